From an optimization exercise on the open Yosys and OpenROAD flow, aimed at small area, a short achievable clock period and few clock cycles; shortcuts taken in it are not production practice.
Only simulation tests tie the RTL to the original design; equivalence was not proved.
Order is by start time. A run may have started before the one above it ended, and the first run may already hold edits.
Not every run is shown, and edits may drop behaviour that the tests do not exercise.
Power and IR drop assume default switching activity.

===== flow/design.v =====
package cmsr_pkg;
   localparam int COORD_BITS_DEF = 16;
   localparam int SLOTS          = 4;
   localparam int SLOT_BITS      = 2;
   localparam int DEPTH_BITS     = 16;
   localparam int COUNT_BITS     = 3;
   localparam int MODE_BITS      = 2;
   localparam int RSP_BITS       = 8;
   localparam logic [MODE_BITS-1:0] MODE_ADD    = 2'd0;
   localparam logic [MODE_BITS-1:0] MODE_REMOVE = 2'd1;
   localparam logic [MODE_BITS-1:0] MODE_CLEAR  = 2'd2;
   typedef struct packed {
      logic start;
   } area_ctl_type;
   typedef struct packed {
      logic busy;
      logic done;
   } area_sts_type;
endpackage
module cmsr_mul #(
   parameter int WIDTH = 18
) (
   input  logic                      clock,
   input  logic signed [WIDTH-1:0]   op_a,
   input  logic signed [WIDTH-1:0]   op_b,
   output logic signed [2*WIDTH-1:0] prod
);
   logic signed [2*WIDTH-1:0] prod_ff;
   always_ff @(posedge clock) begin
      prod_ff <= op_a * op_b;
   end
   assign prod = prod_ff;
endmodule
import cmsr_pkg::*;
module cmsr_area #(
   parameter int COORD_BITS = cmsr_pkg::COORD_BITS_DEF
) (
   input  logic                         clock,
   input  logic                         reset,
   input  cmsr_pkg::area_ctl_type       ctl,
   input  logic [3:0][2:0][COORD_BITS-1:0] quad,
   output cmsr_pkg::area_sts_type       sts,
   output logic [4*COORD_BITS+3:0]      score
);
   localparam int DW   = COORD_BITS + 1;
   localparam int MW   = COORD_BITS + 2;
   localparam int PW   = 2 * MW;
   localparam int H    = COORD_BITS + 1;
   localparam int MAGW = 2 * COORD_BITS + 1;
   localparam int SUMW = 4 * COORD_BITS + 4;
   logic [1:0] p_ff, k_ff;
   logic [2:0] op_ff;
   logic       ph_ff, busy_ff, done_ff;
   logic signed [PW-1:0] comp_ff;
   logic [MAGW-1:0]      mag_ff;
   logic [SUMW-1:0]      sum_ff, area_ff;
   logic [1:0] b_idx, c_idx, d_idx, x_idx, y_idx;
   logic signed [DW-1:0] u [3];
   logic signed [DW-1:0] v [3];
   logic signed [MW-1:0] op_a, op_b, hi_op, lo_op;
   logic signed [PW-1:0] prod, diff;
   logic [SUMW-1:0]      prod_w, sum_new;
   logic                 last_term, finish;
   always_comb begin
      case (p_ff)
         2'd0:    begin b_idx = 2'd1; c_idx = 2'd2; d_idx = 2'd3; end
         2'd1:    begin b_idx = 2'd2; c_idx = 2'd1; d_idx = 2'd3; end
         default: begin b_idx = 2'd3; c_idx = 2'd1; d_idx = 2'd2; end
      endcase
      case (k_ff)
         2'd0:    begin x_idx = 2'd1; y_idx = 2'd2; end
         2'd1:    begin x_idx = 2'd2; y_idx = 2'd0; end
         default: begin x_idx = 2'd0; y_idx = 2'd1; end
      endcase
   end
   always_comb begin
      for (int k = 0; k < 3; k++) begin
         u[k] = DW'($signed(quad[0][k])) - DW'($signed(quad[b_idx][k]));
         v[k] = DW'($signed(quad[c_idx][k])) - DW'($signed(quad[d_idx][k]));
      end
   end
   assign hi_op = MW'({1'b0, mag_ff[MAGW-1:H]});
   assign lo_op = MW'({1'b0, mag_ff[H-1:0]});
   always_comb begin
      case (op_ff)
         3'd0:    begin op_a = MW'(u[x_idx]); op_b = MW'(v[y_idx]); end
         3'd1:    begin op_a = MW'(u[y_idx]); op_b = MW'(v[x_idx]); end
         3'd2:    begin op_a = hi_op; op_b = hi_op; end
         3'd3:    begin op_a = hi_op; op_b = lo_op; end
         default: begin op_a = lo_op; op_b = lo_op; end
      endcase
   end
   cmsr_mul #(.WIDTH(MW)) u_mul (
      .clock (clock),
      .op_a  (op_a),
      .op_b  (op_b),
      .prod  (prod)
   );
   assign diff   = comp_ff - prod;
   assign prod_w = {{(SUMW-PW){1'b0}}, prod};
   assign last_term = (op_ff == 3'd4) && (k_ff == 2'd2);
   assign finish    = busy_ff && ph_ff && last_term && (p_ff == 2'd2);
   always_comb begin
      case (op_ff)
         3'd2:    sum_new = sum_ff + (prod_w << (2 * H));
         3'd3:    sum_new = sum_ff + (prod_w << (H + 1));
         default: sum_new = sum_ff + prod_w;
      endcase
   end
   always_ff @(posedge clock) begin
      if (reset) begin
         busy_ff <= 1'b0;
         done_ff <= 1'b0;
      end else begin
         done_ff <= finish && !ctl.start;
         if (ctl.start) begin
            busy_ff <= 1'b1;
            p_ff    <= '0;
            k_ff    <= '0;
            op_ff   <= '0;
            ph_ff   <= 1'b0;
            sum_ff  <= '0;
            area_ff <= '0;
         end else if (busy_ff) begin
            ph_ff <= ~ph_ff;
            if (ph_ff) begin
               case (op_ff)
                  3'd0: comp_ff <= prod;
                  3'd1: mag_ff  <= diff[PW-1] ? MAGW'(-diff) : MAGW'(diff);
                  default: sum_ff <= last_term ? '0 : sum_new;
               endcase
               if (op_ff == 3'd4) begin
                  op_ff <= '0;
                  if (k_ff == 2'd2) begin
                     k_ff <= '0;
                     if (sum_new > area_ff) begin
                        area_ff <= sum_new;
                     end
                     if (p_ff == 2'd2) begin
                        busy_ff <= 1'b0;
                     end else begin
                        p_ff <= p_ff + 2'd1;
                     end
                  end else begin
                     k_ff <= k_ff + 2'd1;
                  end
               end else begin
                  op_ff <= op_ff + 3'd1;
               end
            end
         end
      end
   end
   assign sts.busy = busy_ff;
   assign sts.done = done_ff;
   assign score    = area_ff;
endmodule
import cmsr_pkg::*;
module contact_manifold_slot_replacer #(
   parameter int COORD_BITS = cmsr_pkg::COORD_BITS_DEF
) (
   input  logic clock,
   input  logic reset,
   input  logic req_tvalid,
   output logic req_tready,
   input  logic [((cmsr_pkg::DEPTH_BITS + 3*COORD_BITS + 2 + 7) / 8) * 8 - 1:0] req_tdata,
   input  logic [cmsr_pkg::MODE_BITS-1:0] req_tuser,
   output logic rsp_tvalid,
   input  logic rsp_tready,
   output logic [cmsr_pkg::RSP_BITS-1:0] rsp_tdata
);
   localparam int SUMW = 4 * COORD_BITS + 4;
   localparam int X_LO = DEPTH_BITS;
   localparam int Y_LO = DEPTH_BITS + COORD_BITS;
   localparam int Z_LO = DEPTH_BITS + 2 * COORD_BITS;
   localparam int R_LO = DEPTH_BITS + 3 * COORD_BITS;
   typedef enum logic [2:0] {
      ST_IDLE, ST_PROT, ST_AREA_START, ST_AREA_WAIT, ST_WRITE, ST_DEEP, ST_RESP
   } state_type;
   state_type state_ff;
   logic [MODE_BITS-1:0]         mode_ff;
   logic signed [DEPTH_BITS-1:0] depth_ff, best_depth_ff, deep_val_ff;
   logic signed [COORD_BITS-1:0] pt_ff [3];
   logic [SLOT_BITS-1:0]         rslot_ff, idx_ff, protect_ff, pick_ff;
   logic [SLOT_BITS-1:0]         wslot_ff, deep_ff, written_ff;
   logic [COUNT_BITS-1:0]        count_ff;
   logic                         prot_valid_ff, full_ff, rsp_valid_ff;
   logic [SUMW-1:0]              best_score_ff;
   logic [RSP_BITS-1:0]          rsp_data_ff;
   logic signed [DEPTH_BITS-1:0] slot_depth_ff [SLOTS];
   logic signed [COORD_BITS-1:0] slot_point_ff [SLOTS][3];
   cmsr_pkg::area_ctl_type               area_ctl;
   cmsr_pkg::area_sts_type               area_sts;
   logic [SUMW-1:0]              area_score;
   logic [3:0][2:0][COORD_BITS-1:0] quad;
   logic [SLOT_BITS-1:0]         other [3];
   logic [SLOT_BITS-1:0]         last_slot, wslot;
   logic                         in_accept, load_rsp;
   assign in_accept = req_tvalid && req_tready;
   assign req_tready = (state_ff == ST_IDLE);
   assign load_rsp = (state_ff == ST_RESP) && (!rsp_valid_ff || rsp_tready);
   assign last_slot = SLOT_BITS'(count_ff - COUNT_BITS'(1));
   assign wslot = full_ff ? pick_ff : wslot_ff;
   always_comb begin
      for (int n = 0; n < 3; n++) begin
         other[n] = (SLOT_BITS'(n) < idx_ff) ? SLOT_BITS'(n) : SLOT_BITS'(n + 1);
      end
      for (int k = 0; k < 3; k++) begin
         quad[0][k] = pt_ff[k];
         for (int n = 0; n < 3; n++) begin
            quad[n + 1][k] = slot_point_ff[other[n]][k];
         end
      end
   end
   assign area_ctl.start = (state_ff == ST_AREA_START) &&
                           !(prot_valid_ff && idx_ff == protect_ff);
   cmsr_area #(.COORD_BITS(COORD_BITS)) u_area (
      .clock (clock),
      .reset (reset),
      .ctl   (area_ctl),
      .quad  (quad),
      .sts   (area_sts),
      .score (area_score)
   );
   always_ff @(posedge clock) begin
      if (reset) begin
         state_ff     <= ST_IDLE;
         count_ff     <= '0;
         rsp_valid_ff <= 1'b0;
      end else begin
         rsp_valid_ff <= (rsp_valid_ff && !rsp_tready) || load_rsp;
         case (state_ff)
            ST_IDLE: begin
               if (in_accept) begin
                  mode_ff    <= req_tuser;
                  depth_ff   <= req_tdata[DEPTH_BITS-1:0];
                  pt_ff[0]   <= req_tdata[X_LO +: COORD_BITS];
                  pt_ff[1]   <= req_tdata[Y_LO +: COORD_BITS];
                  pt_ff[2]   <= req_tdata[Z_LO +: COORD_BITS];
                  rslot_ff   <= req_tdata[R_LO +: SLOT_BITS];
                  written_ff <= '0;
                  full_ff    <= 1'b0;
                  idx_ff     <= '0;
                  case (req_tuser)
                     MODE_ADD: begin
                        if (count_ff < COUNT_BITS'(SLOTS)) begin
                           wslot_ff <= SLOT_BITS'(count_ff);
                           count_ff <= count_ff + COUNT_BITS'(1);
                           state_ff <= ST_WRITE;
                        end else begin
                           full_ff       <= 1'b1;
                           best_depth_ff <= req_tdata[DEPTH_BITS-1:0];
                           prot_valid_ff <= 1'b0;
                           state_ff      <= ST_PROT;
                        end
                     end
                     MODE_REMOVE: state_ff <= ST_WRITE;
                     MODE_CLEAR: begin
                        count_ff <= '0;
                        state_ff <= ST_DEEP;
                     end
                     default: state_ff <= ST_DEEP;
                  endcase
               end
            end
            ST_PROT: begin
               if (slot_depth_ff[idx_ff] > best_depth_ff) begin
                  best_depth_ff <= slot_depth_ff[idx_ff];
                  protect_ff    <= idx_ff;
                  prot_valid_ff <= 1'b1;
               end
               idx_ff <= idx_ff + SLOT_BITS'(1);
               if (idx_ff == SLOT_BITS'(SLOTS - 1)) begin
                  best_score_ff <= '0;
                  pick_ff       <= '0;
                  state_ff      <= ST_AREA_START;
               end
            end
            ST_AREA_START: begin
               if (area_ctl.start) begin
                  state_ff <= ST_AREA_WAIT;
               end else begin
                  idx_ff <= idx_ff + SLOT_BITS'(1);
                  if (idx_ff == SLOT_BITS'(SLOTS - 1)) begin
                     state_ff <= ST_WRITE;
                  end
               end
            end
            ST_AREA_WAIT: begin
               if (area_sts.done) begin
                  if (area_score > best_score_ff) begin
                     best_score_ff <= area_score;
                     pick_ff       <= idx_ff;
                  end
                  idx_ff <= idx_ff + SLOT_BITS'(1);
                  state_ff <= (idx_ff == SLOT_BITS'(SLOTS - 1)) ? ST_WRITE : ST_AREA_START;
               end
            end
            ST_WRITE: begin
               if (mode_ff == MODE_ADD) begin
                  slot_depth_ff[wslot]    <= depth_ff;
                  slot_point_ff[wslot][0] <= pt_ff[0];
                  slot_point_ff[wslot][1] <= pt_ff[1];
                  slot_point_ff[wslot][2] <= pt_ff[2];
                  written_ff              <= wslot;
               end else if (COUNT_BITS'(rslot_ff) < count_ff) begin
                  slot_depth_ff[rslot_ff]    <= slot_depth_ff[last_slot];
                  slot_point_ff[rslot_ff][0] <= slot_point_ff[last_slot][0];
                  slot_point_ff[rslot_ff][1] <= slot_point_ff[last_slot][1];
                  slot_point_ff[rslot_ff][2] <= slot_point_ff[last_slot][2];
                  count_ff                   <= count_ff - COUNT_BITS'(1);
               end
               idx_ff   <= '0;
               state_ff <= ST_DEEP;
            end
            ST_DEEP: begin
               if (COUNT_BITS'(idx_ff) < count_ff) begin
                  if (idx_ff == '0) begin
                     deep_val_ff <= slot_depth_ff[0];
                     deep_ff     <= '0;
                  end else if (slot_depth_ff[idx_ff] > deep_val_ff) begin
                     deep_val_ff <= slot_depth_ff[idx_ff];
                     deep_ff     <= idx_ff;
                  end
               end else if (idx_ff == '0) begin
                  deep_ff <= '0;
               end
               idx_ff <= idx_ff + SLOT_BITS'(1);
               if (idx_ff == SLOT_BITS'(SLOTS - 1)) begin
                  state_ff <= ST_RESP;
               end
            end
            ST_RESP: begin
               if (load_rsp) begin
                  rsp_data_ff <= {(count_ff == '0), deep_ff, count_ff, written_ff};
                  state_ff    <= ST_IDLE;
               end
            end
            default: state_ff <= ST_IDLE;
         endcase
      end
   end
   assign rsp_tvalid = rsp_valid_ff;
   assign rsp_tdata  = rsp_data_ff;
endmodule

===== flow/run.sh =====
#!/bin/bash
# synth_recipe.tcl (not shown) runs the flow's synth.tcl, then flattens the netlist and writes it again
# the make line also repeats each setting of config.mk as NAME=value (left out here)
make -C /OpenROAD-flow-scripts/flow DESIGN_CONFIG=/design/flow/config.mk WORK_HOME=/design/flow/orfs CLKGATE_MAP_FILE= SYNTH_SCRIPT=/design/flow/synth_recipe.tcl finish

===== flow/config.mk =====
export PLATFORM = sky130hd
export DESIGN_NAME = contact_manifold_slot_replacer
export DESIGN_NICKNAME = contact_manifold_slot_replacer
export VERILOG_FILES = /design/flow/design.v
export SDC_FILE = /design/flow/constraint.sdc
export NUM_CORES = 4
export LEC_CHECK = 0
export CAP_MARGIN = 20
export CORE_MARGIN = 2
export CORE_UTILIZATION = 40
export SLEW_MARGIN = 20

===== flow/constraint.sdc =====
create_clock -name core_clock -period 12.0 [get_ports {clock}]
set_input_delay 2.4000 -clock core_clock [delete_from_list [all_inputs] [get_ports {clock}]]
set_output_delay 2.4000 -clock core_clock [all_outputs]
set_load 0.01 [all_outputs]

==> results.txt, run 1 <==
Fin. Hold Viols - 0
WP data arrival - 11,960 ps
Grt ovf - 0
Core Region - 173,000 sq um
CP peak stage delay - 600 ps
CP Data Required Time - 12,650 ps
Flop2flop setup slack - 690 ps
Drt total wl - 232 mm
Commonest non-fill, non-tap cell in the layout - nor2_1
Post-route cell area - 76,300 sq um
Final worst setup slack - 685 ps
Final weighted congestion in routability-driven placement - 0.952
Initial antenna violation count - 3
Crit-path max FO - 21
Crit path top cell by count - fa_1
Cell row count - 153
Synth top area share - 28.4%
Pwr per Cell Area - 245 nW/um^2
CP startpoint - idx_ff[0]$_DFFE_PP_
Seq cells post-synth - 706
Clk_skew - 56.0 ps
Setup slack at placement - 575 ps
Status - timing/DRC/antenna clean
Worst Tran Pin Value - 1140 ps
Critical path startpoint category - flop
Clk root buf - clkbuf_16
Fraction of the cycle the final worst path needs - 94.3%
Remaining antenna violation count after routing - 0
Largest net degree at the start of global routing - 90
Max Slew Vio Count - 0
Post-DR vias/cell - 5.84
Synth async-reset ratio - 0%
RSZ-0062 raised after global routing - no
Max-capacitance violation count - 0
Synth cell types - 112
Reg clk slew, reported paths - 60 ps
Total CTS buffers - 86
Share of layout cells above drive strength 1 - 9.44%
# setup viols final - 0
Critical path class - flop to flop
Worst slew margin - 23.8%
Cell taking the most area after synthesis - edfxtp_1
Initial Util - 40.2%
Critical path's slowest cell - fa_1
Worst-Skew Late Latency - 760 ps
Placed inst area - 73,400 sq um
Synthesized area per cell - 9.32 sq um
Synthesis warning total - 7
TritonRoute pass-1 iters - 6
Tot Pwr - 18.7 mW
Syn Inst Count - 7,483
EDFF count, synth - 659
Leading cell types in the layout, fill and taps excluded - nor2_1, inv_1, a21oi_1
DIE WIDTH - 421 microns
CTS tree - built
DR iter-0 viols - 5,818
First-pass GRT wire length - 349 mm
Clock buffer depth - 3
Via count - 57,300
Num Clock Sinks - 706
HP Class - flop to flop
I/O pin cnt - 88
R2R cell count - 39
Port buffer count - 81
Mapped cell area - 69,700 sq um
Worst VDD drop - 430 uV
Full die area - 178,000 sq um
WL per Instance - 23.6 microns
CTS Hold Bufs - 0
Synth area leaders - edfxtp_1, fa_1, ha_1, mux2i_1, mux4_2
Top FF cell, synth - edfxtp_1
Reg2reg end - u_area.u_mul.prod_ff[35]$_DFF_P_
HPWL Detailed - 173 mm
Vias in the first global route - 56,100
Nets - 8,359
Gr usage total - 25.6%
Drt drc - 0
Achievable Freq - 0.0884 GHz
R2r startpoint - idx_ff[0]$_DFFE_PP_
Pleak - 32.2 nW
Die Span Y - 421 microns
Final min period - 11,310 ps
Syn-to-layout area delta - 9.38%
CP endpoint kind - flop
Crit path to - u_area.u_mul.prod_ff[35]$_DFF_P_
Sequential fraction of the synthesis area - 29.7%
H-Tree Level Count - 3
Setup TNS - 0 ps
[worst min-delay path by stage]
stage / from / endpoint / slack, ps / cells past startpoint
detailed placement: deep_ff[0]$_SDFFCE_PP0P_ / rsp_data_ff[5]$_DFFE_PP_ / 460 / 0
CTS: deep_ff[0]$_SDFFCE_PP0P_ / rsp_data_ff[5]$_DFFE_PP_ / 470 / 0
global placement: written_ff[0]$_SDFFCE_PN0P_ / rsp_data_ff[0]$_DFFE_PP_ / 470 / 0
finish: deep_ff[0]$_SDFFCE_PP0P_ / rsp_data_ff[5]$_DFFE_PP_ / 450 / 0
global route: deep_ff[0]$_SDFFCE_PP0P_ / rsp_data_ff[5]$_DFFE_PP_ / 480 / 0
floorplan: written_ff[0]$_SDFFCE_PN0P_ / rsp_data_ff[0]$_DFFE_PP_ / 400 / 0
[Yosys cell counts (all sizes together) (114+ instances only)]
cell type / count
a21o: 160
nand2: 556
fa: 339
xnor2: 189
o21ai: 314
edfxtp: 659
a21oi: 674
ha: 530
inv: 801
mux2: 114
mux2i: 367
nor2: 889
mux4: 152
clkbuf: 303
[report_power, final]
group          switching, mW  leakage, nW  internal (mW)
registers              0.426         6.26           3.17
logic                   7.28         24.6           5.17
clock network           1.19         1.33           1.45
total                   8.89         32.2           9.80
[sequential cells by signal, indices dropped and copies added (netlist names), 3 cells and up, named ones only]
signal	flops
u_area.op_ff	3
u_area.mag_ff	33
deep_val_ff	16
best_score_ff	68
u_area.comp_ff	36
u_area.u_mul.prod_ff	36
u_area.sum_ff	68
rsp_data_ff	8
state_ff	3
slot_point_ff	192
pt_ff	48
best_depth_ff	16
count_ff	3
depth_ff	16
slot_depth_ff	64
u_area.area_ff	68
[area by class of cell]
| type | instances | area, sq um |
|---|---|---|
| antenna | 4 | 10.0 |
| clock buffer | 103 | 2230 |
| clock inverter | 54 | 571 |
| fill | 16800 | 97200 |
| inverter | 803 | 3010 |
| multi-input combinational | 5568 | 44700 |
| sequential | 706 | 20700 |
| tap | 2325 | 2910 |
| timing repair buffer | 247 | 2080 |
[routing by layer]
metal	share of wire (%)	track usage, %
met1	41	33.8
met2	46	41.5
met3	8.5	4.50
met4	4.5	10.6
met5	0	0
[kinds of logic after synthesis]
family / after synthesis / synth area share, %
compound gates: 1681 / 15.1
xor+xnor: 290 / 3.67
fa+ha+maj: 869 / 19.2
buf+inv: 1209 / 6.69
flops: 706 / 29.7
mux: 633 / 12.0
simple gates: 2095 / 13.5
[through the flow]
step	hold WS (ps)	cells	util (%)
2_1_floorplan	400	7483	-
3_3_place_gp	469	9646	42.3
3_5_place_dp	461	9646	42.3
4_1_cts	474	9803	43.9
5_1_grt	475	9806	44.0
6_report	454	9810	44.0
[critical path: cells and delay by family (launching register included)]
| family | cells | cell delay (ps) |
|---|---|---|
| adder cells (fa/ha/maj) | 9 | 4080 |
| AO/OA/AOI/OAI | 15 | 3730 |
| multiplexers | 2 | 930 |
| AND/OR/NAND/NOR | 6 | 890 |
| buffers and inverters | 5 | 790 |
| flip-flops | 1 | 530 |
| XOR/XNOR | 2 | 240 |
[repair_timing]
item                       4_1_cts  5_1_grt
resized for setup                0        5
setup endpoints to repair        0        4
setup buffers                    0        2
Testbench counts, summed over its fixed seeds: cycles 344,331.
==> inputs of run 2 (changes only) <==
==> flow/design.v (replaced) <==
package cmsr_pkg;
   localparam int COORD_BITS_DEF = 16;
   localparam int SLOTS          = 4;
   localparam int SLOT_BITS      = 2;
   localparam int DEPTH_BITS     = 16;
   localparam int COUNT_BITS     = 3;
   localparam int MODE_BITS      = 2;
   localparam int RSP_BITS       = 8;
   localparam logic [MODE_BITS-1:0] MODE_ADD    = 2'd0;
   localparam logic [MODE_BITS-1:0] MODE_REMOVE = 2'd1;
   localparam logic [MODE_BITS-1:0] MODE_CLEAR  = 2'd2;
endpackage
module cmsr_mul #(
   parameter int WIDTH = 17
) (
   input  logic signed [WIDTH-1:0]   a,
   input  logic signed [WIDTH-1:0]   b,
   input  logic signed [WIDTH-1:0]   c,
   input  logic signed [WIDTH-1:0]   d,
   output logic signed [2*WIDTH:0]   y
);
   assign y = (2*WIDTH+1)'(a * b) - (2*WIDTH+1)'(c * d);
endmodule
module cmsr_area #(
   parameter int W = 34                
) (
   input  logic signed [W-1:0]   x,
   output logic [2*W-3:0]        sq
);
   localparam int M  = W - 1;          
   localparam int OW = 2 * W - 2;
   logic            s;
   logic [M-1:0]    y;
   logic [OW-1:0]   acc;
   assign s = x[W-1];
   assign y = x[M-1:0] ^ {M{s}};
   always_comb begin
      acc = '0;
      for (int i = 0; i < M; i++) begin
         acc = acc + (OW'(y[i]) << (2 * i));
         for (int j = i + 1; j < M; j++) begin
            acc = acc + (OW'(y[i] & y[j]) << (i + j + 1));
         end
      end
      acc = acc + ((OW'(y) << 1) & {OW{s}}) + OW'(s);
   end
   assign sq = acc;
endmodule
import cmsr_pkg::*;
module contact_manifold_slot_replacer #(
   parameter int COORD_BITS = cmsr_pkg::COORD_BITS_DEF
) (
   input  logic clock,
   input  logic reset,
   input  logic req_tvalid,
   output logic req_tready,
   input  logic [((cmsr_pkg::DEPTH_BITS + 3*COORD_BITS + 2 + 7) / 8) * 8 - 1:0] req_tdata,
   input  logic [cmsr_pkg::MODE_BITS-1:0] req_tuser,
   output logic rsp_tvalid,
   input  logic rsp_tready,
   output logic [cmsr_pkg::RSP_BITS-1:0] rsp_tdata
);
   localparam int CW   = COORD_BITS;
   localparam int DW   = CW + 1;             
   localparam int XW   = 2 * DW + 1;         
   localparam int QW   = 2 * XW - 2;         
   localparam int TW   = QW + 2;             
   localparam int X_LO = DEPTH_BITS;
   localparam int Y_LO = DEPTH_BITS + CW;
   localparam int Z_LO = DEPTH_BITS + 2 * CW;
   localparam int R_LO = DEPTH_BITS + 3 * CW;
   logic signed [DEPTH_BITS-1:0] sd [SLOTS];
   logic signed [CW-1:0]         sp [SLOTS][3];
   logic [COUNT_BITS-1:0]        count_ff;
   logic                         x_valid, x_started, x_computed;
   logic [MODE_BITS-1:0]         x_mode;
   logic signed [DEPTH_BITS-1:0] x_depth;
   logic signed [CW-1:0]         x_pt [3];
   logic [SLOT_BITS-1:0]         x_rslot, x_pick;
   logic                         r_valid;
   logic [SLOT_BITS-1:0]         r_written;
   logic [1:0]                   f_cnt;
   logic [RSP_BITS-1:0]          f_data0, f_data1;
   logic                         prot_valid;
   logic [SLOT_BITS-1:0]         prot_slot;
   logic                         uv_valid;
   logic [SLOT_BITS-1:0]         q_s;
   logic [1:0]                   q_t, q_k;
   logic signed [DW-1:0]         u [3];
   logic signed [DW-1:0]         v [3];
   logic                         c_valid, c_first, c_last, c_final;
   logic [SLOT_BITS-1:0]         c_s;
   logic signed [XW-1:0]         c_ff;
   logic                         g_valid, g_first, g_last, g_final;
   logic [SLOT_BITS-1:0]         g_s;
   logic [QW-1:0]                g_ff;
   logic [TW-1:0]                acc_ff, best_ff;
   logic [SLOT_BITS-1:0]         pick_ff;
   logic [SLOT_BITS-1:0]         deep_a, deep_b, deep;
   logic                         deep_b_ok;
   always_comb begin
      deep_a = (count_ff > 3'd1 && sd[1] > sd[0]) ? 2'd1 : 2'd0;
      if (count_ff > 3'd3 && sd[3] > sd[2]) deep_b = 2'd3;
      else                                  deep_b = 2'd2;
      deep_b_ok = (count_ff > 3'd2);
      deep = (deep_b_ok && sd[deep_b] > sd[deep_a]) ? deep_b : deep_a;
   end
   logic x_full, x_first, x_final, x_done, r_push, pop, r_free, r_free_safe, accept, x_fire;
   logic [SLOT_BITS-1:0] wslot, last_slot;
   logic [TW-1:0] t_sum;
   logic t_better;
   assign x_full      = x_valid && (x_mode == MODE_ADD) && (count_ff == COUNT_BITS'(SLOTS));
   assign x_first     = x_full && !x_started;
   assign x_final     = g_valid && g_final;
   assign x_done      = x_valid && (!x_full || x_final || x_computed);
   assign pop         = (f_cnt != 2'd0) && rsp_tready;
   assign r_push      = r_valid && ((f_cnt != 2'd2) || pop);
   assign r_free      = !r_valid || r_push;
   assign r_free_safe = !r_valid || (f_cnt != 2'd2);
   assign x_fire      = x_done && r_free;
   assign req_tready  = !x_valid || (x_done && r_free_safe);
   assign accept      = req_tvalid && req_tready;
   assign last_slot   = SLOT_BITS'(count_ff - COUNT_BITS'(1));
   assign t_sum    = (g_first ? TW'(0) : acc_ff) + TW'(g_ff);
   assign t_better = g_valid && g_last && (t_sum > best_ff);
   assign wslot    = x_computed ? x_pick : (t_better ? g_s : pick_ff);
   logic                 cur_prot, load_now, n_exists;
   logic [SLOT_BITS-1:0] n_s, s1;
   logic [1:0]           n_t;
   logic [SLOT_BITS-1:0] o0, o1, o2, ti, tj, tk;
   logic signed [DW-1:0] nu [3];
   logic signed [DW-1:0] nv [3];
   assign cur_prot = uv_valid && prot_valid && (q_s == prot_slot);
   assign load_now = x_first || (uv_valid && ((q_k == 2'd2) || cur_prot));
   always_comb begin
      n_s = '0;
      n_t = '0;
      n_exists = 1'b1;
      s1 = '0;
      if (x_first) begin
         n_s = '0;
         n_t = '0;
      end else if (!cur_prot && q_t != 2'd2) begin
         n_s = q_s;
         n_t = q_t + 2'd1;
      end else begin
         s1 = q_s + 2'd1;
         if (prot_valid && s1 == prot_slot) begin
            n_exists = (q_s < 2'd2);
            n_s = q_s + 2'd2;
         end else begin
            n_exists = (q_s != 2'd3);
            n_s = s1;
         end
      end
      o0 = (n_s == 2'd0) ? 2'd1 : 2'd0;
      o1 = (n_s <= 2'd1) ? 2'd2 : 2'd1;
      o2 = (n_s <= 2'd2) ? 2'd3 : 2'd2;
      case (n_t)
         2'd0:    begin ti = o0; tj = o1; tk = o2; end
         2'd1:    begin ti = o1; tj = o0; tk = o2; end
         default: begin ti = o2; tj = o0; tk = o1; end
      endcase
      for (int k = 0; k < 3; k++) begin
         nu[k] = DW'(x_pt[k]) - DW'(sp[ti][k]);
         nv[k] = DW'(sp[tj][k]) - DW'(sp[tk][k]);
      end
   end
   logic signed [XW-1:0] xcomp;
   logic [QW-1:0]        sq;
   cmsr_mul #(.WIDTH(DW)) u_mul (
      .a (u[1]), .b (v[2]), .c (u[2]), .d (v[1]), .y (xcomp)
   );
   cmsr_area #(.W(XW)) u_sq (
      .x (c_ff), .sq (sq)
   );
   always_ff @(posedge clock) begin
      if (load_now) begin
         q_s <= n_s;
         q_t <= n_t;
         q_k <= '0;
         for (int k = 0; k < 3; k++) begin
            u[k] <= nu[k];
            v[k] <= nv[k];
         end
      end else if (uv_valid) begin
         q_k <= q_k + 2'd1;
         u[0] <= u[1]; u[1] <= u[2]; u[2] <= u[0];
         v[0] <= v[1]; v[1] <= v[2]; v[2] <= v[0];
      end
      c_ff    <= xcomp;
      c_first <= (q_k == 2'd0);
      c_last  <= (q_k == 2'd2);
      c_final <= (q_k == 2'd2) && !n_exists;
      c_s     <= q_s;
      g_ff    <= sq;
      g_first <= c_first;
      g_last  <= c_last;
      g_final <= c_final;
      g_s     <= c_s;
      if (g_valid) acc_ff <= t_sum;
      if (x_first) begin
         best_ff <= '0;
         pick_ff <= '0;
         prot_valid <= (sd[deep] > x_depth);
         prot_slot  <= deep;
      end else if (t_better) begin
         best_ff <= t_sum;
         pick_ff <= g_s;
      end
      if (x_final) x_pick <= wslot;
      if (accept) begin
         x_mode  <= req_tuser;
         x_depth <= req_tdata[DEPTH_BITS-1:0];
         x_pt[0] <= req_tdata[X_LO +: CW];
         x_pt[1] <= req_tdata[Y_LO +: CW];
         x_pt[2] <= req_tdata[Z_LO +: CW];
         x_rslot <= req_tdata[R_LO +: SLOT_BITS];
      end
      if (x_fire) begin
         case (x_mode)
            MODE_ADD: begin
               if (x_full) begin
                  sd[wslot] <= x_depth;
                  for (int k = 0; k < 3; k++) sp[wslot][k] <= x_pt[k];
                  r_written <= wslot;
               end else begin
                  sd[SLOT_BITS'(count_ff)] <= x_depth;
                  for (int k = 0; k < 3; k++) sp[SLOT_BITS'(count_ff)][k] <= x_pt[k];
                  r_written <= SLOT_BITS'(count_ff);
               end
            end
            MODE_REMOVE: begin
               if (COUNT_BITS'(x_rslot) < count_ff) begin
                  sd[x_rslot] <= sd[last_slot];
                  for (int k = 0; k < 3; k++) sp[x_rslot][k] <= sp[last_slot][k];
               end
               r_written <= '0;
            end
            default: r_written <= '0;
         endcase
      end
      if (r_push) begin
         if (f_cnt == 2'd0 || (f_cnt == 2'd1 && pop)) f_data0 <= {(count_ff == '0), deep, count_ff, r_written};
         else                                        f_data1 <= {(count_ff == '0), deep, count_ff, r_written};
      end
      if (pop && f_cnt == 2'd2) f_data0 <= f_data1;
      if (reset) begin
         count_ff   <= '0;
         x_valid    <= 1'b0;
         x_started  <= 1'b0;
         x_computed <= 1'b0;
         r_valid    <= 1'b0;
         f_cnt      <= '0;
         uv_valid   <= 1'b0;
         c_valid    <= 1'b0;
         g_valid    <= 1'b0;
      end else begin
         if (x_fire) begin
            case (x_mode)
               MODE_ADD:    if (!x_full) count_ff <= count_ff + COUNT_BITS'(1);
               MODE_REMOVE: if (COUNT_BITS'(x_rslot) < count_ff) count_ff <= count_ff - COUNT_BITS'(1);
               MODE_CLEAR:  count_ff <= '0;
               default: ;
            endcase
         end
         x_valid    <= accept || (x_valid && !x_fire);
         x_started  <= x_valid && !x_fire && (x_started || x_first);
         x_computed <= x_valid && !x_fire && (x_computed || x_final);
         r_valid    <= x_fire || (r_valid && !r_push);
         f_cnt      <= f_cnt + 2'(r_push) - 2'(pop);
         if (load_now) uv_valid <= n_exists;
         c_valid    <= uv_valid && !cur_prot;
         g_valid    <= c_valid;
      end
   end
   assign rsp_tvalid = (f_cnt != 2'd0);
   assign rsp_tdata  = f_data0;
endmodule
==> run 2 against run 1 <==
Against the previous run:
- register-to-register slack gained 490 ps
- still clean
- via count up 34%
- cell count grew 35%
- flip-flop and latch count is 15 higher
- critical path type unchanged
- clock skew increased by 17 ps
- utilization is 0.79 points lower
- die area is 39% higher
- global-route usage decreased by 0.46 points
- wire length rose by 34%
- synthesized cell count grew 37%
- design area increased by 36%
==> results.txt, run 2 <==
Status - timing/DRC/antenna clean
Critical path's slowest cell - a221oi_1
Port buffer count - 81 (unchanged)
I/O pin cnt - 88 (unchanged)
Gr usage total - 25.1% (-0.46 points)
CTS tree - built
Max-capacitance violation count - 0 (unchanged)
Worst Tran Pin Value - 1210 ps (+68.5 ps)
Worst slew margin - 19.0% (-4.9 points)
HP Class - flop to flop
Via count - 76,500 (+34%)
Cell row count - 180 (+18%)
Synth async-reset ratio - 0% (unchanged)
Setup slack at placement - 1390 ps (+813 ps)
Post-CTS Setup Bufs - 0 (unchanged)
WP data arrival - 11,280 ps (-680 ps)
DIE WIDTH - 497 microns (+18%)
Regs by FF count - sp x192, acc_ff x70, best_ff x70
Leading cell types in the layout, fill and taps excluded - inv_1, fa_1, nand2_1
Largest net degree at the start of global routing - 153 (+70%)
CP endpoint kind - flop
Max Slew Vio Count - 0 (unchanged)
Register area - 19,700 sq um (-5.1%)
Syn Inst Count - 10,300 (+37%)
Multi-input logic area - 69,900 sq um (+56%)
Clock buffer depth - 3 (unchanged)
Initial antenna violation count - 11 (+8)
Clk root buf - clkbuf_16
Initial Util - 40.3% (+0.088 points)
Total CTS buffers - 89 (+3.5%)
Top-count cell post-synth - inv_1
Fin. Hold Viols - 0 (unchanged)
WL per Instance - 23.4 microns (-1.0%)
Drt drc - 0 (unchanged)
Biggest register - sp
Core Region - 241,000 sq um (+39%)
Final worst setup slack - 1180 ps (+493 ps)
CTS Hold Bufs - 0 (unchanged)
Worst-Skew Late Latency - 780 ps (+20 ps)
Commonest non-fill, non-tap cell in the layout - inv_1
PostCTS Resize Cnt - 0 (unchanged)
Max reg flops - 192 (unchanged)
Synth area leaders - fa_1, edfxtp_1, ha_1, mux2i_1, inv_1
Share of layout cells above drive strength 1 - 8.27% (-1.2 points)
Minimum hold slack - 320 ps (-134 ps)
Synthesis warning total - 12 (+5)
Crit-path max FO - 18 (-14%)
Die Span Y - 497 microns (+18%)
Full die area - 247,000 sq um (+39%)
Remaining antenna violation count after routing - 0 (unchanged)
CP peak stage delay - 720 ps (+120 ps)
Synthesized area per cell - 9.46 sq um (+1.6%)
# setup viols final - 0 (unchanged)
HPWL Detailed - 230 mm (+33%)
Vias in the first global route - 78,100 (+39%)
Cell taking the most area after synthesis - fa_1
Setup TNS - 0 ps (unchanged)
Mapped cell area - 97,100 sq um (+39%)
Synth top cells by count - inv_1, fa_1, nand2_1
Sequential fraction of the synthesis area - 20.3% (-9.5 points)
Seq cells post-synth - 721 (+2.1%)
Clk_skew - 72.6 ps (+16.5 ps)
Post-DR vias/cell - 5.76 (-1.3%)
Final min period - 10,820 ps (-493 ps)
Final weighted congestion in routability-driven placement - 0.941 (-1.1%)
Filler instances - 23,300 (+38%)
Drt total wl - 310 mm (+34%)
CP Data Required Time - 12,450 ps (-200 ps)
Fraction of the cycle the final worst path needs - 90.2% (-4.1 points)
Syn-to-layout area delta - 7.19%
Critical path class - flop to flop
EDFF count, synth - 523 (-21%)
Num Clock Sinks - 721 (+2.1%)
Achievable Freq - 0.0924 GHz (+4.6%)
Top FF cell, synth - edfxtp_1
RSZ-0062 raised after global routing - no
Critical path startpoint category - flop
Synth cell types - 110 (-1.8%)
First-pass GRT wire length - 475 mm (+36%)
Synth top area share - 22.6% (-5.8 points)
H-Tree Level Count - 3 (unchanged)
Reg clk slew, reported paths - 60 ps (about the same)
Grt ovf - 0 (unchanged)
DR iter-0 viols - 6,752 (+16%)
Nets - 12,000 (+43%)
TritonRoute pass-1 iters - 6 (unchanged)
## run 2: changes by cell type after synthesis, moves of 54 or more
cell and change:
a21oi_1 -132, dfxtp_1 +151, or2_2 +208, fa_1 +758, mux2_2 -100, ha_1 +256
edfxtp_1 -136, clkbuf_1 +134, mux2i_1 +393, nor2_1 -165, nand2_1 +405, nand3_1 +54
and2_1 +165, inv_1 +582
## run 2: final cells by class
| class | instances | area share [%] |
|---|---|---|
| Clock buffer | 117 | 2.32 |
| Multi-Input combinational cell | 7543 | 67.2 |
| Timing Repair Buffer | 270 | 2.23 |
| Tap cell | 3185 | 3.83 |
| Inverter | 1393 | 5.03 |
| Antenna cell | 4 | 0.00962 |
| Sequential cell | 721 | 18.9 |
| Clock inverter | 49 | 0.464 |
## run 2: stage by stage
stage | cell area [sq um] | std cells | utilization [%]
2_1_floorplan | 97100 | 10300 | -
3_3_place_gp | 101000 | 13100 | 42.0
3_5_place_dp | 101000 | 13100 | 42.0
4_1_cts | 104000 | 13300 | 43.2
5_1_grt | 104000 | 13300 | 43.2
6_report | 104000 | 13300 | 43.2
## run 2: worst paths after layout
check	from	to	slack [ps]	cells past startpoint
max	g_first$_DFF_P_	sp[10][10]$_DFFE_PP_	1180	36
min	c_s[1]$_DFF_P_	g_s[1]$_DFF_P_	320	0
max reg2reg	g_first$_DFF_P_	sp[10][10]$_DFFE_PP_	1180	36
min reg2reg	c_s[1]$_DFF_P_	g_s[1]$_DFF_P_	320	0
## run 2: metal layers
metal	routed length [microns]	part of all wire, %	vias to the layer above	global-route usage, %
met5	31	0.010	-	0
met4	16900	5.5	4	12.0
met3	25800	8.3	764	4.70
met2	142000	46	3301	40.3
met1	125000	40	38400	32.7
li1	-	-	34000	-
## run 2: worst max-delay path, delay by kind of cell, from the launching register on
family	cells	cell delay [ps]
AOI/OAI and AO/OA	11	3650
xor gates and xnor gates	1	390
buffers and inverters	5	1110
DFF	1	600
muxes	5	1050
adders and majority gates	4	1160
and+or+nand+nor	10	2530
## run 2: logic make-up after synthesis
family | Yosys count | share of synthesized area (%)
compound gates | 1555 | 10.3
xor+xnor | 290 | 2.64
fa+ha+maj | 1883 | 32.8
buf+inv | 1993 | 8.02
flops | 721 | 20.3
mux | 944 | 11.9
simple gates | 2871 | 14.1
Testbench counts for the RTL of run 2, summed over its fixed seeds: cycles 36,301.
Power of run 2 is not shown: default switching activity piles up to over one toggle a cycle in this logic, so the estimate is an artifact.
==> inputs of run 3 (changes only) <==
--- a/flow/design.v
+++ b/flow/design.v
@@ -87,12 +87,12 @@
    logic [SLOT_BITS-1:0]         q_s;
-   logic [1:0]                   q_t, q_k;
+   logic [1:0]                   q_t;
    logic signed [DW-1:0]         u [3];
    logic signed [DW-1:0]         v [3];
-   logic                         c_valid, c_first, c_last, c_final;
+   logic                         c_valid, c_final;
    logic [SLOT_BITS-1:0]         c_s;
-   logic signed [XW-1:0]         c_ff;
-   logic                         g_valid, g_first, g_last, g_final;
+   logic signed [XW-1:0]         c_ff [3];
+   logic                         g_valid, g_final;
    logic [SLOT_BITS-1:0]         g_s;
-   logic [QW-1:0]                g_ff;
-   logic [TW-1:0]                acc_ff, best_ff;
+   logic [QW-1:0]                g_ff [3];
+   logic [TW-1:0]                best_ff;
    logic [SLOT_BITS-1:0]         pick_ff;
@@ -123,6 +123,6 @@
    assign last_slot   = SLOT_BITS'(count_ff - COUNT_BITS'(1));
-   assign t_sum    = (g_first ? TW'(0) : acc_ff) + TW'(g_ff);
-   assign t_better = g_valid && g_last && (t_sum > best_ff);
+   assign t_sum    = TW'(g_ff[0]) + TW'(g_ff[1]) + TW'(g_ff[2]);
+   assign t_better = g_valid && (t_sum > best_ff);
    assign wslot    = x_computed ? x_pick : (t_better ? g_s : pick_ff);
-   logic                 cur_prot, load_now, n_exists;
+   logic                 cur_prot, n_exists;
    logic [SLOT_BITS-1:0] n_s, s1;
@@ -133,3 +133,2 @@
    assign cur_prot = uv_valid && prot_valid && (q_s == prot_slot);
-   assign load_now = x_first || (uv_valid && ((q_k == 2'd2) || cur_prot));
    always_comb begin
@@ -168,15 +167,16 @@
    end
-   logic signed [XW-1:0] xcomp;
-   logic [QW-1:0]        sq;
-   cmsr_mul #(.WIDTH(DW)) u_mul (
-      .a (u[1]), .b (v[2]), .c (u[2]), .d (v[1]), .y (xcomp)
-   );
-   cmsr_area #(.W(XW)) u_sq (
-      .x (c_ff), .sq (sq)
-   );
+   logic signed [XW-1:0] xcomp [3];
+   logic [QW-1:0]        sq [3];
+   for (genvar k = 0; k < 3; k++) begin : g_comp
+      cmsr_mul #(.WIDTH(DW)) u_mul (
+         .a (u[(k+1)%3]), .b (v[(k+2)%3]), .c (u[(k+2)%3]), .d (v[(k+1)%3]), .y (xcomp[k])
+      );
+      cmsr_area #(.W(XW)) u_sq (
+         .x (c_ff[k]), .sq (sq[k])
+      );
+   end
    always_ff @(posedge clock) begin
-      if (load_now) begin
+      if (x_first || uv_valid) begin
          q_s <= n_s;
          q_t <= n_t;
-         q_k <= '0;
          for (int k = 0; k < 3; k++) begin
@@ -185,18 +185,11 @@
          end
-      end else if (uv_valid) begin
-         q_k <= q_k + 2'd1;
-         u[0] <= u[1]; u[1] <= u[2]; u[2] <= u[0];
-         v[0] <= v[1]; v[1] <= v[2]; v[2] <= v[0];
-      end
-      c_ff    <= xcomp;
-      c_first <= (q_k == 2'd0);
-      c_last  <= (q_k == 2'd2);
-      c_final <= (q_k == 2'd2) && !n_exists;
+      end
+      for (int k = 0; k < 3; k++) begin
+         c_ff[k] <= xcomp[k];
+         g_ff[k] <= sq[k];
+      end
+      c_final <= !n_exists;
       c_s     <= q_s;
-      g_ff    <= sq;
-      g_first <= c_first;
-      g_last  <= c_last;
       g_final <= c_final;
       g_s     <= c_s;
-      if (g_valid) acc_ff <= t_sum;
       if (x_first) begin
@@ -271,3 +264,3 @@
          f_cnt      <= f_cnt + 2'(r_push) - 2'(pop);
-         if (load_now) uv_valid <= n_exists;
+         if (x_first || uv_valid) uv_valid <= n_exists;
          c_valid    <= uv_valid && !cur_prot;
==> run 3 against run 2 <==
Against the previous run:
- utilization is 0.57 points lower
- maximum frequency grew 1.2%
- register-to-register slack gained 130 ps
- cell count up 93%
- still clean
- sequential share of layout area is 7.8 points lower
- area after synthesis up 89%
- hold slack improved by 5.9 ps
- highest routed layer unchanged
- via count is 80% higher
- count of clock-buffer cells in the layout is 19 higher
- non-clock buffer count grew 139
- critical path type unchanged
- die area up 88%
- global-route usage fell by 1.4 points
==> results.txt, run 3 <==
Core Region - 457,000 sq um (+90%)
Max-capacitance violation count - 0 (unchanged)
Gr usage total - 23.7% (-1.4 points)
Synthesized area per cell - 9.26 sq um (-2.1%)
Reg2reg end - sp[3][15]$_DFFE_PP_
Synth cell types - 103 (-6.4%)
Fraction of the cycle the final worst path needs - 89.1% (-1.1 points)
CP Buf/Inv Count - 2 (-3)
PostCTS Resize Cnt - 0 (unchanged)
WP data arrival - 11,250 ps (-30 ps)
Synth top cells by count - inv_1, fa_1, nand2_1
Cell taking the most area after synthesis - fa_1
Max Slew Vio Count - 0 (unchanged)
Port buffer count - 81 (unchanged)
Clk root buf - clkbuf_16
Syn Inst Count - 19,800 (+93%)
WHS Path Cells - 0 (unchanged)
Vias in the first global route - 143,000 (+83%)
Kind of cell adding the most delay to the critical path - simple AND/OR/NAND/NOR gates
Setup slack at placement - 1390 ps (-3.03 ps)
WL per Instance - 21.4 microns (-8.5%)
Drt drc - 0 (unchanged)
CTS tree - built
CP Data Required Time - 12,550 ps (+100 ps)
Drt total wl - 547 mm (+76%)
DR iter-0 viols - 10,400 (+55%)
Remaining antenna violation count after routing - 0 (unchanged)
Max reg flops - 201 (+4.7%)
# setup viols final - 0 (unchanged)
Nets - 24,500 (+100%)
Worst Tran Pin Value - 1170 ps (-40.1 ps)
Biggest register - g_ff
CTS Hold Bufs - 0 (unchanged)
Full die area - 465,000 sq um (+88%)
Critical path class - flop to flop
Post-layout util - 42.6% (-0.57 points)
Commonest non-fill, non-tap cell in the layout - inv_1
Critical path startpoint category - flop
Post-CTS Setup Bufs - 0 (unchanged)
Seq cells post-synth - 849 (+18%)
Sequential fraction of the synthesis area - 11.7% (-8.5 points)
Top FF cell, synth - edfxtp_1
Worst-Skew Late Latency - 900 ps (+120 ps)
I/O pin cnt - 88 (unchanged)
Synth async-reset ratio - 0% (unchanged)
Mapped cell area - 184,000 sq um (+89%)
Cell row count - 248 (+38%)
Setup TNS - 0 ps (unchanged)
Hold Crit Endpoint - g_s[1]$_DFF_P_
R2R cell count - 33 (-8.3%)
Num Clock Sinks - 849 (+18%)
Status - timing/DRC/antenna clean
Leading cell types in the layout, fill and taps excluded - inv_1, fa_1, nand2_1
First-pass GRT wire length - 851 mm (+79%)
Synth area leaders - fa_1, ha_1, edfxtp_1, inv_1, dfxtp_1
Via count - 138,000 (+80%)
HPWL Detailed - 427 mm (+86%)
Flop2flop setup slack - 1310 ps (+130 ps)
Worst slew margin - 21.1% (+2.2 points)
TritonRoute pass-1 iters - 6 (unchanged)
Clk_skew - 101 ps (+28.0 ps)
Fin. Hold Viols - 0 (unchanged)
Syn-to-layout area delta - 5.97%
Synthesis warning total - 18 (+6)
Crit-path max FO - 23 (+5)
Final weighted congestion in routability-driven placement - 0.921 (-2.1%)
Top-count cell post-synth - inv_1
Initial Util - 40.2% (-0.075 points)
Clock buffer depth - 4 (+1)
Grt ovf - 0 (unchanged)
Total CTS buffers - 109 (+22%)
RSZ-0062 raised after global routing - no
EDFF count, synth - 453 (-13%)
Initial antenna violation count - 49 (+38)
Die Span Y - 682 microns (+37%)
H-Tree Level Count - 3 (unchanged)
CP peak stage delay - 640 ps (-80 ps)
Min-delay src - c_s[1]$_DFF_P_
Final worst setup slack - 1310 ps (+127 ps)
Reg clk slew, reported paths - 60 ps (about the same)
DIE WIDTH - 682 microns (+37%)
R2r startpoint - g_ff[0][10]$_DFF_P_
Critical path's slowest cell - nor2b_1
CP endpoint kind - flop
Regs by FF count - g_ff x201, sp x192, c_ff x105
Largest net degree at the start of global routing - 96 (-37%)
HP Class - flop to flop
Share of layout cells above drive strength 1 - 7.93% (-0.34 points)
Final min period - 10,690 ps (-127 ps)
Synth top area share - 36.5% (+14 points)
Achievable Freq - 0.0935 GHz (+1.2%)
Post-DR vias/cell - 5.39 (-6.4%)
## run 3: cell count changes in the layout (fill, tap and decap cells not counted), sizes merged, moves of 458 or more
| cell | delta |
|---|---|
| o21ai | +458 |
| and2 | +499 |
| fa | +2250 |
| nand2 | +1087 |
| ha | +921 |
| inv | +2203 |
## run 3: how the worst max path moves through the flow
stage	start	to	slack (ps)	cells past startpoint
3_3_place_gp	g_ff[0][5]$_DFF_P_	sp[3][13]$_DFFE_PP_	1380	32
5_1_grt	g_ff[0][5]$_DFF_P_	sp[6][11]$_DFFE_PP_	640	35
2_1_floorplan	g_ff[0][10]$_DFF_P_	sp[10][0]$_DFFE_PP_	3600	34
3_5_place_dp	g_ff[0][5]$_DFF_P_	sp[3][13]$_DFFE_PP_	1390	32
6_report	g_ff[0][10]$_DFF_P_	sp[3][15]$_DFFE_PP_	1310	33
4_1_cts	g_ff[0][5]$_DFF_P_	sp[3][9]$_DFFE_PP_	1300	32
## run 3: logic make-up (layout without fill, tap and decap cells)
| logic type | after synthesis | after routing | share of synthesized area (%) |
|---|---|---|---|
| flip-flops | 849 | 849 | 11.7 |
| AND/OR/NAND/NOR | 5429 | 5429 | 14.1 |
| multiplexers | 622 | 622 | 4.67 |
| buffers and inverters | 4607 | 4227 | 9.49 |
| AO/OA/AOI/OAI | 2677 | 2677 | 9.11 |
| XOR/XNOR | 591 | 591 | 2.82 |
| other | 2 | 30 | 0.00409 |
| adder cells (fa/ha/maj) | 5054 | 5054 | 48.1 |
## run 3: cell type report
type / count / area, sq um
multi-input cells: 14400 / 145000
repair buffers: 409 / 3310
diodes: 27 / 67.6
well taps: 6125 / 7660
clock inverters: 63 / 657
fillers: 45000 / 262000
flip-flops and latches: 849 / 21500
inverters: 3619 / 13600
clock buffers: 136 / 2960
## run 3: per-layer routing
metal | part of all wire, % | vias up | global-route usage (%)
met2 | 47 | 5092 | 38.9
met5 | 0.0026 | - | 0
met4 | 4.7 | 2 | 9.81
met3 | 7.6 | 954 | 3.75
li1 | - | 61700 | -
met1 | 41 | 70300 | 31.3
## run 3: per-stage QoR
stage          hold slack (ps)  std cells  area [sq um]
6_report                   326      25600        195000
4_1_cts                    327      25600        195000
2_1_floorplan              310      19800        184000
5_1_grt                    332      25600        195000
3_5_place_dp               314      25400        191000
3_3_place_gp               312      25400        191000
Testbench counts for the RTL of run 3, summed over its fixed seeds: cycles 15,079.
Power of run 3 is left out for the same reason.
--- run 4: outline of the changes from run 3 ---
flow/design.v: 272 -> 3144 lines; modules unchanged: 0
  cmsr_mul: edited, 11 -> 1174 lines, shown in part
  cmsr_area: edited, 25 -> 1134 lines, not shown
  cmsr_sum: new, 574 lines, not shown
  contact_manifold_slot_replacer: edited, 223 -> 249 lines
==> module cmsr_mul, changes in run 4, first 31 of 1184 lines <==
@@ -1,11 +1,1174 @@
-module cmsr_mul #(
-   parameter int WIDTH = 17
-) (
-   input  logic signed [WIDTH-1:0]   a,
-   input  logic signed [WIDTH-1:0]   b,
-   input  logic signed [WIDTH-1:0]   c,
-   input  logic signed [WIDTH-1:0]   d,
-   output logic signed [2*WIDTH:0]   y
+module cmsr_mul (
+   input  logic [16:0] a,
+   input  logic [16:0] b,
+   input  logic [16:0] c,
+   input  logic [16:0] d,
+   output logic [34:0] y0,
+   output logic [34:0] y1
 );
-   assign y = (2*WIDTH+1)'(a * b) - (2*WIDTH+1)'(c * d);
+   logic n1, n2, n3, n4, n5, n6, n7, n8, n9, n10, n11, n12, n13, n14, n15, n16;
+   logic n17, n18, n19, n20, n21, n22, n23, n24, n25, n26, n27, n28, n29, n30, n31, n32;
+   logic n33, n34, n35, n36, n37, n38, n39, n40, n41, n42, n43, n44, n45, n46, n47, n48;
+   logic n49, n50, n51, n52, n53, n54, n55, n56, n57, n58, n59, n60, n61, n62, n63, n64;
+   logic n65, n66, n67, n68, n69, n70, n71, n72, n73, n74, n75, n76, n77, n78, n79, n80;
+   logic n81, n82, n83, n84, n85, n86, n87, n88, n89, n90, n91, n92, n93, n94, n95, n96;
+   logic n97, n98, n99, n100, n101, n102, n103, n104, n105, n106, n107, n108, n109, n110, n111, n112;
+   logic n113, n114, n115, n116, n117, n118, n119, n120, n121, n122, n123, n124, n125, n126, n127, n128;
+   logic n129, n130, n131, n132, n133, n134, n135, n136, n137, n138, n139, n140, n141, n142, n143, n144;
+   logic n145, n146, n147, n148, n149, n150, n151, n152, n153, n154, n155, n156, n157, n158, n159, n160;
+   logic n161, n162, n163, n164, n165, n166, n167, n168, n169, n170, n171, n172, n173, n174, n175, n176;
+   logic n177, n178, n179, n180, n181, n182, n183, n184, n185, n186, n187, n188, n189, n190, n191, n192;
+   logic n193, n194, n195, n196, n197, n198, n199, n200, n201, n202, n203, n204, n205, n206, n207, n208;
==> module contact_manifold_slot_replacer, changes in run 4 <==
@@ -41,8 +41,16 @@
    logic signed [DW-1:0]         v [3];
+   logic                         k_valid, k_final;
+   logic [SLOT_BITS-1:0]         k_s;
+   logic [XW-1:0]                k0_ff [3];
+   logic [XW-1:0]                k1_ff [3];
    logic                         c_valid, c_final;
    logic [SLOT_BITS-1:0]         c_s;
-   logic signed [XW-1:0]         c_ff [3];
+   logic [XW-1:0]                c_ff [3];
+   logic                         h_valid, h_final;
+   logic [SLOT_BITS-1:0]         h_s;
+   logic [QW-1:0]                h0_ff [3];
+   logic [QW-1:0]                h1_ff [3];
    logic                         g_valid, g_final;
    logic [SLOT_BITS-1:0]         g_s;
-   logic [QW-1:0]                g_ff [3];
+   logic [TW-1:0]                t_ff;
    logic [TW-1:0]                best_ff;
@@ -60,3 +68,3 @@
    logic [SLOT_BITS-1:0] wslot, last_slot;
-   logic [TW-1:0] t_sum;
+   logic [TW-1:0] t_sum0, t_sum1;
    logic t_better;
@@ -74,4 +82,3 @@
    assign last_slot   = SLOT_BITS'(count_ff - COUNT_BITS'(1));
-   assign t_sum    = TW'(g_ff[0]) + TW'(g_ff[1]) + TW'(g_ff[2]);
-   assign t_better = g_valid && (t_sum > best_ff);
+   assign t_better = g_valid && (t_ff > best_ff);
    assign wslot    = x_computed ? x_pick : (t_better ? g_s : pick_ff);
@@ -118,12 +125,19 @@
    end
-   logic signed [XW-1:0] xcomp [3];
-   logic [QW-1:0]        sq [3];
+   logic [XW-1:0] xc0 [3];
+   logic [XW-1:0] xc1 [3];
+   logic [QW-1:0] sq0 [3];
+   logic [QW-1:0] sq1 [3];
    for (genvar k = 0; k < 3; k++) begin : g_comp
-      cmsr_mul #(.WIDTH(DW)) u_mul (
-         .a (u[(k+1)%3]), .b (v[(k+2)%3]), .c (u[(k+2)%3]), .d (v[(k+1)%3]), .y (xcomp[k])
+      cmsr_mul u_mul (
+         .a (u[(k+1)%3]), .b (v[(k+2)%3]), .c (u[(k+2)%3]), .d (v[(k+1)%3]),
+         .y0 (xc0[k]), .y1 (xc1[k])
       );
-      cmsr_area #(.W(XW)) u_sq (
-         .x (c_ff[k]), .sq (sq[k])
+      cmsr_area u_sq (
+         .x (c_ff[k]), .q0 (sq0[k]), .q1 (sq1[k])
       );
    end
+   cmsr_sum u_sum (
+      .r0 (h0_ff[0]), .r1 (h1_ff[0]), .r2 (h0_ff[1]), .r3 (h1_ff[1]), .r4 (h0_ff[2]), .r5 (h1_ff[2]),
+      .t0 (t_sum0), .t1 (t_sum1)
+   );
    always_ff @(posedge clock) begin
@@ -138,9 +152,17 @@
       for (int k = 0; k < 3; k++) begin
-         c_ff[k] <= xcomp[k];
-         g_ff[k] <= sq[k];
-      end
-      c_final <= !n_exists;
-      c_s     <= q_s;
-      g_final <= c_final;
-      g_s     <= c_s;
+         k0_ff[k] <= xc0[k];
+         k1_ff[k] <= xc1[k];
+         c_ff[k]  <= k0_ff[k] + k1_ff[k];
+         h0_ff[k] <= sq0[k];
+         h1_ff[k] <= sq1[k];
+      end
+      t_ff    <= t_sum0 + t_sum1;
+      k_final <= !n_exists;
+      k_s     <= q_s;
+      c_final <= k_final;
+      c_s     <= k_s;
+      h_final <= c_final;
+      h_s     <= c_s;
+      g_final <= h_final;
+      g_s     <= h_s;
       if (x_first) begin
@@ -151,3 +173,3 @@
       end else if (t_better) begin
-         best_ff <= t_sum;
+         best_ff <= t_ff;
          pick_ff <= g_s;
@@ -199,3 +221,5 @@
          uv_valid   <= 1'b0;
+         k_valid    <= 1'b0;
          c_valid    <= 1'b0;
+         h_valid    <= 1'b0;
          g_valid    <= 1'b0;
@@ -216,4 +240,6 @@
          if (x_first || uv_valid) uv_valid <= n_exists;
-         c_valid    <= uv_valid && !cur_prot;
-         g_valid    <= c_valid;
+         k_valid    <= uv_valid && !cur_prot;
+         c_valid    <= k_valid;
+         h_valid    <= c_valid;
+         g_valid    <= h_valid;
       end
==> run 4 against run 3 <==
Against the previous run:
- still clean on timing, DRC and antenna
- worst setup slack gained 550 ps
- maximum frequency grew 5.4%
- register-to-register slack gained 550 ps
- first-iteration DRC count grew 32%
- via count shrank 2.2%
- wire length grew 11%
- non-clock buffer count shrank 7
- critical path depth shrank 5
- critical path type unchanged
==> results.txt, run 4 <==
Status - timing/DRC/antenna clean
Critical path startpoint category - flop
First-pass GRT wire length - 891 mm (+4.7%)
Max Slew Vio Count - 0 (unchanged)
RSZ-0062 raised after global routing - no
CTS Hold Bufs - 0 (unchanged)
Gr usage total - 27.6% (+3.9 points)
TritonRoute pass-1 iters - 6 (unchanged)
HPWL Detailed - 423 mm (-0.93%)
Max-capacitance violation count - 0 (unchanged)
Port buffer count - 81 (unchanged)
HP Class - flop to flop
Vias in the first global route - 136,000 (-4.9%)
WP data arrival - 10,780 ps (-470 ps)
CP endpoint kind - flop
Final weighted congestion in routability-driven placement - 0.968 (+5.1%)
Worst Tran Pin Value - 1240 ps (+65.4 ps)
Synth top area share - 27.3% (-9.2 points)
R2R cell count - 28 (-15%)
Regs by FF count - h0_ff x198, h1_ff x192, sp x192
Initial antenna violation count - 57 (+16%)
Fin. Hold Viols - 0 (unchanged)
Min-delay src - k_final$_DFF_P_
Grt ovf - 0 (unchanged)
I/O pin cnt - 88 (unchanged)
Flop2flop setup slack - 1850 ps (+550 ps)
Synth cell types - 94 (-8.7%)
CTS tree - built
EDFF count, synth - 453 (unchanged)
H-Tree Level Count - 4 (+1)
Clk root buf - clkbuf_16
Syn-to-layout area delta - 6.92%
Sequential fraction of the synthesis area - 18.0% (+6.3 points)
Critical path class - flop to flop
Drt drc - 0 (unchanged)
Remaining antenna violation count after routing - 0 (unchanged)
Biggest register - h0_ff
Num Clock Sinks - 1,312 (+55%)
Critical path's slowest cell - buf_4
# setup viols final - 0 (unchanged)
Leading cell types in the layout, fill and taps excluded - inv_1, fa_1, nor2_1
Share of layout cells above drive strength 1 - 5.48% (-2.5 points)
CP peak stage delay - 800 ps (+160 ps)
Clock buffer depth - 4 (unchanged)
Initial Util - 40.1% (-0.14 points)
Top-count cell post-synth - inv_1
CP startpoint - count_ff[0]$_SDFFE_PP0P_
Syn Inst Count - 18,800 (-5.1%)
Final min period - 10,150 ps (-548 ps)
Via count - 135,000 (-2.2%)
Total CTS buffers - 169 (+55%)
Drt total wl - 607 mm (+11%)
Crit path top cell by count - o21ai_0
CP Data Required Time - 12,630 ps (+80 ps)
Fraction of the cycle the final worst path needs - 84.6% (-4.6 points)
Hold Crit Endpoint - c_final$_DFF_P_
Full die area - 432,000 sq um (-6.9%)
Die Span Y - 658 microns (-3.5%)
Synthesized area per cell - 9.08 sq um (-2.0%)
Achievable Freq - 0.0986 GHz (+5.4%)
Post-DR vias/cell - 5.60 (+3.8%)
Reg2reg end - v[1][16]$_DFFE_PP_
Largest net degree at the start of global routing - 87 (-9.4%)
PostCTS Resize Cnt - 0 (unchanged)
WHS Path Cells - 0 (unchanged)
Max reg flops - 198 (-1.5%)
Setup TNS - 0 ps (unchanged)
Worst slew margin - 17.3% (-3.8 points)
Synth async-reset ratio - 0% (unchanged)
Seq cells post-synth - 1,312 (+55%)
Core Region - 426,000 sq um (-6.6%)
Mapped cell area - 171,000 sq um (-7.0%)
Clk_skew - 85.1 ps (-15.5 ps)
Commonest non-fill, non-tap cell in the layout - inv_1
Post-CTS Setup Bufs - 0 (unchanged)
Cell row count - 240 (-3.2%)
DR iter-0 viols - 13,800 (+32%)
Crit-path max FO - 64 (+180%)
Synth area leaders - fa_1, dfxtp_1, edfxtp_1, xnor2_1, inv_1
R2r startpoint - count_ff[0]$_SDFFE_PP0P_
WL per Instance - 25.2 microns (+18%)
DIE WIDTH - 658 microns (-3.5%)
Synthesis warning total - 27 (+9)
Synth top cells by count - inv_1, fa_1, nor2_1
Cell taking the most area after synthesis - fa_1
Nets - 21,300 (-13%)
Worst-Skew Late Latency - 940 ps (+40 ps)
Reg clk slew, reported paths - 60 ps (about the same)
Top FF cell, synth - dfxtp_1
==> run 4: cell count changes after synthesis, moves of 125 or more <==
cell | before | now
fa_1 | 3347 | 2326
ha_1 | 1707 | 714
or2_2 | 656 | 47
maj3_1 | 0 | 303
xor2_1 | 160 | 473
nand2_1 | 2045 | 1637
nor2_1 | 1160 | 2047
dfxtp_1 | 396 | 859
mux2i_1 | 318 | 745
buf_1 | 50 | 218
xnor2_1 | 430 | 1480
o211ai_1 | 159 | 34
inv_1 | 3590 | 2486
==> run 4: area by class of cell <==
| type | count | area (sq um) |
|---|---|---|
| clock inverters | 89 | 988 |
| well taps | 5687 | 7120 |
| inverters | 2489 | 9350 |
| fillers | 41400 | 244000 |
| repair buffers | 402 | 3230 |
| clock buffers | 219 | 4710 |
| flip-flops and latches | 1312 | 30800 |
| diodes | 73 | 183 |
| multi-input cells | 13800 | 126000 |
==> run 4: layer usage <==
metal,global-route usage (%),up-vias,share of wire [%]
met5,0.0222,-,0.017
li1,-,59100,-
met4,18.8,16,8.2
met1,35.3,67100,39
met2,42.2,7109,43
met3,5.63,1687,9.9
==> run 4: cells by family (layout without fill, tap and decap cells) <==
group | Yosys count | count (layout) | share of synthesized area, %
other cells | 0 | 73 | 0
buf+inv | 3673 | 3199 | 8.21
compound gates | 2399 | 2399 | 8.78
mux | 1002 | 1002 | 7.36
simple gates | 5143 | 5143 | 13.3
xor+xnor | 1954 | 1954 | 10.0
fa+ha+maj | 3343 | 3343 | 34.3
flops | 1312 | 1312 | 18.0
==> run 4: worst max-delay path by stage <==
stage | endpoint | slack [ps] | depth (start not counted)
final | v[1][16]$_DFFE_PP_ | 1850 | 28
after detailed placement | v[1][16]$_DFFE_PP_ | 2280 | 28
after global placement | v[1][16]$_DFFE_PP_ | 2300 | 28
after floorplan | v[0][16]$_DFFE_PP_ | 4520 | 33
after CTS | v[1][16]$_DFFE_PP_ | 2190 | 28
after global routing | v[0][16]$_DFFE_PP_ | 1210 | 28
==> run 4: critical path, delay by kind of cell (launching register included) <==
family | cells | cell delay [ps]
simple gates | 7 | 1590
flops | 1 | 530
fa+ha+maj | 3 | 1650
buf+inv | 5 | 2380
compound gates | 13 | 3600
==> run 4: through the flow <==
step / setup slack (ps) / instances / instance area, sq um / hold slack, ps / util, %
final: 1850 / 24100 / 183000 / 325 / 42.8
after global routing: 1210 / 24100 / 183000 / 333 / 42.8
after CTS: 2190 / 24000 / 182000 / 326 / 42.8
after detailed placement: 2280 / 23700 / 177000 / 312 / 41.5
after global placement: 2300 / 23700 / 177000 / 311 / 41.5
after floorplan: 4520 / 18800 / 171000 / 310 / -
Testbench counts for the RTL of run 4, summed over its fixed seeds: cycles 17,361.
Power of run 4 is left out for the same reason.
==> inputs of run 5 (changes only) <==
--- a/flow/design.v
+++ b/flow/design.v
@@ -2911,3 +2911,3 @@
    localparam int XW   = 2 * DW + 1;         
-   localparam int QW   = 2 * XW - 2;         
+   localparam int QW   = 2 * XW - 4;         
    localparam int TW   = QW + 2;             
@@ -2920,3 +2920,3 @@
    logic [COUNT_BITS-1:0]        count_ff;
-   logic                         x_valid, x_started, x_computed;
+   logic                         x_valid, x_fullr, x_computed;
    logic [MODE_BITS-1:0]         x_mode;
@@ -2931,5 +2931,8 @@
    logic [SLOT_BITS-1:0]         prot_slot;
-   logic                         uv_valid;
-   logic [SLOT_BITS-1:0]         q_s;
-   logic [1:0]                   q_t;
+   logic                         sq_go, sq_first;
+   logic [SLOT_BITS-1:0]         sq_s;
+   logic [1:0]                   sq_t;
+   logic [SLOTS-1:0]             sel_i, sel_j, sel_k;
+   logic                         uv_valid, uv_last;
+   logic [SLOT_BITS-1:0]         uv_s;
    logic signed [DW-1:0]         u [3];
@@ -2961,8 +2964,7 @@
    end
-   logic x_full, x_first, x_final, x_done, r_push, pop, r_free, r_free_safe, accept, x_fire;
+   logic x_full, x_final, x_done, r_push, pop, r_free_safe, accept, x_fire, acc_full;
    logic [SLOT_BITS-1:0] wslot, last_slot;
-   logic [TW-1:0] t_sum0, t_sum1;
-   logic t_better;
-   assign x_full      = x_valid && (x_mode == MODE_ADD) && (count_ff == COUNT_BITS'(SLOTS));
-   assign x_first     = x_full && !x_started;
+   logic [COUNT_BITS-1:0] count_x, count_acc;
+   logic t_better, rm_ok;
+   assign x_full      = x_valid && x_fullr;
    assign x_final     = g_valid && g_final;
@@ -2971,42 +2973,53 @@
    assign r_push      = r_valid && ((f_cnt != 2'd2) || pop);
-   assign r_free      = !r_valid || r_push;
    assign r_free_safe = !r_valid || (f_cnt != 2'd2);
-   assign x_fire      = x_done && r_free;
-   assign req_tready  = !x_valid || (x_done && r_free_safe);
+   assign x_fire      = x_done && r_free_safe;
+   assign req_tready  = !x_valid || x_fire;
    assign accept      = req_tvalid && req_tready;
    assign last_slot   = SLOT_BITS'(count_ff - COUNT_BITS'(1));
+   assign rm_ok       = (COUNT_BITS'(x_rslot) < count_ff);
+   always_comb begin
+      count_x = count_ff;
+      case (x_mode)
+         MODE_ADD:    if (!x_fullr) count_x = count_ff + COUNT_BITS'(1);
+         MODE_REMOVE: if (rm_ok) count_x = count_ff - COUNT_BITS'(1);
+         MODE_CLEAR:  count_x = '0;
+         default: ;
+      endcase
+      count_acc = x_valid ? count_x : count_ff;
+   end
+   assign acc_full = accept && (req_tuser == MODE_ADD) && (count_acc == COUNT_BITS'(SLOTS));
    assign t_better = g_valid && (t_ff > best_ff);
    assign wslot    = x_computed ? x_pick : (t_better ? g_s : pick_ff);
-   logic                 cur_prot, n_exists;
+   logic                 n_exists, n_go, prot0;
    logic [SLOT_BITS-1:0] n_s, s1;
    logic [1:0]           n_t;
-   logic [SLOT_BITS-1:0] o0, o1, o2, ti, tj, tk;
-   logic signed [DW-1:0] nu [3];
-   logic signed [DW-1:0] nv [3];
-   assign cur_prot = uv_valid && prot_valid && (q_s == prot_slot);
+   logic deeper_any;
+   assign deeper_any = (sd[0] > x_depth) || (sd[1] > x_depth) || (sd[2] > x_depth) || (sd[3] > x_depth);
+   assign prot0 = (deep == 2'd0) && (sd[0] > x_depth);
    always_comb begin
-      n_s = '0;
-      n_t = '0;
       n_exists = 1'b1;
-      s1 = '0;
-      if (x_first) begin
-         n_s = '0;
+      s1 = sq_s + 2'd1;
+      if (sq_first) begin
+         n_s = prot0 ? 2'd1 : 2'd0;
+         n_t = prot0 ? 2'd0 : 2'd1;
+      end else if (sq_t != 2'd2) begin
+         n_s = sq_s;
+         n_t = sq_t + 2'd1;
+      end else if (prot_valid && s1 == prot_slot) begin
+         n_exists = (sq_s < 2'd2);
+         n_s = sq_s + 2'd2;
          n_t = '0;
-      end else if (!cur_prot && q_t != 2'd2) begin
-         n_s = q_s;
-         n_t = q_t + 2'd1;
       end else begin
-         s1 = q_s + 2'd1;
-         if (prot_valid && s1 == prot_slot) begin
-            n_exists = (q_s < 2'd2);
-            n_s = q_s + 2'd2;
-         end else begin
-            n_exists = (q_s != 2'd3);
-            n_s = s1;
-         end
+         n_exists = (sq_s != 2'd3);
+         n_s = s1;
+         n_t = '0;
       end
-      o0 = (n_s == 2'd0) ? 2'd1 : 2'd0;
-      o1 = (n_s <= 2'd1) ? 2'd2 : 2'd1;
-      o2 = (n_s <= 2'd2) ? 2'd3 : 2'd2;
-      case (n_t)
+   end
+   function automatic logic [3*SLOTS-1:0] term_sel(input logic [SLOT_BITS-1:0] s, input logic [1:0] t);
+      logic [SLOT_BITS-1:0] o0, o1, o2, ti, tj, tk;
+      logic [SLOTS-1:0]     hi, hj, hk;
+      o0 = (s == 2'd0) ? 2'd1 : 2'd0;
+      o1 = (s <= 2'd1) ? 2'd2 : 2'd1;
+      o2 = (s <= 2'd2) ? 2'd3 : 2'd2;
+      case (t)
          2'd0:    begin ti = o0; tj = o1; tk = o2; end
@@ -3015,5 +3028,22 @@
       endcase
+      hi = 4'b0001 << ti;
+      hj = 4'b0001 << tj;
+      hk = 4'b0001 << tk;
+      term_sel = {hi, hj, hk};
+   endfunction
+   logic [3*SLOTS-1:0] n_sel;
+   assign n_sel = sq_go ? term_sel(n_s, n_t) : term_sel(2'd0, 2'd0);
+   logic signed [CW-1:0] pi [3];
+   logic signed [CW-1:0] pj [3];
+   logic signed [CW-1:0] pk [3];
+   always_comb begin
       for (int k = 0; k < 3; k++) begin
-         nu[k] = DW'(x_pt[k]) - DW'(sp[ti][k]);
-         nv[k] = DW'(sp[tj][k]) - DW'(sp[tk][k]);
+         pi[k] = '0;
+         pj[k] = '0;
+         pk[k] = '0;
+         for (int n = 0; n < SLOTS; n++) begin
+            pi[k] = pi[k] | (sp[n][k] & {CW{sel_i[n]}});
+            pj[k] = pj[k] | (sp[n][k] & {CW{sel_j[n]}});
+            pk[k] = pk[k] | (sp[n][k] & {CW{sel_k[n]}});
+         end
       end
@@ -3024,2 +3054,3 @@
    logic [QW-1:0] sq1 [3];
+   logic [TW-1:0] t_sum0, t_sum1;
    for (genvar k = 0; k < 3; k++) begin : g_comp
@@ -3038,8 +3069,21 @@
    always_ff @(posedge clock) begin
-      if (x_first || uv_valid) begin
-         q_s <= n_s;
-         q_t <= n_t;
+      sq_s <= sq_go ? n_s : 2'd0;
+      sq_t <= sq_go ? n_t : 2'd0;
+      {sel_i, sel_j, sel_k} <= n_sel;
+      sq_first <= acc_full;
+      if (sq_first) begin
+         best_ff    <= '0;
+         pick_ff    <= '0;
+         prot_valid <= deeper_any;
+         prot_slot  <= deep;
+      end else if (t_better) begin
+         best_ff <= t_ff;
+         pick_ff <= g_s;
+      end
+      if (sq_go) begin
+         uv_s    <= sq_s;
+         uv_last <= !n_exists;
          for (int k = 0; k < 3; k++) begin
-            u[k] <= nu[k];
-            v[k] <= nv[k];
+            u[k] <= DW'(x_pt[k]) - DW'(pi[k]);
+            v[k] <= DW'(pj[k]) - DW'(pk[k]);
          end
@@ -3054,4 +3098,4 @@
       t_ff    <= t_sum0 + t_sum1;
-      k_final <= !n_exists;
-      k_s     <= q_s;
+      k_final <= uv_last;
+      k_s     <= uv_s;
       c_final <= k_final;
@@ -3062,11 +3106,2 @@
       g_s     <= h_s;
-      if (x_first) begin
-         best_ff <= '0;
-         pick_ff <= '0;
-         prot_valid <= (sd[deep] > x_depth);
-         prot_slot  <= deep;
-      end else if (t_better) begin
-         best_ff <= t_ff;
-         pick_ff <= g_s;
-      end
       if (x_final) x_pick <= wslot;
@@ -3074,2 +3109,3 @@
          x_mode  <= req_tuser;
+         x_fullr <= acc_full;
          x_depth <= req_tdata[DEPTH_BITS-1:0];
@@ -3083,3 +3119,3 @@
             MODE_ADD: begin
-               if (x_full) begin
+               if (x_fullr) begin
                   sd[wslot] <= x_depth;
@@ -3094,3 +3130,3 @@
             MODE_REMOVE: begin
-               if (COUNT_BITS'(x_rslot) < count_ff) begin
+               if (rm_ok) begin
                   sd[x_rslot] <= sd[last_slot];
@@ -3111,3 +3147,2 @@
          x_valid    <= 1'b0;
-         x_started  <= 1'b0;
          x_computed <= 1'b0;
@@ -3115,2 +3150,3 @@
          f_cnt      <= '0;
+         sq_go      <= 1'b0;
          uv_valid   <= 1'b0;
@@ -3121,12 +3157,4 @@
       end else begin
-         if (x_fire) begin
-            case (x_mode)
-               MODE_ADD:    if (!x_full) count_ff <= count_ff + COUNT_BITS'(1);
-               MODE_REMOVE: if (COUNT_BITS'(x_rslot) < count_ff) count_ff <= count_ff - COUNT_BITS'(1);
-               MODE_CLEAR:  count_ff <= '0;
-               default: ;
-            endcase
-         end
+         if (x_fire) count_ff <= count_x;
          x_valid    <= accept || (x_valid && !x_fire);
-         x_started  <= x_valid && !x_fire && (x_started || x_first);
          x_computed <= x_valid && !x_fire && (x_computed || x_final);
@@ -3134,4 +3162,5 @@
          f_cnt      <= f_cnt + 2'(r_push) - 2'(pop);
-         if (x_first || uv_valid) uv_valid <= n_exists;
-         k_valid    <= uv_valid && !cur_prot;
+         sq_go      <= acc_full || (sq_go && n_exists);
+         uv_valid   <= sq_go;
+         k_valid    <= uv_valid && !(prot_valid && uv_s == prot_slot);
          c_valid    <= k_valid;
==> run 5 against run 4 <==
Against the previous run:
- critical path depth is 6 lower
- sequential share of layout area rose by 1.2 points
- still clean on timing, DRC and antenna
- synthesized cell count decreased by 0.48%
- wire length down 0.89%
- die area decreased by 0.26%
- maximum frequency is 24% higher
- via count rose by 1.0%
- cell count shrank 0.40%
- global-route usage shrank 0.099 points
- design area grew 0.10%
- clock skew is 44 ps higher
- area after synthesis fell by 0.26%
==> results.txt, run 5 <==
Status - timing/DRC/antenna clean
CP Buf/Inv Count - 4 (-1)
Largest net degree at the start of global routing - 119 (+37%)
Crit-path cells - inv_1 -> ha_1 -> nand4_1 -> nor4_2 -> nand3_1 -> nor3_1 -> o21ai_1 -> a21o_1 -> mux2i_1 -> mux2i_1 -> ha_1 -> mux2i_1 -> nand2_1 -> o21ai_0 -> inv_1 -> ha_1 -> xnor2_1 -> nor2_1 -> a21o_4 -> buf_4 -> a211o_1 -> buf_4
Grt ovf - 0 (unchanged)
Share of layout cells above drive strength 1 - 5.68% (+0.21 points)
Core Region - 424,000 sq um (-0.56%)
Synth area leaders - fa_1, dfxtp_1, edfxtp_1, xnor2_1, ha_1
Synth cell types - 88 (-6.4%)
# setup viols final - 0 (unchanged)
Clk_skew - 129 ps (+44.2 ps)
Biggest register - sp
I/O pin cnt - 88 (unchanged)
Sequential fraction of the synthesis area - 19.4% (+1.4 points)
Synth top area share - 27.3% (+0.071 points)
Clock buffer depth - 4 (unchanged)
Total CTS buffers - 177 (+4.7%)
Post-CTS Setup Bufs - 0 (unchanged)
CTS Hold Bufs - 0 (unchanged)
Initial antenna violation count - 50 (-12%)
Post-DR vias/cell - 5.68 (+1.4%)
CP Data Required Time - 12,600 ps (-30 ps)
Reg clk slew, reported paths - 70 ps (about the same)
Fraction of the cycle the final worst path needs - 67.9% (-17 points)
Achievable Freq - 0.123 GHz (+24%)
WL per Instance - 25.0 microns (-0.49%)
Setup TNS - 0 ps (unchanged)
Multi-input logic area - 124,000 sq um (-1.8%)
Seq cells post-synth - 1,391 (+6.0%)
Critical path startpoint category - flop
Synthesis warning total - 27 (unchanged)
Top FF cell, synth - dfxtp_1
Synth top cells by count - inv_1, fa_1, nor2_1
PostCTS Resize Cnt - 0 (unchanged)
Full die area - 431,000 sq um (-0.26%)
Num Clock Sinks - 1,391 (+6.0%)
Syn-to-layout area delta - 7.31%
DIE WIDTH - 657 microns (-0.13%)
Worst Tran Pin Value - 1280 ps (+48.4 ps)
Regs by FF count - sp x256, h0_ff x198, h1_ff x192
CP peak stage delay - 790 ps (about the same)
Leading cell types in the layout, fill and taps excluded - inv_1, fa_1, nor2_1
Mapped cell area - 170,000 sq um (-0.26%)
Max-capacitance violation count - 0 (unchanged)
Clk root buf - clkbuf_16
DR iter-0 viols - 13,900 (+0.84%)
RSZ-0062 raised after global routing - no
CP endpoint kind - flop
Top-count cell post-synth - inv_1
Final weighted congestion in routability-driven placement - 0.954 (-1.4%)
Kind of cell adding the most delay to the critical path - compound AO/OA/AOI/OAI gates
Syn Inst Count - 18,700 (-0.48%)
EDFF count, synth - 517 (+14%)
Critical path class - flop to flop
TritonRoute pass-1 iters - 6 (unchanged)
Remaining antenna violation count after routing - 0 (unchanged)
Worst slew margin - 14.3% (-3.0 points)
CTS tree - built
Drt drc - 0 (unchanged)
H-Tree Level Count - 4 (unchanged)
WP data arrival - 8750 ps (-2030 ps)
Vias in the first global route - 137,000 (+0.82%)
HPWL Detailed - 417 mm (-1.4%)
Final min period - 8150 ps (-2000 ps)
Commonest non-fill, non-tap cell in the layout - inv_1
Cell row count - 239 (-0.42%)
HP Class - flop to flop
Crit-path max FO - 61 (-4.7%)
Drt total wl - 602 mm (-0.89%)
Max reg flops - 256 (+29%)
Filler instances - 41,100 (-0.80%)
Worst-Skew Late Latency - 970 ps (+30 ps)
Synthesized area per cell - 9.10 sq um (+0.22%)
Nets - 21,300 (-0.066%)
Die Span Y - 657 microns (-0.13%)
Critical path's slowest cell - buf_4
Gr usage total - 27.5% (-0.099 points)
First-pass GRT wire length - 892 mm (+0.15%)
Via count - 136,000 (+1.0%)
Fin. Hold Viols - 0 (unchanged)
Max Slew Vio Count - 0 (unchanged)
Synth async-reset ratio - 0% (unchanged)
Initial Util - 40.2% (+0.12 points)
Register area - 33,100 sq um (+7.3%)
Port buffer count - 81 (unchanged)
Cell taking the most area after synthesis - fa_1
## run 5: worst paths after layout
path | cells past startpoint | start | endpoint | slack (ps)
worst min-delay path | 0 | c_final$_DFF_P_ | h_final$_DFF_P_ | 320
worst max register to register | 22 | best_ff[67]$_SDFFE_PP0N_ | sp[0][3]$_DFFE_PP_ | 3850
worst min register to register | 0 | c_final$_DFF_P_ | h_final$_DFF_P_ | 320
worst max-delay path | 22 | best_ff[67]$_SDFFE_PP0N_ | sp[0][3]$_DFFE_PP_ | 3850
## run 5: metal layers
layer	GRT usage (%)	share of wire (%)	vias up
li1	-	-	59200
met1	35.0	38	67700
met2	42.6	44	7621
met3	6.87	11	1761
met4	15.8	6.8	38
met5	0	0.070	-
## run 5: cell families after synthesis
| family | synth area share, % |
|---|---|
| buffers and inverters | 8.12 |
| xor gates and xnor gates | 10.1 |
| muxes | 3.37 |
| adders and majority gates | 34.7 |
| and+or+nand+nor | 13.7 |
| other | 0.00220 |
| AOI/OAI and AO/OA | 10.6 |
| DFF | 19.4 |
## run 5: metrics by stage
step           worst slack [ps]  util, %  std cells  hold slack, ps  area [sq um]
2_1_floorplan              5690        -      18700             310        170000
3_3_place_gp               4050     41.7      23600             311        177000
3_5_place_dp               4010     41.7      23600             312        177000
4_1_cts                    3950     43.1      24000             325        183000
5_1_grt                    3390     43.1      24000             329        183000
6_report                   3850     43.1      24000             323        183000
## run 5: layout make-up
type / instances / area share (%)
clock buffer: 231 / 2.64
tap: 5663 / 3.87
multi-input combinational: 13700 / 67.8
inverter: 2494 / 5.12
timing repair buffer: 426 / 1.87
antenna: 39 / 0.0534
clock inverter: 97 / 0.560
sequential: 1391 / 18.1
Testbench counts for the RTL of run 5, summed over its fixed seeds: cycles 17,361.
Power of run 5 is left out for the same reason.
==> inputs of run 6 (changes only) <==
--- a/flow/config.mk
+++ b/flow/config.mk
@@ -10,2 +10,3 @@
 export CORE_UTILIZATION = 40
+export SETUP_SLACK_MARGIN = 5
 export SLEW_MARGIN = 20
==> run 6 against run 5 <==
Against the previous run:
- non-clock buffer count is 15 higher
- area after synthesis stayed put
- cell count is 0.12% higher
- count of clock-buffer cells in the layout stayed put
==> results.txt, run 6 <==
Status - timing/DRC/antenna clean
Crit-path max FO - 51 (-16%)
Clk root buf - clkbuf_16
WL met2 - 265 mm (+0.50%)
Final weighted congestion in routability-driven placement - 0.954 (unchanged)
Synth cell types - 88 (unchanged)
DIE WIDTH - 657 microns (unchanged)
CP endpoint kind - flop
Top-count cell post-synth - inv_1
Filler instances - 41,000 (-0.13%)
Max-capacitance violation count - 0 (unchanged)
Die Span Y - 657 microns (unchanged)
Remaining antenna violation count after routing - 0 (unchanged)
Fin. Hold Viols - 0 (unchanged)
Drt total wl - 605 mm (+0.51%)
Final min period - 6720 ps (-1430 ps)
Synth top cells by count - inv_1, fa_1, nor2_1
Initial Util - 40.2% (unchanged)
Max Slew Vio Count - 0 (unchanged)
Core Region - 424,000 sq um (unchanged)
Top FF cell, synth - dfxtp_1
Regs by FF count - sp x256, h0_ff x198, h1_ff x192
CTS tree - built
Leading cell types in the layout, fill and taps excluded - inv_1, fa_1, nor2_1
Nets - 21,300 (+0.094%)
Largest net degree at the start of global routing - 119 (unchanged)
Reg clk slew, reported paths - 70 ps (about the same)
Critical path class - flop to flop
Port buffer count - 81 (unchanged)
Synth area leaders - fa_1, dfxtp_1, edfxtp_1, xnor2_1, ha_1
Synthesis warning total - 27 (unchanged)
CTS Hold Bufs - 0 (unchanged)
WHS Path Cells - 0 (unchanged)
H-Tree Level Count - 4 (unchanged)
I/O pin cnt - 88 (unchanged)
Syn Inst Count - 18,700 (unchanged)
Initial antenna violation count - 50 (unchanged)
CP Data Required Time - 12,630 ps (+30 ps)
Vias in the first global route - 137,000 (+0.078%)
Worst slew margin - 15.6% (+1.3 points)
Share of layout cells above drive strength 1 - 5.84% (+0.16 points)
Clk_skew - 133 ps (+3.88 ps)
Syn-to-layout area delta - 7.63%
HP Class - flop to flop
Worst-Skew Late Latency - 980 ps (about the same)
Full die area - 431,000 sq um (unchanged)
Synth top area share - 27.3% (unchanged)
Grt ovf - 0 (unchanged)
Num Clock Sinks - 1,391 (unchanged)
Critical path startpoint category - flop
Fraction of the cycle the final worst path needs - 56.0% (-12 points)
TritonRoute pass-1 iters - 8 (+2)
Mapped cell area - 170,000 sq um (unchanged)
First-pass GRT wire length - 893 mm (+0.15%)
Achievable Freq - 0.149 GHz (+21%)
Cell taking the most area after synthesis - fa_1
Setup TNS - 0 ps (unchanged)
WP data arrival - 7350 ps (-1400 ps)
Synth async-reset ratio - 0% (unchanged)
HPWL Detailed - 417 mm (unchanged)
EDFF count, synth - 517 (unchanged)
Max reg flops - 256 (unchanged)
WL per Instance - 25.1 microns (+0.39%)
Post-DR vias/cell - 5.68 (about the same)
# setup viols final - 0 (unchanged)
CP startpoint - best_ff[67]$_SDFFE_PP0N_
Top Metal Used - met5
Clock buffer depth - 4 (unchanged)
RSZ-0062 raised after global routing - yes
Seq cells post-synth - 1,391 (unchanged)
Commonest non-fill, non-tap cell in the layout - inv_1
Reg2reg end - sp[12][1]$_DFFE_PP_
Flop2flop setup slack - 5280 ps (+1430 ps)
DR iter-0 viols - 14,000 (+0.40%)
R2R cell count - 22 (unchanged)
Drt drc - 0 (unchanged)
Synthesized area per cell - 9.10 sq um (unchanged)
Crit path to - sp[12][1]$_DFFE_PP_
Biggest register - sp
M1 WL - 233 mm (+0.61%)
Via count - 137,000 (+0.22%)
WL met3 - 65.4 mm (+0.28%)
Total CTS buffers - 177 (unchanged)
Gr usage total - 27.6% (+0.044 points)
Sequential fraction of the synthesis area - 19.4% (unchanged)
Cell row count - 239 (unchanged)
R2r startpoint - best_ff[67]$_SDFFE_PP0N_
Worst Tran Pin Value - 1270 ps (-17.8 ps)
[run 6: cell count changes in the layout (fill, tap and decap cells not counted), moves of 2 or more]
cell / delta
a211o_4: +2
a211o_1: -2
a21o_2: +5
o21ai_2: +2
o22ai_2: -2
o22ai_4: +2
buf_12: +13
diode_2: +9
buf_6: +2
nor2_2: -7
nor2_4: +8
buf_4: -2
[run 6: what timing repair did]
item	4_1_cts	5_1_grt
gates resized for setup	32	20
setup buffers	9	7
endpoints found under the setup margin	502	459
pin swaps	3	2
endpoints found under the hold margin	0	0
gates cloned	2	4
[run 6: layout make-up]
cell class	count	area, sq um	area share (%)
well taps	5663	7090	3.86
multi-input cells	13700	124000	67.7
clock inverters	97	1020	0.558
diodes	48	120	0.0655
flip-flops and latches	1391	33100	18.0
repair buffers	441	3750	2.04
clock buffers	231	4840	2.64
inverters	2494	9370	5.11
[run 6: worst min-delay path by stage]
stage	start	end	slack, ps
6_report	c_final$_DFF_P_	h_final$_DFF_P_	320
5_1_grt	k_s[0]$_DFF_P_	c_s[0]$_DFF_P_	330
4_1_cts	c_final$_DFF_P_	h_final$_DFF_P_	330
3_5_place_dp	h_s[1]$_DFF_P_	g_s[1]$_DFF_P_	310
3_3_place_gp	k_s[1]$_DFF_P_	c_s[1]$_DFF_P_	310
2_1_floorplan	k_final$_DFF_P_	c_final$_DFF_P_	310
[run 6: cells by family after synthesis]
logic type | after synthesis | synth area share (%)
AO/OA/AOI/OAI | 2787 | 10.6
XOR/XNOR | 1958 | 10.1
multiplexers | 310 | 3.37
AND/OR/NAND/NOR | 5216 | 13.7
other | 1 | 0.00220
flip-flops | 1391 | 19.4
buffers and inverters | 3672 | 8.12
adder cells (fa/ha/maj) | 3401 | 34.7
[run 6: metrics by stage]
stage / std cells / hold slack, ps / instance area (sq um) / worst slack [ps] / util (%)
6_report: 24000 / 323 / 183000 / 5280 / 43.3
5_1_grt: 24000 / 329 / 183000 / 4890 / 43.2
3_3_place_gp: 23600 / 311 / 177000 / 4050 / 41.7
4_1_cts: 24000 / 325 / 183000 / 4960 / 43.2
3_5_place_dp: 23600 / 312 / 177000 / 4010 / 41.7
2_1_floorplan: 18700 / 310 / 170000 / 5690 / -
[run 6: metal layers]
layer  vias up  global-route usage, %
li1      59300                      -
met1     67800                   35.0
met2      7653                   42.7
met3      1842                   6.89
met4        36                   16.0
met5         -                      0
[run 6: worst max-delay path, stage by stage (launching register included)]
cell      delay, ps
dfxtp_1         320
inv_1            50
ha_1            320
nand4_1         260
nor4_4          450
nand3_2         270
o41ai_2         390
buf_4           240
a21o_2          250
mux2i_1         340
mux2i_1         250
ha_1            250
mux2i_1         120
nand2_1          90
o21ai_2         180
inv_1           190
ha_1            330
xnor2_4         370
o211ai_1        230
buf_4           460
nor2_4          450
buf_4           370
o31ai_1         120
Power of run 6 is left out for the same reason.
==> run 7: too many edits to list; what changed since run 6 <==
flow/design.v: 3173 -> 4803 lines; modules unchanged: 0
  cmsr_mul: edited, 1174 -> 1106 lines
  cmsr_area: edited, 1134 -> 3386 lines, shown in part
  contact_manifold_slot_replacer: edited, 278 -> 298 lines
  removed: cmsr_sum
==> module cmsr_mul, changes in run 7 <==
@@ -6,3 +6,4 @@
    output logic [34:0] y0,
-   output logic [34:0] y1
+   output logic [34:0] y1,
+   output logic [34:0] y2
 );
@@ -72,7 +73,3 @@
    logic n1009, n1010, n1011, n1012, n1013, n1014, n1015, n1016, n1017, n1018, n1019, n1020, n1021, n1022, n1023, n1024;
-   logic n1025, n1026, n1027, n1028, n1029, n1030, n1031, n1032, n1033, n1034, n1035, n1036, n1037, n1038, n1039, n1040;
-   logic n1041, n1042, n1043, n1044, n1045, n1046, n1047, n1048, n1049, n1050, n1051, n1052, n1053, n1054, n1055, n1056;
-   logic n1057, n1058, n1059, n1060, n1061, n1062, n1063, n1064, n1065, n1066, n1067, n1068, n1069, n1070, n1071, n1072;
-   logic n1073, n1074, n1075, n1076, n1077, n1078, n1079, n1080, n1081, n1082, n1083, n1084, n1085, n1086, n1087, n1088;
-   logic n1089, n1090, n1091, n1092, n1093, n1094;
+   logic n1025, n1026, n1027, n1028;
    assign n1 = a[0] & b[13] ^ a[1] & b[12];
@@ -1105,70 +1102,5 @@
    assign n1028 = (a[16] & b[16] & ~(c[16] & d[16])) | (a[16] & b[16] & n962) | (~(c[16] & d[16]) & n962);
-   assign n1029 = a[0] & b[0] ^ ~(c[0] & d[0]);
-   assign n1030 = a[0] & b[0] & ~(c[0] & d[0]);
-   assign n1031 = n965 ^ ~(c[1] & d[0]) ^ 1'b1;
-   assign n1032 = (n965 & ~(c[1] & d[0])) | (n965 & 1'b1) | (~(c[1] & d[0]) & 1'b1);
-   assign n1033 = n967 ^ n844 ^ n966;
-   assign n1034 = (n967 & n844) | (n967 & n966) | (n844 & n966);
-   assign n1035 = n969 ^ n848 ^ n968;
-   assign n1036 = (n969 & n848) | (n969 & n968) | (n848 & n968);
-   assign n1037 = n971 ^ n852 ^ n970;
-   assign n1038 = (n971 & n852) | (n971 & n970) | (n852 & n970);
-   assign n1039 = n973 ^ n856 ^ n972;
-   assign n1040 = (n973 & n856) | (n973 & n972) | (n856 & n972);
-   assign n1041 = n975 ^ n860 ^ n974;
-   assign n1042 = (n975 & n860) | (n975 & n974) | (n860 & n974);
-   assign n1043 = n977 ^ n864 ^ n976;
-   assign n1044 = (n977 & n864) | (n977 & n976) | (n864 & n976);
-   assign n1045 = n979 ^ n868 ^ n978;
-   assign n1046 = (n979 & n868) | (n979 & n978) | (n868 & n978);
-   assign n1047 = n981 ^ n872 ^ n980;
-   assign n1048 = (n981 & n872) | (n981 & n980) | (n872 & n980);
-   assign n1049 = n983 ^ n876 ^ n982;
-   assign n1050 = (n983 & n876) | (n983 & n982) | (n876 & n982);
-   assign n1051 = n985 ^ n880 ^ n984;
-   assign n1052 = (n985 & n880) | (n985 & n984) | (n880 & n984);
-   assign n1053 = n987 ^ n884 ^ n986;
-   assign n1054 = (n987 & n884) | (n987 & n986) | (n884 & n986);
-   assign n1055 = n989 ^ n888 ^ n988;
-   assign n1056 = (n989 & n888) | (n989 & n988) | (n888 & n988);
-   assign n1057 = n991 ^ n892 ^ n990;
-   assign n1058 = (n991 & n892) | (n991 & n990) | (n892 & n990);
-   assign n1059 = n993 ^ n896 ^ n992;
-   assign n1060 = (n993 & n896) | (n993 & n992) | (n896 & n992);
-   assign n1061 = n995 ^ n900 ^ n994;
-   assign n1062 = (n995 & n900) | (n995 & n994) | (n900 & n994);
-   assign n1063 = n997 ^ n904 ^ n996;
-   assign n1064 = (n997 & n904) | (n997 & n996) | (n904 & n996);
-   assign n1065 = n999 ^ n908 ^ n998;
-   assign n1066 = (n999 & n908) | (n999 & n998) | (n908 & n998);
-   assign n1067 = n1001 ^ n912 ^ n1000;
-   assign n1068 = (n1001 & n912) | (n1001 & n1000) | (n912 & n1000);
-   assign n1069 = n1003 ^ n916 ^ n1002;
-   assign n1070 = (n1003 & n916) | (n1003 & n1002) | (n916 & n1002);
-   assign n1071 = n1005 ^ n920 ^ n1004;
-   assign n1072 = (n1005 & n920) | (n1005 & n1004) | (n920 & n1004);
-   assign n1073 = n1007 ^ n924 ^ n1006;
-   assign n1074 = (n1007 & n924) | (n1007 & n1006) | (n924 & n1006);
-   assign n1075 = n1009 ^ n928 ^ n1008;
-   assign n1076 = (n1009 & n928) | (n1009 & n1008) | (n928 & n1008);
-   assign n1077 = n1011 ^ n932 ^ n1010;
-   assign n1078 = (n1011 & n932) | (n1011 & n1010) | (n932 & n1010);
-   assign n1079 = n1013 ^ n936 ^ n1012;
-   assign n1080 = (n1013 & n936) | (n1013 & n1012) | (n936 & n1012);
-   assign n1081 = n1015 ^ n940 ^ n1014;
-   assign n1082 = (n1015 & n940) | (n1015 & n1014) | (n940 & n1014);
-   assign n1083 = n1017 ^ n944 ^ n1016;
-   assign n1084 = (n1017 & n944) | (n1017 & n1016) | (n944 & n1016);
-   assign n1085 = n1019 ^ n948 ^ n1018;
-   assign n1086 = (n1019 & n948) | (n1019 & n1018) | (n948 & n1018);
-   assign n1087 = n1021 ^ n952 ^ n1020;
-   assign n1088 = (n1021 & n952) | (n1021 & n1020) | (n952 & n1020);
-   assign n1089 = n1023 ^ n956 ^ n1022;
-   assign n1090 = (n1023 & n956) | (n1023 & n1022) | (n956 & n1022);
-   assign n1091 = n1025 ^ n960 ^ n1024;
-   assign n1092 = (n1025 & n960) | (n1025 & n1024) | (n960 & n1024);
-   assign n1093 = n1027 ^ n964 ^ n1026;
-   assign n1094 = (n1027 & n964) | (n1027 & n1026) | (n964 & n1026);
-   assign y0 = {1'b1, n1028, n1093, n1091, n1089, n1087, n1085, n1083, n1081, n1079, n1077, n1075, n1073, n1071, n1069, n1067, n1065, n1063, n1061, n1059, n1057, n1055, n1053, n1051, n1049, n1047, n1045, n1043, n1041, n1039, n1037, n1035, n1033, n1031, n1029};
-   assign y1 = {1'b0, n1094, n1092, n1090, n1088, n1086, n1084, n1082, n1080, n1078, n1076, n1074, n1072, n1070, n1068, n1066, n1064, n1062, n1060, n1058, n1056, n1054, n1052, n1050, n1048, n1046, n1044, n1042, n1040, n1038, n1036, n1034, n1032, n1030, 1'b1};
+   assign y0 = {1'b1, n1028, n1027, n1025, n1023, n1021, n1019, n1017, n1015, n1013, n1011, n1009, n1007, n1005, n1003, n1001, n999, n997, n995, n993, n991, n989, n987, n985, n983, n981, n979, n977, n975, n973, n971, n969, n967, n965, a[0] & b[0]};
+   assign y1 = {1'b0, 1'b0, n964, n960, n956, n952, n948, n944, n940, n936, n932, n928, n924, n920, n916, n912, n908, n904, n900, n896, n892, n888, n884, n880, n876, n872, n868, n864, n860, n856, n852, n848, n844, ~(c[1] & d[0]), ~(c[0] & d[0])};
+   assign y2 = {1'b0, 1'b0, n1026, n1024, n1022, n1020, n1018, n1016, n1014, n1012, n1010, n1008, n1006, n1004, n1002, n1000, n998, n996, n994, n992, n990, n988, n986, n984, n982, n980, n978, n976, n974, n972, n970, n968, n966, 1'b1, 1'b1};
 endmodule
==> module cmsr_area, changes in run 7, first 39 of 4389 lines <==
@@ -1,10 +1,13 @@
 module cmsr_area (
-   input  logic [34:0] x,
-   output logic [65:0] q0,
-   output logic [65:0] q1
+   input  logic        s0,
+   input  logic [32:0] y0,
+   input  logic        s1,
+   input  logic [32:0] y1,
+   input  logic        s2,
+   input  logic [32:0] y2,
+   output logic [67:0] q0,
+   output logic [67:0] q1,
+   output logic [67:0] q2,
+   output logic [67:0] q3
 );
-   logic        s;
-   logic [32:0] y;
-   assign s = x[34];
-   assign y = x[32:0] ^ {33{s}};
    logic n1, n2, n3, n4, n5, n6, n7, n8, n9, n10, n11, n12, n13, n14, n15, n16;
@@ -75,1060 +78,3309 @@
    logic n1041, n1042, n1043, n1044, n1045, n1046, n1047, n1048, n1049, n1050, n1051, n1052, n1053, n1054, n1055, n1056;
-   assign n1 = y[0] & y[23] ^ y[1] & y[22];
-   assign n2 = y[0] & y[23] & y[1] & y[22];
-   assign n3 = y[0] & y[24] ^ y[1] & y[23];
-   assign n4 = y[0] & y[24] & y[1] & y[23];
-   assign n5 = y[0] & y[25] ^ y[1] & y[24] ^ y[2] & y[23];
-   assign n6 = (y[0] & y[25] & y[1] & y[24]) | (y[0] & y[25] & y[2] & y[23]) | (y[1] & y[24] & y[2] & y[23]);
-   assign n7 = y[3] & y[22] ^ y[4] & y[21];
-   assign n8 = y[3] & y[22] & y[4] & y[21];
-   assign n9 = y[0] & y[26] ^ y[1] & y[25] ^ y[2] & y[24];
-   assign n10 = (y[0] & y[26] & y[1] & y[25]) | (y[0] & y[26] & y[2] & y[24]) | (y[1] & y[25] & y[2] & y[24]);
-   assign n11 = y[3] & y[23] ^ y[4] & y[22];
-   assign n12 = y[3] & y[23] & y[4] & y[22];
-   assign n13 = y[0] & y[27] ^ y[1] & y[26] ^ y[2] & y[25];
-   assign n14 = (y[0] & y[27] & y[1] & y[26]) | (y[0] & y[27] & y[2] & y[25]) | (y[1] & y[26] & y[2] & y[25]);
-   assign n15 = y[3] & y[24] ^ y[4] & y[23] ^ y[5] & y[22];
-   assign n16 = (y[3] & y[24] & y[4] & y[23]) | (y[3] & y[24] & y[5] & y[22]) | (y[4] & y[23] & y[5] & y[22]);
==> module contact_manifold_slot_replacer, changes in run 7 <==
@@ -48,22 +48,32 @@
    logic [XW-1:0]                k1_ff [3];
+   logic [XW-1:0]                k2_ff [3];
    logic                         c_valid, c_final;
    logic [SLOT_BITS-1:0]         c_s;
-   logic [XW-1:0]                c_ff [3];
+   logic [XW-3:0]                y_ff [3];      
+   logic                         s_ff [3];      
    logic                         h_valid, h_final;
    logic [SLOT_BITS-1:0]         h_s;
-   logic [QW-1:0]                h0_ff [3];
-   logic [QW-1:0]                h1_ff [3];
-   logic                         g_valid, g_final;
-   logic [SLOT_BITS-1:0]         g_s;
-   logic [TW-1:0]                t_ff;
+   logic [TW-1:0]                h_ff [4];      
    logic [TW-1:0]                best_ff;
    logic [SLOT_BITS-1:0]         pick_ff;
-   logic [SLOT_BITS-1:0]         deep_a, deep_b, deep;
-   logic                         deep_b_ok;
-   always_comb begin
-      deep_a = (count_ff > 3'd1 && sd[1] > sd[0]) ? 2'd1 : 2'd0;
-      if (count_ff > 3'd3 && sd[3] > sd[2]) deep_b = 2'd3;
-      else                                  deep_b = 2'd2;
-      deep_b_ok = (count_ff > 3'd2);
-      deep = (deep_b_ok && sd[deep_b] > sd[deep_a]) ? deep_b : deep_a;
+   logic [SLOT_BITS-1:0]         deep;
+   logic [SLOTS-1:0]             dgt [SLOTS];      
+   logic [SLOTS-1:0]             is_deep;
+   always_comb begin
+      for (int a = 0; a < SLOTS; a++) begin
+         for (int b = 0; b < SLOTS; b++) begin
+            dgt[a][b] = (a != b) && (sd[a] > sd[b]);
+         end
+      end
+      for (int n = 0; n < SLOTS; n++) begin
+         is_deep[n] = (COUNT_BITS'(n) < count_ff);
+         for (int m = 0; m < SLOTS; m++) begin
+            if (m < n && !dgt[n][m]) is_deep[n] = 1'b0;
+            if (m > n && COUNT_BITS'(m) < count_ff && dgt[m][n]) is_deep[n] = 1'b0;
+         end
+      end
+      deep = '0;
+      for (int n = SLOTS - 1; n >= 0; n--) begin
+         if (is_deep[n]) deep = SLOT_BITS'(n);
+      end
    end
@@ -74,3 +84,3 @@
    assign x_full      = x_valid && x_fullr;
-   assign x_final     = g_valid && g_final;
+   assign x_final     = h_valid && h_final;
    assign x_done      = x_valid && (!x_full || x_final || x_computed);
@@ -95,4 +105,24 @@
    assign acc_full = accept && (req_tuser == MODE_ADD) && (count_acc == COUNT_BITS'(SLOTS));
-   assign t_better = g_valid && (t_ff > best_ff);
-   assign wslot    = x_computed ? x_pick : (t_better ? g_s : pick_ff);
+   logic [TW+1:0] n_best;
+   logic [TW+2:0] t_cmp;
+   assign n_best   = ~{2'b00, best_ff};
+   assign t_cmp    = {3'b000, h_ff[0]} + {3'b000, h_ff[1]} + {3'b000, h_ff[2]} + {3'b000, h_ff[3]} +
+                     {1'b0, n_best};
+   assign t_better = h_valid && t_cmp[TW+2];
+   assign wslot    = x_computed ? x_pick : (t_better ? h_s : pick_ff);
+   logic [SLOTS-1:0] wen, h_oh, pick_oh, xpick_oh;
+   logic             w_rm, wf_now, wf_late, wf_add, wf_rm;
+   assign w_rm    = (x_mode == MODE_REMOVE);
+   assign wf_now  = x_valid && x_fullr && !x_computed && h_valid && h_final && r_free_safe;
+   assign wf_late = x_valid && x_fullr && x_computed && r_free_safe;
+   assign wf_add  = x_valid && !x_fullr && (x_mode == MODE_ADD) && r_free_safe;
+   assign wf_rm   = x_valid && w_rm && rm_ok && r_free_safe;
+   always_comb begin
+      for (int n = 0; n < SLOTS; n++) begin
+         wen[n] = (wf_now && (t_better ? h_oh[n] : pick_oh[n])) ||
+                  (wf_late && xpick_oh[n]) ||
+                  (wf_add && count_ff == COUNT_BITS'(n)) ||
+                  (wf_rm && x_rslot == SLOT_BITS'(n));
+      end
+   end
    logic                 n_exists, n_go, prot0;
@@ -157,5 +187,8 @@
    logic [XW-1:0] xc1 [3];
-   logic [QW-1:0] sq0 [3];
-   logic [QW-1:0] sq1 [3];
-   logic [TW-1:0] t_sum0, t_sum1;
+   logic [XW-1:0] xc2 [3];
+   logic [TW-1:0] sq [4];
+   logic [XW-1:0] xsum [3];
+   always_comb begin
+      for (int k = 0; k < 3; k++) xsum[k] = k0_ff[k] + k1_ff[k] + k2_ff[k];
+   end
    for (genvar k = 0; k < 3; k++) begin : g_comp
@@ -163,11 +196,8 @@
          .a (u[(k+1)%3]), .b (v[(k+2)%3]), .c (u[(k+2)%3]), .d (v[(k+1)%3]),
-         .y0 (xc0[k]), .y1 (xc1[k])
+         .y0 (xc0[k]), .y1 (xc1[k]), .y2 (xc2[k])
       );
-      cmsr_area u_sq (
-         .x (c_ff[k]), .q0 (sq0[k]), .q1 (sq1[k])
-      );
-   end
-   cmsr_sum u_sum (
-      .r0 (h0_ff[0]), .r1 (h1_ff[0]), .r2 (h0_ff[1]), .r3 (h1_ff[1]), .r4 (h0_ff[2]), .r5 (h1_ff[2]),
-      .t0 (t_sum0), .t1 (t_sum1)
+   end
+   cmsr_area u_sq (
+      .s0 (s_ff[0]), .y0 (y_ff[0]), .s1 (s_ff[1]), .y1 (y_ff[1]), .s2 (s_ff[2]), .y2 (y_ff[2]),
+      .q0 (sq[0]), .q1 (sq[1]), .q2 (sq[2]), .q3 (sq[3])
    );
@@ -181,2 +211,3 @@
          pick_ff    <= '0;
+         pick_oh    <= 4'b0001;
          prot_valid <= deeper_any;
@@ -184,4 +215,5 @@
       end else if (t_better) begin
-         best_ff <= t_ff;
-         pick_ff <= g_s;
+         best_ff <= h_ff[0] + h_ff[1] + h_ff[2] + h_ff[3];
+         pick_ff <= h_s;
+         pick_oh <= h_oh;
       end
@@ -198,7 +230,6 @@
          k1_ff[k] <= xc1[k];
-         c_ff[k]  <= k0_ff[k] + k1_ff[k];
-         h0_ff[k] <= sq0[k];
-         h1_ff[k] <= sq1[k];
-      end
-      t_ff    <= t_sum0 + t_sum1;
+         k2_ff[k] <= xc2[k];
+         s_ff[k]  <= xsum[k][XW-1];
+         y_ff[k]  <= xsum[k][XW-3:0] ^ {(XW-2){xsum[k][XW-1]}};
+      end
       k_final <= uv_last;
@@ -209,5 +240,8 @@
       h_s     <= c_s;
-      g_final <= h_final;
-      g_s     <= h_s;
-      if (x_final) x_pick <= wslot;
+      h_oh    <= 4'b0001 << c_s;
+      for (int r = 0; r < 4; r++) h_ff[r] <= sq[r];
+      if (x_final) begin
+         x_pick   <= wslot;
+         xpick_oh <= 4'b0001 << wslot;
+      end
       if (accept) begin
@@ -221,24 +255,12 @@
       end
+      for (int n = 0; n < SLOTS; n++) begin
+         if (wen[n]) begin
+            sd[n] <= w_rm ? sd[last_slot] : x_depth;
+            for (int k = 0; k < 3; k++) sp[n][k] <= w_rm ? sp[last_slot][k] : x_pt[k];
+         end
+      end
       if (x_fire) begin
-         case (x_mode)
-            MODE_ADD: begin
-               if (x_fullr) begin
-                  sd[wslot] <= x_depth;
-                  for (int k = 0; k < 3; k++) sp[wslot][k] <= x_pt[k];
-                  r_written <= wslot;
-               end else begin
-                  sd[SLOT_BITS'(count_ff)] <= x_depth;
-                  for (int k = 0; k < 3; k++) sp[SLOT_BITS'(count_ff)][k] <= x_pt[k];
-                  r_written <= SLOT_BITS'(count_ff);
-               end
-            end
-            MODE_REMOVE: begin
-               if (rm_ok) begin
-                  sd[x_rslot] <= sd[last_slot];
-                  for (int k = 0; k < 3; k++) sp[x_rslot][k] <= sp[last_slot][k];
-               end
-               r_written <= '0;
-            end
-            default: r_written <= '0;
-         endcase
+         if (x_mode != MODE_ADD) r_written <= '0;
+         else if (x_fullr)       r_written <= wslot;
+         else                    r_written <= SLOT_BITS'(count_ff);
       end
@@ -260,3 +282,2 @@
          h_valid    <= 1'b0;
-         g_valid    <= 1'b0;
       end else begin
@@ -272,3 +293,2 @@
          h_valid    <= c_valid;
-         g_valid    <= h_valid;
       end
==> run 7 against run 6 <==
Against the previous run:
- still clean on timing, DRC and antenna
- register-to-register slack got worse by 200 ps
- die area fell by 6.1%
- synthesized cell count fell by 6.9%
- clock skew fell by 31 ps
- wire length fell by 5.6%
- critical path depth fell by 4
- critical path type unchanged
==> results.txt, run 7 <==
Status - timing/DRC/antenna clean
Top FF cell, synth - dfxtp_1
Commonest non-fill, non-tap cell in the layout - nand2_1
Synth cell types - 106 (+20%)
Multiplexer share of the synthesized area - 0.190% (-3.2 points)
CP endpoint kind - flop
CTS Hold Bufs - 0 (unchanged)
HPWL Detailed - 379 mm (-9.2%)
CP Data Required Time - 12,530 ps (-100 ps)
Vias in the first global route - 128,000 (-6.7%)
Port buffer count - 81 (unchanged)
Full die area - 405,000 sq um (-6.1%)
Post-route cell area - 171,000 sq um (-6.6%)
Simple-gate share of the synthesized area - 13.6% (-0.040 points)
Crit-path cells - inv_1 -> fa_1 -> fa_1 -> inv_1 -> fa_1 -> inv_1 -> ha_1 -> nand4_1 -> nor2_1 -> a21oi_2 -> nand4_1 -> or4_4 -> a21oi_4 -> buf_4 -> mux2i_1 -> o221ai_4 -> buf_4 -> clkbuf_8
Syn Inst Count - 17,400 (-6.9%)
Post-DR vias/cell - 5.65 (-0.59%)
Seq cells post-synth - 1,233 (-11%)
Register area - 29,500 sq um (-11%)
Crit-path max FO - 45 (-12%)
Total CTS buffers - 158 (-11%)
Largest net degree at the start of global routing - 74 (-38%)
Nets - 20,100 (-5.6%)
Synth area leaders - fa_1, dfxtp_1, xnor2_1, edfxtp_1, nand2_1
Filler instances - 38,700 (-5.7%)
Final min period - 6910 ps (+196 ps)
Setup TNS - 0 ps (unchanged)
Kind of cell adding the most delay to the critical path - adder cells
CTS tree - built
Mapped cell area - 160,000 sq um (-6.1%)
Leading cell types in the layout, fill and taps excluded - nand2_1, fa_1, inv_1
Adder-cell area share of the yosys netlist - 39.3% (+4.5 points)
Clk root buf - clkbuf_16
Core Region - 399,000 sq um (-5.9%)
Placed inst area - 166,000 sq um (-6.2%)
Worst slew margin - 18.9% (+3.4 points)
WP data arrival - 7440 ps (+90 ps)
RSZ-0062 raised after global routing - no
First-pass GRT wire length - 838 mm (-6.2%)
Max reg flops - 263 (+2.7%)
WL per Instance - 25.5 microns (+1.6%)
Synthesized area per cell - 9.17 sq um (+0.81%)
Initial Util - 40.1% (-0.073 points)
H-Tree Level Count - 4 (unchanged)
Sequential fraction of the synthesis area - 18.3% (-1.1 points)
Worst-Skew Late Latency - 940 ps (-40 ps)
Max Slew Vio Count - 0 (unchanged)
Final weighted congestion in routability-driven placement - 0.921 (-3.5%)
Drt total wl - 571 mm (-5.6%)
DIE WIDTH - 636 microns (-3.1%)
Top-count cell post-synth - nand2_1
Non-filler cells, final - 22,400 (-7.0%)
Cell taking the most area after synthesis - fa_1
Critical path's slowest cell - or4_4
Regs by FF count - h_ff x263, sp x192, k0_ff x102
Remaining antenna violation count after routing - 0 (unchanged)
Num Clock Sinks - 1,233 (-11%)
Xor/xnor share of the synthesized area - 11.1% (+1.0 points)
Critical path class - flop to flop
HP Class - flop to flop
Clock buffer depth - 4 (unchanged)
CP Buf/Inv Count - 6 (+1)
Worst Tran Pin Value - 1210 ps (-59.3 ps)
# setup viols final - 0 (unchanged)
Initial antenna violation count - 22 (-56%)
Synth top cells by count - nand2_1, fa_1, inv_1
Drt drc - 0 (unchanged)
Die Span Y - 636 microns (-3.1%)
Post-synthesis compound-gate area fraction - 9.62% (-1.0 points)
EDFF count, synth - 457 (-12%)
Max-capacitance violation count - 0 (unchanged)
Achievable Freq - 0.145 GHz (-2.8%)
TritonRoute pass-1 iters - 9 (+1)
Grt ovf - 0 (unchanged)
Reg clk slew, reported paths - 60 ps (about the same)
Multi-input logic area - 118,000 sq um (-4.8%)
Largest family of logic cells by synthesized area - adder cells
Fin. Hold Viols - 0 (unchanged)
Share of layout cells above drive strength 1 - 4.22% (-1.6 points)
Synth async-reset ratio - 0% (unchanged)
DR iter-0 viols - 13,800 (-1.7%)
Synth top area share - 31.2% (+3.9 points)
CP peak stage delay - 730 ps (+270 ps)
I/O pin cnt - 88 (unchanged)
Placed Cells - 22,000 (-6.8%)
Via count - 126,000 (-7.6%)
Cell row count - 232 (-2.9%)
Gr usage total - 27.8% (+0.22 points)
Critical path startpoint category - flop
Biggest register - h_ff
Fraction of the cycle the final worst path needs - 57.6% (+1.6 points)
Clk_skew - 102 ps (-30.8 ps)
Synthesis warning total - 37 (+37%)
Syn-to-layout area delta - 7.08%
[run 7: cell type report]
cell class	count	area share (%)
Multi-Input combinational cell	12900	69.0
Sequential cell	1233	17.2
Inverter	2331	5.11
Tap cell	5265	3.85
Clock buffer	215	2.63
Timing Repair Buffer	345	1.64
Clock inverter	72	0.516
Antenna cell	27	0.0394
[run 7: what timing repair did]
item / 4_1_cts / 5_1_grt
pin swaps: 1 / 0
resized for setup: 4 / 2
setup buffers: 1 / 0
setup endpoints to repair: 174 / 124
gates cloned: 0 / 0
[run 7: final timing paths]
path | startpoint | to | slack, ps | depth (start not counted)
setup / recovery | best_ff[37]$_SDFFE_PP0N_ | sd[3][7]$_DFFE_PP_ | 5090 | 18
hold / removal | k_final$_DFF_P_ | c_final$_DFF_P_ | 320 | 0
hold reg to reg | k_final$_DFF_P_ | c_final$_DFF_P_ | 320 | 0
setup reg to reg | best_ff[37]$_SDFFE_PP0N_ | sd[3][7]$_DFFE_PP_ | 5090 | 18
[run 7: cell families after synthesis]
kind of cell / Yosys count
flip-flops: 1233
multiplexers: 29
XOR/XNOR: 2023
AND/OR/NAND/NOR: 4913
AO/OA/AOI/OAI: 2278
adder cells (fa/ha/maj): 3617
buffers and inverters: 3355
other: 1
[run 7: metrics by stage]
step | setup WS, ps | hold slack, ps | util (%)
floorplan | 5480 | 310 | -
global placement | 4600 | 312 | 41.6
detailed placement | 4580 | 314 | 41.6
CTS | 5010 | 328 | 42.9
global route | 5030 | 331 | 42.9
finish | 5090 | 325 | 43.0
[run 7: layer usage]
metal	global-route usage, %	wire, microns	vias to the layer above
li1	-	-	54200
met1	35.6	217000	62700
met2	43.4	251000	7391
met3	6.17	63700	1947
met4	15.8	39400	12
met5	0	76	-
[run 7: worst reg2reg max path: cells and delay by family (launching register included)]
kind | cells | cell delay [ps]
flops | 1 | 330
mux | 1 | 260
compound gates | 3 | 850
buf+inv | 6 | 1650
fa+ha+maj | 4 | 1980
simple gates | 4 | 1480
Testbench counts for the RTL of run 7, summed over its fixed seeds: cycles 16,220.
Power of run 7 is left out for the same reason.
==> inputs of run 8 (changes only) <==
--- a/flow/config.mk
+++ b/flow/config.mk
@@ -9,3 +9,4 @@
 export CORE_MARGIN = 2
-export CORE_UTILIZATION = 40
+export CORE_UTILIZATION = 55
+export PLACE_DENSITY = 0.68
 export SETUP_SLACK_MARGIN = 5
==> run 8 against run 7 <==
Against the previous run:
- still clean on timing, DRC and antenna
- worst setup slack gained 140 ps
- global-route usage grew 9.6 points
- first-iteration DRC count grew 16%
- highest routed layer unchanged
==> results.txt, run 8 <==
Kind of cell adding the most delay to the critical path - adder cells
Final weighted congestion in routability-driven placement - 0.965 (+4.8%)
Crit-path max FO - 43 (-4.4%)
Initial antenna violation count - 29 (+32%)
Cell taking the most area after synthesis - fa_1
Fraction of the cycle the final worst path needs - 56.4% (-1.2 points)
Synth cell types - 106 (unchanged)
Max reg flops - 263 (unchanged)
Register area - 29,500 sq um (-0.20%)
Max Slew Vio Count - 0 (unchanged)
RSZ-0062 raised after global routing - no
Share of layout cells above drive strength 1 - 4.22% (-0.0044 points)
Post-DR vias/cell - 6.11 (+8.1%)
CTS Hold Bufs - 0 (unchanged)
Worst slew margin - 15.7% (-3.3 points)
TritonRoute pass-1 iters - 8 (-1)
HPWL Detailed - 360 mm (-5.0%)
CP endpoint kind - flop
DR iter-0 viols - 15,900 (+16%)
Final min period - 6770 ps (-145 ps)
Syn-to-layout area delta - 6.03%
Commonest non-fill, non-tap cell in the layout - nand2_1
Top FF cell, synth - dfxtp_1
DIE WIDTH - 543 microns (-15%)
CP Buf/Inv Count - 4 (-2)
Full die area - 295,000 sq um (-27%)
Critical path startpoint category - flop
CP Data Required Time - 12,500 ps (-30 ps)
Clock buffer depth - 4 (unchanged)
Num Clock Sinks - 1,233 (unchanged)
Worst-Skew Late Latency - 910 ps (-30 ps)
Filler instances - 25,000 (-35%)
Critical path class - flop to flop
Gr usage total - 37.4% (+9.6 points)
HP Class - flop to flop
Post-CTS Setup Bufs - 0 (-1)
Synthesis warning total - 37 (unchanged)
Worst Tran Pin Value - 1250 ps (+44.2 ps)
Initial Util - 55.2% (+15 points)
Regs by FF count - h_ff x263, sp x192, k0_ff x102
Critical path's slowest cell - buf_4
CTS tree - built
Drt drc - 0 (unchanged)
Total CTS buffers - 156 (-1.3%)
Multi-input logic area - 118,000 sq um (about the same)
Synth async-reset ratio - 0% (unchanged)
Core Region - 290,000 sq um (-27%)
Grt ovf - 0 (unchanged)
Setup TNS - 0 ps (unchanged)
Biggest register - h_ff
CP peak stage delay - 740 ps (about the same)
Synthesized area per cell - 9.17 sq um (unchanged)
Sequential fraction of the synthesis area - 18.3% (unchanged)
Synth top cells by count - nand2_1, fa_1, inv_1
Seq cells post-synth - 1,233 (unchanged)
WHS Path Cells - 0 (unchanged)
Die Span Y - 543 microns (-15%)
Fin. Hold Viols - 0 (unchanged)
Via count - 128,000 (+1.5%)
H-Tree Level Count - 4 (unchanged)
Synth area leaders - fa_1, dfxtp_1, xnor2_1, edfxtp_1, nand2_1
Synth top area share - 31.2% (unchanged)
PostCTS Resize Cnt - 0 (-4)
Clk root buf - clkbuf_16
R2R cell count - 15 (-3)
Vias in the first global route - 129,000 (+0.72%)
Drt total wl - 553 mm (-3.1%)
# setup viols final - 0 (unchanged)
Max-capacitance violation count - 0 (unchanged)
EDFF count, synth - 457 (unchanged)
WL per Instance - 26.4 microns (+3.2%)
Leading cell types in the layout, fill and taps excluded - nand2_1, fa_1, inv_1
Remaining antenna violation count after routing - 0 (unchanged)
Top-count cell post-synth - nand2_1
I/O pin cnt - 88 (unchanged)
Reg clk slew, reported paths - 60 ps (about the same)
Nets - 20,100 (-0.0099%)
Achievable Freq - 0.148 GHz (+2.1%)
First-pass GRT wire length - 816 mm (-2.7%)
Crit-path cells - inv_1 -> fa_1 -> inv_1 -> fa_1 -> inv_1 -> fa_1 -> ha_1 -> a21o_1 -> a21oi_1 -> nand4_1 -> or4_4 -> a21oi_4 -> mux2i_1 -> o21ai_4 -> buf_4
Port buffer count - 81 (unchanged)
Largest net degree at the start of global routing - 62 (-16%)
Clk_skew - 85.7 ps (-16.8 ps)
Cell row count - 198 (-15%)
Mapped cell area - 160,000 sq um (unchanged)
Status - timing/DRC/antenna clean
Syn Inst Count - 17,400 (unchanged)
WP data arrival - 7270 ps (-170 ps)
Crit path depth - 15 (-3)
run 8: final cells by class:
| class | count | share of cell area (%) |
|---|---|---|
| multi-input combinational | 12900 | 69.7 |
| timing repair buffer | 345 | 1.66 |
| inverter | 2331 | 5.16 |
| tap | 3900 | 2.88 |
| clock buffer | 197 | 2.54 |
| clock inverter | 84 | 0.676 |
| sequential | 1233 | 17.4 |
| antenna | 30 | 0.0443 |
run 8: per-stage QoR:
| step | std cells | utilization (%) | instance area [sq um] | setup slack (ps) | hold WS (ps) |
|---|---|---|---|---|---|
| after global routing | 21000 | 58.5 | 170000 | 5050 | 335 |
| after floorplan | 17500 | - | 160000 | 5480 | 310 |
| final | 21000 | 58.5 | 170000 | 5230 | 327 |
| after CTS | 21000 | 58.4 | 170000 | 5150 | 332 |
| after global placement | 20700 | 56.6 | 164000 | 4710 | 311 |
| after detailed placement | 20700 | 56.6 | 164000 | 5120 | 314 |
run 8: cell families after synthesis:
family | Yosys count | synth area share [%]
AOI/OAI and AO/OA | 2278 | 9.62
DFF | 1233 | 18.3
xor gates and xnor gates | 2023 | 11.1
muxes | 29 | 0.190
buffers and inverters | 3355 | 7.93
other | 1 | 0.00234
and+or+nand+nor | 4913 | 13.6
adders and majority gates | 3617 | 39.3
run 8: path summary, 6_finish.rpt:
path	startpoint	slack, ps	end
max	best_ff[52]$_SDFFE_PP0N_	5230	sp[3][0]$_DFFE_PP_
min	k_final$_DFF_P_	330	c_final$_DFF_P_
max reg2reg	best_ff[52]$_SDFFE_PP0N_	5230	sp[3][0]$_DFFE_PP_
min reg2reg	k_final$_DFF_P_	330	c_final$_DFF_P_
run 8: per-layer routing:
metal,GRT usage (%),wire [microns]
met2,56.5,236000
met3,11.6,77000
met4,22.9,42400
met1,47.0,197000
met5,0,123
Power of run 8 is left out for the same reason.
==> inputs of run 9 (changes only) <==
--- a/flow/design.v
+++ b/flow/design.v
@@ -19,3 +19,4 @@
    output logic [34:0] y1,
-   output logic [34:0] y2
+   output logic [34:0] y2,
+   output logic [34:0] y3
 );
@@ -81,7 +82,3 @@
    logic n945, n946, n947, n948, n949, n950, n951, n952, n953, n954, n955, n956, n957, n958, n959, n960;
-   logic n961, n962, n963, n964, n965, n966, n967, n968, n969, n970, n971, n972, n973, n974, n975, n976;
-   logic n977, n978, n979, n980, n981, n982, n983, n984, n985, n986, n987, n988, n989, n990, n991, n992;
-   logic n993, n994, n995, n996, n997, n998, n999, n1000, n1001, n1002, n1003, n1004, n1005, n1006, n1007, n1008;
-   logic n1009, n1010, n1011, n1012, n1013, n1014, n1015, n1016, n1017, n1018, n1019, n1020, n1021, n1022, n1023, n1024;
-   logic n1025, n1026, n1027, n1028;
+   logic n961, n962, n963, n964;
    assign n1 = a[0] & b[13] ^ a[1] & b[12];
@@ -1050,69 +1047,6 @@
    assign n964 = (c[16] & d[15] & n840) | (c[16] & d[15] & n842) | (n840 & n842);
-   assign n965 = n843 ^ ~(c[0] & d[1]);
-   assign n966 = n843 & ~(c[0] & d[1]);
-   assign n967 = n845 ^ n847 ^ 1'b1;
-   assign n968 = (n845 & n847) | (n845 & 1'b1) | (n847 & 1'b1);
-   assign n969 = n849 ^ n851 ^ n846;
-   assign n970 = (n849 & n851) | (n849 & n846) | (n851 & n846);
-   assign n971 = n853 ^ n855 ^ n850;
-   assign n972 = (n853 & n855) | (n853 & n850) | (n855 & n850);
-   assign n973 = n857 ^ n859 ^ n854;
-   assign n974 = (n857 & n859) | (n857 & n854) | (n859 & n854);
-   assign n975 = n861 ^ n863 ^ n858;
-   assign n976 = (n861 & n863) | (n861 & n858) | (n863 & n858);
-   assign n977 = n865 ^ n867 ^ n862;
-   assign n978 = (n865 & n867) | (n865 & n862) | (n867 & n862);
-   assign n979 = n869 ^ n871 ^ n866;
-   assign n980 = (n869 & n871) | (n869 & n866) | (n871 & n866);
-   assign n981 = n873 ^ n875 ^ n870;
-   assign n982 = (n873 & n875) | (n873 & n870) | (n875 & n870);
-   assign n983 = n877 ^ n879 ^ n874;
-   assign n984 = (n877 & n879) | (n877 & n874) | (n879 & n874);
-   assign n985 = n881 ^ n883 ^ n878;
-   assign n986 = (n881 & n883) | (n881 & n878) | (n883 & n878);
-   assign n987 = n885 ^ n887 ^ n882;
-   assign n988 = (n885 & n887) | (n885 & n882) | (n887 & n882);
-   assign n989 = n889 ^ n891 ^ n886;
-   assign n990 = (n889 & n891) | (n889 & n886) | (n891 & n886);
-   assign n991 = n893 ^ n895 ^ n890;
-   assign n992 = (n893 & n895) | (n893 & n890) | (n895 & n890);
-   assign n993 = n897 ^ n899 ^ n894;
-   assign n994 = (n897 & n899) | (n897 & n894) | (n899 & n894);
-   assign n995 = n901 ^ n903 ^ n898;
-   assign n996 = (n901 & n903) | (n901 & n898) | (n903 & n898);
-   assign n997 = n905 ^ n907 ^ n902;
-   assign n998 = (n905 & n907) | (n905 & n902) | (n907 & n902);
-   assign n999 = n909 ^ n911 ^ n906;
-   assign n1000 = (n909 & n911) | (n909 & n906) | (n911 & n906);
-   assign n1001 = n913 ^ n915 ^ n910;
-   assign n1002 = (n913 & n915) | (n913 & n910) | (n915 & n910);
-   assign n1003 = n917 ^ n919 ^ n914;
-   assign n1004 = (n917 & n919) | (n917 & n914) | (n919 & n914);
-   assign n1005 = n921 ^ n923 ^ n918;
-   assign n1006 = (n921 & n923) | (n921 & n918) | (n923 & n918);
-   assign n1007 = n925 ^ n927 ^ n922;
-   assign n1008 = (n925 & n927) | (n925 & n922) | (n927 & n922);
-   assign n1009 = n929 ^ n931 ^ n926;
-   assign n1010 = (n929 & n931) | (n929 & n926) | (n931 & n926);
-   assign n1011 = n933 ^ n935 ^ n930;
-   assign n1012 = (n933 & n935) | (n933 & n930) | (n935 & n930);
-   assign n1013 = n937 ^ n939 ^ n934;
-   assign n1014 = (n937 & n939) | (n937 & n934) | (n939 & n934);
-   assign n1015 = n941 ^ n943 ^ n938;
-   assign n1016 = (n941 & n943) | (n941 & n938) | (n943 & n938);
-   assign n1017 = n945 ^ n947 ^ n942;
-   assign n1018 = (n945 & n947) | (n945 & n942) | (n947 & n942);
-   assign n1019 = n949 ^ n951 ^ n946;
-   assign n1020 = (n949 & n951) | (n949 & n946) | (n951 & n946);
-   assign n1021 = n953 ^ n955 ^ n950;
-   assign n1022 = (n953 & n955) | (n953 & n950) | (n955 & n950);
-   assign n1023 = n957 ^ n959 ^ n954;
-   assign n1024 = (n957 & n959) | (n957 & n954) | (n959 & n954);
-   assign n1025 = n961 ^ n963 ^ n958;
-   assign n1026 = (n961 & n963) | (n961 & n958) | (n963 & n958);
-   assign n1027 = a[16] & b[16] ^ ~(c[16] & d[16]) ^ n962;
-   assign n1028 = (a[16] & b[16] & ~(c[16] & d[16])) | (a[16] & b[16] & n962) | (~(c[16] & d[16]) & n962);
-   assign y0 = {1'b1, n1028, n1027, n1025, n1023, n1021, n1019, n1017, n1015, n1013, n1011, n1009, n1007, n1005, n1003, n1001, n999, n997, n995, n993, n991, n989, n987, n985, n983, n981, n979, n977, n975, n973, n971, n969, n967, n965, a[0] & b[0]};
-   assign y1 = {1'b0, 1'b0, n964, n960, n956, n952, n948, n944, n940, n936, n932, n928, n924, n920, n916, n912, n908, n904, n900, n896, n892, n888, n884, n880, n876, n872, n868, n864, n860, n856, n852, n848, n844, ~(c[1] & d[0]), ~(c[0] & d[0])};
-   assign y2 = {1'b0, 1'b0, n1026, n1024, n1022, n1020, n1018, n1016, n1014, n1012, n1010, n1008, n1006, n1004, n1002, n1000, n998, n996, n994, n992, n990, n988, n986, n984, n982, n980, n978, n976, n974, n972, n970, n968, n966, 1'b1, 1'b1};
+   assign y0 = {1'b1, 1'b0, a[16] & b[16], n961, n957, n953, n949, n945, n941, n937, n933, n929, n925, n921, n917, n913, n909, n905, n901, n897, n893, n889, n885, n881, n877, n873, n869, n865, n861, n857, n853, n849, n845, n843, a[0] & b[0]};
+   assign y1 = {1'b0, 1'b0, ~(c[16] & d[16]), n963, n959, n955, n951, n947, n943, n939, n935, n931, n927, n923, n919, n915, n911, n907, n903, n899, n895, n891, n887, n883, n879, n875, n871, n867, n863, n859, n855, n851, n847, ~(c[0] & d[1]), ~(c[0] & d[0])};
+   assign y2 = {1'b0, 1'b0, n962, n958, n954, n950, n946, n942, n938, n934, n930, n926, n922, n918, n914, n910, n906, n902, n898, n894, n890, n886, n882, n878, n874, n870, n866, n862, n858, n854, n850, n846, 1'b1, ~(c[1] & d[0]), 1'b1};
+   assign y3 = {1'b0, 1'b0, n964, n960, n956, n952, n948, n944, n940, n936, n932, n928, n924, n920, n916, n912, n908, n904, n900, n896, n892, n888, n884, n880, n876, n872, n868, n864, n860, n856, n852, n848, n844, 1'b1, 1'b0};
 endmodule
@@ -1128,3 +1062,5 @@
    output logic [67:0] q2,
-   output logic [67:0] q3
+   output logic [67:0] q3,
+   output logic [67:0] q4,
+   output logic [67:0] q5
 );
@@ -1312,19 +1248,3 @@
    logic n2897, n2898, n2899, n2900, n2901, n2902, n2903, n2904, n2905, n2906, n2907, n2908, n2909, n2910, n2911, n2912;
-   logic n2913, n2914, n2915, n2916, n2917, n2918, n2919, n2920, n2921, n2922, n2923, n2924, n2925, n2926, n2927, n2928;
-   logic n2929, n2930, n2931, n2932, n2933, n2934, n2935, n2936, n2937, n2938, n2939, n2940, n2941, n2942, n2943, n2944;
-   logic n2945, n2946, n2947, n2948, n2949, n2950, n2951, n2952, n2953, n2954, n2955, n2956, n2957, n2958, n2959, n2960;
-   logic n2961, n2962, n2963, n2964, n2965, n2966, n2967, n2968, n2969, n2970, n2971, n2972, n2973, n2974, n2975, n2976;
-   logic n2977, n2978, n2979, n2980, n2981, n2982, n2983, n2984, n2985, n2986, n2987, n2988, n2989, n2990, n2991, n2992;
-   logic n2993, n2994, n2995, n2996, n2997, n2998, n2999, n3000, n3001, n3002, n3003, n3004, n3005, n3006, n3007, n3008;
-   logic n3009, n3010, n3011, n3012, n3013, n3014, n3015, n3016, n3017, n3018, n3019, n3020, n3021, n3022, n3023, n3024;
-   logic n3025, n3026, n3027, n3028, n3029, n3030, n3031, n3032, n3033, n3034, n3035, n3036, n3037, n3038, n3039, n3040;
-   logic n3041, n3042, n3043, n3044, n3045, n3046, n3047, n3048, n3049, n3050, n3051, n3052, n3053, n3054, n3055, n3056;
-   logic n3057, n3058, n3059, n3060, n3061, n3062, n3063, n3064, n3065, n3066, n3067, n3068, n3069, n3070, n3071, n3072;
-   logic n3073, n3074, n3075, n3076, n3077, n3078, n3079, n3080, n3081, n3082, n3083, n3084, n3085, n3086, n3087, n3088;
-   logic n3089, n3090, n3091, n3092, n3093, n3094, n3095, n3096, n3097, n3098, n3099, n3100, n3101, n3102, n3103, n3104;
-   logic n3105, n3106, n3107, n3108, n3109, n3110, n3111, n3112, n3113, n3114, n3115, n3116, n3117, n3118, n3119, n3120;
-   logic n3121, n3122, n3123, n3124, n3125, n3126, n3127, n3128, n3129, n3130, n3131, n3132, n3133, n3134, n3135, n3136;
-   logic n3137, n3138, n3139, n3140, n3141, n3142, n3143, n3144, n3145, n3146, n3147, n3148, n3149, n3150, n3151, n3152;
-   logic n3153, n3154, n3155, n3156, n3157, n3158, n3159, n3160, n3161, n3162, n3163, n3164, n3165, n3166, n3167, n3168;
-   logic n3169, n3170;
+   logic n2913, n2914, n2915, n2916, n2917, n2918;
    assign n1 = y0[0] & y0[25] ^ y0[1] & y0[24] ^ y0[2] & y0[23];
@@ -4247,258 +4167,597 @@
    assign n2918 = y0[31] & y0[32] & y0[32];
-   assign n2919 = y0[0] ^ s0 ^ y1[0];
-   assign n2920 = (y0[0] & s0) | (y0[0] & y1[0]) | (s0 & y1[0]);
-   assign n2921 = n2557 ^ n2559 ^ s1 & y1[1];
-   assign n2922 = (n2557 & n2559) | (n2557 & s1 & y1[1]) | (n2559 & s1 & y1[1]);
-   assign n2923 = n2561 ^ s1 & y1[2] ^ y2[0] & y2[2];
-   assign n2924 = (n2561 & s1 & y1[2]) | (n2561 & y2[0] & y2[2]) | (s1 & y1[2] & y2[0] & y2[2]);
-   assign n2925 = s2 & y2[2] ^ n2558;
-   assign n2926 = s2 & y2[2] & n2558;
-   assign n2927 = n2563 ^ n2565 ^ y2[1] & y2[2];
-   assign n2928 = (n2563 & n2565) | (n2563 & y2[1] & y2[2]) | (n2565 & y2[1] & y2[2]);
-   assign n2929 = y2[2] ^ s2 & y2[3] ^ n2562;
-   assign n2930 = (y2[2] & s2 & y2[3]) | (y2[2] & n2562) | (s2 & y2[3] & n2562);
-   assign n2931 = n2567 ^ n2569 ^ n2571;
-   assign n2932 = (n2567 & n2569) | (n2567 & n2571) | (n2569 & n2571);
-   assign n2933 = n2112 ^ n2564 ^ n2566;
-   assign n2934 = (n2112 & n2564) | (n2112 & n2566) | (n2564 & n2566);
-   assign n2935 = n2573 ^ n2575 ^ n2577;
-   assign n2936 = (n2573 & n2575) | (n2573 & n2577) | (n2575 & n2577);
-   assign n2937 = n2568 ^ n2570 ^ n2572;
-   assign n2938 = (n2568 & n2570) | (n2568 & n2572) | (n2570 & n2572);
-   assign n2939 = n2579 ^ n2581 ^ n2583;
-   assign n2940 = (n2579 & n2581) | (n2579 & n2583) | (n2581 & n2583);
-   assign n2941 = n2574 ^ n2576 ^ n2578;
-   assign n2942 = (n2574 & n2576) | (n2574 & n2578) | (n2576 & n2578);
-   assign n2943 = n2585 ^ n2587 ^ n2589;
-   assign n2944 = (n2585 & n2587) | (n2585 & n2589) | (n2587 & n2589);
-   assign n2945 = n2580 ^ n2582 ^ n2584;
-   assign n2946 = (n2580 & n2582) | (n2580 & n2584) | (n2582 & n2584);
-   assign n2947 = n2591 ^ n2593 ^ n2595;
-   assign n2948 = (n2591 & n2593) | (n2591 & n2595) | (n2593 & n2595);
-   assign n2949 = n2586 ^ n2588 ^ n2590;
-   assign n2950 = (n2586 & n2588) | (n2586 & n2590) | (n2588 & n2590);
-   assign n2951 = n2597 ^ n2599 ^ n2601;
-   assign n2952 = (n2597 & n2599) | (n2597 & n2601) | (n2599 & n2601);
-   assign n2953 = n2592 ^ n2594 ^ n2596;
-   assign n2954 = (n2592 & n2594) | (n2592 & n2596) | (n2594 & n2596);
-   assign n2955 = n2603 ^ n2605 ^ n2607;
-   assign n2956 = (n2603 & n2605) | (n2603 & n2607) | (n2605 & n2607);
-   assign n2957 = n2598 ^ n2600 ^ n2602;
-   assign n2958 = (n2598 & n2600) | (n2598 & n2602) | (n2600 & n2602);
-   assign n2959 = n2609 ^ n2611 ^ n2613;
-   assign n2960 = (n2609 & n2611) | (n2609 & n2613) | (n2611 & n2613);
-   assign n2961 = n2604 ^ n2606 ^ n2608;
-   assign n2962 = (n2604 & n2606) | (n2604 & n2608) | (n2606 & n2608);
-   assign n2963 = n2615 ^ n2617 ^ n2619;
-   assign n2964 = (n2615 & n2617) | (n2615 & n2619) | (n2617 & n2619);
-   assign n2965 = n2610 ^ n2612 ^ n2614;
-   assign n2966 = (n2610 & n2612) | (n2610 & n2614) | (n2612 & n2614);
-   assign n2967 = n2621 ^ n2623 ^ n2625;
-   assign n2968 = (n2621 & n2623) | (n2621 & n2625) | (n2623 & n2625);
-   assign n2969 = n2616 ^ n2618 ^ n2620;
-   assign n2970 = (n2616 & n2618) | (n2616 & n2620) | (n2618 & n2620);
-   assign n2971 = n2627 ^ n2629 ^ n2631;
-   assign n2972 = (n2627 & n2629) | (n2627 & n2631) | (n2629 & n2631);
-   assign n2973 = n2622 ^ n2624 ^ n2626;
-   assign n2974 = (n2622 & n2624) | (n2622 & n2626) | (n2624 & n2626);
-   assign n2975 = n2633 ^ n2635 ^ n2637;
-   assign n2976 = (n2633 & n2635) | (n2633 & n2637) | (n2635 & n2637);
-   assign n2977 = n2628 ^ n2630 ^ n2632;
-   assign n2978 = (n2628 & n2630) | (n2628 & n2632) | (n2630 & n2632);
-   assign n2979 = n2639 ^ n2641 ^ n2643;
-   assign n2980 = (n2639 & n2641) | (n2639 & n2643) | (n2641 & n2643);
-   assign n2981 = n2634 ^ n2636 ^ n2638;
-   assign n2982 = (n2634 & n2636) | (n2634 & n2638) | (n2636 & n2638);
-   assign n2983 = n2645 ^ n2647 ^ n2649;
-   assign n2984 = (n2645 & n2647) | (n2645 & n2649) | (n2647 & n2649);
-   assign n2985 = n2640 ^ n2642 ^ n2644;
-   assign n2986 = (n2640 & n2642) | (n2640 & n2644) | (n2642 & n2644);
-   assign n2987 = n2651 ^ n2653 ^ n2655;
-   assign n2988 = (n2651 & n2653) | (n2651 & n2655) | (n2653 & n2655);
-   assign n2989 = n2646 ^ n2648 ^ n2650;
-   assign n2990 = (n2646 & n2648) | (n2646 & n2650) | (n2648 & n2650);
-   assign n2991 = n2657 ^ n2659 ^ n2661;
-   assign n2992 = (n2657 & n2659) | (n2657 & n2661) | (n2659 & n2661);
-   assign n2993 = n2652 ^ n2654 ^ n2656;
-   assign n2994 = (n2652 & n2654) | (n2652 & n2656) | (n2654 & n2656);
-   assign n2995 = n2663 ^ n2665 ^ n2667;
-   assign n2996 = (n2663 & n2665) | (n2663 & n2667) | (n2665 & n2667);
-   assign n2997 = n2658 ^ n2660 ^ n2662;
-   assign n2998 = (n2658 & n2660) | (n2658 & n2662) | (n2660 & n2662);
-   assign n2999 = n2669 ^ n2671 ^ n2673;
-   assign n3000 = (n2669 & n2671) | (n2669 & n2673) | (n2671 & n2673);
-   assign n3001 = n2664 ^ n2666 ^ n2668;
-   assign n3002 = (n2664 & n2666) | (n2664 & n2668) | (n2666 & n2668);
-   assign n3003 = n2675 ^ n2677 ^ n2679;
-   assign n3004 = (n2675 & n2677) | (n2675 & n2679) | (n2677 & n2679);
-   assign n3005 = n2670 ^ n2672 ^ n2674;
-   assign n3006 = (n2670 & n2672) | (n2670 & n2674) | (n2672 & n2674);
-   assign n3007 = n2681 ^ n2683 ^ n2685;
-   assign n3008 = (n2681 & n2683) | (n2681 & n2685) | (n2683 & n2685);
-   assign n3009 = n2676 ^ n2678 ^ n2680;
-   assign n3010 = (n2676 & n2678) | (n2676 & n2680) | (n2678 & n2680);
-   assign n3011 = n2687 ^ n2689 ^ n2691;
-   assign n3012 = (n2687 & n2689) | (n2687 & n2691) | (n2689 & n2691);
-   assign n3013 = n2682 ^ n2684 ^ n2686;
-   assign n3014 = (n2682 & n2684) | (n2682 & n2686) | (n2684 & n2686);
-   assign n3015 = n2693 ^ n2695 ^ n2697;
-   assign n3016 = (n2693 & n2695) | (n2693 & n2697) | (n2695 & n2697);
-   assign n3017 = n2688 ^ n2690 ^ n2692;
-   assign n3018 = (n2688 & n2690) | (n2688 & n2692) | (n2690 & n2692);
-   assign n3019 = n2699 ^ n2701 ^ n2703;
-   assign n3020 = (n2699 & n2701) | (n2699 & n2703) | (n2701 & n2703);
-   assign n3021 = n2694 ^ n2696 ^ n2698;
-   assign n3022 = (n2694 & n2696) | (n2694 & n2698) | (n2696 & n2698);
-   assign n3023 = n2705 ^ n2707 ^ n2709;
-   assign n3024 = (n2705 & n2707) | (n2705 & n2709) | (n2707 & n2709);
-   assign n3025 = n2700 ^ n2702 ^ n2704;
-   assign n3026 = (n2700 & n2702) | (n2700 & n2704) | (n2702 & n2704);
-   assign n3027 = n2711 ^ n2713 ^ n2715;
-   assign n3028 = (n2711 & n2713) | (n2711 & n2715) | (n2713 & n2715);
-   assign n3029 = n2706 ^ n2708 ^ n2710;
-   assign n3030 = (n2706 & n2708) | (n2706 & n2710) | (n2708 & n2710);
-   assign n3031 = n2717 ^ n2719 ^ n2721;
-   assign n3032 = (n2717 & n2719) | (n2717 & n2721) | (n2719 & n2721);
-   assign n3033 = n2712 ^ n2714 ^ n2716;
-   assign n3034 = (n2712 & n2714) | (n2712 & n2716) | (n2714 & n2716);
-   assign n3035 = n2723 ^ n2725 ^ n2727;
-   assign n3036 = (n2723 & n2725) | (n2723 & n2727) | (n2725 & n2727);
-   assign n3037 = n2718 ^ n2720 ^ n2722;
-   assign n3038 = (n2718 & n2720) | (n2718 & n2722) | (n2720 & n2722);
-   assign n3039 = n2729 ^ n2731 ^ n2733;
-   assign n3040 = (n2729 & n2731) | (n2729 & n2733) | (n2731 & n2733);
-   assign n3041 = n2724 ^ n2726 ^ n2728;
-   assign n3042 = (n2724 & n2726) | (n2724 & n2728) | (n2726 & n2728);
-   assign n3043 = n2735 ^ n2737 ^ n2739;
-   assign n3044 = (n2735 & n2737) | (n2735 & n2739) | (n2737 & n2739);
-   assign n3045 = n2730 ^ n2732 ^ n2734;
-   assign n3046 = (n2730 & n2732) | (n2730 & n2734) | (n2732 & n2734);
-   assign n3047 = n2741 ^ n2743 ^ n2745;
-   assign n3048 = (n2741 & n2743) | (n2741 & n2745) | (n2743 & n2745);
-   assign n3049 = n2736 ^ n2738 ^ n2740;
-   assign n3050 = (n2736 & n2738) | (n2736 & n2740) | (n2738 & n2740);
-   assign n3051 = n2747 ^ n2749 ^ n2751;
-   assign n3052 = (n2747 & n2749) | (n2747 & n2751) | (n2749 & n2751);
-   assign n3053 = n2742 ^ n2744 ^ n2746;
-   assign n3054 = (n2742 & n2744) | (n2742 & n2746) | (n2744 & n2746);
-   assign n3055 = n2753 ^ n2755 ^ n2757;
-   assign n3056 = (n2753 & n2755) | (n2753 & n2757) | (n2755 & n2757);
-   assign n3057 = n2748 ^ n2750 ^ n2752;
-   assign n3058 = (n2748 & n2750) | (n2748 & n2752) | (n2750 & n2752);
-   assign n3059 = n2759 ^ n2761 ^ n2763;
-   assign n3060 = (n2759 & n2761) | (n2759 & n2763) | (n2761 & n2763);
-   assign n3061 = n2754 ^ n2756 ^ n2758;
-   assign n3062 = (n2754 & n2756) | (n2754 & n2758) | (n2756 & n2758);
-   assign n3063 = n2765 ^ n2767 ^ n2769;
-   assign n3064 = (n2765 & n2767) | (n2765 & n2769) | (n2767 & n2769);
-   assign n3065 = n2760 ^ n2762 ^ n2764;
-   assign n3066 = (n2760 & n2762) | (n2760 & n2764) | (n2762 & n2764);
-   assign n3067 = n2771 ^ n2773 ^ n2775;
-   assign n3068 = (n2771 & n2773) | (n2771 & n2775) | (n2773 & n2775);
-   assign n3069 = n2766 ^ n2768 ^ n2770;
-   assign n3070 = (n2766 & n2768) | (n2766 & n2770) | (n2768 & n2770);
-   assign n3071 = n2777 ^ n2779 ^ n2781;
-   assign n3072 = (n2777 & n2779) | (n2777 & n2781) | (n2779 & n2781);
-   assign n3073 = n2772 ^ n2774 ^ n2776;
-   assign n3074 = (n2772 & n2774) | (n2772 & n2776) | (n2774 & n2776);
-   assign n3075 = n2783 ^ n2785 ^ n2787;
-   assign n3076 = (n2783 & n2785) | (n2783 & n2787) | (n2785 & n2787);
-   assign n3077 = n2778 ^ n2780 ^ n2782;
-   assign n3078 = (n2778 & n2780) | (n2778 & n2782) | (n2780 & n2782);
-   assign n3079 = n2789 ^ n2791 ^ n2793;
-   assign n3080 = (n2789 & n2791) | (n2789 & n2793) | (n2791 & n2793);
-   assign n3081 = n2784 ^ n2786 ^ n2788;
-   assign n3082 = (n2784 & n2786) | (n2784 & n2788) | (n2786 & n2788);
-   assign n3083 = n2795 ^ n2797 ^ n2799;
-   assign n3084 = (n2795 & n2797) | (n2795 & n2799) | (n2797 & n2799);
-   assign n3085 = n2790 ^ n2792 ^ n2794;
-   assign n3086 = (n2790 & n2792) | (n2790 & n2794) | (n2792 & n2794);
-   assign n3087 = n2801 ^ n2803 ^ n2805;
-   assign n3088 = (n2801 & n2803) | (n2801 & n2805) | (n2803 & n2805);
-   assign n3089 = n2796 ^ n2798 ^ n2800;
-   assign n3090 = (n2796 & n2798) | (n2796 & n2800) | (n2798 & n2800);
-   assign n3091 = n2807 ^ n2809 ^ n2811;
-   assign n3092 = (n2807 & n2809) | (n2807 & n2811) | (n2809 & n2811);
-   assign n3093 = n2802 ^ n2804 ^ n2806;
-   assign n3094 = (n2802 & n2804) | (n2802 & n2806) | (n2804 & n2806);
-   assign n3095 = n2813 ^ n2815 ^ n2817;
-   assign n3096 = (n2813 & n2815) | (n2813 & n2817) | (n2815 & n2817);
-   assign n3097 = n2808 ^ n2810 ^ n2812;
-   assign n3098 = (n2808 & n2810) | (n2808 & n2812) | (n2810 & n2812);
-   assign n3099 = n2819 ^ n2821 ^ n2823;
-   assign n3100 = (n2819 & n2821) | (n2819 & n2823) | (n2821 & n2823);
-   assign n3101 = n2814 ^ n2816 ^ n2818;
-   assign n3102 = (n2814 & n2816) | (n2814 & n2818) | (n2816 & n2818);
-   assign n3103 = n2825 ^ n2827 ^ n2829;
-   assign n3104 = (n2825 & n2827) | (n2825 & n2829) | (n2827 & n2829);
-   assign n3105 = n2820 ^ n2822 ^ n2824;
-   assign n3106 = (n2820 & n2822) | (n2820 & n2824) | (n2822 & n2824);
-   assign n3107 = n2831 ^ n2833 ^ n2835;
-   assign n3108 = (n2831 & n2833) | (n2831 & n2835) | (n2833 & n2835);
-   assign n3109 = n2826 ^ n2828 ^ n2830;
-   assign n3110 = (n2826 & n2828) | (n2826 & n2830) | (n2828 & n2830);
-   assign n3111 = n2837 ^ n2839 ^ n2841;
-   assign n3112 = (n2837 & n2839) | (n2837 & n2841) | (n2839 & n2841);
-   assign n3113 = n2832 ^ n2834 ^ n2836;
-   assign n3114 = (n2832 & n2834) | (n2832 & n2836) | (n2834 & n2836);
-   assign n3115 = n2843 ^ n2845 ^ n2847;
-   assign n3116 = (n2843 & n2845) | (n2843 & n2847) | (n2845 & n2847);
-   assign n3117 = n2838 ^ n2840 ^ n2842;
-   assign n3118 = (n2838 & n2840) | (n2838 & n2842) | (n2840 & n2842);
-   assign n3119 = n2849 ^ n2851 ^ n2853;
-   assign n3120 = (n2849 & n2851) | (n2849 & n2853) | (n2851 & n2853);
-   assign n3121 = n2844 ^ n2846 ^ n2848;
-   assign n3122 = (n2844 & n2846) | (n2844 & n2848) | (n2846 & n2848);
-   assign n3123 = n2855 ^ n2857 ^ n2859;
-   assign n3124 = (n2855 & n2857) | (n2855 & n2859) | (n2857 & n2859);
-   assign n3125 = n2850 ^ n2852 ^ n2854;
-   assign n3126 = (n2850 & n2852) | (n2850 & n2854) | (n2852 & n2854);
-   assign n3127 = n2861 ^ n2863 ^ n2865;
-   assign n3128 = (n2861 & n2863) | (n2861 & n2865) | (n2863 & n2865);
-   assign n3129 = n2856 ^ n2858 ^ n2860;
-   assign n3130 = (n2856 & n2858) | (n2856 & n2860) | (n2858 & n2860);
-   assign n3131 = n2867 ^ n2869 ^ n2871;
-   assign n3132 = (n2867 & n2869) | (n2867 & n2871) | (n2869 & n2871);
-   assign n3133 = n2862 ^ n2864 ^ n2866;
-   assign n3134 = (n2862 & n2864) | (n2862 & n2866) | (n2864 & n2866);
-   assign n3135 = n2873 ^ n2875 ^ n2877;
-   assign n3136 = (n2873 & n2875) | (n2873 & n2877) | (n2875 & n2877);
-   assign n3137 = n2868 ^ n2870 ^ n2872;
-   assign n3138 = (n2868 & n2870) | (n2868 & n2872) | (n2870 & n2872);
-   assign n3139 = n2879 ^ n2881 ^ n2883;
-   assign n3140 = (n2879 & n2881) | (n2879 & n2883) | (n2881 & n2883);
-   assign n3141 = n2874 ^ n2876 ^ n2878;
-   assign n3142 = (n2874 & n2876) | (n2874 & n2878) | (n2876 & n2878);
-   assign n3143 = n2885 ^ n2887 ^ n2889;
-   assign n3144 = (n2885 & n2887) | (n2885 & n2889) | (n2887 & n2889);
-   assign n3145 = n2880 ^ n2882 ^ n2884;
-   assign n3146 = (n2880 & n2882) | (n2880 & n2884) | (n2882 & n2884);
-   assign n3147 = n2891 ^ n2893 ^ n2895;
-   assign n3148 = (n2891 & n2893) | (n2891 & n2895) | (n2893 & n2895);
-   assign n3149 = n2886 ^ n2888 ^ n2890;
-   assign n3150 = (n2886 & n2888) | (n2886 & n2890) | (n2888 & n2890);
-   assign n3151 = n2897 ^ n2899 ^ n2901;
-   assign n3152 = (n2897 & n2899) | (n2897 & n2901) | (n2899 & n2901);
-   assign n3153 = n2892 ^ n2894 ^ n2896;
-   assign n3154 = (n2892 & n2894) | (n2892 & n2896) | (n2894 & n2896);
-   assign n3155 = n2903 ^ n2905 ^ n2907;
-   assign n3156 = (n2903 & n2905) | (n2903 & n2907) | (n2905 & n2907);
-   assign n3157 = n2898 ^ n2900 ^ n2902;
-   assign n3158 = (n2898 & n2900) | (n2898 & n2902) | (n2900 & n2902);
-   assign n3159 = n2909 ^ n2911 ^ n2913;
-   assign n3160 = (n2909 & n2911) | (n2909 & n2913) | (n2911 & n2913);
-   assign n3161 = n2904 ^ n2906 ^ n2908;
-   assign n3162 = (n2904 & n2906) | (n2904 & n2908) | (n2906 & n2908);
-   assign n3163 = n2915 ^ y2[30] & y2[32] ^ n2556;
-   assign n3164 = (n2915 & y2[30] & y2[32]) | (n2915 & n2556) | (y2[30] & y2[32] & n2556);
-   assign n3165 = n2910 ^ n2912 ^ n2914;
-   assign n3166 = (n2910 & n2912) | (n2910 & n2914) | (n2912 & n2914);
-   assign n3167 = n2917 ^ y1[31] & y1[32] ^ y1[32];
-   assign n3168 = (n2917 & y1[31] & y1[32]) | (n2917 & y1[32]) | (y1[31] & y1[32] & y1[32]);
-   assign n3169 = y2[31] & y2[32] ^ y2[32] ^ n2916;
-   assign n3170 = (y2[31] & y2[32] & y2[32]) | (y2[31] & y2[32] & n2916) | (y2[32] & n2916);
-   assign q0 = {1'b0, 1'b0, n2918, n3167, n3163, n3159, n3155, n3151, n3147, n3143, n3139, n3135, n3131, n3127, n3123, n3119, n3115, n3111, n3107, n3103, n3099, n3095, n3091, n3087, n3083, n3079, n3075, n3071, n3067, n3063, n3059, n3055, n3051, n3047, n3043, n3039, n3035, n3031, n3027, n3023, n3019, n3015, n3011, n3007, n3003, n2999, n2995, n2991, n2987, n2983, n2979, n2975, n2971, n2967, n2963, n2959, n2955, n2951, n2947, n2943, n2939, n2935, n2931, n2927, n2923, n2921, s0 & y0[0], n2919};
-   assign q1 = {1'b0, 1'b0, n3168, n3169, n3165, n3161, n3157, n3153, n3149, n3145, n3141, n3137, n3133, n3129, n3125, n3121, n3117, n3113, n3109, n3105, n3101, n3097, n3093, n3089, n3085, n3081, n3077, n3073, n3069, n3065, n3061, n3057, n3053, n3049, n3045, n3041, n3037, n3033, n3029, n3025, n3021, n3017, n3013, n3009, n3005, n3001, n2997, n2993, n2989, n2985, n2981, n2977, n2973, n2969, n2965, n2961, n2957, n2953, n2949, n2945, n2941, n2937, n2933, n2929, n2925, y2[0] & y2[1], s1 & y1[0], s1};
-   assign q2 = {1'b0, 1'b0, n3170, n3164, n3160, n3156, n3152, n3148, n3144, n3140, n3136, n3132, n3128, n3124, n3120, n3116, n3112, n3108, n3104, n3100, n3096, n3092, n3088, n3084, n3080, n3076, n3072, n3068, n3064, n3060, n3056, n3052, n3048, n3044, n3040, n3036, n3032, n3028, n3024, n3020, n3016, n3012, n3008, n3004, n3000, n2996, n2992, n2988, n2984, n2980, n2976, n2972, n2968, n2964, n2960, n2956, n2952, n2948, n2944, n2940, n2936, n2932, n2928, n2924, n2560, y2[1], s2 & y2[0], y2[0]};
-   assign q3 = {1'b0, 1'b0, 1'b0, n3166, n3162, n3158, n3154, n3150, n3146, n3142, n3138, n3134, n3130, n3126, n3122, n3118, n3114, n3110, n3106, n3102, n3098, n3094, n3090, n3086, n3082, n3078, n3074, n3070, n3066, n3062, n3058, n3054, n3050, n3046, n3042, n3038, n3034, n3030, n3026, n3022, n3018, n3014, n3010, n3006, n3002, n2998, n2994, n2990, n2986, n2982, n2978, n2974, n2970, n2966, n2962, n2958, n2954, n2950, n2946, n2942, n2938, n2934, n2930, n2926, n2922, s2 & y2[1], n2920, s2};
+   assign q0 = {1'b0, 1'b0, n2918, n2917, n2915, n2909, n2903, n2897, n2891, n2885, n2879, n2873, n2867, n2861, n2855, n2849, n2843, n2837, n2831, n2825, n2819, n2813, n2807, n2801, n2795, n2789, n2783, n2777, n2771, n2765, n2759, n2753, n2747, n2741, n2735, n2729, n2723, n2717, n2711, n2705, n2699, n2693, n2687, n2681, n2675, n2669, n2663, n2657, n2651, n2645, n2639, n2633, n2627, n2621, n2615, n2609, n2603, n2597, n2591, n2585, n2579, n2573, n2567, n2563, n2561, n2557, s0 & y0[0], y0[0]};
+   assign q1 = {1'b0, 1'b0, 1'b0, y1[31] & y1[32], y2[30] & y2[32], n2911, n2905, n2899, n2893, n2887, n2881, n2875, n2869, n2863, n2857, n2851, n2845, n2839, n2833, n2827, n2821, n2815, n2809, n2803, n2797, n2791, n2785, n2779, n2773, n2767, n2761, n2755, n2749, n2743, n2737, n2731, n2725, n2719, n2713, n2707, n2701, n2695, n2689, n2683, n2677, n2671, n2665, n2659, n2653, n2647, n2641, n2635, n2629, n2623, n2617, n2611, n2605, n2599, n2593, n2587, n2581, n2575, n2569, n2565, s1 & y1[2], n2559, s1 & y1[0], s0};
+   assign q2 = {1'b0, 1'b0, 1'b0, y1[32], n2556, n2913, n2907, n2901, n2895, n2889, n2883, n2877, n2871, n2865, n2859, n2853, n2847, n2841, n2835, n2829, n2823, n2817, n2811, n2805, n2799, n2793, n2787, n2781, n2775, n2769, n2763, n2757, n2751, n2745, n2739, n2733, n2727, n2721, n2715, n2709, n2703, n2697, n2691, n2685, n2679, n2673, n2667, n2661, n2655, n2649, n2643, n2637, n2631, n2625, n2619, n2613, n2607, n2601, n2595, n2589, n2583, n2577, n2571, y2[1] & y2[2], y2[0] & y2[2], s1 & y1[1], s2 & y2[0], y1[0]};
+   assign q3 = {1'b0, 1'b0, 1'b0, y2[31] & y2[32], n2910, n2904, n2898, n2892, n2886, n2880, n2874, n2868, n2862, n2856, n2850, n2844, n2838, n2832, n2826, n2820, n2814, n2808, n2802, n2796, n2790, n2784, n2778, n2772, n2766, n2760, n2754, n2748, n2742, n2736, n2730, n2724, n2718, n2712, n2706, n2700, n2694, n2688, n2682, n2676, n2670, n2664, n2658, n2652, n2646, n2640, n2634, n2628, n2622, n2616, n2610, n2604, n2598, n2592, n2586, n2580, n2574, n2568, n2112, y2[2], s2 & y2[2], y2[0] & y2[1], 1'b0, s1};
+   assign q4 = {1'b0, 1'b0, 1'b0, y2[32], n2912, n2906, n2900, n2894, n2888, n2882, n2876, n2870, n2864, n2858, n2852, n2846, n2840, n2834, n2828, n2822, n2816, n2810, n2804, n2798, n2792, n2786, n2780, n2774, n2768, n2762, n2756, n2750, n2744, n2738, n2732, n2726, n2720, n2714, n2708, n2702, n2696, n2690, n2684, n2678, n2672, n2666, n2660, n2654, n2648, n2642, n2636, n2630, n2624, n2618, n2612, n2606, n2600, n2594, n2588, n2582, n2576, n2570, n2564, s2 & y2[3], n2558, y2[1], 1'b0, y2[0]};
+   assign q5 = {1'b0, 1'b0, 1'b0, n2916, n2914, n2908, n2902, n2896, n2890, n2884, n2878, n2872, n2866, n2860, n2854, n2848, n2842, n2836, n2830, n2824, n2818, n2812, n2806, n2800, n2794, n2788, n2782, n2776, n2770, n2764, n2758, n2752, n2746, n2740, n2734, n2728, n2722, n2716, n2710, n2704, n2698, n2692, n2686, n2680, n2674, n2668, n2662, n2656, n2650, n2644, n2638, n2632, n2626, n2620, n2614, n2608, n2602, n2596, n2590, n2584, n2578, n2572, n2566, n2562, n2560, s2 & y2[1], 1'b0, s2};
+endmodule
+module cmsr_sum (
+   input  logic [67:0] r0,
+   input  logic [67:0] r1,
+   input  logic [67:0] r2,
+   input  logic [67:0] r3,
+   input  logic [67:0] r4,
+   input  logic [67:0] r5,
+   output logic [67:0] t0,
+   output logic [67:0] t1
+);
+   logic n1, n2, n3, n4, n5, n6, n7, n8, n9, n10, n11, n12, n13, n14, n15, n16;
+   logic n17, n18, n19, n20, n21, n22, n23, n24, n25, n26, n27, n28, n29, n30, n31, n32;
+   logic n33, n34, n35, n36, n37, n38, n39, n40, n41, n42, n43, n44, n45, n46, n47, n48;
+   logic n49, n50, n51, n52, n53, n54, n55, n56, n57, n58, n59, n60, n61, n62, n63, n64;
+   logic n65, n66, n67, n68, n69, n70, n71, n72, n73, n74, n75, n76, n77, n78, n79, n80;
+   logic n81, n82, n83, n84, n85, n86, n87, n88, n89, n90, n91, n92, n93, n94, n95, n96;
+   logic n97, n98, n99, n100, n101, n102, n103, n104, n105, n106, n107, n108, n109, n110, n111, n112;
+   logic n113, n114, n115, n116, n117, n118, n119, n120, n121, n122, n123, n124, n125, n126, n127, n128;
+   logic n129, n130, n131, n132, n133, n134, n135, n136, n137, n138, n139, n140, n141, n142, n143, n144;
+   logic n145, n146, n147, n148, n149, n150, n151, n152, n153, n154, n155, n156, n157, n158, n159, n160;
+   logic n161, n162, n163, n164, n165, n166, n167, n168, n169, n170, n171, n172, n173, n174, n175, n176;
+   logic n177, n178, n179, n180, n181, n182, n183, n184, n185, n186, n187, n188, n189, n190, n191, n192;
+   logic n193, n194, n195, n196, n197, n198, n199, n200, n201, n202, n203, n204, n205, n206, n207, n208;
+   logic n209, n210, n211, n212, n213, n214, n215, n216, n217, n218, n219, n220, n221, n222, n223, n224;
+   logic n225, n226, n227, n228, n229, n230, n231, n232, n233, n234, n235, n236, n237, n238, n239, n240;
+   logic n241, n242, n243, n244, n245, n246, n247, n248, n249, n250, n251, n252, n253, n254, n255, n256;
+   logic n257, n258, n259, n260, n261, n262, n263, n264, n265, n266, n267, n268, n269, n270, n271, n272;
+   logic n273, n274, n275, n276, n277, n278, n279, n280, n281, n282, n283, n284, n285, n286, n287, n288;
+   logic n289, n290, n291, n292, n293, n294, n295, n296, n297, n298, n299, n300, n301, n302, n303, n304;
+   logic n305, n306, n307, n308, n309, n310, n311, n312, n313, n314, n315, n316, n317, n318, n319, n320;
+   logic n321, n322, n323, n324, n325, n326, n327, n328, n329, n330, n331, n332, n333, n334, n335, n336;
+   logic n337, n338, n339, n340, n341, n342, n343, n344, n345, n346, n347, n348, n349, n350, n351, n352;
+   logic n353, n354, n355, n356, n357, n358, n359, n360, n361, n362, n363, n364, n365, n366, n367, n368;
+   logic n369, n370, n371, n372, n373, n374, n375, n376, n377, n378, n379, n380, n381, n382, n383, n384;
+   logic n385, n386, n387, n388, n389, n390, n391, n392, n393, n394, n395, n396, n397, n398, n399, n400;
+   logic n401, n402, n403, n404, n405, n406, n407, n408, n409, n410, n411, n412, n413, n414, n415, n416;
+   logic n417, n418, n419, n420, n421, n422, n423, n424, n425, n426, n427, n428, n429, n430, n431, n432;
+   logic n433, n434, n435, n436, n437, n438, n439, n440, n441, n442, n443, n444, n445, n446, n447, n448;
+   logic n449, n450, n451, n452, n453, n454, n455, n456, n457, n458, n459, n460, n461, n462, n463, n464;
+   logic n465, n466, n467, n468, n469, n470, n471, n472, n473, n474, n475, n476, n477, n478, n479, n480;
+   logic n481, n482, n483, n484, n485, n486, n487, n488, n489, n490, n491, n492, n493, n494, n495, n496;
+   logic n497, n498, n499, n500, n501, n502, n503, n504, n505, n506, n507, n508, n509, n510, n511, n512;
+   logic n513, n514, n515, n516, n517, n518, n519, n520, n521, n522, n523, n524, n525, n526, n527, n528;
+   logic n529, n530, n531, n532, n533, n534, n535, n536, n537, n538, n539, n540, n541, n542;
+   assign n1 = r0[0] ^ r1[0] ^ r2[0];
+   assign n2 = (r0[0] & r1[0]) | (r0[0] & r2[0]) | (r1[0] & r2[0]);
+   assign n3 = r0[1] ^ r1[1] ^ r2[1];
+   assign n4 = (r0[1] & r1[1]) | (r0[1] & r2[1]) | (r1[1] & r2[1]);
+   assign n5 = r3[1] ^ r4[1];
+   assign n6 = r3[1] & r4[1];
+   assign n7 = r0[2] ^ r1[2] ^ r2[2];
+   assign n8 = (r0[2] & r1[2]) | (r0[2] & r2[2]) | (r1[2] & r2[2]);
+   assign n9 = r3[2] ^ r4[2] ^ r5[2];
+   assign n10 = (r3[2] & r4[2]) | (r3[2] & r5[2]) | (r4[2] & r5[2]);
+   assign n11 = r0[3] ^ r1[3] ^ r2[3];
+   assign n12 = (r0[3] & r1[3]) | (r0[3] & r2[3]) | (r1[3] & r2[3]);
+   assign n13 = r3[3] ^ r4[3] ^ r5[3];
+   assign n14 = (r3[3] & r4[3]) | (r3[3] & r5[3]) | (r4[3] & r5[3]);
+   assign n15 = r0[4] ^ r1[4] ^ r2[4];
+   assign n16 = (r0[4] & r1[4]) | (r0[4] & r2[4]) | (r1[4] & r2[4]);
+   assign n17 = r3[4] ^ r4[4] ^ r5[4];
+   assign n18 = (r3[4] & r4[4]) | (r3[4] & r5[4]) | (r4[4] & r5[4]);
+   assign n19 = r0[5] ^ r1[5] ^ r2[5];
+   assign n20 = (r0[5] & r1[5]) | (r0[5] & r2[5]) | (r1[5] & r2[5]);
+   assign n21 = r3[5] ^ r4[5] ^ r5[5];
+   assign n22 = (r3[5] & r4[5]) | (r3[5] & r5[5]) | (r4[5] & r5[5]);
+   assign n23 = r0[6] ^ r1[6] ^ r2[6];
+   assign n24 = (r0[6] & r1[6]) | (r0[6] & r2[6]) | (r1[6] & r2[6]);
+   assign n25 = r3[6] ^ r4[6] ^ r5[6];
+   assign n26 = (r3[6] & r4[6]) | (r3[6] & r5[6]) | (r4[6] & r5[6]);
+   assign n27 = r0[7] ^ r1[7] ^ r2[7];
+   assign n28 = (r0[7] & r1[7]) | (r0[7] & r2[7]) | (r1[7] & r2[7]);
+   assign n29 = r3[7] ^ r4[7] ^ r5[7];
+   assign n30 = (r3[7] & r4[7]) | (r3[7] & r5[7]) | (r4[7] & r5[7]);
+   assign n31 = r0[8] ^ r1[8] ^ r2[8];
+   assign n32 = (r0[8] & r1[8]) | (r0[8] & r2[8]) | (r1[8] & r2[8]);
+   assign n33 = r3[8] ^ r4[8] ^ r5[8];
+   assign n34 = (r3[8] & r4[8]) | (r3[8] & r5[8]) | (r4[8] & r5[8]);
+   assign n35 = r0[9] ^ r1[9] ^ r2[9];
+   assign n36 = (r0[9] & r1[9]) | (r0[9] & r2[9]) | (r1[9] & r2[9]);
+   assign n37 = r3[9] ^ r4[9] ^ r5[9];
+   assign n38 = (r3[9] & r4[9]) | (r3[9] & r5[9]) | (r4[9] & r5[9]);
+   assign n39 = r0[10] ^ r1[10] ^ r2[10];
+   assign n40 = (r0[10] & r1[10]) | (r0[10] & r2[10]) | (r1[10] & r2[10]);
+   assign n41 = r3[10] ^ r4[10] ^ r5[10];
+   assign n42 = (r3[10] & r4[10]) | (r3[10] & r5[10]) | (r4[10] & r5[10]);
+   assign n43 = r0[11] ^ r1[11] ^ r2[11];
+   assign n44 = (r0[11] & r1[11]) | (r0[11] & r2[11]) | (r1[11] & r2[11]);
+   assign n45 = r3[11] ^ r4[11] ^ r5[11];
+   assign n46 = (r3[11] & r4[11]) | (r3[11] & r5[11]) | (r4[11] & r5[11]);
+   assign n47 = r0[12] ^ r1[12] ^ r2[12];
+   assign n48 = (r0[12] & r1[12]) | (r0[12] & r2[12]) | (r1[12] & r2[12]);
+   assign n49 = r3[12] ^ r4[12] ^ r5[12];
+   assign n50 = (r3[12] & r4[12]) | (r3[12] & r5[12]) | (r4[12] & r5[12]);
+   assign n51 = r0[13] ^ r1[13] ^ r2[13];
+   assign n52 = (r0[13] & r1[13]) | (r0[13] & r2[13]) | (r1[13] & r2[13]);
+   assign n53 = r3[13] ^ r4[13] ^ r5[13];
+   assign n54 = (r3[13] & r4[13]) | (r3[13] & r5[13]) | (r4[13] & r5[13]);
+   assign n55 = r0[14] ^ r1[14] ^ r2[14];
+   assign n56 = (r0[14] & r1[14]) | (r0[14] & r2[14]) | (r1[14] & r2[14]);
+   assign n57 = r3[14] ^ r4[14] ^ r5[14];
+   assign n58 = (r3[14] & r4[14]) | (r3[14] & r5[14]) | (r4[14] & r5[14]);
+   assign n59 = r0[15] ^ r1[15] ^ r2[15];
+   assign n60 = (r0[15] & r1[15]) | (r0[15] & r2[15]) | (r1[15] & r2[15]);
+   assign n61 = r3[15] ^ r4[15] ^ r5[15];
+   assign n62 = (r3[15] & r4[15]) | (r3[15] & r5[15]) | (r4[15] & r5[15]);
+   assign n63 = r0[16] ^ r1[16] ^ r2[16];
+   assign n64 = (r0[16] & r1[16]) | (r0[16] & r2[16]) | (r1[16] & r2[16]);
+   assign n65 = r3[16] ^ r4[16] ^ r5[16];
+   assign n66 = (r3[16] & r4[16]) | (r3[16] & r5[16]) | (r4[16] & r5[16]);
+   assign n67 = r0[17] ^ r1[17] ^ r2[17];
+   assign n68 = (r0[17] & r1[17]) | (r0[17] & r2[17]) | (r1[17] & r2[17]);
+   assign n69 = r3[17] ^ r4[17] ^ r5[17];
+   assign n70 = (r3[17] & r4[17]) | (r3[17] & r5[17]) | (r4[17] & r5[17]);
+   assign n71 = r0[18] ^ r1[18] ^ r2[18];
+   assign n72 = (r0[18] & r1[18]) | (r0[18] & r2[18]) | (r1[18] & r2[18]);
+   assign n73 = r3[18] ^ r4[18] ^ r5[18];
+   assign n74 = (r3[18] & r4[18]) | (r3[18] & r5[18]) | (r4[18] & r5[18]);
+   assign n75 = r0[19] ^ r1[19] ^ r2[19];
+   assign n76 = (r0[19] & r1[19]) | (r0[19] & r2[19]) | (r1[19] & r2[19]);
+   assign n77 = r3[19] ^ r4[19] ^ r5[19];
+   assign n78 = (r3[19] & r4[19]) | (r3[19] & r5[19]) | (r4[19] & r5[19]);
+   assign n79 = r0[20] ^ r1[20] ^ r2[20];
+   assign n80 = (r0[20] & r1[20]) | (r0[20] & r2[20]) | (r1[20] & r2[20]);
+   assign n81 = r3[20] ^ r4[20] ^ r5[20];
+   assign n82 = (r3[20] & r4[20]) | (r3[20] & r5[20]) | (r4[20] & r5[20]);
+   assign n83 = r0[21] ^ r1[21] ^ r2[21];
+   assign n84 = (r0[21] & r1[21]) | (r0[21] & r2[21]) | (r1[21] & r2[21]);
+   assign n85 = r3[21] ^ r4[21] ^ r5[21];
+   assign n86 = (r3[21] & r4[21]) | (r3[21] & r5[21]) | (r4[21] & r5[21]);
+   assign n87 = r0[22] ^ r1[22] ^ r2[22];
+   assign n88 = (r0[22] & r1[22]) | (r0[22] & r2[22]) | (r1[22] & r2[22]);
+   assign n89 = r3[22] ^ r4[22] ^ r5[22];
+   assign n90 = (r3[22] & r4[22]) | (r3[22] & r5[22]) | (r4[22] & r5[22]);
+   assign n91 = r0[23] ^ r1[23] ^ r2[23];
+   assign n92 = (r0[23] & r1[23]) | (r0[23] & r2[23]) | (r1[23] & r2[23]);
+   assign n93 = r3[23] ^ r4[23] ^ r5[23];
+   assign n94 = (r3[23] & r4[23]) | (r3[23] & r5[23]) | (r4[23] & r5[23]);
+   assign n95 = r0[24] ^ r1[24] ^ r2[24];
+   assign n96 = (r0[24] & r1[24]) | (r0[24] & r2[24]) | (r1[24] & r2[24]);
+   assign n97 = r3[24] ^ r4[24] ^ r5[24];
+   assign n98 = (r3[24] & r4[24]) | (r3[24] & r5[24]) | (r4[24] & r5[24]);
+   assign n99 = r0[25] ^ r1[25] ^ r2[25];
+   assign n100 = (r0[25] & r1[25]) | (r0[25] & r2[25]) | (r1[25] & r2[25]);
+   assign n101 = r3[25] ^ r4[25] ^ r5[25];
+   assign n102 = (r3[25] & r4[25]) | (r3[25] & r5[25]) | (r4[25] & r5[25]);
+   assign n103 = r0[26] ^ r1[26] ^ r2[26];
+   assign n104 = (r0[26] & r1[26]) | (r0[26] & r2[26]) | (r1[26] & r2[26]);
+   assign n105 = r3[26] ^ r4[26] ^ r5[26];
+   assign n106 = (r3[26] & r4[26]) | (r3[26] & r5[26]) | (r4[26] & r5[26]);
+   assign n107 = r0[27] ^ r1[27] ^ r2[27];
+   assign n108 = (r0[27] & r1[27]) | (r0[27] & r2[27]) | (r1[27] & r2[27]);
+   assign n109 = r3[27] ^ r4[27] ^ r5[27];
+   assign n110 = (r3[27] & r4[27]) | (r3[27] & r5[27]) | (r4[27] & r5[27]);
+   assign n111 = r0[28] ^ r1[28] ^ r2[28];
+   assign n112 = (r0[28] & r1[28]) | (r0[28] & r2[28]) | (r1[28] & r2[28]);
+   assign n113 = r3[28] ^ r4[28] ^ r5[28];
+   assign n114 = (r3[28] & r4[28]) | (r3[28] & r5[28]) | (r4[28] & r5[28]);
+   assign n115 = r0[29] ^ r1[29] ^ r2[29];
+   assign n116 = (r0[29] & r1[29]) | (r0[29] & r2[29]) | (r1[29] & r2[29]);
+   assign n117 = r3[29] ^ r4[29] ^ r5[29];
+   assign n118 = (r3[29] & r4[29]) | (r3[29] & r5[29]) | (r4[29] & r5[29]);
+   assign n119 = r0[30] ^ r1[30] ^ r2[30];
+   assign n120 = (r0[30] & r1[30]) | (r0[30] & r2[30]) | (r1[30] & r2[30]);
+   assign n121 = r3[30] ^ r4[30] ^ r5[30];
+   assign n122 = (r3[30] & r4[30]) | (r3[30] & r5[30]) | (r4[30] & r5[30]);
+   assign n123 = r0[31] ^ r1[31] ^ r2[31];
+   assign n124 = (r0[31] & r1[31]) | (r0[31] & r2[31]) | (r1[31] & r2[31]);
+   assign n125 = r3[31] ^ r4[31] ^ r5[31];
+   assign n126 = (r3[31] & r4[31]) | (r3[31] & r5[31]) | (r4[31] & r5[31]);
+   assign n127 = r0[32] ^ r1[32] ^ r2[32];
+   assign n128 = (r0[32] & r1[32]) | (r0[32] & r2[32]) | (r1[32] & r2[32]);
+   assign n129 = r3[32] ^ r4[32] ^ r5[32];
+   assign n130 = (r3[32] & r4[32]) | (r3[32] & r5[32]) | (r4[32] & r5[32]);
+   assign n131 = r0[33] ^ r1[33] ^ r2[33];
+   assign n132 = (r0[33] & r1[33]) | (r0[33] & r2[33]) | (r1[33] & r2[33]);
+   assign n133 = r3[33] ^ r4[33] ^ r5[33];
+   assign n134 = (r3[33] & r4[33]) | (r3[33] & r5[33]) | (r4[33] & r5[33]);
+   assign n135 = r0[34] ^ r1[34] ^ r2[34];
+   assign n136 = (r0[34] & r1[34]) | (r0[34] & r2[34]) | (r1[34] & r2[34]);
+   assign n137 = r3[34] ^ r4[34] ^ r5[34];
+   assign n138 = (r3[34] & r4[34]) | (r3[34] & r5[34]) | (r4[34] & r5[34]);
+   assign n139 = r0[35] ^ r1[35] ^ r2[35];
+   assign n140 = (r0[35] & r1[35]) | (r0[35] & r2[35]) | (r1[35] & r2[35]);
+   assign n141 = r3[35] ^ r4[35] ^ r5[35];
+   assign n142 = (r3[35] & r4[35]) | (r3[35] & r5[35]) | (r4[35] & r5[35]);
+   assign n143 = r0[36] ^ r1[36] ^ r2[36];
+   assign n144 = (r0[36] & r1[36]) | (r0[36] & r2[36]) | (r1[36] & r2[36]);
+   assign n145 = r3[36] ^ r4[36] ^ r5[36];
+   assign n146 = (r3[36] & r4[36]) | (r3[36] & r5[36]) | (r4[36] & r5[36]);
+   assign n147 = r0[37] ^ r1[37] ^ r2[37];
+   assign n148 = (r0[37] & r1[37]) | (r0[37] & r2[37]) | (r1[37] & r2[37]);
+   assign n149 = r3[37] ^ r4[37] ^ r5[37];
+   assign n150 = (r3[37] & r4[37]) | (r3[37] & r5[37]) | (r4[37] & r5[37]);
+   assign n151 = r0[38] ^ r1[38] ^ r2[38];
+   assign n152 = (r0[38] & r1[38]) | (r0[38] & r2[38]) | (r1[38] & r2[38]);
+   assign n153 = r3[38] ^ r4[38] ^ r5[38];
+   assign n154 = (r3[38] & r4[38]) | (r3[38] & r5[38]) | (r4[38] & r5[38]);
+   assign n155 = r0[39] ^ r1[39] ^ r2[39];
+   assign n156 = (r0[39] & r1[39]) | (r0[39] & r2[39]) | (r1[39] & r2[39]);
+   assign n157 = r3[39] ^ r4[39] ^ r5[39];
+   assign n158 = (r3[39] & r4[39]) | (r3[39] & r5[39]) | (r4[39] & r5[39]);
+   assign n159 = r0[40] ^ r1[40] ^ r2[40];
+   assign n160 = (r0[40] & r1[40]) | (r0[40] & r2[40]) | (r1[40] & r2[40]);
+   assign n161 = r3[40] ^ r4[40] ^ r5[40];
+   assign n162 = (r3[40] & r4[40]) | (r3[40] & r5[40]) | (r4[40] & r5[40]);
+   assign n163 = r0[41] ^ r1[41] ^ r2[41];
+   assign n164 = (r0[41] & r1[41]) | (r0[41] & r2[41]) | (r1[41] & r2[41]);
+   assign n165 = r3[41] ^ r4[41] ^ r5[41];
+   assign n166 = (r3[41] & r4[41]) | (r3[41] & r5[41]) | (r4[41] & r5[41]);
+   assign n167 = r0[42] ^ r1[42] ^ r2[42];
+   assign n168 = (r0[42] & r1[42]) | (r0[42] & r2[42]) | (r1[42] & r2[42]);
+   assign n169 = r3[42] ^ r4[42] ^ r5[42];
+   assign n170 = (r3[42] & r4[42]) | (r3[42] & r5[42]) | (r4[42] & r5[42]);
+   assign n171 = r0[43] ^ r1[43] ^ r2[43];
+   assign n172 = (r0[43] & r1[43]) | (r0[43] & r2[43]) | (r1[43] & r2[43]);
+   assign n173 = r3[43] ^ r4[43] ^ r5[43];
+   assign n174 = (r3[43] & r4[43]) | (r3[43] & r5[43]) | (r4[43] & r5[43]);
+   assign n175 = r0[44] ^ r1[44] ^ r2[44];
+   assign n176 = (r0[44] & r1[44]) | (r0[44] & r2[44]) | (r1[44] & r2[44]);
+   assign n177 = r3[44] ^ r4[44] ^ r5[44];
+   assign n178 = (r3[44] & r4[44]) | (r3[44] & r5[44]) | (r4[44] & r5[44]);
+   assign n179 = r0[45] ^ r1[45] ^ r2[45];
+   assign n180 = (r0[45] & r1[45]) | (r0[45] & r2[45]) | (r1[45] & r2[45]);
+   assign n181 = r3[45] ^ r4[45] ^ r5[45];
+   assign n182 = (r3[45] & r4[45]) | (r3[45] & r5[45]) | (r4[45] & r5[45]);
+   assign n183 = r0[46] ^ r1[46] ^ r2[46];
+   assign n184 = (r0[46] & r1[46]) | (r0[46] & r2[46]) | (r1[46] & r2[46]);
+   assign n185 = r3[46] ^ r4[46] ^ r5[46];
+   assign n186 = (r3[46] & r4[46]) | (r3[46] & r5[46]) | (r4[46] & r5[46]);
+   assign n187 = r0[47] ^ r1[47] ^ r2[47];
+   assign n188 = (r0[47] & r1[47]) | (r0[47] & r2[47]) | (r1[47] & r2[47]);
+   assign n189 = r3[47] ^ r4[47] ^ r5[47];
+   assign n190 = (r3[47] & r4[47]) | (r3[47] & r5[47]) | (r4[47] & r5[47]);
+   assign n191 = r0[48] ^ r1[48] ^ r2[48];
+   assign n192 = (r0[48] & r1[48]) | (r0[48] & r2[48]) | (r1[48] & r2[48]);
+   assign n193 = r3[48] ^ r4[48] ^ r5[48];
+   assign n194 = (r3[48] & r4[48]) | (r3[48] & r5[48]) | (r4[48] & r5[48]);
+   assign n195 = r0[49] ^ r1[49] ^ r2[49];
+   assign n196 = (r0[49] & r1[49]) | (r0[49] & r2[49]) | (r1[49] & r2[49]);
+   assign n197 = r3[49] ^ r4[49] ^ r5[49];
+   assign n198 = (r3[49] & r4[49]) | (r3[49] & r5[49]) | (r4[49] & r5[49]);
+   assign n199 = r0[50] ^ r1[50] ^ r2[50];
+   assign n200 = (r0[50] & r1[50]) | (r0[50] & r2[50]) | (r1[50] & r2[50]);
+   assign n201 = r3[50] ^ r4[50] ^ r5[50];
+   assign n202 = (r3[50] & r4[50]) | (r3[50] & r5[50]) | (r4[50] & r5[50]);
+   assign n203 = r0[51] ^ r1[51] ^ r2[51];
+   assign n204 = (r0[51] & r1[51]) | (r0[51] & r2[51]) | (r1[51] & r2[51]);
+   assign n205 = r3[51] ^ r4[51] ^ r5[51];
+   assign n206 = (r3[51] & r4[51]) | (r3[51] & r5[51]) | (r4[51] & r5[51]);
+   assign n207 = r0[52] ^ r1[52] ^ r2[52];
+   assign n208 = (r0[52] & r1[52]) | (r0[52] & r2[52]) | (r1[52] & r2[52]);
+   assign n209 = r3[52] ^ r4[52] ^ r5[52];
+   assign n210 = (r3[52] & r4[52]) | (r3[52] & r5[52]) | (r4[52] & r5[52]);
+   assign n211 = r0[53] ^ r1[53] ^ r2[53];
+   assign n212 = (r0[53] & r1[53]) | (r0[53] & r2[53]) | (r1[53] & r2[53]);
+   assign n213 = r3[53] ^ r4[53] ^ r5[53];
+   assign n214 = (r3[53] & r4[53]) | (r3[53] & r5[53]) | (r4[53] & r5[53]);
+   assign n215 = r0[54] ^ r1[54] ^ r2[54];
+   assign n216 = (r0[54] & r1[54]) | (r0[54] & r2[54]) | (r1[54] & r2[54]);
+   assign n217 = r3[54] ^ r4[54] ^ r5[54];
+   assign n218 = (r3[54] & r4[54]) | (r3[54] & r5[54]) | (r4[54] & r5[54]);
+   assign n219 = r0[55] ^ r1[55] ^ r2[55];
+   assign n220 = (r0[55] & r1[55]) | (r0[55] & r2[55]) | (r1[55] & r2[55]);
+   assign n221 = r3[55] ^ r4[55] ^ r5[55];
+   assign n222 = (r3[55] & r4[55]) | (r3[55] & r5[55]) | (r4[55] & r5[55]);
+   assign n223 = r0[56] ^ r1[56] ^ r2[56];
+   assign n224 = (r0[56] & r1[56]) | (r0[56] & r2[56]) | (r1[56] & r2[56]);
+   assign n225 = r3[56] ^ r4[56] ^ r5[56];
+   assign n226 = (r3[56] & r4[56]) | (r3[56] & r5[56]) | (r4[56] & r5[56]);
+   assign n227 = r0[57] ^ r1[57] ^ r2[57];
+   assign n228 = (r0[57] & r1[57]) | (r0[57] & r2[57]) | (r1[57] & r2[57]);
+   assign n229 = r3[57] ^ r4[57] ^ r5[57];
+   assign n230 = (r3[57] & r4[57]) | (r3[57] & r5[57]) | (r4[57] & r5[57]);
+   assign n231 = r0[58] ^ r1[58] ^ r2[58];
+   assign n232 = (r0[58] & r1[58]) | (r0[58] & r2[58]) | (r1[58] & r2[58]);
+   assign n233 = r3[58] ^ r4[58] ^ r5[58];
+   assign n234 = (r3[58] & r4[58]) | (r3[58] & r5[58]) | (r4[58] & r5[58]);
+   assign n235 = r0[59] ^ r1[59] ^ r2[59];
+   assign n236 = (r0[59] & r1[59]) | (r0[59] & r2[59]) | (r1[59] & r2[59]);
+   assign n237 = r3[59] ^ r4[59] ^ r5[59];
+   assign n238 = (r3[59] & r4[59]) | (r3[59] & r5[59]) | (r4[59] & r5[59]);
+   assign n239 = r0[60] ^ r1[60] ^ r2[60];
+   assign n240 = (r0[60] & r1[60]) | (r0[60] & r2[60]) | (r1[60] & r2[60]);
+   assign n241 = r3[60] ^ r4[60] ^ r5[60];
+   assign n242 = (r3[60] & r4[60]) | (r3[60] & r5[60]) | (r4[60] & r5[60]);
+   assign n243 = r0[61] ^ r1[61] ^ r2[61];
+   assign n244 = (r0[61] & r1[61]) | (r0[61] & r2[61]) | (r1[61] & r2[61]);
+   assign n245 = r3[61] ^ r4[61] ^ r5[61];
+   assign n246 = (r3[61] & r4[61]) | (r3[61] & r5[61]) | (r4[61] & r5[61]);
+   assign n247 = r0[62] ^ r1[62] ^ r2[62];
+   assign n248 = (r0[62] & r1[62]) | (r0[62] & r2[62]) | (r1[62] & r2[62]);
+   assign n249 = r3[62] ^ r4[62] ^ r5[62];
+   assign n250 = (r3[62] & r4[62]) | (r3[62] & r5[62]) | (r4[62] & r5[62]);
+   assign n251 = r0[63] ^ r1[63] ^ r2[63];
+   assign n252 = (r0[63] & r1[63]) | (r0[63] & r2[63]) | (r1[63] & r2[63]);
+   assign n253 = r3[63] ^ r4[63] ^ r5[63];
+   assign n254 = (r3[63] & r4[63]) | (r3[63] & r5[63]) | (r4[63] & r5[63]);
+   assign n255 = r0[64] ^ r1[64] ^ r2[64];
+   assign n256 = (r0[64] & r1[64]) | (r0[64] & r2[64]) | (r1[64] & r2[64]);
+   assign n257 = r3[64] ^ r4[64] ^ r5[64];
+   assign n258 = (r3[64] & r4[64]) | (r3[64] & r5[64]) | (r4[64] & r5[64]);
+   assign n259 = r0[65] ^ r1[65] ^ r2[65];
+   assign n260 = (r0[65] & r1[65]) | (r0[65] & r2[65]) | (r1[65] & r2[65]);
+   assign n261 = r3[65] ^ r4[65] ^ r5[65];
+   assign n262 = (r3[65] & r4[65]) | (r3[65] & r5[65]) | (r4[65] & r5[65]);
+   assign n263 = r0[66] ^ r1[66] ^ r2[66];
+   assign n264 = (r0[66] & r1[66]) | (r0[66] & r2[66]) | (r1[66] & r2[66]);
+   assign n265 = r3[66] ^ r4[66] ^ r5[66];
+   assign n266 = (r3[66] & r4[66]) | (r3[66] & r5[66]) | (r4[66] & r5[66]);
+   assign n267 = r0[67] ^ r1[67] ^ r2[67];
+   assign n268 = (r0[67] & r1[67]) | (r0[67] & r2[67]) | (r1[67] & r2[67]);
+   assign n269 = r3[67] ^ r4[67] ^ r5[67];
+   assign n270 = (r3[67] & r4[67]) | (r3[67] & r5[67]) | (r4[67] & r5[67]);
+   assign n271 = n1 ^ r3[0];
+   assign n272 = n1 & r3[0];
+   assign n273 = n3 ^ n5 ^ r5[1];
+   assign n274 = (n3 & n5) | (n3 & r5[1]) | (n5 & r5[1]);
+   assign n275 = n7 ^ n9 ^ n4;
+   assign n276 = (n7 & n9) | (n7 & n4) | (n9 & n4);
+   assign n277 = n11 ^ n13 ^ n8;
+   assign n278 = (n11 & n13) | (n11 & n8) | (n13 & n8);
+   assign n279 = n15 ^ n17 ^ n12;
+   assign n280 = (n15 & n17) | (n15 & n12) | (n17 & n12);
+   assign n281 = n19 ^ n21 ^ n16;
+   assign n282 = (n19 & n21) | (n19 & n16) | (n21 & n16);
+   assign n283 = n23 ^ n25 ^ n20;
+   assign n284 = (n23 & n25) | (n23 & n20) | (n25 & n20);
+   assign n285 = n27 ^ n29 ^ n24;
+   assign n286 = (n27 & n29) | (n27 & n24) | (n29 & n24);
+   assign n287 = n31 ^ n33 ^ n28;
+   assign n288 = (n31 & n33) | (n31 & n28) | (n33 & n28);
+   assign n289 = n35 ^ n37 ^ n32;
+   assign n290 = (n35 & n37) | (n35 & n32) | (n37 & n32);
+   assign n291 = n39 ^ n41 ^ n36;
+   assign n292 = (n39 & n41) | (n39 & n36) | (n41 & n36);
+   assign n293 = n43 ^ n45 ^ n40;
+   assign n294 = (n43 & n45) | (n43 & n40) | (n45 & n40);
+   assign n295 = n47 ^ n49 ^ n44;
+   assign n296 = (n47 & n49) | (n47 & n44) | (n49 & n44);
+   assign n297 = n51 ^ n53 ^ n48;
+   assign n298 = (n51 & n53) | (n51 & n48) | (n53 & n48);
+   assign n299 = n55 ^ n57 ^ n52;
+   assign n300 = (n55 & n57) | (n55 & n52) | (n57 & n52);
+   assign n301 = n59 ^ n61 ^ n56;
+   assign n302 = (n59 & n61) | (n59 & n56) | (n61 & n56);
+   assign n303 = n63 ^ n65 ^ n60;
+   assign n304 = (n63 & n65) | (n63 & n60) | (n65 & n60);
+   assign n305 = n67 ^ n69 ^ n64;
+   assign n306 = (n67 & n69) | (n67 & n64) | (n69 & n64);
+   assign n307 = n71 ^ n73 ^ n68;
+   assign n308 = (n71 & n73) | (n71 & n68) | (n73 & n68);
+   assign n309 = n75 ^ n77 ^ n72;
+   assign n310 = (n75 & n77) | (n75 & n72) | (n77 & n72);
+   assign n311 = n79 ^ n81 ^ n76;
+   assign n312 = (n79 & n81) | (n79 & n76) | (n81 & n76);
+   assign n313 = n83 ^ n85 ^ n80;
+   assign n314 = (n83 & n85) | (n83 & n80) | (n85 & n80);
+   assign n315 = n87 ^ n89 ^ n84;
+   assign n316 = (n87 & n89) | (n87 & n84) | (n89 & n84);
+   assign n317 = n91 ^ n93 ^ n88;
+   assign n318 = (n91 & n93) | (n91 & n88) | (n93 & n88);
+   assign n319 = n95 ^ n97 ^ n92;
+   assign n320 = (n95 & n97) | (n95 & n92) | (n97 & n92);
+   assign n321 = n99 ^ n101 ^ n96;
+   assign n322 = (n99 & n101) | (n99 & n96) | (n101 & n96);
+   assign n323 = n103 ^ n105 ^ n100;
+   assign n324 = (n103 & n105) | (n103 & n100) | (n105 & n100);
+   assign n325 = n107 ^ n109 ^ n104;
+   assign n326 = (n107 & n109) | (n107 & n104) | (n109 & n104);
+   assign n327 = n111 ^ n113 ^ n108;
+   assign n328 = (n111 & n113) | (n111 & n108) | (n113 & n108);
+   assign n329 = n115 ^ n117 ^ n112;
+   assign n330 = (n115 & n117) | (n115 & n112) | (n117 & n112);
+   assign n331 = n119 ^ n121 ^ n116;
+   assign n332 = (n119 & n121) | (n119 & n116) | (n121 & n116);
+   assign n333 = n123 ^ n125 ^ n120;
+   assign n334 = (n123 & n125) | (n123 & n120) | (n125 & n120);
+   assign n335 = n127 ^ n129 ^ n124;
+   assign n336 = (n127 & n129) | (n127 & n124) | (n129 & n124);
+   assign n337 = n131 ^ n133 ^ n128;
+   assign n338 = (n131 & n133) | (n131 & n128) | (n133 & n128);
+   assign n339 = n135 ^ n137 ^ n132;
+   assign n340 = (n135 & n137) | (n135 & n132) | (n137 & n132);
+   assign n341 = n139 ^ n141 ^ n136;
+   assign n342 = (n139 & n141) | (n139 & n136) | (n141 & n136);
+   assign n343 = n143 ^ n145 ^ n140;
+   assign n344 = (n143 & n145) | (n143 & n140) | (n145 & n140);
+   assign n345 = n147 ^ n149 ^ n144;
+   assign n346 = (n147 & n149) | (n147 & n144) | (n149 & n144);
+   assign n347 = n151 ^ n153 ^ n148;
+   assign n348 = (n151 & n153) | (n151 & n148) | (n153 & n148);
+   assign n349 = n155 ^ n157 ^ n152;
+   assign n350 = (n155 & n157) | (n155 & n152) | (n157 & n152);
+   assign n351 = n159 ^ n161 ^ n156;
+   assign n352 = (n159 & n161) | (n159 & n156) | (n161 & n156);
+   assign n353 = n163 ^ n165 ^ n160;
+   assign n354 = (n163 & n165) | (n163 & n160) | (n165 & n160);
+   assign n355 = n167 ^ n169 ^ n164;
+   assign n356 = (n167 & n169) | (n167 & n164) | (n169 & n164);
+   assign n357 = n171 ^ n173 ^ n168;
+   assign n358 = (n171 & n173) | (n171 & n168) | (n173 & n168);
+   assign n359 = n175 ^ n177 ^ n172;
+   assign n360 = (n175 & n177) | (n175 & n172) | (n177 & n172);
+   assign n361 = n179 ^ n181 ^ n176;
+   assign n362 = (n179 & n181) | (n179 & n176) | (n181 & n176);
+   assign n363 = n183 ^ n185 ^ n180;
+   assign n364 = (n183 & n185) | (n183 & n180) | (n185 & n180);
+   assign n365 = n187 ^ n189 ^ n184;
+   assign n366 = (n187 & n189) | (n187 & n184) | (n189 & n184);
+   assign n367 = n191 ^ n193 ^ n188;
+   assign n368 = (n191 & n193) | (n191 & n188) | (n193 & n188);
+   assign n369 = n195 ^ n197 ^ n192;
+   assign n370 = (n195 & n197) | (n195 & n192) | (n197 & n192);
+   assign n371 = n199 ^ n201 ^ n196;
+   assign n372 = (n199 & n201) | (n199 & n196) | (n201 & n196);
+   assign n373 = n203 ^ n205 ^ n200;
+   assign n374 = (n203 & n205) | (n203 & n200) | (n205 & n200);
+   assign n375 = n207 ^ n209 ^ n204;
+   assign n376 = (n207 & n209) | (n207 & n204) | (n209 & n204);
+   assign n377 = n211 ^ n213 ^ n208;
+   assign n378 = (n211 & n213) | (n211 & n208) | (n213 & n208);
+   assign n379 = n215 ^ n217 ^ n212;
+   assign n380 = (n215 & n217) | (n215 & n212) | (n217 & n212);
+   assign n381 = n219 ^ n221 ^ n216;
+   assign n382 = (n219 & n221) | (n219 & n216) | (n221 & n216);
+   assign n383 = n223 ^ n225 ^ n220;
+   assign n384 = (n223 & n225) | (n223 & n220) | (n225 & n220);
+   assign n385 = n227 ^ n229 ^ n224;
+   assign n386 = (n227 & n229) | (n227 & n224) | (n229 & n224);
+   assign n387 = n231 ^ n233 ^ n228;
+   assign n388 = (n231 & n233) | (n231 & n228) | (n233 & n228);
+   assign n389 = n235 ^ n237 ^ n232;
+   assign n390 = (n235 & n237) | (n235 & n232) | (n237 & n232);
+   assign n391 = n239 ^ n241 ^ n236;
+   assign n392 = (n239 & n241) | (n239 & n236) | (n241 & n236);
+   assign n393 = n243 ^ n245 ^ n240;
+   assign n394 = (n243 & n245) | (n243 & n240) | (n245 & n240);
+   assign n395 = n247 ^ n249 ^ n244;
+   assign n396 = (n247 & n249) | (n247 & n244) | (n249 & n244);
+   assign n397 = n251 ^ n253 ^ n248;
+   assign n398 = (n251 & n253) | (n251 & n248) | (n253 & n248);
+   assign n399 = n255 ^ n257 ^ n252;
+   assign n400 = (n255 & n257) | (n255 & n252) | (n257 & n252);
+   assign n401 = n259 ^ n261 ^ n256;
+   assign n402 = (n259 & n261) | (n259 & n256) | (n261 & n256);
+   assign n403 = n263 ^ n265 ^ n260;
+   assign n404 = (n263 & n265) | (n263 & n260) | (n265 & n260);
+   assign n405 = n267 ^ n269 ^ n264;
+   assign n406 = (n267 & n269) | (n267 & n264) | (n269 & n264);
+   assign n407 = n271 ^ r4[0];
+   assign n408 = n271 & r4[0];
+   assign n409 = n273 ^ n2 ^ n272;
+   assign n410 = (n273 & n2) | (n273 & n272) | (n2 & n272);
+   assign n411 = n275 ^ n6 ^ n274;
+   assign n412 = (n275 & n6) | (n275 & n274) | (n6 & n274);
+   assign n413 = n277 ^ n10 ^ n276;
+   assign n414 = (n277 & n10) | (n277 & n276) | (n10 & n276);
+   assign n415 = n279 ^ n14 ^ n278;
+   assign n416 = (n279 & n14) | (n279 & n278) | (n14 & n278);
+   assign n417 = n281 ^ n18 ^ n280;
+   assign n418 = (n281 & n18) | (n281 & n280) | (n18 & n280);
+   assign n419 = n283 ^ n22 ^ n282;
+   assign n420 = (n283 & n22) | (n283 & n282) | (n22 & n282);
+   assign n421 = n285 ^ n26 ^ n284;
+   assign n422 = (n285 & n26) | (n285 & n284) | (n26 & n284);
+   assign n423 = n287 ^ n30 ^ n286;
+   assign n424 = (n287 & n30) | (n287 & n286) | (n30 & n286);
+   assign n425 = n289 ^ n34 ^ n288;
+   assign n426 = (n289 & n34) | (n289 & n288) | (n34 & n288);
+   assign n427 = n291 ^ n38 ^ n290;
+   assign n428 = (n291 & n38) | (n291 & n290) | (n38 & n290);
+   assign n429 = n293 ^ n42 ^ n292;
+   assign n430 = (n293 & n42) | (n293 & n292) | (n42 & n292);
+   assign n431 = n295 ^ n46 ^ n294;
+   assign n432 = (n295 & n46) | (n295 & n294) | (n46 & n294);
+   assign n433 = n297 ^ n50 ^ n296;
+   assign n434 = (n297 & n50) | (n297 & n296) | (n50 & n296);
+   assign n435 = n299 ^ n54 ^ n298;
+   assign n436 = (n299 & n54) | (n299 & n298) | (n54 & n298);
+   assign n437 = n301 ^ n58 ^ n300;
+   assign n438 = (n301 & n58) | (n301 & n300) | (n58 & n300);
+   assign n439 = n303 ^ n62 ^ n302;
+   assign n440 = (n303 & n62) | (n303 & n302) | (n62 & n302);
+   assign n441 = n305 ^ n66 ^ n304;
+   assign n442 = (n305 & n66) | (n305 & n304) | (n66 & n304);
+   assign n443 = n307 ^ n70 ^ n306;
+   assign n444 = (n307 & n70) | (n307 & n306) | (n70 & n306);
+   assign n445 = n309 ^ n74 ^ n308;
+   assign n446 = (n309 & n74) | (n309 & n308) | (n74 & n308);
+   assign n447 = n311 ^ n78 ^ n310;
+   assign n448 = (n311 & n78) | (n311 & n310) | (n78 & n310);
+   assign n449 = n313 ^ n82 ^ n312;
+   assign n450 = (n313 & n82) | (n313 & n312) | (n82 & n312);
+   assign n451 = n315 ^ n86 ^ n314;
+   assign n452 = (n315 & n86) | (n315 & n314) | (n86 & n314);
+   assign n453 = n317 ^ n90 ^ n316;
+   assign n454 = (n317 & n90) | (n317 & n316) | (n90 & n316);
+   assign n455 = n319 ^ n94 ^ n318;
+   assign n456 = (n319 & n94) | (n319 & n318) | (n94 & n318);
+   assign n457 = n321 ^ n98 ^ n320;
+   assign n458 = (n321 & n98) | (n321 & n320) | (n98 & n320);
+   assign n459 = n323 ^ n102 ^ n322;
+   assign n460 = (n323 & n102) | (n323 & n322) | (n102 & n322);
+   assign n461 = n325 ^ n106 ^ n324;
+   assign n462 = (n325 & n106) | (n325 & n324) | (n106 & n324);
+   assign n463 = n327 ^ n110 ^ n326;
+   assign n464 = (n327 & n110) | (n327 & n326) | (n110 & n326);
+   assign n465 = n329 ^ n114 ^ n328;
+   assign n466 = (n329 & n114) | (n329 & n328) | (n114 & n328);
+   assign n467 = n331 ^ n118 ^ n330;
+   assign n468 = (n331 & n118) | (n331 & n330) | (n118 & n330);
+   assign n469 = n333 ^ n122 ^ n332;
+   assign n470 = (n333 & n122) | (n333 & n332) | (n122 & n332);
+   assign n471 = n335 ^ n126 ^ n334;
+   assign n472 = (n335 & n126) | (n335 & n334) | (n126 & n334);
+   assign n473 = n337 ^ n130 ^ n336;
+   assign n474 = (n337 & n130) | (n337 & n336) | (n130 & n336);
+   assign n475 = n339 ^ n134 ^ n338;
+   assign n476 = (n339 & n134) | (n339 & n338) | (n134 & n338);
+   assign n477 = n341 ^ n138 ^ n340;
+   assign n478 = (n341 & n138) | (n341 & n340) | (n138 & n340);
+   assign n479 = n343 ^ n142 ^ n342;
+   assign n480 = (n343 & n142) | (n343 & n342) | (n142 & n342);
+   assign n481 = n345 ^ n146 ^ n344;
+   assign n482 = (n345 & n146) | (n345 & n344) | (n146 & n344);
+   assign n483 = n347 ^ n150 ^ n346;
+   assign n484 = (n347 & n150) | (n347 & n346) | (n150 & n346);
+   assign n485 = n349 ^ n154 ^ n348;
+   assign n486 = (n349 & n154) | (n349 & n348) | (n154 & n348);
+   assign n487 = n351 ^ n158 ^ n350;
+   assign n488 = (n351 & n158) | (n351 & n350) | (n158 & n350);
+   assign n489 = n353 ^ n162 ^ n352;
+   assign n490 = (n353 & n162) | (n353 & n352) | (n162 & n352);
+   assign n491 = n355 ^ n166 ^ n354;
+   assign n492 = (n355 & n166) | (n355 & n354) | (n166 & n354);
+   assign n493 = n357 ^ n170 ^ n356;
+   assign n494 = (n357 & n170) | (n357 & n356) | (n170 & n356);
+   assign n495 = n359 ^ n174 ^ n358;
+   assign n496 = (n359 & n174) | (n359 & n358) | (n174 & n358);
+   assign n497 = n361 ^ n178 ^ n360;
+   assign n498 = (n361 & n178) | (n361 & n360) | (n178 & n360);
+   assign n499 = n363 ^ n182 ^ n362;
+   assign n500 = (n363 & n182) | (n363 & n362) | (n182 & n362);
+   assign n501 = n365 ^ n186 ^ n364;
+   assign n502 = (n365 & n186) | (n365 & n364) | (n186 & n364);
+   assign n503 = n367 ^ n190 ^ n366;
+   assign n504 = (n367 & n190) | (n367 & n366) | (n190 & n366);
+   assign n505 = n369 ^ n194 ^ n368;
+   assign n506 = (n369 & n194) | (n369 & n368) | (n194 & n368);
+   assign n507 = n371 ^ n198 ^ n370;
+   assign n508 = (n371 & n198) | (n371 & n370) | (n198 & n370);
+   assign n509 = n373 ^ n202 ^ n372;
+   assign n510 = (n373 & n202) | (n373 & n372) | (n202 & n372);
+   assign n511 = n375 ^ n206 ^ n374;
+   assign n512 = (n375 & n206) | (n375 & n374) | (n206 & n374);
+   assign n513 = n377 ^ n210 ^ n376;
+   assign n514 = (n377 & n210) | (n377 & n376) | (n210 & n376);
+   assign n515 = n379 ^ n214 ^ n378;
+   assign n516 = (n379 & n214) | (n379 & n378) | (n214 & n378);
+   assign n517 = n381 ^ n218 ^ n380;
+   assign n518 = (n381 & n218) | (n381 & n380) | (n218 & n380);
+   assign n519 = n383 ^ n222 ^ n382;
+   assign n520 = (n383 & n222) | (n383 & n382) | (n222 & n382);
+   assign n521 = n385 ^ n226 ^ n384;
+   assign n522 = (n385 & n226) | (n385 & n384) | (n226 & n384);
+   assign n523 = n387 ^ n230 ^ n386;
+   assign n524 = (n387 & n230) | (n387 & n386) | (n230 & n386);
+   assign n525 = n389 ^ n234 ^ n388;
+   assign n526 = (n389 & n234) | (n389 & n388) | (n234 & n388);
+   assign n527 = n391 ^ n238 ^ n390;
+   assign n528 = (n391 & n238) | (n391 & n390) | (n238 & n390);
+   assign n529 = n393 ^ n242 ^ n392;
+   assign n530 = (n393 & n242) | (n393 & n392) | (n242 & n392);
+   assign n531 = n395 ^ n246 ^ n394;
+   assign n532 = (n395 & n246) | (n395 & n394) | (n246 & n394);
+   assign n533 = n397 ^ n250 ^ n396;
+   assign n534 = (n397 & n250) | (n397 & n396) | (n250 & n396);
+   assign n535 = n399 ^ n254 ^ n398;
+   assign n536 = (n399 & n254) | (n399 & n398) | (n254 & n398);
+   assign n537 = n401 ^ n258 ^ n400;
+   assign n538 = (n401 & n258) | (n401 & n400) | (n258 & n400);
+   assign n539 = n403 ^ n262 ^ n402;
+   assign n540 = (n403 & n262) | (n403 & n402) | (n262 & n402);
+   assign n541 = n405 ^ n266 ^ n404;
+   assign n542 = (n405 & n266) | (n405 & n404) | (n266 & n404);
+   assign t0 = {n541, n539, n537, n535, n533, n531, n529, n527, n525, n523, n521, n519, n517, n515, n513, n511, n509, n507, n505, n503, n501, n499, n497, n495, n493, n491, n489, n487, n485, n483, n481, n479, n477, n475, n473, n471, n469, n467, n465, n463, n461, n459, n457, n455, n453, n451, n449, n447, n445, n443, n441, n439, n437, n435, n433, n431, n429, n427, n425, n423, n421, n419, n417, n415, n413, n411, n409, n407};
+   assign t1 = {n540, n538, n536, n534, n532, n530, n528, n526, n524, n522, n520, n518, n516, n514, n512, n510, n508, n506, n504, n502, n500, n498, n496, n494, n492, n490, n488, n486, n484, n482, n480, n478, n476, n474, n472, n470, n468, n466, n464, n462, n460, n458, n456, n454, n452, n450, n448, n446, n444, n442, n440, n438, n436, n434, n432, n430, n428, n426, n424, n422, n420, n418, n416, n414, n412, n410, n408, r5[0]};
 endmodule
@@ -4554,2 +4813,3 @@
    logic [XW-1:0]                k2_ff [3];
+   logic [XW-1:0]                k3_ff [3];
    logic                         c_valid, c_final;
@@ -4560,3 +4820,6 @@
    logic [SLOT_BITS-1:0]         h_s;
-   logic [TW-1:0]                h_ff [4];      
+   logic [TW-1:0]                h_ff [6];      
+   logic                         g_valid, g_final;
+   logic [SLOT_BITS-1:0]         g_s;
+   logic [TW-1:0]                t0_ff, t1_ff;  
    logic [TW-1:0]                best_ff;
@@ -4589,3 +4852,3 @@
    assign x_full      = x_valid && x_fullr;
-   assign x_final     = h_valid && h_final;
+   assign x_final     = g_valid && g_final;
    assign x_done      = x_valid && (!x_full || x_final || x_computed);
@@ -4613,10 +4876,9 @@
    assign n_best   = ~{2'b00, best_ff};
-   assign t_cmp    = {3'b000, h_ff[0]} + {3'b000, h_ff[1]} + {3'b000, h_ff[2]} + {3'b000, h_ff[3]} +
-                     {1'b0, n_best};
-   assign t_better = h_valid && t_cmp[TW+2];
-   assign wslot    = x_computed ? x_pick : (t_better ? h_s : pick_ff);
-   logic [SLOTS-1:0] wen, h_oh, pick_oh, xpick_oh;
+   assign t_cmp    = {3'b000, t0_ff} + {3'b000, t1_ff} + {1'b0, n_best};
+   assign t_better = g_valid && t_cmp[TW+2];
+   assign wslot    = x_computed ? x_pick : (t_better ? g_s : pick_ff);
+   logic [SLOTS-1:0] wen, g_oh, pick_oh, xpick_oh;
    logic             w_rm, wf_now, wf_late, wf_add, wf_rm;
    assign w_rm    = (x_mode == MODE_REMOVE);
-   assign wf_now  = x_valid && x_fullr && !x_computed && h_valid && h_final && r_free_safe;
+   assign wf_now  = x_valid && x_fullr && !x_computed && g_valid && g_final && r_free_safe;
    assign wf_late = x_valid && x_fullr && x_computed && r_free_safe;
@@ -4626,3 +4888,3 @@
       for (int n = 0; n < SLOTS; n++) begin
-         wen[n] = (wf_now && (t_better ? h_oh[n] : pick_oh[n])) ||
+         wen[n] = (wf_now && (t_better ? g_oh[n] : pick_oh[n])) ||
                   (wf_late && xpick_oh[n]) ||
@@ -4693,6 +4955,8 @@
    logic [XW-1:0] xc2 [3];
-   logic [TW-1:0] sq [4];
+   logic [XW-1:0] xc3 [3];
+   logic [TW-1:0] sq [6];
+   logic [TW-1:0] t_sum0, t_sum1;
    logic [XW-1:0] xsum [3];
    always_comb begin
-      for (int k = 0; k < 3; k++) xsum[k] = k0_ff[k] + k1_ff[k] + k2_ff[k];
+      for (int k = 0; k < 3; k++) xsum[k] = k0_ff[k] + k1_ff[k] + k2_ff[k] + k3_ff[k];
    end
@@ -4701,8 +4965,12 @@
          .a (u[(k+1)%3]), .b (v[(k+2)%3]), .c (u[(k+2)%3]), .d (v[(k+1)%3]),
-         .y0 (xc0[k]), .y1 (xc1[k]), .y2 (xc2[k])
+         .y0 (xc0[k]), .y1 (xc1[k]), .y2 (xc2[k]), .y3 (xc3[k])
       );
    end
+   cmsr_sum u_sum (
+      .r0 (h_ff[0]), .r1 (h_ff[1]), .r2 (h_ff[2]), .r3 (h_ff[3]), .r4 (h_ff[4]), .r5 (h_ff[5]),
+      .t0 (t_sum0), .t1 (t_sum1)
+   );
    cmsr_area u_sq (
       .s0 (s_ff[0]), .y0 (y_ff[0]), .s1 (s_ff[1]), .y1 (y_ff[1]), .s2 (s_ff[2]), .y2 (y_ff[2]),
-      .q0 (sq[0]), .q1 (sq[1]), .q2 (sq[2]), .q3 (sq[3])
+      .q0 (sq[0]), .q1 (sq[1]), .q2 (sq[2]), .q3 (sq[3]), .q4 (sq[4]), .q5 (sq[5])
    );
@@ -4720,5 +4988,5 @@
       end else if (t_better) begin
-         best_ff <= h_ff[0] + h_ff[1] + h_ff[2] + h_ff[3];
-         pick_ff <= h_s;
-         pick_oh <= h_oh;
+         best_ff <= t0_ff + t1_ff;
+         pick_ff <= g_s;
+         pick_oh <= g_oh;
       end
@@ -4736,2 +5004,3 @@
          k2_ff[k] <= xc2[k];
+         k3_ff[k] <= xc3[k];
          s_ff[k]  <= xsum[k][XW-1];
@@ -4745,4 +5014,8 @@
       h_s     <= c_s;
-      h_oh    <= 4'b0001 << c_s;
-      for (int r = 0; r < 4; r++) h_ff[r] <= sq[r];
+      for (int r = 0; r < 6; r++) h_ff[r] <= sq[r];
+      t0_ff   <= t_sum0;
+      t1_ff   <= t_sum1;
+      g_final <= h_final;
+      g_s     <= h_s;
+      g_oh    <= 4'b0001 << h_s;
       if (x_final) begin
@@ -4787,2 +5060,3 @@
          h_valid    <= 1'b0;
+         g_valid    <= 1'b0;
       end else begin
@@ -4798,2 +5072,3 @@
          h_valid    <= c_valid;
+         g_valid    <= h_valid;
       end
==> run 9 against run 8 <==
Against the previous run:
- first-iteration DRC count shrank 1.3%
- synthesized cell count shrank 1.5%
- register-to-register slack gained 360 ps
- wire length shrank 1.7%
- sequential share of layout area grew 3.7 points
==> results.txt, run 9 <==
Status - timing/DRC/antenna clean
Max reg flops - 388 (+48%)
Synth async-reset ratio - 0% (unchanged)
Top FF cell, synth - dfxtp_1
Synth top area share - 29.2% (-2.0 points)
First-pass GRT wire length - 808 mm (-0.93%)
Worst Tran Pin Value - 1290 ps (+38.2 ps)
Critical path startpoint category - flop
Vias in the first global route - 129,000 (+0.27%)
EDFF count, synth - 457 (unchanged)
Cell row count - 199 (+0.51%)
Full die area - 301,000 sq um (+1.8%)
CP Data Required Time - 12,470 ps (-30 ps)
RSZ-0062 raised after global routing - no
Seq cells post-synth - 1,585 (+29%)
Remaining antenna violation count after routing - 0 (unchanged)
Max-capacitance violation count - 0 (unchanged)
Largest net degree at the start of global routing - 70 (+13%)
Worst-Skew Late Latency - 920 ps (about the same)
Max Slew Vio Count - 0 (unchanged)
Syn Inst Count - 17,200 (-1.5%)
Sequential fraction of the synthesis area - 22.3% (+4.0 points)
Die Span Y - 548 microns (+0.91%)
Port buffer count - 81 (unchanged)
Grt ovf - 0 (unchanged)
Final weighted congestion in routability-driven placement - 0.933 (-3.4%)
CP startpoint - t0_ff[15]$_DFF_P_
Reg clk slew, reported paths - 70 ps (about the same)
DR iter-0 viols - 15,700 (-1.3%)
CP endpoint kind - flop
Clk root buf - clkbuf_16
TritonRoute pass-1 iters - 9 (+1)
Flop2flop setup slack - 5590 ps (+360 ps)
Post-layout util - 59.0% (+0.56 points)
Synth top cells by count - nand2_1, fa_1, inv_1
Regs by FF count - h_ff x388, sp x192
WL per Instance - 26.1 microns (-0.90%)
Total CTS buffers - 193 (+24%)
Biggest register - h_ff
Via count - 127,000 (-0.86%)
Non-filler cells, final - 20,800 (-0.80%)
Setup TNS - 0 ps (unchanged)
Post-DR vias/cell - 6.10 (about the same)
HPWL Detailed - 352 mm (-2.3%)
Clk_skew - 86.8 ps (+1.13 ps)
CTS Hold Bufs - 0 (unchanged)
Final min period - 6410 ps (-362 ps)
Drt drc - 0 (unchanged)
Leading cell types in the layout, fill and taps excluded - nand2_1, fa_1, inv_1
Minimum hold slack - 311 ps (-15.9 ps)
H-Tree Level Count - 4 (unchanged)
Cell taking the most area after synthesis - fa_1
HP Class - flop to flop
Synthesis warning total - 40 (+8.1%)
Clock buffer depth - 4 (unchanged)
Fraction of the cycle the final worst path needs - 53.4% (-3.0 points)
Synth cell types - 103 (-2.8%)
Syn-to-layout area delta - 6.64%
Core Region - 294,000 sq um (+1.4%)
Num Clock Sinks - 1,585 (+29%)
Reg2reg end - sp[1][4]$_DFFE_PP_
WP data arrival - 6870 ps (-400 ps)
Worst slew margin - 14.0% (-1.7 points)
Top-count cell post-synth - nand2_1
PostCTS Resize Cnt - 0 (unchanged)
Critical path class - flop to flop
R2r startpoint - t0_ff[15]$_DFF_P_
R2R cell count - 15 (unchanged)
Synthesized area per cell - 9.48 sq um (+3.4%)
Mapped cell area - 163,000 sq um (+1.8%)
Crit-path max FO - 53 (+23%)
Post-CTS Setup Bufs - 0 (unchanged)
I/O pin cnt - 88 (unchanged)
Synth area leaders - fa_1, dfxtp_1, xnor2_1, edfxtp_1, nand2_1
# setup viols final - 0 (unchanged)
Initial Util - 55.4% (+0.21 points)
Share of layout cells above drive strength 1 - 4.64% (+0.42 points)
CTS tree - built
Crit path to - sp[1][4]$_DFFE_PP_
Achievable Freq - 0.156 GHz (+5.6%)
Placed Cells - 20,400 (-1.2%)
Fin. Hold Viols - 0 (unchanged)
Nets - 19,800 (-1.8%)
Gr usage total - 36.1% (-1.3 points)
Drt total wl - 544 mm (-1.7%)
DIE WIDTH - 548 microns (+0.91%)
Commonest non-fill, non-tap cell in the layout - nand2_1
Initial antenna violation count - 24 (-17%)
run 9: cell types whose count changed after synthesis, sizes merged, moves of 45 or more:
| cell | before | now |
|---|---|---|
| xor2 | 264 | 351 |
| nand2 | 3146 | 2985 |
| xnor2 | 1759 | 1670 |
| inv | 2330 | 1932 |
| nor2 | 364 | 409 |
| dfxtp | 776 | 1128 |
| fa | 2497 | 2377 |
run 9: metrics by stage:
step / setup slack (ps) / cell area (sq um)
floorplan: 5440 / 163000
global placement: 5220 / 167000
detailed placement: 5570 / 167000
CTS: 5510 / 174000
global route: 5430 / 174000
finish: 5590 / 174000
run 9: worst min-delay path by stage:
stage / start / endpoint / slack [ps] / depth (start not counted)
2_1_floorplan: k_final$_DFF_P_ / c_final$_DFF_P_ / 310 / 0
3_3_place_gp: h_ff[5][0]$_DFF_P_ / t1_ff[0]$_DFF_P_ / 310 / 0
3_5_place_dp: k_final$_DFF_P_ / c_final$_DFF_P_ / 310 / 0
4_1_cts: h_final$_DFF_P_ / g_final$_DFF_P_ / 310 / 0
5_1_grt: h_final$_DFF_P_ / g_final$_DFF_P_ / 300 / 0
6_report: h_final$_DFF_P_ / g_final$_DFF_P_ / 310 / 0
run 9: final cells by class:
type | count | area [sq um]
timing repair buffer | 347 | 2850
sequential | 1585 | 36500
clock buffer | 242 | 5330
clock inverter | 108 | 1230
multi-input combinational | 12600 | 116000
antenna | 42 | 105
inverter | 1935 | 7260
tap | 3919 | 4900
fill | 25300 | 121000
run 9: worst max-delay path, stage by stage (launching register included):
cell and delay, ps:
dfxtp_1 330, inv_1 60, fa_1 540, inv_1 50
ha_1 300, a21o_1 160, a21o_1 170, a21o_1 170
a2111oi_0 720, o211ai_1 400, a21oi_1 580, o211ai_1 210
buf_4 350, mux2i_1 280, o21ai_4 690, buf_4 820
run 9: cell families after synthesis:
group | count (synthesis) | share of synthesized area, %
AOI/OAI and AO/OA | 2256 | 9.40
muxes | 60 | 0.374
buffers and inverters | 2965 | 6.87
other | 1 | 0.00230
DFF | 1585 | 22.3
adders and majority gates | 3499 | 37.1
xor gates and xnor gates | 2022 | 10.9
and+or+nand+nor | 4798 | 13.1
run 9: layer usage:
| metal | part of all wire (%) | global-route usage [%] | vias up | routed length [microns] |
|---|---|---|---|---|
| li1 | - | - | 54000 | - |
| met1 | 37 | 45.6 | 62100 | 200000 |
| met2 | 43 | 55.6 | 8647 | 235000 |
| met3 | 13 | 10.5 | 2338 | 70000 |
| met4 | 7.1 | 20.5 | 16 | 38400 |
| met5 | 0.023 | 0 | - | 125 |
Testbench counts for the RTL of run 9, summed over its fixed seeds: cycles 17,361.
Power of run 9 is not shown: the default activity estimate is doubtful for this run.
==> inputs of run 10 (changes only) <==
--- a/flow/design.v
+++ b/flow/design.v
@@ -4858,4 +4858,14 @@
    assign x_fire      = x_done && r_free_safe;
-   assign req_tready  = !x_valid || x_fire;
-   assign accept      = req_tvalid && req_tready;
+   assign accept      = req_tvalid && ready_ff;
+   assign req_tready  = ready_ff;
+   logic       ready_ff, ready_n, xv_n, xf_n, xc_n, rv_n;
+   logic [1:0] fc_n;
+   always_comb begin
+      xv_n    = accept || (x_valid && !x_fire);
+      xf_n    = accept ? acc_full : x_fullr;
+      xc_n    = x_valid && !x_fire && (x_computed || x_final);
+      rv_n    = x_fire || (r_valid && !r_push);
+      fc_n    = f_cnt + 2'(r_push) - 2'(pop);
+      ready_n = !xv_n || ((!xf_n || (h_valid && h_final) || xc_n) && (!rv_n || fc_n != 2'd2));
+   end
    assign last_slot   = SLOT_BITS'(count_ff - COUNT_BITS'(1));
@@ -4992,9 +5002,7 @@
       end
-      if (sq_go) begin
-         uv_s    <= sq_s;
-         uv_last <= !n_exists;
-         for (int k = 0; k < 3; k++) begin
-            u[k] <= DW'(x_pt[k]) - DW'(pi[k]);
-            v[k] <= DW'(pj[k]) - DW'(pk[k]);
-         end
+      uv_s    <= sq_s;
+      uv_last <= !n_exists;
+      for (int k = 0; k < 3; k++) begin
+         u[k] <= DW'(x_pt[k]) - DW'(pi[k]);
+         v[k] <= DW'(pj[k]) - DW'(pk[k]);
       end
@@ -5051,2 +5059,3 @@
          count_ff   <= '0;
+         ready_ff   <= 1'b1;
          x_valid    <= 1'b0;
@@ -5063,2 +5072,3 @@
          if (x_fire) count_ff <= count_x;
+         ready_ff   <= ready_n;
          x_valid    <= accept || (x_valid && !x_fire);
==> run 10 against run 9 <==
Against the previous run:
- synthesized cell count hardly changed
- register-to-register slack better by 670 ps
- worst setup slack improved by 670 ps
- cell count barely moved
- die area fell by 0.60%
- global-route usage is 0.38 points higher
- utilization decreased by 0.16 points
==> results.txt, run 10 <==
RSZ-0062 raised after global routing - no
Drt drc - 0 (unchanged)
Synth area leaders - fa_1, dfxtp_1, xnor2_1, nand2_1, edfxtp_1
Drt total wl - 549 mm (+0.98%)
Setup slack at placement - 6320 ps (+744 ps)
Synth top area share - 29.4% (+0.18 points)
CTS tree - built
Nets - 19,800 (+0.030%)
DIE WIDTH - 547 microns (-0.30%)
Remaining antenna violation count after routing - 0 (unchanged)
Top FF cell, synth - dfxtp_1
Sequential fraction of the synthesis area - 21.8% (-0.51 points)
Num Clock Sinks - 1,586 (+0.063%)
Largest family of logic cells by synthesized area - adder cells
Synth cell types - 92 (-11%)
Final worst setup slack - 6270 ps (+673 ps)
Biggest register - h_ff
Final min period - 5730 ps (-673 ps)
Worst slew margin - 14.4% (+0.39 points)
Critical path's slowest cell - buf_4
CTS Hold Bufs - 0 (unchanged)
Clk_skew - 75.8 ps (-11.0 ps)
Share of layout cells above drive strength 1 - 4.88% (+0.24 points)
CP Data Required Time - 12,520 ps (+50 ps)
Regs by FF count - h_ff x388, sp x192
Commonest non-fill, non-tap cell in the layout - nand2_1
Largest net degree at the start of global routing - 73 (+4.3%)
Setup TNS - 0 ps (unchanged)
Reg clk slew, reported paths - 60 ps (about the same)
Grt ovf - 0 (unchanged)
Post-synthesis compound-gate area fraction - 9.54% (+0.14 points)
Via count - 127,000 (-0.34%)
Critical path startpoint category - flop
Synth async-reset ratio - 0% (unchanged)
Worst-Skew Late Latency - 930 ps (about the same)
First-pass GRT wire length - 812 mm (+0.50%)
Fraction of the cycle the final worst path needs - 47.8% (-5.6 points)
Cell row count - 199 (unchanged)
Mapped cell area - 162,000 sq um (-0.61%)
Achievable Freq - 0.174 GHz (+12%)
Critical path class - flop to flop
Synthesized area per cell - 9.42 sq um (-0.66%)
Initial Util - 55.2% (-0.15 points)
Syn Inst Count - 17,200 (+0.052%)
TritonRoute pass-1 iters - 10 (+1)
EDFF count, synth - 351 (-23%)
Simple-gate share of the synthesized area - 13.3% (+0.15 points)
Adder-cell area share of the yosys netlist - 37.3% (+0.23 points)
Post-CTS Setup Bufs - 0 (unchanged)
Crit-path cells - inv_1 -> fa_1 -> inv_1 -> ha_1 -> nand4_1 -> nor3_1 -> nand4_1 -> nor4_1 -> a2111oi_2 -> buf_4 -> o21a_2 -> mux2i_1 -> o22ai_4 -> buf_4
PostCTS Resize Cnt - 0 (unchanged)
Max reg flops - 388 (unchanged)
Total CTS buffers - 188 (-2.6%)
Synth top cells by count - nand2_1, fa_1, inv_1
Clock buffer depth - 4 (unchanged)
Die Span Y - 547 microns (-0.30%)
Port buffer count - 81 (unchanged)
Status - timing/DRC/antenna clean
HPWL Detailed - 350 mm (-0.43%)
Filler instances - 25,300 (+0.051%)
Synthesis warning total - 40 (unchanged)
Worst Tran Pin Value - 1280 ps (-7.61 ps)
WL per Instance - 26.4 microns (+1.0%)
CP endpoint kind - flop
Top-count cell post-synth - nand2_1
Fin. Hold Viols - 0 (unchanged)
Max Slew Vio Count - 0 (unchanged)
Clk root buf - clkbuf_16
Max-capacitance violation count - 0 (unchanged)
Seq cells post-synth - 1,586 (+0.063%)
Full die area - 299,000 sq um (-0.60%)
CP Buf/Inv Count - 4 (unchanged)
HP Class - flop to flop
H-Tree Level Count - 4 (unchanged)
Xor/xnor share of the synthesized area - 11.0% (+0.12 points)
Cell taking the most area after synthesis - fa_1
Syn-to-layout area delta - 6.64% (about the same)
Crit-path max FO - 47 (-11%)
Vias in the first global route - 129,000 (-0.49%)
Core Region - 293,000 sq um (-0.34%)
WP data arrival - 6260 ps (-610 ps)
I/O pin cnt - 88 (unchanged)
DR iter-0 viols - 15,800 (+0.29%)
Gr usage total - 36.5% (+0.38 points)
Kind of cell adding the most delay to the critical path - simple AND/OR/NAND/NOR gates
Final weighted congestion in routability-driven placement - 0.932 (about the same)
# setup viols final - 0 (unchanged)
Leading cell types in the layout, fill and taps excluded - nand2_1, fa_1, inv_1
CP peak stage delay - 870 ps (+50 ps)
Post-DR vias/cell - 6.09 (-0.29%)
Initial antenna violation count - 24 (unchanged)
Multiplexer share of the synthesized area - 0.260% (-0.11 points)
## run 10: cell types whose count changed after synthesis, moves of 17 or more
cell      before   now
a21oi_1      620   637
dfxtp_1     1128  1235
edfxtp_1     457   351
mux2i_1       53    33
o21a_1       250   277
o21ai_0      312   330
xnor2_2        0    24
xor2_1       351   316
## run 10: path summary, 6_finish.rpt
kind,slack [ps],cells past startpoint,start,to
worst min register to register,330,0,h_ff[5][0]$_DFF_P_,t1_ff[0]$_DFF_P_
worst max-delay path,6270,14,t0_ff[37]$_DFF_P_,sp[8][15]$_DFFE_PP_
worst min-delay path,330,0,h_ff[5][0]$_DFF_P_,t1_ff[0]$_DFF_P_
worst max register to register,6270,14,t0_ff[37]$_DFF_P_,sp[8][15]$_DFFE_PP_
## run 10: kinds of logic (layout without fill, tap and decap cells)
family,after synthesis,count (layout)
flip-flops,1586,1586
buffers and inverters,2941,2605
other,1,28
AO/OA/AOI/OAI,2296,2296
XOR/XNOR,2012,2012
AND/OR/NAND/NOR,4819,4819
adder cells (fa/ha/maj),3499,3499
multiplexers,41,41
## run 10: area by class of cell
class                      instances  area, sq um  share of cell area [%]
clock inverter                   109         1440                   0.835
antenna                           26         65.1                  0.0377
inverter                        1928         7240                    4.19
tap                             3919         4900                    2.84
multi-input combinational      12700       116000                    67.0
timing repair buffer             332         2700                    1.56
sequential                      1586        35500                    20.6
clock buffer                     236         5090                    2.95
## run 10: metrics by stage
step | area [sq um] | cells | utilization [%] | hold slack (ps)
2_1_floorplan | 162000 | 17200 | - | 310
3_3_place_gp | 166000 | 20400 | 56.6 | 310
3_5_place_dp | 166000 | 20400 | 56.6 | 314
4_1_cts | 173000 | 20800 | 58.9 | 328
5_1_grt | 173000 | 20800 | 58.9 | 334
6_report | 173000 | 20800 | 58.9 | 327
## run 10: worst register-to-register path, cell delays in order, from the launching register on
cell and delay [ps]:
dfxtp_1 340, inv_1 60, fa_1 540, inv_1 50, ha_1 300, nand4_1 170, nor3_1 530, nand4_1 390
nor4_1 410, a2111oi_2 120, buf_4 240, o21a_2 350, mux2i_1 220, o22ai_4 750, buf_4 900
## run 10: routing by layer
metal,GRT usage [%],part of all wire (%)
met1,45.9,36
met2,55.7,43
met3,10.9,13
met4,21.7,7.3
met5,0.127,0.027
Testbench counts for the RTL of run 10, summed over its fixed seeds: cycles 17,361.
Power of run 10 is left out: the tool's default activity adds up to more than one toggle a clock period on the data nets, which glitch-free logic cannot reach.
==> inputs of run 11 (changes only) <==
--- a/flow/design.v
+++ b/flow/design.v
@@ -4889,3 +4889,3 @@
    assign wslot    = x_computed ? x_pick : (t_better ? g_s : pick_ff);
-   logic [SLOTS-1:0] wen, g_oh, pick_oh, xpick_oh;
+   logic [SLOTS-1:0] wen, wen2, g_oh, pick_oh, xpick_oh;
    logic             w_rm, wf_now, wf_late, wf_add, wf_rm;
@@ -4902,2 +4902,6 @@
                   (wf_rm && x_rslot == SLOT_BITS'(n));
+         wen2[n] = (wf_now && (t_better ? (g_s == SLOT_BITS'(n)) : (pick_ff == SLOT_BITS'(n)))) ||
+                   (wf_late && x_pick == SLOT_BITS'(n)) ||
+                   (wf_add && count_ff == COUNT_BITS'(n)) ||
+                   (wf_rm && x_rslot == SLOT_BITS'(n));
       end
@@ -5043,4 +5047,8 @@
          if (wen[n]) begin
-            sd[n] <= w_rm ? sd[last_slot] : x_depth;
-            for (int k = 0; k < 3; k++) sp[n][k] <= w_rm ? sp[last_slot][k] : x_pt[k];
+            sd[n]    <= w_rm ? sd[last_slot] : x_depth;
+            sp[n][0] <= w_rm ? sp[last_slot][0] : x_pt[0];
+         end
+         if (wen2[n]) begin
+            sp[n][1] <= w_rm ? sp[last_slot][1] : x_pt[1];
+            sp[n][2] <= w_rm ? sp[last_slot][2] : x_pt[2];
          end
==> run 11 against run 10 <==
Against the previous run:
- synthesized cell count shrank 0.24%
- critical endpoint is now best_ff[42]$_SDFFE_PP0N_
- count of clock-buffer cells in the layout up 7
- clock skew is 4.7 ps higher
- hold slack worse by 3.1 ps
- utilization is 0.12 points higher
- area after synthesis down 0.25%
- worst setup slack got worse by 89 ps
==> results.txt, run 11 <==
Grt ovf - 0 (unchanged)
Clk_skew - 80.5 ps (+4.66 ps)
Top FF cell, synth - dfxtp_1
WP data arrival - 6630 ps (+370 ps)
Worst slew margin - 13.2% (-1.2 points)
Leading cell types in the layout, fill and taps excluded - nand2_1, fa_1, inv_1
Achievable Freq - 0.172 GHz (-1.5%)
Port buffer count - 81 (unchanged)
PostCTS Resize Cnt - 0 (unchanged)
Setup TNS - 0 ps (unchanged)
Final weighted congestion in routability-driven placement - 0.935 (+0.32%)
Biggest register - h_ff
DIE WIDTH - 546 microns (-0.13%)
Clock buffer depth - 4 (unchanged)
# setup viols final - 0 (unchanged)
WL met2 - 237 mm (+0.40%)
Fraction of the cycle the final worst path needs - 48.5% (+0.74 points)
WL per Instance - 26.6 microns (+0.87%)
Vias in the first global route - 128,000 (-0.50%)
Via count - 127,000 (+0.19%)
Synthesized area per cell - 9.42 sq um (about the same)
Largest net degree at the start of global routing - 69 (-5.5%)
Regs by FF count - h_ff x388, sp x192
CP Data Required Time - 12,810 ps (+290 ps)
Max Slew Vio Count - 0 (unchanged)
Drt drc - 0 (unchanged)
Synth area leaders - fa_1, dfxtp_1, xnor2_1, nand2_1, edfxtp_1
TritonRoute pass-1 iters - 10 (unchanged)
H-Tree Level Count - 4 (unchanged)
Fin. Hold Viols - 0 (unchanged)
Synth top cells by count - nand2_1, fa_1, inv_1
Die Span Y - 546 microns (-0.13%)
Cell row count - 198 (-0.50%)
Status - timing/DRC/antenna clean
HP Class - flop to flop
Synth cell types - 94 (+2.2%)
CP endpoint kind - flop
I/O pin cnt - 88 (unchanged)
Seq cells post-synth - 1,586 (unchanged)
Mapped cell area - 162,000 sq um (-0.25%)
Gr usage total - 36.7% (+0.18 points)
CTS Hold Bufs - 0 (unchanged)
Initial antenna violation count - 23 (-4.2%)
Critical path class - flop to flop
Syn-to-layout area delta - 6.51%
Synthesis warning total - 40 (unchanged)
Cell taking the most area after synthesis - fa_1
Syn Inst Count - 17,200 (-0.24%)
Full die area - 298,000 sq um (-0.25%)
M1 WL - 198 mm (-0.44%)
Sequential fraction of the synthesis area - 21.8% (+0.055 points)
DR iter-0 viols - 16,500 (+4.7%)
Post-CTS Setup Bufs - 0 (unchanged)
Core Region - 292,000 sq um (-0.59%)
Synth top area share - 29.5% (+0.075 points)
Num Clock Sinks - 1,586 (unchanged)
Top Metal Used - met5
Synth async-reset ratio - 0% (unchanged)
Commonest non-fill, non-tap cell in the layout - nand2_1
Worst-Skew Late Latency - 940 ps (about the same)
Final min period - 5820 ps (+88.7 ps)
WL met3 - 75.4 mm (+2.6%)
RSZ-0062 raised after global routing - no
Critical path startpoint category - flop
Max reg flops - 388 (unchanged)
Initial Util - 55.4% (+0.18 points)
Reg clk slew, reported paths - 60 ps (about the same)
HPWL Detailed - 349 mm (-0.43%)
Max-capacitance violation count - 0 (unchanged)
Total CTS buffers - 186 (-1.1%)
Clk root buf - clkbuf_16
CTS tree - built
EDFF count, synth - 351 (unchanged)
First-pass GRT wire length - 813 mm (+0.12%)
Remaining antenna violation count after routing - 0 (unchanged)
Crit-path max FO - 59 (+26%)
Worst Tran Pin Value - 1300 ps (+19.8 ps)
Post-DR vias/cell - 6.13 (+0.66%)
Share of layout cells above drive strength 1 - 4.71% (-0.16 points)
Nets - 19,700 (-0.33%)
Top-count cell post-synth - nand2_1
Drt total wl - 551 mm (+0.41%)
==> run 11: worst paths after layout <==
check	start	to	slack, ps	depth (start not counted)
worst max-delay path	t0_ff[56]$_DFF_P_	best_ff[42]$_SDFFE_PP0N_	6180	14
worst min-delay path	c_final$_DFF_P_	h_final$_DFF_P_	320	0
worst max register to register	t0_ff[56]$_DFF_P_	best_ff[42]$_SDFFE_PP0N_	6180	14
worst min register to register	c_final$_DFF_P_	h_final$_DFF_P_	320	0
==> run 11: kinds of logic (layout without fill, tap and decap cells) <==
logic type / Yosys count / after routing / synth area share, %
other: 1 / 23 / 0.00232
XOR/XNOR: 2018 / 2018 / 11.0
AO/OA/AOI/OAI: 2243 / 2243 / 9.31
flip-flops: 1586 / 1586 / 21.8
AND/OR/NAND/NOR: 4835 / 4835 / 13.4
multiplexers: 53 / 53 / 0.336
buffers and inverters: 2917 / 2551 / 6.80
adder cells (fa/ha/maj): 3500 / 3500 / 37.4
==> run 11: layout make-up <==
class	instances	area (sq um)
Antenna cell	21	52.6
Clock buffer	243	5230
Inverter	1896	7120
Tap cell	3900	4880
Timing Repair Buffer	319	2600
Clock inverter	93	1160
Sequential cell	1586	35600
Multi-Input combinational cell	12700	115000
Fill cell	24800	120000
==> run 11: routing by layer <==
layer | global-route usage [%] | up-vias
met5 | 0.465 | -
met4 | 21.0 | 10
met3 | 11.0 | 2465
met2 | 56.1 | 8986
met1 | 46.2 | 61700
li1 | - | 53700
==> run 11: critical path: stages (launching register included) <==
cell      delay [ps]
dfxtp_1          350
inv_1             70
fa_1             550
inv_1             50
ha_1             290
nand4_1          210
nor4_1           770
nand3_1          470
a211oi_1         470
o31ai_1          270
o211ai_1         140
buf_4            530
buf_4            720
or4b_2           640
o211ai_1         170
==> run 11: per-stage QoR <==
| step | setup WS [ps] | instances | instance area [sq um] | util [%] | hold slack, ps |
|---|---|---|---|---|---|
| after floorplan | 6810 | 17200 | 162000 | - | 310 |
| after detailed placement | 6020 | 20400 | 166000 | 56.8 | 312 |
| after CTS | 5980 | 20700 | 172000 | 59.0 | 322 |
| after global routing | 5900 | 20700 | 172000 | 59.0 | 334 |
| final | 6180 | 20700 | 172000 | 59.0 | 323 |
| after global placement | 6130 | 20400 | 166000 | 56.8 | 312 |
Testbench counts for the RTL of run 11, summed over its fixed seeds: cycles 17,361.
Power of run 11 is left out for the same reason.
## Run 12: large edit since run 11, in outline
flow/design.v: 5096 -> 5036 lines; modules unchanged: 1
  cmsr_area: edited, 3122 -> 3051 lines, shown in part
  cmsr_sum: edited, 589 -> 598 lines, not shown
  contact_manifold_slot_replacer: edited, 332 -> 334 lines
==> module cmsr_area, changes in run 12, first 37 of 5815 lines <==
@@ -1,14 +1,11 @@
 module cmsr_area (
-   input  logic        s0,
-   input  logic [32:0] y0,
-   input  logic        s1,
-   input  logic [32:0] y1,
-   input  logic        s2,
-   input  logic [32:0] y2,
-   output logic [67:0] q0,
-   output logic [67:0] q1,
-   output logic [67:0] q2,
-   output logic [67:0] q3,
-   output logic [67:0] q4,
-   output logic [67:0] q5
+   input  logic [33:0] x0,
+   input  logic [33:0] x1,
+   input  logic [33:0] x2,
+   output logic [68:0] q0,
+   output logic [68:0] q1,
+   output logic [68:0] q2,
+   output logic [68:0] q3,
+   output logic [68:0] q4,
+   output logic [68:0] q5
 );
@@ -192,2931 +189,2863 @@
    logic n2833, n2834, n2835, n2836, n2837, n2838, n2839, n2840, n2841, n2842, n2843, n2844, n2845, n2846, n2847, n2848;
-   logic n2849, n2850, n2851, n2852, n2853, n2854, n2855, n2856, n2857, n2858, n2859, n2860, n2861, n2862, n2863, n2864;
-   logic n2865, n2866, n2867, n2868, n2869, n2870, n2871, n2872, n2873, n2874, n2875, n2876, n2877, n2878, n2879, n2880;
-   logic n2881, n2882, n2883, n2884, n2885, n2886, n2887, n2888, n2889, n2890, n2891, n2892, n2893, n2894, n2895, n2896;
-   logic n2897, n2898, n2899, n2900, n2901, n2902, n2903, n2904, n2905, n2906, n2907, n2908, n2909, n2910, n2911, n2912;
-   logic n2913, n2914, n2915, n2916, n2917, n2918;
-   assign n1 = y0[0] & y0[25] ^ y0[1] & y0[24] ^ y0[2] & y0[23];
-   assign n2 = (y0[0] & y0[25] & y0[1] & y0[24]) | (y0[0] & y0[25] & y0[2] & y0[23]) | (y0[1] & y0[24] & y0[2] & y0[23]);
-   assign n3 = y0[3] & y0[22] ^ y0[4] & y0[21];
-   assign n4 = y0[3] & y0[22] & y0[4] & y0[21];
-   assign n5 = y0[0] & y0[26] ^ y0[1] & y0[25] ^ y0[2] & y0[24];
-   assign n6 = (y0[0] & y0[26] & y0[1] & y0[25]) | (y0[0] & y0[26] & y0[2] & y0[24]) | (y0[1] & y0[25] & y0[2] & y0[24]);
==> module contact_manifold_slot_replacer, changes in run 12 <==
@@ -18,2 +18,3 @@
    localparam int TW   = QW + 2;             
+   localparam int HW   = TW + 1;             
    localparam int X_LO = DEPTH_BITS;
@@ -52,10 +53,9 @@
    logic [SLOT_BITS-1:0]         c_s;
-   logic [XW-3:0]                y_ff [3];      
-   logic                         s_ff [3];      
+   logic [XW-2:0]                x_ff [3];      
    logic                         h_valid, h_final;
    logic [SLOT_BITS-1:0]         h_s;
-   logic [TW-1:0]                h_ff [6];      
+   logic [HW-1:0]                h_ff [6];      
    logic                         g_valid, g_final;
    logic [SLOT_BITS-1:0]         g_s;
-   logic [TW-1:0]                t0_ff, t1_ff;  
+   logic [HW-1:0]                t0_ff, t1_ff;  
    logic [TW-1:0]                best_ff;
@@ -119,7 +119,8 @@
    assign acc_full = accept && (req_tuser == MODE_ADD) && (count_acc == COUNT_BITS'(SLOTS));
-   logic [TW+1:0] n_best;
-   logic [TW+2:0] t_cmp;
-   assign n_best   = ~{2'b00, best_ff};
-   assign t_cmp    = {3'b000, t0_ff} + {3'b000, t1_ff} + {1'b0, n_best};
-   assign t_better = g_valid && t_cmp[TW+2];
+   logic [HW-1:0] n_best, cs_s, cs_c, t_cmp;
+   assign n_best   = ~{1'b0, best_ff};
+   assign cs_s     = t0_ff ^ t1_ff ^ n_best;
+   assign cs_c     = ((t0_ff & t1_ff) | (t0_ff & n_best) | (t1_ff & n_best)) << 1;
+   assign t_cmp    = cs_s + cs_c;
+   assign t_better = g_valid && !t_cmp[HW-1];
    assign wslot    = x_computed ? x_pick : (t_better ? g_s : pick_ff);
@@ -206,5 +207,7 @@
    logic [XW-1:0] xc3 [3];
-   logic [TW-1:0] sq [6];
-   logic [TW-1:0] t_sum0, t_sum1;
+   logic [HW-1:0] sq [6];
+   logic [HW-1:0] t_sum0, t_sum1;
+   logic [HW-1:0] t_fin;
    logic [XW-1:0] xsum [3];
+   assign t_fin = t0_ff + t1_ff;
    always_comb begin
@@ -223,3 +226,3 @@
    cmsr_area u_sq (
-      .s0 (s_ff[0]), .y0 (y_ff[0]), .s1 (s_ff[1]), .y1 (y_ff[1]), .s2 (s_ff[2]), .y2 (y_ff[2]),
+      .x0 (x_ff[0]), .x1 (x_ff[1]), .x2 (x_ff[2]),
       .q0 (sq[0]), .q1 (sq[1]), .q2 (sq[2]), .q3 (sq[3]), .q4 (sq[4]), .q5 (sq[5])
@@ -238,3 +241,3 @@
       end else if (t_better) begin
-         best_ff <= t0_ff + t1_ff;
+         best_ff <= t_fin[TW-1:0];
          pick_ff <= g_s;
@@ -253,4 +256,3 @@
          k3_ff[k] <= xc3[k];
-         s_ff[k]  <= xsum[k][XW-1];
-         y_ff[k]  <= xsum[k][XW-3:0] ^ {(XW-2){xsum[k][XW-1]}};
+         x_ff[k]  <= xsum[k][XW-2:0];
       end
==> run 12 against run 11 <==
Against the previous run:
- via count shrank 0.67%
- count of clock-buffer cells in the layout shrank 2
- worst setup slack gained 380 ps
- design area shrank 0.68%
==> results.txt, run 12 <==
Clk root buf - clkbuf_16
Syn Inst Count - 16,900 (-1.4%)
CP endpoint kind - flop
Clk_skew - 104 ps (+23.9 ps)
Biggest register - h_ff
WL per Instance - 27.2 microns (+2.0%)
Crit path top cell by count - buf_4
Achievable Freq - 0.184 GHz (+7.0%)
Cell taking the most area after synthesis - fa_1
Critical path's slowest cell - buf_4
TritonRoute pass-1 iters - 10 (unchanged)
Via count - 126,000 (-0.67%)
CTS Hold Bufs - 0 (unchanged)
Nets - 19,500 (-1.1%)
Post-CTS Setup Bufs - 0 (unchanged)
Total CTS buffers - 190 (+2.2%)
DIE WIDTH - 543 microns (-0.47%)
Initial Util - 55.2% (-0.24 points)
Largest net degree at the start of global routing - 60 (-13%)
Fraction of the cycle the final worst path needs - 45.3% (-3.2 points)
Seq cells post-synth - 1,589 (+0.19%)
I/O pin cnt - 88 (unchanged)
Critical path class - flop to flop
H-Tree Level Count - 4 (unchanged)
RSZ-0062 raised after global routing - no
Die Span Y - 543 microns (-0.47%)
Gr usage total - 37.6% (+0.93 points)
Drt drc - 0 (unchanged)
Core Region - 290,000 sq um (-0.51%)
Synth area leaders - fa_1, dfxtp_1, xnor2_1, nand2_1, edfxtp_1
Initial antenna violation count - 25 (+8.7%)
Remaining antenna violation count after routing - 0 (unchanged)
CP peak stage delay - 610 ps (-160 ps)
Num Clock Sinks - 1,589 (+0.19%)
Synth cell types - 95 (+1.1%)
Commonest non-fill, non-tap cell in the layout - nand2_1
Status - timing/DRC/antenna clean
Mapped cell area - 160,000 sq um (-0.93%)
Regs by FF count - h_ff x390, sp x192, x_ff x102
Leading cell types in the layout, fill and taps excluded - nand2_1, fa_1, inv_1
First-pass GRT wire length - 817 mm (+0.46%)
Max-capacitance violation count - 0 (unchanged)
CP Data Required Time - 12,700 ps (-110 ps)
EDFF count, synth - 351 (unchanged)
Crit-path max FO - 46 (-22%)
Synth top area share - 29.4% (-0.060 points)
Synthesis warning total - 38 (-5.0%)
Setup slack at placement - 6720 ps (+696 ps)
# setup viols final - 0 (unchanged)
Top FF cell, synth - dfxtp_1
Top-count cell post-synth - nand2_1
Worst slew margin - 15.0% (+1.8 points)
Cell row count - 198 (unchanged)
Clock buffer depth - 4 (unchanged)
Crit-path cells - inv_1 -> fa_1 -> inv_1 -> ha_1 -> nand4_1 -> a211oi_1 -> o2111ai_1 -> a21oi_1 -> nor2_1 -> o31ai_2 -> buf_4 -> a221oi_2 -> mux2_4 -> buf_4 -> buf_4 -> mux2i_1 -> nor2_1
PostCTS Resize Cnt - 0 (unchanged)
Drt total wl - 557 mm (+1.0%)
Filler instances - 24,600 (-0.74%)
Synth async-reset ratio - 0% (unchanged)
WP data arrival - 6140 ps (-490 ps)
Synth top cells by count - nand2_1, fa_1, inv_1
Share of layout cells above drive strength 1 - 5.03% (+0.32 points)
Full die area - 295,000 sq um (-0.93%)
Syn-to-layout area delta - 6.78%
Setup TNS - 0 ps (unchanged)
Final worst setup slack - 6560 ps (+382 ps)
Port buffer count - 81 (unchanged)
Max Slew Vio Count - 0 (unchanged)
Max reg flops - 390 (+0.52%)
Synthesized area per cell - 9.46 sq um (+0.47%)
DR iter-0 viols - 15,400 (-6.4%)
Critical path startpoint category - flop
Vias in the first global route - 127,000 (-0.78%)
Reg clk slew, reported paths - 60 ps (about the same)
Grt ovf - 0 (unchanged)
Fin. Hold Viols - 0 (unchanged)
Worst-Skew Late Latency - 930 ps (about the same)
CTS tree - built
Final weighted congestion in routability-driven placement - 0.937 (+0.16%)
HP Class - flop to flop
Final min period - 5440 ps (-382 ps)
Sequential fraction of the synthesis area - 22.1% (+0.24 points)
HPWL Detailed - 352 mm (+1.0%)
Post-DR vias/cell - 6.14 (+0.29%)
Worst Tran Pin Value - 1240 ps (-59.4 ps)
==> run 12: layout make-up <==
type / count / area (sq um) / area share [%]
antenna: 32 / 80.1 / 0.0469
clock buffer: 241 / 5330 / 3.12
clock inverter: 109 / 1280 / 0.751
sequential: 1589 / 35600 / 20.9
timing repair buffer: 324 / 2640 / 1.54
tap: 3900 / 4880 / 2.86
inverter: 1854 / 6960 / 4.07
multi-input combinational: 12500 / 114000 / 66.8
==> run 12: per-layer routing <==
layer	global-route usage [%]	vias to the layer above	share of wire (%)
li1	-	53000	-
met1	47.0	61400	36
met2	57.4	9014	43
met3	11.0	2575	13
met4	23.4	8	7.9
met5	0.0162	-	0.011
==> run 12: final timing paths <==
| kind | from | endpoint | slack (ps) | cells past startpoint |
|---|---|---|---|---|
| max | t0_ff[6]$_DFF_P_ | best_ff[21]$_SDFFE_PP0N_ | 6560 | 17 |
| min | c_final$_DFF_P_ | h_final$_DFF_P_ | 330 | 0 |
| max reg2reg | t0_ff[6]$_DFF_P_ | best_ff[21]$_SDFFE_PP0N_ | 6560 | 17 |
| min reg2reg | c_final$_DFF_P_ | h_final$_DFF_P_ | 330 | 0 |
==> run 12: critical path, delay by kind of cell, from the launching register on <==
kind	cells	cell delay [ps]
AO/OA/AOI/OAI	5	1360
adder cells (fa/ha/maj)	2	830
buffers and inverters	5	1570
flip-flops	1	330
multiplexers	2	670
AND/OR/NAND/NOR	3	300
==> run 12: through the flow <==
| step | utilization (%) | hold WS, ps | cells | area (sq um) |
|---|---|---|---|---|
| detailed placement | 56.6 | 312 | 20100 | 164000 |
| CTS | 58.9 | 325 | 20500 | 171000 |
| global placement | 56.6 | 310 | 20100 | 164000 |
| finish | 58.9 | 326 | 20500 | 171000 |
| global route | 58.9 | 330 | 20500 | 171000 |
| floorplan | - | 310 | 16900 | 160000 |
==> run 12: cells by family after synthesis <==
kind of cell,after synthesis,synth area share (%)
other cells,1,0.00234
fa+ha+maj,3524,37.8
mux,42,0.280
flops,1589,22.1
buf+inv,2864,6.74
compound gates,2171,9.28
simple gates,4797,13.3
xor+xnor,1925,10.5
Testbench counts for the RTL of run 12, summed over its fixed seeds: cycles 17,361.
Power of run 12 is left out for the same reason.
==> inputs of run 13 (changes only) <==
--- a/flow/design.v
+++ b/flow/design.v
@@ -4762,3 +4762,5 @@
    logic [HW-1:0]                t0_ff, t1_ff;  
-   logic [TW-1:0]                best_ff;
+   logic [TW-1:0]                best_ff;       
+   logic [TW-1:0]                lt_ff;         
+   logic                         lb_ff;         
    logic [SLOT_BITS-1:0]         pick_ff;
@@ -4821,8 +4823,12 @@
    assign acc_full = accept && (req_tuser == MODE_ADD) && (count_acc == COUNT_BITS'(SLOTS));
-   logic [HW-1:0] n_best, cs_s, cs_c, t_cmp;
+   logic [HW-1:0] n_best, n_last, cb_s, cb_c, cl_s, cl_c, cmp_b, cmp_l;
    assign n_best   = ~{1'b0, best_ff};
-   assign cs_s     = t0_ff ^ t1_ff ^ n_best;
-   assign cs_c     = ((t0_ff & t1_ff) | (t0_ff & n_best) | (t1_ff & n_best)) << 1;
-   assign t_cmp    = cs_s + cs_c;
-   assign t_better = g_valid && !t_cmp[HW-1];
+   assign n_last   = ~{1'b0, lt_ff};
+   assign cb_s     = t0_ff ^ t1_ff ^ n_best;
+   assign cb_c     = ((t0_ff & t1_ff) | (t0_ff & n_best) | (t1_ff & n_best)) << 1;
+   assign cl_s     = t0_ff ^ t1_ff ^ n_last;
+   assign cl_c     = ((t0_ff & t1_ff) | (t0_ff & n_last) | (t1_ff & n_last)) << 1;
+   assign cmp_b    = cb_s + cb_c;
+   assign cmp_l    = cl_s + cl_c;
+   assign t_better = g_valid && !(lb_ff ? cmp_l[HW-1] : cmp_b[HW-1]);
    assign wslot    = x_computed ? x_pick : (t_better ? g_s : pick_ff);
@@ -4914,2 +4920,3 @@
    assign t_fin = t0_ff + t1_ff;
+   always_ff @(posedge clock) lt_ff <= t_fin[TW-1:0];
    always_comb begin
@@ -4938,2 +4945,3 @@
          best_ff    <= '0;
+         lb_ff      <= 1'b0;
          pick_ff    <= '0;
@@ -4942,6 +4950,9 @@
          prot_slot  <= deep;
-      end else if (t_better) begin
-         best_ff <= t_fin[TW-1:0];
-         pick_ff <= g_s;
-         pick_oh <= g_oh;
+      end else begin
+         if (lb_ff) best_ff <= lt_ff;
+         lb_ff <= t_better;
+         if (t_better) begin
+            pick_ff <= g_s;
+            pick_oh <= g_oh;
+         end
       end
==> run 13 against run 12 <==
Against the previous run:
- first-iteration DRC count is 0.76% lower
- critical path depth is 3 lower
- wire length is 0.60% lower
==> results.txt, run 13 <==
CP Data Required Time - 12,540 ps (-160 ps)
HPWL Detailed - 361 mm (+2.6%)
WL met3 - 73.4 mm (-2.2%)
Grt ovf - 0 (unchanged)
Synth top area share - 29.3% (-0.065 points)
Full die area - 304,000 sq um (+2.9%)
Post-DR vias/cell - 6.08 (-1.0%)
Synthesized area per cell - 9.49 sq um (+0.29%)
Biggest register - h_ff
Fraction of the cycle the final worst path needs - 51.1% (+5.8 points)
Die Span Y - 551 microns (+1.5%)
Crit path top cell by count - inv_1
WL per Instance - 26.3 microns (-3.1%)
Via count - 128,000 (+1.6%)
Filler instances - 25,200 (+2.7%)
Initial Util - 55.4% (+0.21 points)
Synthesis warning total - 38 (unchanged)
Status - timing/DRC/antenna clean
Fin. Hold Viols - 0 (unchanged)
Multi-input logic area - 117,000 sq um (+2.6%)
CTS Hold Bufs - 0 (unchanged)
Initial antenna violation count - 23 (-8.0%)
Num Clock Sinks - 1,658 (+4.3%)
Top FF cell, synth - dfxtp_1
DIE WIDTH - 551 microns (+1.5%)
Port buffer count - 81 (unchanged)
Achievable Freq - 0.163 GHz (-11%)
M1 WL - 200 mm (+0.55%)
Remaining antenna violation count after routing - 0 (unchanged)
WP data arrival - 6680 ps (+540 ps)
Max Slew Vio Count - 0 (unchanged)
Critical path's slowest cell - or4_1
Final min period - 6140 ps (+695 ps)
CP endpoint kind - flop
CP peak stage delay - 630 ps (+20 ps)
First-pass GRT wire length - 821 mm (+0.46%)
Cell row count - 200 (+1.0%)
Synth area leaders - fa_1, dfxtp_1, xnor2_1, nand2_1, edfxtp_1
Top Metal Used - met5
Critical path startpoint category - flop
Synth cell types - 83 (-13%)
Nets - 20,100 (+3.3%)
Top-count cell post-synth - nand2_1
Gr usage total - 36.4% (-1.2 points)
Crit-path cells - inv_1 -> fa_1 -> inv_1 -> ha_1 -> nand4_1 -> or4_1 -> nor4_1 -> a211oi_1 -> or3_4 -> a311oi_2 -> and3b_1 -> nor2_2 -> o311ai_2 -> buf_4
I/O pin cnt - 88 (unchanged)
Worst Tran Pin Value - 1300 ps (+62.0 ps)
WL met2 - 240 mm (+0.34%)
H-Tree Level Count - 4 (unchanged)
Setup TNS - 0 ps (unchanged)
Total CTS buffers - 196 (+3.2%)
DR iter-0 viols - 15,300 (-0.76%)
Commonest non-fill, non-tap cell in the layout - nand2_1
Clk root buf - clkbuf_16
Share of layout cells above drive strength 1 - 4.99% (-0.040 points)
Sequential fraction of the synthesis area - 22.3% (+0.21 points)
RSZ-0062 raised after global routing - no
Post-CTS Setup Bufs - 0 (unchanged)
Seq cells post-synth - 1,658 (+4.3%)
Drt drc - 0 (unchanged)
Crit-path max FO - 32 (-30%)
EDFF count, synth - 351 (unchanged)
Regs by FF count - h_ff x390, sp x192, x_ff x102
Syn Inst Count - 17,400 (+2.6%)
# setup viols final - 0 (unchanged)
Syn-to-layout area delta - 6.98%
Register area - 36,900 sq um (+3.7%)
PostCTS Resize Cnt - 0 (unchanged)
Final weighted congestion in routability-driven placement - 0.939 (+0.30%)
Cell taking the most area after synthesis - fa_1
Reg clk slew, reported paths - 60 ps (about the same)
Vias in the first global route - 131,000 (+3.2%)
Drt total wl - 554 mm (-0.60%)
CTS tree - built
Max reg flops - 390 (unchanged)
Worst-Skew Late Latency - 940 ps (about the same)
Mapped cell area - 165,000 sq um (+3.0%)
Leading cell types in the layout, fill and taps excluded - nand2_1, fa_1, inv_1
Largest net degree at the start of global routing - 72 (+20%)
Synth top cells by count - nand2_1, fa_1, inv_1
Clock buffer depth - 4 (unchanged)
HP Class - flop to flop
Synth async-reset ratio - 0% (unchanged)
Core Region - 298,000 sq um (+2.6%)
Critical path class - flop to flop
TritonRoute pass-1 iters - 11 (+1)
Clk_skew - 94.8 ps (-9.55 ps)
Worst slew margin - 12.9% (-2.1 points)
Max-capacitance violation count - 0 (unchanged)
==> run 13: worst paths after layout <==
| path | to | startpoint | cells past startpoint | slack [ps] |
|---|---|---|---|---|
| max reg2reg | sp[10][2]$_DFFE_PP_ | t0_ff[35]$_DFF_P_ | 14 | 5860 |
| min reg2reg | h_s[1]$_DFF_P_ | c_s[1]$_DFF_P_ | 0 | 320 |
| min | h_s[1]$_DFF_P_ | c_s[1]$_DFF_P_ | 0 | 320 |
| max | sp[10][2]$_DFFE_PP_ | t0_ff[35]$_DFF_P_ | 14 | 5860 |
==> run 13: routing by layer <==
metal / up-vias / track usage, %
li1: 54500 / -
met3: 2367 / 10.5
met1: 62700 / 45.4
met4: 16 / 21.5
met2: 8347 / 56.4
met5: - / 0.266
==> run 13: worst max-delay path, delay by kind of cell (launching register included) <==
family	cells	cell delay, ps
simple gates	6	2530
buf+inv	3	710
compound gates	3	1290
fa+ha+maj	2	870
flops	1	320
==> run 13: stage by stage <==
step | cells | worst slack (ps) | area, sq um | utilization, % | hold slack, ps
finish | 21000 | 5860 | 176000 | 59.2 | 324
global route | 21000 | 5670 | 176000 | 59.2 | 337
CTS | 21000 | 5800 | 176000 | 59.2 | 331
detailed placement | 20700 | 5770 | 169000 | 56.9 | 315
global placement | 20700 | 5800 | 169000 | 56.9 | 311
floorplan | 17400 | 4240 | 165000 | - | 310
==> run 13: area by class of cell <==
class	count	area share, %
Inverter	1965	4.19
Multi-Input combinational cell	12800	66.4
Antenna cell	17	0.0241
Clock buffer	249	3.07
Timing Repair Buffer	353	1.62
Clock inverter	113	0.909
Tap cell	3939	2.80
Sequential cell	1658	21.0
==> run 13: cell families (layout without fill, tap and decap cells) <==
logic type | after synthesis | after routing | synth area share (%)
xor+xnor | 1924 | 1924 | 10.2
buf+inv | 2950 | 2680 | 6.73
fa+ha+maj | 3673 | 3673 | 38.1
mux | 82 | 82 | 0.503
compound gates | 2214 | 2214 | 9.02
simple gates | 4859 | 4859 | 13.2
flops | 1658 | 1658 | 22.3
other cells | 1 | 19 | 0.00228
Testbench counts for the RTL of run 13, summed over its fixed seeds: cycles 17,361.
Power of run 13 is left out for the same reason.
==> inputs of run 14 (changes only) <==
--- a/flow/design.v
+++ b/flow/design.v
@@ -4762,5 +4762,3 @@
    logic [HW-1:0]                t0_ff, t1_ff;  
-   logic [TW-1:0]                best_ff;       
-   logic [TW-1:0]                lt_ff;         
-   logic                         lb_ff;         
+   logic [TW-1:0]                best_ff;
    logic [SLOT_BITS-1:0]         pick_ff;
@@ -4823,12 +4821,8 @@
    assign acc_full = accept && (req_tuser == MODE_ADD) && (count_acc == COUNT_BITS'(SLOTS));
-   logic [HW-1:0] n_best, n_last, cb_s, cb_c, cl_s, cl_c, cmp_b, cmp_l;
+   logic [HW-1:0] n_best, cs_s, cs_c, t_cmp;
    assign n_best   = ~{1'b0, best_ff};
-   assign n_last   = ~{1'b0, lt_ff};
-   assign cb_s     = t0_ff ^ t1_ff ^ n_best;
-   assign cb_c     = ((t0_ff & t1_ff) | (t0_ff & n_best) | (t1_ff & n_best)) << 1;
-   assign cl_s     = t0_ff ^ t1_ff ^ n_last;
-   assign cl_c     = ((t0_ff & t1_ff) | (t0_ff & n_last) | (t1_ff & n_last)) << 1;
-   assign cmp_b    = cb_s + cb_c;
-   assign cmp_l    = cl_s + cl_c;
-   assign t_better = g_valid && !(lb_ff ? cmp_l[HW-1] : cmp_b[HW-1]);
+   assign cs_s     = t0_ff ^ t1_ff ^ n_best;
+   assign cs_c     = ((t0_ff & t1_ff) | (t0_ff & n_best) | (t1_ff & n_best)) << 1;
+   assign t_cmp    = cs_s + cs_c;
+   assign t_better = g_valid && !t_cmp[HW-1];
    assign wslot    = x_computed ? x_pick : (t_better ? g_s : pick_ff);
@@ -4920,3 +4914,2 @@
    assign t_fin = t0_ff + t1_ff;
-   always_ff @(posedge clock) lt_ff <= t_fin[TW-1:0];
    always_comb begin
@@ -4945,3 +4938,2 @@
          best_ff    <= '0;
-         lb_ff      <= 1'b0;
          pick_ff    <= '0;
@@ -4950,9 +4942,6 @@
          prot_slot  <= deep;
-      end else begin
-         if (lb_ff) best_ff <= lt_ff;
-         lb_ff <= t_better;
-         if (t_better) begin
-            pick_ff <= g_s;
-            pick_oh <= g_oh;
-         end
+      end else if (t_better) begin
+         best_ff <= t_fin[TW-1:0];
+         pick_ff <= g_s;
+         pick_oh <= g_oh;
       end
--- a/flow/config.mk
+++ b/flow/config.mk
@@ -7,3 +7,3 @@
 export LEC_CHECK = 0
-export CAP_MARGIN = 20
+export CAP_MARGIN = 50
 export CORE_MARGIN = 2
@@ -12,2 +12,2 @@
 export SETUP_SLACK_MARGIN = 5
-export SLEW_MARGIN = 20
+export SLEW_MARGIN = 50
==> run 14 against run 13 <==
Against the previous run:
- still clean on timing, DRC and antenna
- register-to-register slack better by 940 ps
- critical path type unchanged
- sequential share of layout area fell by 0.28 points
- wire length increased by 0.74%
- utilization grew 0.18 points
- count of clock-buffer cells in the layout is 2 higher
- synthesized cell count down 2.6%
- hold slack better by 1.2 ps
- non-clock buffer count up 33
- via count shrank 1.5%
- cell count fell by 2.3%
- clock skew up 13 ps
==> results.txt, run 14 <==
Status - timing/DRC/antenna clean
Nets - 19,600 (-2.9%)
Synthesis warning total - 38 (unchanged)
Port buffer count - 81 (unchanged)
Syn-to-layout area delta - 7.71%
CP endpoint kind - flop
H-Tree Level Count - 4 (unchanged)
HPWL Detailed - 363 mm (+0.50%)
Largest net degree at the start of global routing - 60 (-17%)
Vias in the first global route - 128,000 (-2.3%)
Achievable Freq - 0.193 GHz (+18%)
Synth area leaders - fa_1, dfxtp_1, xnor2_1, nand2_1, edfxtp_1
Non-filler cells, final - 20,600 (-2.3%)
Reg clk slew, reported paths - 60 ps (about the same)
HP Class - flop to flop
Post-DR vias/cell - 6.13 (+0.83%)
TritonRoute pass-1 iters - 9 (-2)
Post-layout util - 59.4% (+0.18 points)
Synth cell types - 95 (+14%)
Final min period - 5190 ps (-944 ps)
Leading cell types in the layout, fill and taps excluded - nand2_1, fa_1, inv_1
Regs by FF count - h_ff x390, sp x192, x_ff x102
Final weighted congestion in routability-driven placement - 0.937 (-0.30%)
WP data arrival - 5940 ps (-740 ps)
CTS tree - built
Filler instances - 24,400 (-3.4%)
DIE WIDTH - 543 microns (-1.4%)
Mapped cell area - 160,000 sq um (-2.9%)
PostCTS Resize Cnt - 0 (unchanged)
Worst-Skew Late Latency - 970 ps (+30 ps)
Final worst setup slack - 6810 ps (+944 ps)
Gr usage total - 37.8% (+1.4 points)
Crit-path max FO - 46 (+44%)
Fraction of the cycle the final worst path needs - 43.3% (-7.9 points)
Seq cells post-synth - 1,589 (-4.2%)
Clk_skew - 107 ps (+12.5 ps)
CP peak stage delay - 540 ps (-90 ps)
Top FF cell, synth - dfxtp_1
CP Buf/Inv Count - 6 (+3)
Crit-path cells - inv_1 -> fa_1 -> inv_1 -> ha_1 -> nand4_1 -> a211oi_1 -> o2111ai_1 -> a21oi_1 -> nor2_1 -> o31ai_2 -> buf_4 -> a221oi_2 -> mux2_4 -> buf_4 -> buf_12 -> buf_4 -> mux2i_1 -> nor2_1
Share of layout cells above drive strength 1 - 5.43% (+0.44 points)
Synth top cells by count - nand2_1, fa_1, inv_1
CTS Hold Bufs - 0 (unchanged)
EDFF count, synth - 351 (unchanged)
Post-CTS Setup Bufs - 0 (unchanged)
CP startpoint - t0_ff[6]$_DFF_P_
Synthesized area per cell - 9.46 sq um (-0.29%)
Initial antenna violation count - 32 (+39%)
Critical path class - flop to flop
Crit path top cell by count - buf_4
Top-count cell post-synth - nand2_1
Multi-input logic area - 114,000 sq um (-2.4%)
Num Clock Sinks - 1,589 (-4.2%)
Worst slew margin - 41.8% (+29 points)
Synth async-reset ratio - 0% (unchanged)
Total CTS buffers - 189 (-3.6%)
Max reg flops - 390 (unchanged)
Synth top area share - 29.4% (+0.065 points)
Register area - 35,600 sq um (-3.5%)
Clk root buf - clkbuf_16
Fin. Hold Viols - 0 (unchanged)
Critical path startpoint category - flop
WL per Instance - 27.1 microns (+3.1%)
Syn Inst Count - 16,900 (-2.6%)
Commonest non-fill, non-tap cell in the layout - nand2_1
Clock buffer depth - 4 (unchanged)
Biggest register - h_ff
Min-delay src - c_final$_DFF_P_
Cell taking the most area after synthesis - fa_1
Initial Util - 55.2% (-0.21 points)
Max Slew Vio Count - 0 (unchanged)
First-pass GRT wire length - 821 mm (about the same)
Worst Tran Pin Value - 873 ps (-432 ps)
Placed Cells - 20,200 (-2.3%)
I/O pin cnt - 88 (unchanged)
Drt total wl - 558 mm (+0.74%)
Setup TNS - 0 ps (unchanged)
Full die area - 295,000 sq um (-2.8%)
Critical path's slowest cell - fa_1
Max-capacitance violation count - 0 (unchanged)
RSZ-0062 raised after global routing - no
# setup viols final - 0 (unchanged)
Grt ovf - 0 (unchanged)
Cell row count - 198 (-1.0%)
Setup slack at placement - 6850 ps (+1080 ps)
DR iter-0 viols - 15,400 (+0.67%)
R2r startpoint - t0_ff[6]$_DFF_P_
Kind of cell adding the most delay to the critical path - buffers and inverters
Core Region - 290,000 sq um (-2.5%)
Sequential fraction of the synthesis area - 22.1% (-0.21 points)
Drt drc - 0 (unchanged)
CP Data Required Time - 12,750 ps (+210 ps)
Die Span Y - 543 microns (-1.4%)
Via count - 126,000 (-1.5%)
Remaining antenna violation count after routing - 0 (unchanged)
[run 14: layout make-up]
cell class,count,area share (%)
inverters,1854,4.04
repair buffers,386,2.46
multi-input cells,12500,66.3
diodes,25,0.0363
flip-flops and latches,1589,20.7
well taps,3900,2.83
clock inverters,92,0.613
clock buffers,251,3.08
[run 14: final timing paths]
| check | end | slack [ps] | cells after the start |
|---|---|---|---|
| worst min-delay path | h_final$_DFF_P_ | 330 | 0 |
| worst max-delay path | best_ff[21]$_SDFFE_PP0N_ | 6810 | 18 |
| worst max register to register | best_ff[21]$_SDFFE_PP0N_ | 6810 | 18 |
| worst min register to register | h_final$_DFF_P_ | 330 | 0 |
[run 14: through the flow]
stage	hold WS [ps]	instance area, sq um
after detailed placement	312	166000
final	325	172000
after CTS	326	172000
after global routing	328	172000
after global placement	310	164000
after floorplan	310	160000
[run 14: cell families after synthesis]
logic type / after synthesis / share of synthesized area (%)
DFF: 1589 / 22.1
adders and majority gates: 3524 / 37.8
xor gates and xnor gates: 1925 / 10.5
muxes: 42 / 0.280
other: 1 / 0.00234
and+or+nand+nor: 4797 / 13.3
AOI/OAI and AO/OA: 2171 / 9.28
buffers and inverters: 2864 / 6.74
[run 14: per-layer routing]
metal	vias up	GRT usage, %	part of all wire, %
li1	53100	-	-
met1	61400	47.2	36
met2	8991	57.7	43
met3	2583	11.4	14
met4	18	22.9	7.6
met5	-	0	0.023
Testbench counts for the RTL of run 14, summed over its fixed seeds: cycles 17,361.
Power of run 14 is left out for the same reason.
==> inputs of run 15 (changes only) <==
--- a/flow/design.v
+++ b/flow/design.v
@@ -4763,2 +4763,3 @@
    logic [TW-1:0]                best_ff;
+   logic                         bz_ff;         
    logic [SLOT_BITS-1:0]         pick_ff;
@@ -4822,3 +4823,3 @@
    logic [HW-1:0] n_best, cs_s, cs_c, t_cmp;
-   assign n_best   = ~{1'b0, best_ff};
+   assign n_best   = ~({1'b0, best_ff} & {HW{!bz_ff}});
    assign cs_s     = t0_ff ^ t1_ff ^ n_best;
@@ -4937,3 +4938,3 @@
       if (sq_first) begin
-         best_ff    <= '0;
+         bz_ff      <= 1'b1;
          pick_ff    <= '0;
@@ -4943,2 +4944,3 @@
       end else if (t_better) begin
+         bz_ff   <= 1'b0;
          best_ff <= t_fin[TW-1:0];
--- a/flow/config.mk
+++ b/flow/config.mk
@@ -7,3 +7,3 @@
 export LEC_CHECK = 0
-export CAP_MARGIN = 50
+export CAP_MARGIN = 20
 export CORE_MARGIN = 2
@@ -12,2 +12,2 @@
 export SETUP_SLACK_MARGIN = 5
-export SLEW_MARGIN = 50
+export SLEW_MARGIN = 20
==> run 15 against run 14 <==
Against the previous run:
- area after synthesis barely moved
- die area about the same
- register-to-register slack lost 1200 ps
- synthesized cell count down 0.67%
- clock skew shrank 42 ps
- maximum frequency down 19%
- design area fell by 1.0%
- still clean on timing, DRC and antenna
- worst setup slack got worse by 1200 ps
==> results.txt, run 15 <==
Grt ovf - 0 (unchanged)
Leading cell types in the layout, fill and taps excluded - nand2_1, fa_1, inv_1
RSZ-0062 raised after global routing - no
CTS Hold Bufs - 0 (unchanged)
Critical path class - flop to flop
TritonRoute pass-1 iters - 7 (-2)
# setup viols final - 0 (unchanged)
Port buffer count - 81 (unchanged)
Via count - 124,000 (-1.5%)
Synth cell types - 86 (-9.5%)
Initial Util - 55.4% (+0.24 points)
Mapped cell area - 160,000 sq um (about the same)
CTS tree - built
Commonest non-fill, non-tap cell in the layout - nand2_1
Regs by FF count - h_ff x390, sp x192, x_ff x102
WP data arrival - 6890 ps (+950 ps)
Post-CTS Setup Bufs - 0 (unchanged)
Flop2flop setup slack - 5600 ps (-1210 ps)
Synth area leaders - fa_1, dfxtp_1, xnor2_1, edfxtp_1, nand2_1
Final weighted congestion in routability-driven placement - 0.946 (+0.98%)
Setup TNS - 0 ps (unchanged)
CP peak stage delay - 660 ps (+120 ps)
CP startpoint - bz_ff$_SDFFE_PP1N_
Crit-path cells - buf_4 -> inv_1 -> buf_4 -> nand2_1 -> fa_1 -> ha_1 -> a21o_1 -> a22o_1 -> a2111o_1 -> a221oi_2 -> nor2_1 -> o31ai_2 -> mux2i_2 -> buf_4 -> nor2b_4 -> buf_4
Drt total wl - 535 mm (-4.1%)
Full die area - 295,000 sq um (about the same)
Synthesis warning total - 38 (unchanged)
Biggest register - h_ff
Top FF cell, synth - dfxtp_1
Worst-Skew Late Latency - 890 ps (-80 ps)
CP Data Required Time - 12,490 ps (-260 ps)
Clk_skew - 65.7 ps (-41.6 ps)
WL per Instance - 26.3 microns (-3.2%)
Crit-path max FO - 55 (+20%)
Clk root buf - clkbuf_16
H-Tree Level Count - 4 (unchanged)
Cell taking the most area after synthesis - fa_1
Register area - 36,200 sq um (+1.6%)
Syn-to-layout area delta - 6.66%
Share of layout cells above drive strength 1 - 4.73% (-0.70 points)
Fin. Hold Viols - 0 (unchanged)
HPWL Detailed - 342 mm (-6.0%)
Num Clock Sinks - 1,590 (+0.063%)
Crit path to - best_ff[26]$_DFFE_PP_
Vias in the first global route - 128,000 (-0.24%)
Top-count cell post-synth - nand2_1
Worst Tran Pin Value - 1240 ps (+369 ps)
DIE WIDTH - 543 microns (about the same)
Clock buffer depth - 4 (unchanged)
Multi-input logic area - 113,000 sq um (-0.66%)
R2r startpoint - bz_ff$_SDFFE_PP1N_
Seq cells post-synth - 1,590 (+0.063%)
Synthesized area per cell - 9.52 sq um (+0.60%)
R2R cell count - 16 (-2)
Initial antenna violation count - 29 (-9.4%)
Critical path's slowest cell - buf_4
EDFF count, synth - 419 (+19%)
Largest net degree at the start of global routing - 83 (+38%)
Critical path startpoint category - flop
DR iter-0 viols - 15,000 (-2.6%)
Nets - 19,400 (-0.71%)
Max-capacitance violation count - 0 (unchanged)
Gr usage total - 36.4% (-1.4 points)
Synth top area share - 29.4% (about the same)
Syn Inst Count - 16,800 (-0.67%)
Filler instances - 24,500 (+0.65%)
Die Span Y - 543 microns (about the same)
Cell row count - 197 (-0.51%)
CP endpoint kind - flop
Core Region - 289,000 sq um (-0.50%)
Fraction of the cycle the final worst path needs - 53.3% (+10 points)
Max reg flops - 390 (unchanged)
First-pass GRT wire length - 796 mm (-3.1%)
Max Slew Vio Count - 0 (unchanged)
Synth async-reset ratio - 0% (unchanged)
Reg clk slew, reported paths - 60 ps (about the same)
Reg2reg end - best_ff[26]$_DFFE_PP_
Post-DR vias/cell - 6.09 (-0.68%)
Drt drc - 0 (unchanged)
Crit path top cell by count - buf_4
Sequential fraction of the synthesis area - 22.5% (+0.45 points)
Status - timing/DRC/antenna clean
Achievable Freq - 0.156 GHz (-19%)
Remaining antenna violation count after routing - 0 (unchanged)
PostCTS Resize Cnt - 0 (unchanged)
Synth top cells by count - nand2_1, fa_1, inv_1
I/O pin cnt - 88 (unchanged)
HP Class - flop to flop
Total CTS buffers - 188 (-0.53%)
Worst slew margin - 16.6% (-25 points)
Final min period - 6400 ps (+1210 ps)
## run 15: changes by cell type after synthesis, sizes merged, moves of 27 or more
cell    before   now
inv       1854  1827
a21o       194   117
edfxtp     351   419
nor2       465   382
nor2b       98   141
dfxtp     1238  1171
## run 15: worst max-delay path, delay by kind of cell (launching register included)
family | cells | cell delay (ps)
buffers and inverters | 5 | 2040
flip-flops | 1 | 310
adder cells (fa/ha/maj) | 2 | 690
multiplexers | 1 | 250
AO/OA/AOI/OAI | 5 | 1670
AND/OR/NAND/NOR | 3 | 850
## run 15: metal layers
metal  global-route usage, %  vias to the layer above  share of wire [%]
met5                       0                        -              0.027
met4                    21.0                       20                7.1
met3                    10.7                     2370                 13
met2                    55.2                     8423                 43
met1                    46.4                    60600                 37
li1                        -                    52700                  -
## run 15: kinds of logic after synthesis
group	synth area share [%]
mux	0.135
other cells	0.00235
xor+xnor	10.5
buf+inv	6.61
flops	22.5
simple gates	13.4
fa+ha+maj	37.8
compound gates	8.95
## run 15: metrics by stage
| stage | hold slack [ps] | worst slack [ps] | area (sq um) | utilization [%] | cells |
|---|---|---|---|---|---|
| global placement | 311 | 5520 | 164000 | 56.9 | 20000 |
| global route | 332 | 5290 | 171000 | 59.1 | 20400 |
| detailed placement | 316 | 5540 | 164000 | 56.9 | 20000 |
| CTS | 328 | 5480 | 170000 | 59.1 | 20400 |
| finish | 323 | 5600 | 171000 | 59.1 | 20400 |
| floorplan | 310 | 5390 | 160000 | - | 16800 |
## run 15: final cells by class
cell class                      instances  area share [%]
Multi-Input combinational cell      12400            66.5
Sequential cell                      1590            21.2
Inverter                             1828            4.02
Clock buffer                          243            3.09
Tap cell                             3880            2.85
Timing Repair Buffer                  338            1.61
Clock inverter                         93           0.636
Antenna cell                           18          0.0264
## run 15: worst min path at each step
stage | depth (start not counted) | slack (ps) | end | start
final | 0 | 320 | h_s[0]$_DFF_P_ | c_s[0]$_DFF_P_
after global routing | 0 | 330 | h_final$_DFF_P_ | c_final$_DFF_P_
after CTS | 0 | 330 | h_s[0]$_DFF_P_ | c_s[0]$_DFF_P_
after detailed placement | 0 | 320 | k_final$_DFF_P_ | uv_last$_DFF_P_
after global placement | 0 | 310 | h_final$_DFF_P_ | c_final$_DFF_P_
after floorplan | 0 | 310 | c_final$_DFF_P_ | k_final$_DFF_P_
Testbench counts for the RTL of run 15, summed over its fixed seeds: cycles 17,361.
Power of run 15 is left out for the same reason.

what the ideal ports hide:
No port has a modelled driver above. Below, the same layouts with a new extraction and two added sets of constraints. Step 1 assumes that a clkbuf_16 drives the clock port and a buf_2 every other input. Step 2 times the ports against the registers' clock, not the clock port: input delays grow and output delays shrink by t, the midpoint of the rising clock arrivals with the driver on. Slacks: ideal / step 1 / step 2; pairs: ideal / step 1.
run	t (ns)	slack for setup (ns)	worst setup path after step 2	cell pins on the clock port's net
run 1	0.810	0.685 / 0.685 / 0.685	register to register	1
run 2	0.833	1.178 / 1.178 / 1.178	register to register	1
run 3	0.962	1.305 / 1.305 / 1.305	register to register	1
run 4	1.012	1.853 / 1.853 / 1.853	register to register	1
run 5	1.022	3.850 / 3.850 / 3.850	register to register	1
run 6	1.022	5.284 / 5.284 / 5.284	register to register	1
run 7	1.010	5.088 / 5.088 / 5.088	register to register	1
run 8	0.987	5.232 / 5.232 / 5.232	register to register	1
run 9	0.977	5.594 / 5.594 / 5.594	register to register	1
run 10	0.995	6.267 / 6.267 / 6.267	register to register	1
run 11	0.998	6.178 / 6.178 / 6.178	register to register	1
run 12	0.994	6.560 / 6.560 / 6.560	register to register	1
run 13	0.994	5.865 / 5.865 / 5.865	register to register	1
run 14	1.006	6.808 / 6.808 / 6.808	register to register	1
run 15	0.964	5.598 / 5.598 / 5.598	register to register	1
After both steps every run listed still meets setup and hold.
